Context: an optimization exercise on an open-source flow, tuned for small area and a short achievable clock period. The choices shown serve that exercise and are no tape-out recipe. At most, simulation tests tie the RTL to the original design; equivalence was not proved. Order is by start time. A run may have started before the one above it ended, and the first run may already hold edits. Some runs may be left out. An edit can pass the tests and still lose a function that they never use. For runs 8 to 11 and 20, only the layout was checked, not whether the RTL still works. Power figures rest on the tool's default switching activity, not on a simulated workload.

**flow/config.mk**
```make
export PLATFORM = sky130hd
export DESIGN_NAME = addrgen_top
export DESIGN_NICKNAME = addrgen_top
export VERILOG_FILES = /design/flow/design.v
export SDC_FILE = /design/flow/constraint.sdc
export NUM_CORES = 4
export LEC_CHECK = 0
export CAP_MARGIN = 20
export CORE_MARGIN = 2
export CORE_UTILIZATION = 40
export SLEW_MARGIN = 20
```
**flow/constraint.sdc**
```tcl
create_clock -name core_clock -period 5.5 [get_ports {clk_i}]
set_input_delay 1.1000 -clock core_clock [delete_from_list [all_inputs] [get_ports {clk_i}]]
set_output_delay 1.1000 -clock core_clock [all_outputs]
set_load 0.01 [all_outputs]
```
**flow/design.v**
```verilog
`timescale 1ns/1ps
`default_nettype none
package addrgen_pkg;
  typedef logic [32-1:0] addr_t;      
  typedef logic [10-1:0] cnt_t;        
  typedef logic [16-1:0] trans_t;    
  typedef logic [16-1:0] len_t;     
  typedef logic signed [16-1:0] stride_t;
  typedef logic [4-1:0] strb_t;      
  typedef enum logic [1:0] {
    RUN_IDLE = 2'd0,   
    RUN_BUSY = 2'd1,   
    RUN_DONE = 2'd2    
  } run_state_e;
endpackage
`default_nettype wire
`timescale 1ns/1ps
`default_nettype none
module addrgen_cfg_regs (
  input  wire logic                 clk_i,
  input  wire logic                 rst_ni,
  input  wire logic                 start_i,
  input  wire addrgen_pkg::addr_t   base_addr_i,
  input  wire addrgen_pkg::trans_t  trans_size_i,
  input  wire addrgen_pkg::len_t    line_length_i,
  input  wire addrgen_pkg::stride_t line_stride_i,
  input  wire addrgen_pkg::len_t    feat_length_i,
  input  wire addrgen_pkg::stride_t feat_stride_i,
  input  wire addrgen_pkg::len_t    feat_roll_i,
  input  wire logic                 loop_outer_i,
  output addrgen_pkg::addr_t        cfg_base_addr,
  output addrgen_pkg::stride_t      cfg_line_stride,
  output addrgen_pkg::stride_t      cfg_feat_stride,
  output addrgen_pkg::len_t         cfg_line_last,
  output addrgen_pkg::len_t         cfg_feat_len_last,
  output addrgen_pkg::len_t         cfg_roll_last,
  output logic                      cfg_roll_zero,
  output logic                      cfg_loop_outer,
  output logic                      cfg_misaligned,
  output addrgen_pkg::trans_t       cfg_trans_size,
  output logic                      cfg_start
);
  logic              misaligned_d;   
  addrgen_pkg::len_t line_last_d;
  assign misaligned_d = (base_addr_i[1:0] != 2'b00) |
                        (line_stride_i[1:0] != 2'b00) |
                        (feat_stride_i[1:0] != 2'b00);
  assign line_last_d = misaligned_d ? line_length_i
                                    : line_length_i - addrgen_pkg::len_t'(1);
  always_ff @(posedge clk_i or negedge rst_ni) begin
    if (!rst_ni) begin
      cfg_base_addr     <= '0;
      cfg_line_stride   <= '0;
      cfg_feat_stride   <= '0;
      cfg_line_last     <= '0;
      cfg_feat_len_last <= '0;
      cfg_roll_last     <= '0;
      cfg_roll_zero     <= 1'b1;
      cfg_loop_outer    <= 1'b0;
      cfg_misaligned    <= 1'b0;
      cfg_trans_size    <= '0;
    end else if (start_i) begin
      cfg_base_addr     <= base_addr_i;
      cfg_line_stride   <= line_stride_i;
      cfg_feat_stride   <= feat_stride_i;
      cfg_line_last     <= line_last_d;
      cfg_feat_len_last <= feat_length_i - addrgen_pkg::len_t'(1);
      cfg_roll_last     <= feat_roll_i - addrgen_pkg::len_t'(1);   
      cfg_roll_zero     <= (feat_roll_i == '0);
      cfg_loop_outer    <= loop_outer_i;
      cfg_misaligned    <= misaligned_d;
      cfg_trans_size    <= trans_size_i;
    end
  end
  always_ff @(posedge clk_i or negedge rst_ni) begin
    if (!rst_ni) begin
      cfg_start <= 1'b0;
    end else begin
      cfg_start <= start_i;
    end
  end
endmodule
`default_nettype wire
`timescale 1ns/1ps
`default_nettype none
module addrgen_loop_counters (
  input  wire logic     clk_i,
  input  wire logic     rst_ni,
  input  wire logic                 cfg_start,
  input  wire addrgen_pkg::stride_t cfg_line_stride,
  input  wire addrgen_pkg::stride_t cfg_feat_stride,
  input  wire addrgen_pkg::len_t    cfg_line_last,
  input  wire addrgen_pkg::len_t    cfg_feat_len_last,
  input  wire addrgen_pkg::len_t    cfg_roll_last,
  input  wire logic                 cfg_roll_zero,
  input  wire logic                 cfg_loop_outer,
  input  wire logic                 loop_step,
  output addrgen_pkg::addr_t        loop_feat_off,
  output addrgen_pkg::addr_t        loop_line_off,
  output addrgen_pkg::addr_t        loop_word_off,
  output logic                      loop_first_word,
  output logic                      loop_last_word,
  output logic          word_update_o,
  output logic          line_update_o,
  output logic          feat_update_o
);
  addrgen_pkg::cnt_t  word_idx;
  addrgen_pkg::cnt_t  line_idx;
  addrgen_pkg::cnt_t  feat_idx;
  addrgen_pkg::addr_t word_off;
  addrgen_pkg::addr_t line_off;
  addrgen_pkg::addr_t feat_off;
  logic word_more;   
  logic line_more;   
  logic feat_wrap;   
  logic feat_more;   
  addrgen_pkg::addr_t line_step;   
  addrgen_pkg::addr_t feat_step;
  assign word_more = addrgen_pkg::len_t'(word_idx) < cfg_line_last;
  assign line_more = addrgen_pkg::len_t'(line_idx) < cfg_feat_len_last;
  assign feat_wrap = (addrgen_pkg::len_t'(feat_idx) == cfg_roll_last) | cfg_roll_zero;
  assign feat_more = (addrgen_pkg::len_t'(feat_idx) < cfg_roll_last) | cfg_roll_zero;
  assign line_step = addrgen_pkg::addr_t'(cfg_line_stride);
  assign feat_step = addrgen_pkg::addr_t'(cfg_feat_stride);
  always_ff @(posedge clk_i or negedge rst_ni) begin
    if (!rst_ni) begin
      word_idx <= '0;
      line_idx <= '0;
      feat_idx <= '0;
      word_off <= '0;
      line_off <= '0;
      feat_off <= '0;
    end else if (cfg_start) begin   
      word_idx <= '0;
      line_idx <= '0;
      feat_idx <= '0;
      word_off <= '0;
      line_off <= '0;
      feat_off <= '0;
    end else if (loop_step) begin
      if (word_more) begin
        word_idx <= word_idx + addrgen_pkg::cnt_t'(1);
        word_off <= word_off + addrgen_pkg::addr_t'(4);
      end else if (line_more) begin   
        word_idx <= '0;
        word_off <= '0;
        line_idx <= line_idx + addrgen_pkg::cnt_t'(1);
        line_off <= line_off + line_step;
      end else begin
        word_idx <= '0;
        word_off <= '0;
        line_idx <= '0;
        line_off <= '0;
        if (cfg_loop_outer) begin
          if (feat_wrap) begin   
            feat_idx <= '0;
            feat_off <= feat_off + feat_step;
          end else begin
            feat_idx <= feat_idx + addrgen_pkg::cnt_t'(1);
          end
        end else if (feat_more) begin
          feat_idx <= feat_idx + addrgen_pkg::cnt_t'(1);
          feat_off <= feat_off + feat_step;
        end else begin   
          feat_idx <= '0;
          feat_off <= '0;
        end
      end
    end
  end
  assign loop_word_off   = word_off;
  assign loop_line_off   = line_off;
  assign loop_feat_off   = feat_off;
  assign loop_first_word = (word_idx == '0);
  assign loop_last_word  = (addrgen_pkg::len_t'(word_idx) == cfg_line_last);
  assign word_update_o = loop_step;
  assign line_update_o = loop_step & ~word_more;
  assign feat_update_o = loop_step & ~word_more & ~line_more;
endmodule
`default_nettype wire
`timescale 1ns/1ps
`default_nettype none
module addrgen_strobe_gen (
  input  wire addrgen_pkg::addr_t cfg_base_addr,
  input  wire logic               cfg_misaligned,
  input  wire addrgen_pkg::addr_t loop_feat_off,
  input  wire addrgen_pkg::addr_t loop_line_off,
  input  wire addrgen_pkg::addr_t loop_word_off,
  input  wire logic               loop_first_word,
  input  wire logic               loop_last_word,
  output addrgen_pkg::addr_t  addr_o,
  output addrgen_pkg::strb_t  strb_o
);
  addrgen_pkg::addr_t addr_sum;   
  logic [1:0]         byte_off;   
  addrgen_pkg::strb_t lead_mask;
  assign addr_sum = cfg_base_addr + loop_feat_off + loop_line_off + loop_word_off;
  assign byte_off = addr_sum[1:0];
  assign addr_o = {addr_sum[32-1:2], 2'b00};
  assign lead_mask = addrgen_pkg::strb_t'('1) << byte_off;
  always_comb begin
    strb_o = '1;
    if (cfg_misaligned) begin
      if (loop_first_word) begin
        strb_o = lead_mask;
      end
      if (loop_last_word) begin
        strb_o = ~lead_mask;   
      end
    end
  end
endmodule
`default_nettype wire
`timescale 1ns/1ps
`default_nettype none
module addrgen_progress (
  input  wire logic     clk_i,
  input  wire logic     rst_ni,
  input  wire logic     enable_i,
  input  wire logic     cfg_start,
  input  wire logic     cfg_misaligned,
  input  wire addrgen_pkg::trans_t cfg_trans_size,
  input  wire logic     loop_first_word,
  output logic          loop_step,
  output logic          busy_o,
  output logic          done_o
);
  addrgen_pkg::run_state_e state_q, state_d;
  addrgen_pkg::trans_t     trans_cnt;
  addrgen_pkg::trans_t     trans_cnt_nxt;
  logic                    count_en;
  assign count_en      = loop_step & ~(cfg_misaligned & loop_first_word);
  assign trans_cnt_nxt = trans_cnt + addrgen_pkg::trans_t'(1);
  always_comb begin
    state_d = state_q;
    if (cfg_start) begin
      state_d = (cfg_trans_size == '0) ? addrgen_pkg::RUN_DONE : addrgen_pkg::RUN_BUSY;
    end else begin
      case (state_q)
        addrgen_pkg::RUN_BUSY: begin
          if (count_en && (trans_cnt_nxt == cfg_trans_size)) begin
            state_d = addrgen_pkg::RUN_DONE;
          end
        end
        default: state_d = state_q;   
      endcase
    end
  end
  always_ff @(posedge clk_i or negedge rst_ni) begin
    if (!rst_ni) begin
      state_q   <= addrgen_pkg::RUN_IDLE;
      trans_cnt <= '0;
    end else begin
      state_q <= state_d;
      if (cfg_start) begin
        trans_cnt <= '0;
      end else if (count_en) begin
        trans_cnt <= trans_cnt_nxt;
      end
    end
  end
  assign loop_step = enable_i & (state_q == addrgen_pkg::RUN_BUSY) & ~cfg_start;
  assign busy_o = (state_q == addrgen_pkg::RUN_BUSY);
  assign done_o = (state_q == addrgen_pkg::RUN_DONE);
endmodule
`default_nettype wire
`timescale 1ns/1ps
`default_nettype none
module addrgen_top (
  input  wire logic                 clk_i,
  input  wire logic                 rst_ni,
  input  wire logic                 start_i,
  input  wire logic                 enable_i,
  input  wire addrgen_pkg::addr_t   base_addr_i,
  input  wire addrgen_pkg::trans_t  trans_size_i,
  input  wire addrgen_pkg::len_t    line_length_i,
  input  wire addrgen_pkg::stride_t line_stride_i,
  input  wire addrgen_pkg::len_t    feat_length_i,
  input  wire addrgen_pkg::stride_t feat_stride_i,
  input  wire addrgen_pkg::len_t    feat_roll_i,
  input  wire logic                 loop_outer_i,
  output addrgen_pkg::addr_t        addr_o,
  output addrgen_pkg::strb_t        strb_o,
  output logic                      first_o,
  output logic                      last_o,
  output logic                      word_update_o,
  output logic                      line_update_o,
  output logic                      feat_update_o,
  output logic                      busy_o,
  output logic                      done_o
);
  addrgen_pkg::addr_t   cfg_base_addr;
  addrgen_pkg::stride_t cfg_line_stride;
  addrgen_pkg::stride_t cfg_feat_stride;
  addrgen_pkg::len_t    cfg_line_last;       
  addrgen_pkg::len_t    cfg_feat_len_last;   
  addrgen_pkg::len_t    cfg_roll_last;       
  logic                 cfg_roll_zero;
  logic                 cfg_loop_outer;
  logic                 cfg_misaligned;      
  addrgen_pkg::trans_t  cfg_trans_size;
  logic                 cfg_start;           
  logic                 loop_step;           
  addrgen_pkg::addr_t   loop_feat_off;
  addrgen_pkg::addr_t   loop_line_off;
  addrgen_pkg::addr_t   loop_word_off;
  logic                 loop_first_word;     
  logic                 loop_last_word;      
  addrgen_cfg_regs u_cfg_regs (
    .clk_i             (clk_i),
    .rst_ni            (rst_ni),
    .start_i           (start_i),
    .base_addr_i       (base_addr_i),
    .trans_size_i      (trans_size_i),
    .line_length_i     (line_length_i),
    .line_stride_i     (line_stride_i),
    .feat_length_i     (feat_length_i),
    .feat_stride_i     (feat_stride_i),
    .feat_roll_i       (feat_roll_i),
    .loop_outer_i      (loop_outer_i),
    .cfg_base_addr     (cfg_base_addr),
    .cfg_line_stride   (cfg_line_stride),
    .cfg_feat_stride   (cfg_feat_stride),
    .cfg_line_last     (cfg_line_last),
    .cfg_feat_len_last (cfg_feat_len_last),
    .cfg_roll_last     (cfg_roll_last),
    .cfg_roll_zero     (cfg_roll_zero),
    .cfg_loop_outer    (cfg_loop_outer),
    .cfg_misaligned    (cfg_misaligned),
    .cfg_trans_size    (cfg_trans_size),
    .cfg_start         (cfg_start)
  );
  addrgen_loop_counters u_loop_counters (
    .clk_i             (clk_i),
    .rst_ni            (rst_ni),
    .cfg_start         (cfg_start),
    .cfg_line_stride   (cfg_line_stride),
    .cfg_feat_stride   (cfg_feat_stride),
    .cfg_line_last     (cfg_line_last),
    .cfg_feat_len_last (cfg_feat_len_last),
    .cfg_roll_last     (cfg_roll_last),
    .cfg_roll_zero     (cfg_roll_zero),
    .cfg_loop_outer    (cfg_loop_outer),
    .loop_step         (loop_step),
    .loop_feat_off     (loop_feat_off),
    .loop_line_off     (loop_line_off),
    .loop_word_off     (loop_word_off),
    .loop_first_word   (loop_first_word),
    .loop_last_word    (loop_last_word),
    .word_update_o     (word_update_o),
    .line_update_o     (line_update_o),
    .feat_update_o     (feat_update_o)
  );
  addrgen_strobe_gen u_strobe_gen (
    .cfg_base_addr   (cfg_base_addr),
    .cfg_misaligned  (cfg_misaligned),
    .loop_feat_off   (loop_feat_off),
    .loop_line_off   (loop_line_off),
    .loop_word_off   (loop_word_off),
    .loop_first_word (loop_first_word),
    .loop_last_word  (loop_last_word),
    .addr_o          (addr_o),
    .strb_o          (strb_o)
  );
  addrgen_progress u_progress (
    .clk_i           (clk_i),
    .rst_ni          (rst_ni),
    .enable_i        (enable_i),
    .cfg_start       (cfg_start),
    .cfg_misaligned  (cfg_misaligned),
    .cfg_trans_size  (cfg_trans_size),
    .loop_first_word (loop_first_word),
    .loop_step       (loop_step),
    .busy_o          (busy_o),
    .done_o          (done_o)
  );
  assign first_o = loop_first_word;
  assign last_o  = loop_last_word;
endmodule
`default_nettype wire
```
**flow/run.sh**
```bash
#!/bin/bash
# synth_recipe.tcl (not shown) runs the flow's synth.tcl, then flattens the netlist and writes it again
# the make line also repeats each setting of config.mk as NAME=value (left out here)
make -C /OpenROAD-flow-scripts/flow DESIGN_CONFIG=/design/flow/config.mk WORK_HOME=/design/flow/orfs CLKGATE_MAP_FILE= SYNTH_SCRIPT=/design/flow/synth_recipe.tcl finish
```
==> run_results.csv, run 1 <==
group,metric,value,unit
sta,fin_crit,5400,ps
place,place.gp.congestion,0.899,
power,p_seq_share,21.2,%
final_layout,instances_no_fill,3026,
logic_synthesis,synth_xor_area_share,7.97,%
power,p_sw,4.77,mW
grt,grt_usage,20.4,%
power,p_clk_share,21.5,%
place,dpl-instance-area,22100,um2
route,vias_per_cell,5.26,
final_layout,drive_above_1_share,11.1,%
logic_synthesis,ys_seq_area_share,35.7,%
sta,hold_viol,0,
route,drt-wirelength-per-cell,16.5,um
sta,fin_skew,18.4,ps
setup_path,required,4400,ps
logic_synthesis,synth-edff-count,0,
clock_network,clock_sinks,274,
logic_synthesis,ys.flop_type,"dfrtp_1",
grt,first_global_vias,16100,
setup_path,max_stage_delay,520,ps
setup_path,path_cells,"inv_2 > fa_1 > fa_1 > inv_1 > ha_1 > a211o_1 > a21oi_2 > o21ai_2 > a21oi_2 > o21ai_2 > a21oi_1 > buf_4 > o31ai_4 > buf_4 > and4_1 > nor3_2 > buf_2",
sta,worst_pin_slew,1110,ps
sta,finalMaxSlewViolations,0,
grt,grt_max_degree,131,
logic_synthesis,synthAdderAreaFrac,15.0,%
clock_network,clkLatencyLatePin,560,ps
sta,relSlewSlack,25.9,%
clock_network,path_clk_slew,60,ps
setup_path,slowest_stage,"fa_1",
logic_synthesis,yosys.area_share.simple,16.0,%
route,dr.pass1.iters,5,
logic_synthesis,synthMuxAreaShare,3.32,%
power,swShare,39.7,%
run,cap_violations,0,
sta,post-route-period-util,98.2,%
sta,setup-violations-final,0,
setup_path,critPathKind,"register to output pin",
clock_network,clockBufferDepth,3,
logic_synthesis,ys_ff_latch,274,
route,ant_nets,0,
sta,totalNegativeSetupSlack,0,ps
clock_network,cts_tree,"done",
logic_synthesis,yosys_warnings,4,
setup_path,path_buf_inv,5,
floorplanning,core,47600,um2
logic_synthesis,syn-mean-instance-area,8.99,um2
setup_path,critPathTopFamily,"adder cells",
logic_synthesis,async_flop_share,100,%
grt,grt-ovfl-total,0,
power,p_per_area,507,nW/um2
logic_synthesis,ys_types,73,
logic_synthesis,syn_area,19200,um2
floorplanning,die_w,223,um
logic_synthesis,synth_comb_area_leader,"compound AO/OA/AOI/OAI gates",
clock_network,numCtsBuffers,37,
clock_network,cts_root_buf,"clkbuf_16",
status,outcome,"finished clean",
min_path,min_path_type,"input port to asynchronous set/reset pin",
place,dpl.hpwl,37200,um
setup_path,path_max_fanout,3,
setup_path,worstSetupEndpointType,"output pin",
setup_path,cp-start-kind,"register",
place,numPortBuffers,173,
final_layout,design_area,23700,um2
place,placed_cells,2946,
sta,rsz0062_at_grt,"true",
floorplanning,start_util,40.4,%
floorplanning,dieHeight,223,um
floorplanning,io_pins,176,
sta,fmax,0.185,GHz
route,num_vias,15900,
route,post-route-drc-count,0,
floorplanning,dieArea,49800,um2
floorplanning,fp-row-count,80,
power,peakVddDrop,0.232,mV
final_layout,utilization,49.7,%
route,wl,49900,um
logic_synthesis,syn_inst,2139,
setup_path,arrival,4300,ps
final_layout,syn_to_final_growth,23.1,%
route,drt-initial-drc-count,845,
final_layout,fin_nets,2706,
power,power.internal,7.24,mW
grt,grt_pass1_wl,82500,um
power,power_frac_comb,57.3,%
power,total_power,12.0,mW
logic_synthesis,synth_compound_area_share,16.4,%
clock_network,cts_max_level,2,
power,leakage,10.8,nW
grt,antenna_found_initial,2,
-- power by group through the flow --
stage	combinational, mW	sequential [mW]	clock (mW)
after floorplan	4.14	2.50	0
after global placement	6.61	2.57	0
after detailed placement	6.70	2.58	0
after CTS	6.78	2.55	2.66
after global routing	7.67	2.59	2.74
final	6.89	2.55	2.58
-- cell usage after synthesis (15+ instances only) --
master / n / area, um2
a21o_1: 46 / 345
a21oi_1: 137 / 686
and3_1: 32 / 200
clkbuf_1: 55 / 206
dfrtp_1: 273 / 6830
fa_1: 63 / 1260
ha_1: 130 / 1630
inv_1: 220 / 826
mux2_2: 54 / 608
nand2_1: 190 / 713
nand2b_1: 24 / 150
nand3_1: 53 / 265
nand4_1: 25 / 156
nor2_1: 171 / 642
nor3_1: 53 / 265
nor4_1: 25 / 156
o21a_1: 15 / 113
o21ai_0: 152 / 761
o22ai_1: 20 / 125
o31ai_1: 31 / 233
or3_1: 20 / 125
xnor2_1: 100 / 876
xor2_1: 75 / 657
-- sequential cells by signal, indices dropped and copies added (netlist names) --
name                          cells
u_cfg_regs.cfg_trans_size        16
u_cfg_regs.cfg_line_last         16
u_cfg_regs.cfg_feat_stride       16
u_cfg_regs.cfg_roll_last         16
u_cfg_regs.cfg_base_addr         32
u_cfg_regs.cfg_feat_len_last     16
u_progress.trans_cnt             16
u_cfg_regs.cfg_loop_outer         1
u_cfg_regs.cfg_start              1
u_cfg_regs.cfg_misaligned         1
u_loop_counters.feat_idx         10
u_progress.state_q                2
u_cfg_regs.cfg_roll_zero          1
u_loop_counters.line_off         32
u_loop_counters.feat_off         32
u_cfg_regs.cfg_line_stride       16
u_loop_counters.word_off         30
u_loop_counters.line_idx         10
u_loop_counters.word_idx         10
-- final cells by class --
type | instances | area (um2)
timing repair buffer | 263 | 2430
fill | 4507 | 24000
antenna | 2 | 5.00
clock inverter | 21 | 284
multi-input combinational | 1584 | 11500
tap | 615 | 769
clock buffer | 47 | 1020
inverter | 220 | 826
sequential | 274 | 6860
-- layer usage --
metal | vias up | track usage, % | part of all wire (%)
met4 | 0 | 5.94 | 2.2
met5 | - | 0 | 0
met3 | 71 | 2.92 | 4.1
met1 | 7610 | 28.3 | 48
met2 | 312 | 33.3 | 46
li1 | 7920 | - | -
-- logic make-up after synthesis --
logic type | Yosys count
other | 1
multiplexers | 57
flip-flops | 274
AO/OA/AOI/OAI | 506
AND/OR/NAND/NOR | 650
XOR/XNOR | 175
buffers and inverters | 283
adder cells (fa/ha/maj) | 193
-- worst register-to-register path: cells and delay by family (launching register included) --
family | cells | cell delay (ps)
simple gates | 4 | 1700
flops | 1 | 370
compound gates | 3 | 1440
-- cells in the final DEF (no fill, tap or decap), types with 51 or more instances in the layout --
cell type        count
inv_1              212
xnor2_1            100
nor2_1             169
mux2_2              54
clkdlybuf4s50_1    157
a21oi_1            127
xor2_1              75
fa_1                62
buf_4               86
o21ai_0            146
dfrtp_1            273
nor3_1              52
nand3_1             51
nand2_1            190
ha_1               127
-- metrics by stage --
step / hold WS [ps] / setup slack [ps]
6_report: 479 / 99.4
3_3_place_gp: 487 / -134
4_1_cts: 494 / 15.4
2_1_floorplan: 449 / 702
3_5_place_dp: 481 / -271
5_1_grt: 511 / -113
-- final timing paths --
check / start / to / slack [ps] / cells after the start
min in group core_clock: u_loop_counters.feat_idx[9] / u_loop_counters.feat_idx[9] / 500 / 1
worst min-delay path: rst_ni / u_cfg_regs.cfg_line_stride[4] / 480 / 1
worst max-delay path: u_loop_counters.line_off[3] / addr_o[31] / 100 / 17
max in group asynchronous: rst_ni / u_cfg_regs.cfg_roll_last[13] / 3970 / 2
worst min register to register: u_loop_counters.feat_idx[9] / u_loop_counters.feat_idx[9] / 500 / 1
worst max register to register: u_cfg_regs.cfg_feat_len_last[12] / u_loop_counters.feat_idx[5] / 1880 / 7
-- what timing repair did --
action / CTS / global route
hold buffers: 0 / 0
hold endpoints to repair: 0 / 0
pin swaps: 19 / 17
gates resized for setup: 52 / 30
setup buffers: 3 / 6
endpoints found under the setup margin: 17 / 17
==> run 2: changes to the inputs <==
==> flow/design.v (replaced) <==
`timescale 1ns/1ps
`default_nettype none
package addrgen_pkg;
  typedef logic [32-1:0] addr_t;      
  typedef logic [10-1:0] cnt_t;        
  typedef logic [16-1:0] trans_t;    
  typedef logic [16-1:0] len_t;     
  typedef logic signed [16-1:0] stride_t;
  typedef logic [4-1:0] strb_t;      
  typedef enum logic [1:0] {
    RUN_IDLE = 2'd0,   
    RUN_BUSY = 2'd1,   
    RUN_DONE = 2'd2    
  } run_state_e;
endpackage
`default_nettype wire
`timescale 1ns/1ps
`default_nettype none
module addrgen_top (
  input  wire logic                 clk_i,
  input  wire logic                 rst_ni,
  input  wire logic                 start_i,
  input  wire logic                 enable_i,
  input  wire addrgen_pkg::addr_t   base_addr_i,
  input  wire addrgen_pkg::trans_t  trans_size_i,
  input  wire addrgen_pkg::len_t    line_length_i,
  input  wire addrgen_pkg::stride_t line_stride_i,
  input  wire addrgen_pkg::len_t    feat_length_i,
  input  wire addrgen_pkg::stride_t feat_stride_i,
  input  wire addrgen_pkg::len_t    feat_roll_i,
  input  wire logic                 loop_outer_i,
  output addrgen_pkg::addr_t        addr_o,
  output addrgen_pkg::strb_t        strb_o,
  output logic                      first_o,
  output logic                      last_o,
  output logic                      word_update_o,
  output logic                      line_update_o,
  output logic                      feat_update_o,
  output logic                      busy_o,
  output logic                      done_o
);
  logic        mis_d;
  logic [15:0] line_last_d, feat_last_d, roll_last_d;
  logic        roll_zero_d;
  assign mis_d = (base_addr_i[1:0] != 2'b00) |
                 (line_stride_i[1:0] != 2'b00) |
                 (feat_stride_i[1:0] != 2'b00);
  assign line_last_d = mis_d ? line_length_i : line_length_i - 16'd1;
  assign feat_last_d = feat_length_i - 16'd1;
  assign roll_zero_d = (feat_roll_i == 16'd0);
  assign roll_last_d = (roll_zero_d & loop_outer_i) ? 16'd0 : feat_roll_i - 16'd1;
  logic        start_q;       
  logic        busy_q, done_q;
  logic [31:0] base_q;        
  logic [31:0] fstart_q;      
  logic [31:0] addr_q;        
  logic [16:0] jump_q;        
  logic [15:0] fstride_q;
  logic [9:0]  line_last_q, feat_last_q, roll_last_q;
  logic        line_big_q, feat_big_q, roll_big_q;   
  logic        outer_q;
  logic [15:0] rem_q;         
  logic [9:0]  word_idx, line_idx, feat_idx;
  logic step, word_more, line_more, roll_match, mis, count_en;
  logic [31:0] fstep;         
  logic [31:0] fnext;         
  logic [31:0] astep;         
  assign mis        = (base_q[1:0] != 2'b00) | (jump_q[1:0] != 2'b00) |
                      (fstride_q[1:0] != 2'b00);
  assign step       = enable_i & busy_q & ~start_q;
  assign word_more  = line_big_q | (word_idx != line_last_q);
  assign line_more  = feat_big_q | (line_idx != feat_last_q);
  assign roll_match = ~roll_big_q & (feat_idx == roll_last_q);
  assign count_en   = step & ~(mis & (word_idx == 10'd0));
  assign fstep = fstart_q + {{16{fstride_q[15]}}, fstride_q};
  assign fnext = outer_q ? (roll_match ? fstep : fstart_q) : (roll_match ? base_q : fstep);
  assign astep = addr_q + (word_more ? 32'd4 : {{15{jump_q[16]}}, jump_q});
  always_ff @(posedge clk_i or negedge rst_ni) begin
    if (!rst_ni) begin
      start_q <= 1'b0;
      busy_q  <= 1'b0;
      done_q  <= 1'b0;
    end else begin
      start_q <= start_i;
      if (start_q) begin
        busy_q <= (rem_q != 16'd0);
        done_q <= (rem_q == 16'd0);
      end else if (count_en && rem_q == 16'd1) begin
        busy_q <= 1'b0;
        done_q <= 1'b1;
      end
    end
  end
  always_ff @(posedge clk_i) begin
    if (start_i) begin
      base_q      <= base_addr_i;
      fstart_q    <= base_addr_i;
      addr_q      <= base_addr_i;
      jump_q      <= {line_stride_i[15], line_stride_i};
      fstride_q   <= feat_stride_i;
      line_last_q <= line_last_d[9:0];
      line_big_q  <= (line_last_d[15:10] != 6'd0);
      feat_last_q <= feat_last_d[9:0];
      feat_big_q  <= (feat_last_d[15:10] != 6'd0);
      roll_last_q <= roll_last_d[9:0];
      roll_big_q  <= (roll_last_d[15:10] != 6'd0);
      outer_q     <= loop_outer_i;
      rem_q       <= trans_size_i;
    end else if (start_q) begin
      jump_q      <= jump_q - {5'd0, line_last_q, 2'b00};
      word_idx    <= 10'd0;
      line_idx    <= 10'd0;
      feat_idx    <= 10'd0;
    end else if (step) begin
      if (count_en) rem_q <= rem_q - 16'd1;
      if (word_more) begin
        word_idx <= word_idx + 10'd1;
        addr_q   <= astep;
      end else begin
        word_idx <= 10'd0;
        if (line_more) begin
          line_idx <= line_idx + 10'd1;
          addr_q   <= astep;
        end else begin
          line_idx <= 10'd0;
          feat_idx <= roll_match ? 10'd0 : feat_idx + 10'd1;
          fstart_q <= fnext;
          addr_q   <= fnext;
        end
      end
    end
  end
  logic [3:0] lead_mask;
  assign lead_mask = 4'b1111 << addr_q[1:0];
  always_comb begin
    strb_o = 4'b1111;
    if (mis) begin
      if (word_idx == 10'd0) strb_o = lead_mask;
      if (!word_more)        strb_o = ~lead_mask;
    end
  end
  assign addr_o        = {addr_q[31:2], 2'b00};
  assign first_o       = (word_idx == 10'd0);
  assign last_o        = ~word_more;
  assign word_update_o = step;
  assign line_update_o = step & ~word_more;
  assign feat_update_o = step & ~word_more & ~line_more;
  assign busy_o        = busy_q;
  assign done_o        = done_q;
endmodule
`default_nettype wire
==> run_results.csv, run 2 <==
group,metric,value,unit
final_layout,drive_above_1_share,4.16,%
power,leakage,6.57,nW
sta,fin_skew,21.6,ps
grt,first_global_vias,11400,
floorplanning,dieArea,36900,um2
setup_path,rr_startpoint,"word_idx[6]",
power,p_per_area,298,nW/um2
logic_synthesis,async_flop_share,1.42,%
power,peakVddDrop,0.292,mV
logic_synthesis,yosys-top-cells-area,"edfxtp_1, ha_1, nand2_1",
route,drt-initial-drc-count,824,
sta,post-route-period-util,86.8,%
grt,grt_usage,21.7,%
logic_synthesis,synth-edff-count,209,
logic_synthesis,ys_types,70,
logic_synthesis,ys_ff_latch,212,
final_layout,design_area,17000,um2
clock_network,cts_root_buf,"clkbuf_16",
place,place.gp.congestion,0.866,
logic_synthesis,syn-mean-instance-area,9.50,um2
logic_synthesis,syn_inst,1491,
clock_network,postCtsSetupBuffers,0,
min_path,hp-start,"busy_q",
logic_synthesis,yosys_warnings,1,
sta,worst_pin_slew,1010,ps
place,placed_cells,2041,
clock_network,clkLatencyLatePin,550,ps
sta,holdWs,552,ps
logic_synthesis,syn_area,14200,um2
place,numPortBuffers,173,
setup_path,path_max_fanout,22,
setup_path,critPathKind,"register to register",
sta,totalNegativeSetupSlack,0,ps
setup_path,arrival,5030,ps
place,dpl.hpwl,30000,um
route,vias_per_cell,5.60,
sta,relSlewSlack,32.1,%
min_path,holdPathStages,1,
sta,fin_crit,4780,ps
grt,grt-ovfl-total,0,
final_layout,layout_common_cells,"nand2_1, edfxtp_1, clkdlybuf4s50_1",
setup_path,reg2reg_depth,14,
setup_path,rrSetupSlack,720,ps
clock_network,cts_resized,0,
setup_path,worstSetupEndpointType,"register",
grt,grt_pass1_wl,62800,um
floorplanning,die_w,192,um
logic_synthesis,synth_top_area_share,44.3,%
clock_network,cts_max_level,1,
logic_synthesis,yosysTopAreaCell,"edfxtp_1",
logic_synthesis,ys.flop_type,"edfxtp_1",
final_layout,fillers,3243,
power,total_power,5.07,mW
route,wl,40200,um
floorplanning,core,34700,um2
clock_network,path_clk_slew,60,ps
clock_network,clockBufferDepth,3,
clock_network,cts_tree,"done",
min_path,holdPathEnd,"busy_q",
sta,hold_viol,0,
route,ant_nets,0,
logic_synthesis,ys_seq_area_share,44.9,%
setup_path,cp-start-kind,"register",
logic_synthesis,yosys-top-cells-count,"nand2_1, edfxtp_1, nor2_1",
route,post-route-drc-count,0,
sta,rsz0062_at_grt,"false",
floorplanning,dieHeight,192,um
sta,finalMaxSlewViolations,0,
run,cap_violations,0,
route,num_vias,11700,
final_layout,top_regs,"addr_q (32), base_q (32), fstart_q (32)",
grt,grt_max_degree,84,
status,outcome,"finished clean",
final_layout,seqCellArea,6350,um2
place,dpl-instance-area,16100,um2
floorplanning,fp-row-count,68,
logic_synthesis,synth_most_common_cell,"nand2_1",
final_layout,layout_commonest_cell,"nand2_1",
final_layout,fin_nets,1816,
sta,fmax,0.209,GHz
grt,antenna_found_initial,0,
final_layout,instances_no_fill,2089,
sta,setup-violations-final,0,
min_path,min_path_type,"register to register",
setup_path,rr_endpoint,"addr_q[18]",
route,drt-wirelength-per-cell,19.2,um
clock_network,clock_sinks,212,
final_layout,syn_to_final_growth,20.3,%
floorplanning,start_util,40.8,%
setup_path,required,5750,ps
route,dr.pass1.iters,5,
final_layout,diodes,0,
final_layout,multiInputGateArea,7170,um2
clock_network,numCtsBuffers,26,
clock_network,cts_hold_buffers,0,
floorplanning,io_pins,176,
## run 2: critical path, cell delays in order, from the launching register on
cell and delay [ps]:
edfxtp_1 480, xor2_1 220, nor4_2 350, and3_1 680, inv_1 260, nor2_1 150
ha_1 280, a21oi_1 270, o21ai_0 180, a31oi_1 350, a31oi_1 340, or4_1 540
o21ai_1 100, xnor2_1 130, o221ai_1 140
## run 2: per-layer routing
layer | part of all wire (%) | global-route usage [%] | up-vias
li1 | - | - | 5675
met3 | 5.3 | 2.41 | 72
met4 | 3.8 | 7.57 | 0
met2 | 48 | 37.4 | 370
met1 | 43 | 28.3 | 5591
met5 | 0 | 0 | -
## run 2: cell families after synthesis
kind of cell,Yosys count,synth area share [%]
compound gates,347,15.7
xor+xnor,147,9.09
fa+ha+maj,69,6.26
buf+inv,140,4.61
flops,212,44.9
mux,9,0.663
other cells,1,0.0265
simple gates,566,18.8
## run 2: per-stage QoR
step / worst slack (ps) / utilization, %
global route: 272 / 49.1
global placement: 951 / 46.4
detailed placement: 778 / 46.4
floorplan: 1200 / -
CTS: 797 / 49.1
finish: 723 / 49.1
## run 2: final cells by class
cell class / count / share of cell area (%)
clock buffers: 37 / 4.30
inverters: 49 / 1.08
repair buffers: 185 / 10.7
clock inverters: 11 / 1.22
flip-flops and latches: 212 / 37.3
well taps: 455 / 3.34
multi-input cells: 1140 / 42.1
## run 2: how the worst max path moves through the flow
stage / start / to / slack, ps / cells past startpoint
floorplan: word_idx[6] / fstart_q[0] / 1200 / 6
global placement: word_idx[6] / addr_q[18] / 950 / 14
detailed placement: word_idx[6] / addr_q[18] / 780 / 14
CTS: word_idx[6] / addr_q[18] / 800 / 14
global route: word_idx[6] / addr_q[24] / 270 / 16
finish: word_idx[6] / addr_q[18] / 720 / 14
## run 2: power by group
group / leakage, nW / switching, mW / internal [mW]
clock network: 0.457 / 0.699 / 1.16
registers: 2.09 / 0.135 / 1.97
logic: 4.02 / 0.613 / 0.492
==> run 3: changes to the inputs <==
==> flow/design.v (replaced) <==
`timescale 1ns/1ps
`default_nettype none
package addrgen_pkg;
  typedef logic [32-1:0] addr_t;      
  typedef logic [10-1:0] cnt_t;        
  typedef logic [16-1:0] trans_t;    
  typedef logic [16-1:0] len_t;     
  typedef logic signed [16-1:0] stride_t;
  typedef logic [4-1:0] strb_t;      
  typedef enum logic [1:0] {
    RUN_IDLE = 2'd0,   
    RUN_BUSY = 2'd1,   
    RUN_DONE = 2'd2    
  } run_state_e;
endpackage
`default_nettype wire
`timescale 1ns/1ps
`default_nettype none
module addrgen_top (
  input  wire logic                 clk_i,
  input  wire logic                 rst_ni,
  input  wire logic                 start_i,
  input  wire logic                 enable_i,
  input  wire addrgen_pkg::addr_t   base_addr_i,
  input  wire addrgen_pkg::trans_t  trans_size_i,
  input  wire addrgen_pkg::len_t    line_length_i,
  input  wire addrgen_pkg::stride_t line_stride_i,
  input  wire addrgen_pkg::len_t    feat_length_i,
  input  wire addrgen_pkg::stride_t feat_stride_i,
  input  wire addrgen_pkg::len_t    feat_roll_i,
  input  wire logic                 loop_outer_i,
  output addrgen_pkg::addr_t        addr_o,
  output addrgen_pkg::strb_t        strb_o,
  output logic                      first_o,
  output logic                      last_o,
  output logic                      word_update_o,
  output logic                      line_update_o,
  output logic                      feat_update_o,
  output logic                      busy_o,
  output logic                      done_o
);
  logic mis_d, roll_zero_d;
  logic line_big_d, feat_big_d, roll_big_d;
  assign mis_d = (base_addr_i[1:0] != 2'b00) |
                 (line_stride_i[1:0] != 2'b00) |
                 (feat_stride_i[1:0] != 2'b00);
  logic line_over_d, feat_over_d, roll_over_d;
  assign line_over_d = (line_length_i[15:11] != 5'd0) |
                       (line_length_i[10] & (line_length_i[9:0] != 10'd0));
  assign feat_over_d = (feat_length_i[15:11] != 5'd0) |
                       (feat_length_i[10] & (feat_length_i[9:0] != 10'd0));
  assign roll_over_d = (feat_roll_i[15:11] != 5'd0) |
                       (feat_roll_i[10] & (feat_roll_i[9:0] != 10'd0));
  assign line_big_d  = mis_d ? (line_length_i[15:10] != 6'd0)
                             : (line_length_i == 16'd0) | line_over_d;
  assign feat_big_d  = (feat_length_i == 16'd0) | feat_over_d;
  assign roll_zero_d = (feat_roll_i == 16'd0);
  assign roll_big_d  = (roll_zero_d & ~loop_outer_i) | roll_over_d;
  logic        start_q, busy_q, done_q;
  logic [31:0] base_q;        
  logic [31:0] fstart_q;      
  logic [31:0] addr_q;        
  logic [16:0] jump_q;        
  logic        jump_done_q;   
  logic [15:0] fstride_q;
  logic [9:0]  line_len_q, feat_len_q, roll_len_q;
  logic        line_big_q, feat_big_q, roll_big_q;
  logic        outer_q;
  logic [15:0] rem_q;         
  logic [9:0]  wcnt_q;        
  logic [9:0]  lcnt_q;        
  logic [9:0]  rcnt_q;        
  logic        wlast_q;       
  logic        llast_q;       
  logic        rlast_q;       
  logic mis, first, step, count_en, feat_step;
  logic [9:0] wcnt_d, lcnt_d, rcnt_d;
  assign mis       = (base_q[1:0] != 2'b00) | (jump_q[1:0] != 2'b00) |
                     (fstride_q[1:0] != 2'b00);
  assign first     = (wcnt_q == {9'd0, ~mis});
  assign step      = enable_i & busy_q & ~start_q;
  assign count_en  = step & ~(mis & first);
  assign feat_step = step & wlast_q & llast_q;
  assign wcnt_d = (start_q | wlast_q) ? {9'd0, ~mis} : wcnt_q + 10'd1;
  assign lcnt_d = (start_q | llast_q) ? 10'd1 : lcnt_q + 10'd1;
  assign rcnt_d = (start_q | rlast_q) ? 10'd1 : rcnt_q + 10'd1;
  logic        sel_feat, use_base, add_fstride;
  logic [31:0] add_a, add_b, sum;
  assign sel_feat    = start_q | (wlast_q & llast_q);
  assign use_base    = start_q | (~outer_q & rlast_q);
  assign add_fstride = ~start_q & (outer_q ~^ rlast_q);
  assign add_a = ~sel_feat ? addr_q : (use_base ? base_q : fstart_q);
  assign add_b = ~sel_feat ? (wlast_q ? {{15{jump_q[16]}}, jump_q} : 32'd4)
                           : (add_fstride ? {{16{fstride_q[15]}}, fstride_q} : 32'd0);
  assign sum   = add_a + add_b;
  always_ff @(posedge clk_i or negedge rst_ni) begin
    if (!rst_ni) begin
      start_q <= 1'b0;
      busy_q  <= 1'b0;
      done_q  <= 1'b0;
    end else begin
      start_q <= start_i;
      if (start_q) begin
        busy_q <= (rem_q != 16'd0);
        done_q <= (rem_q == 16'd0);
      end else if (count_en && rem_q == 16'd1) begin
        busy_q <= 1'b0;
        done_q <= 1'b1;
      end
    end
  end
  always_ff @(posedge clk_i) begin
    if (start_i) begin
      base_q     <= base_addr_i;
      fstride_q  <= feat_stride_i;
      line_len_q <= line_length_i[9:0];
      line_big_q <= line_big_d;
      feat_len_q <= feat_length_i[9:0];
      feat_big_q <= feat_big_d;
      roll_len_q <= {feat_roll_i[9:1], feat_roll_i[0] | (roll_zero_d & loop_outer_i)};
      roll_big_q <= roll_big_d;
      outer_q    <= loop_outer_i;
    end
  end
  always_ff @(posedge clk_i) begin
    if (start_i) begin
      rem_q <= trans_size_i;
    end else if (count_en) begin
      rem_q <= rem_q - 16'd1;
    end
  end
  always_ff @(posedge clk_i) begin
    if (start_i) begin
      jump_q <= {line_stride_i[15], line_stride_i};
    end else if (step && !wlast_q && !jump_done_q) begin
      jump_q[16:2] <= jump_q[16:2] - 15'd1;
    end
  end
  always_ff @(posedge clk_i) begin
    if (start_q) begin
      jump_done_q <= 1'b0;
    end else if (step && wlast_q) begin
      jump_done_q <= 1'b1;
    end
  end
  always_ff @(posedge clk_i) begin
    if (start_q || step) begin
      addr_q <= sum;
    end
    if (start_q || feat_step) begin
      fstart_q <= sum;
    end
  end
  always_ff @(posedge clk_i) begin
    if (start_q || step) begin
      wcnt_q  <= wcnt_d;
      wlast_q <= ~line_big_q & (wcnt_d == line_len_q);
    end
    if (start_q || (step && wlast_q)) begin
      lcnt_q  <= lcnt_d;
      llast_q <= ~feat_big_q & (lcnt_d == feat_len_q);
    end
    if (start_q || feat_step) begin
      rcnt_q  <= rcnt_d;
      rlast_q <= ~roll_big_q & (rcnt_d == roll_len_q);
    end
  end
  logic [3:0] lead_mask;
  assign lead_mask = 4'b1111 << addr_q[1:0];
  always_comb begin
    strb_o = 4'b1111;
    if (mis) begin
      if (first)   strb_o = lead_mask;
      if (wlast_q) strb_o = ~lead_mask;
    end
  end
  assign addr_o        = {addr_q[31:2], 2'b00};
  assign first_o       = first;
  assign last_o        = wlast_q;
  assign word_update_o = step;
  assign line_update_o = step & wlast_q;
  assign feat_update_o = feat_step;
  assign busy_o        = busy_q;
  assign done_o        = done_q;
endmodule
`default_nettype wire
==> run_results.csv, run 3 <==
group,metric,value,unit
status,outcome,"finished clean",
clock_network,postCtsSetupBuffers,0,
final_layout,syn_to_final_growth,24.4,%
floorplanning,core,27900,um2
final_layout,top_regs,"addr_q (32), base_q (32), fstart_q (32)",
floorplanning,dieArea,29800,um2
sta,hold_viol,0,
final_layout,utilization,50.7,%
grt,grt_pass1_wl,40000,um
clock_network,cts_tree,"done",
setup_path,rr_startpoint,"start_q",
setup_path,path_max_fanout,16,
place,numPortBuffers,173,
floorplanning,io_pins,176,
floorplanning,dieHeight,173,um
clock_network,clkLatencyLatePin,530,ps
final_layout,fin_nets,1296,
route,post-route-drc-count,0,
logic_synthesis,synth_most_common_cell,"edfxtp_1",
sta,setup-violations-final,0,
clock_network,cts_root_buf,"clkbuf_16",
logic_synthesis,syn_inst,981,
route,num_vias,7720,
final_layout,instances_no_fill,1526,
setup_path,slowest_stage,"dfrtp_1",
place,pre_cts_slack,1200,ps
min_path,holdPathEnd,"jump_done_q",
power,leakage,5.18,nW
clock_network,cts_hold_buffers,0,
clock_network,cts_resized,0,
logic_synthesis,yosys_warnings,1,
clock_network,clockBufferDepth,3,
clock_network,numCtsBuffers,26,
sta,rsz0062_at_grt,"false",
route,wl,25400,um
final_layout,layout_commonest_cell,"edfxtp_1",
logic_synthesis,ys_ff_latch,216,
power,peakVddDrop,0.194,mV
logic_synthesis,synth_top_area_share,55.9,%
sta,fmax,0.232,GHz
logic_synthesis,ys_seq_area_share,56.7,%
setup_path,path_cells,"nor2_4 > mux2i_1 > o21ai_0 > ha_1 > fa_1 > a211o_1 > a211o_1 > nand3_1 > o21a_1 > o31ai_2 > a31o_2 > a31o_2 > a21oi_1 > xnor2_1",
route,ant_nets,0,
min_path,hp-start,"jump_done_q",
floorplanning,start_util,40.8,%
power,total_power,4.58,mW
logic_synthesis,async_flop_share,1.39,%
logic_synthesis,yosysTopAreaCell,"edfxtp_1",
route,drt-wirelength-per-cell,16.6,um
setup_path,cp-start-kind,"register",
grt,first_global_vias,7671,
place,placed_cells,1480,
setup_path,rr_endpoint,"fstart_q[24]",
logic_synthesis,syn-mean-instance-area,11.6,um2
final_layout,drive_above_1_share,6.71,%
setup_path,rrSetupSlack,1190,ps
route,vias_per_cell,5.06,
sta,finalMaxSlewViolations,0,
clock_network,clock_sinks,216,
min_path,holdPathStages,1,
logic_synthesis,ys.flop_type,"edfxtp_1",
grt,antenna_found_initial,2,
grt,grt-ovfl-total,0,
floorplanning,die_w,173,um
setup_path,max_stage_delay,610,ps
sta,worst_pin_slew,902,ps
final_layout,design_area,14200,um2
setup_path,worstSetupEndpointType,"register",
logic_synthesis,yosys-top-cells-count,"edfxtp_1, nand2_1, o21ai_0",
route,dr.pass1.iters,5,
sta,totalNegativeSetupSlack,0,ps
sta,relSlewSlack,39.9,%
final_layout,layout_common_cells,"edfxtp_1, clkdlybuf4s50_1, nand2_1",
min_path,min_path_type,"register to register",
sta,fin_skew,8.70,ps
final_layout,fillers,2549,
sta,holdWs,476,ps
place,dpl.hpwl,18600,um
floorplanning,fp-row-count,61,
logic_synthesis,yosys-top-cells-area,"edfxtp_1, xnor2_1, xor2_1",
run,cap_violations,0,
setup_path,required,5770,ps
place,dpl-instance-area,13300,um2
clock_network,path_clk_slew,60,ps
power,p_per_area,324,nW/um2
grt,grt_max_degree,78,
setup_path,arrival,4580,ps
sta,worst_slack,1190,ps
clock_network,cts_max_level,1,
route,drt-initial-drc-count,360,
logic_synthesis,ys_types,61,
setup_path,critPathKind,"register to register",
sta,fin_crit,4310,ps
logic_synthesis,synth-edff-count,212,
logic_synthesis,syn_area,11400,um2
setup_path,reg2reg_depth,14,
sta,post-route-period-util,78.3,%
grt,grt_usage,16.6,%
place,place.gp.congestion,0.823,
## run 3: metal layers
layer  vias to the layer above  share of wire [%]  global-route usage [%]
met2                       207                 48                    28.2
met5                         -              0.051                       0
li1                       3865                  -                       -
met1                      3609                 44                    21.6
met4                         2                2.0                    4.63
met3                        37                6.6                    3.58
## run 3: worst max path at each step
stage,start,endpoint,slack (ps),cells past startpoint
floorplan,rlast_q,addr_q[24],1170,17
global placement,start_q,addr_q[24],1260,14
detailed placement,start_q,addr_q[24],1200,14
CTS,start_q,fstart_q[24],1170,14
global route,start_q,fstart_q[24],930,14
finish,start_q,fstart_q[24],1190,14
## run 3: power by group
part           internal, mW  switching, mW  total, mW  leakage, nW
clock                  1.03          0.658       1.69        0.394
combinational         0.367          0.376      0.743         2.63
sequential             2.04          0.108       2.15         2.16
## run 3: area by class of cell
type / instances / area, um2 / share of cell area [%]
antenna: 1 / 2.50 / 0.0177
clock buffer: 30 / 687 / 4.85
clock inverter: 15 / 160 / 1.13
inverter: 15 / 56.3 / 0.398
multi-input combinational: 687 / 4510 / 31.8
sequential: 216 / 6460 / 45.6
tap: 378 / 473 / 3.34
timing repair buffer: 184 / 1810 / 12.8
## run 3: cells by family (layout without fill, tap and decap cells)
| family | count (synthesis) | after routing | synth area share (%) |
|---|---|---|---|
| and+or+nand+nor | 331 | 331 | 14.6 |
| DFF | 216 | 216 | 56.7 |
| AOI/OAI and AO/OA | 173 | 173 | 9.37 |
| xor gates and xnor gates | 112 | 112 | 8.62 |
| buffers and inverters | 79 | 244 | 3.81 |
| muxes | 36 | 36 | 3.16 |
| adders and majority gates | 33 | 33 | 3.69 |
| other | 1 | 3 | 0.0329 |
## run 3: worst max-delay path, delay by kind of cell (launching register included)
| family | cells | cell delay, ps |
|---|---|---|
| adder cells (fa/ha/maj) | 2 | 680 |
| multiplexers | 1 | 240 |
| flip-flops | 1 | 610 |
| AO/OA/AOI/OAI | 8 | 1740 |
| AND/OR/NAND/NOR | 2 | 670 |
| XOR/XNOR | 1 | 90 |
==> run 4: changes to the inputs <==
--- a/flow/config.mk
+++ b/flow/config.mk
@@ -6,6 +6,8 @@
 export NUM_CORES = 4
 export LEC_CHECK = 0
+export ABC_CLOCK_PERIOD_IN_PS = 2500
 export CAP_MARGIN = 20
 export CORE_MARGIN = 2
-export CORE_UTILIZATION = 40
+export CORE_UTILIZATION = 60
+export SETUP_SLACK_MARGIN = 2.0
 export SLEW_MARGIN = 20
==> run_results.csv, run 4 <==
group,metric,value,unit
clock_network,clockBufferDepth,3,
route,num_vias,8092,
clock_network,cts_tree,"done",
clock_network,cts_root_buf,"clkbuf_16",
setup_path,rr_endpoint,"addr_q[26]",
final_layout,top_regs,"addr_q (32), base_q (32), fstart_q (32)",
logic_synthesis,yosysTopAreaCell,"edfxtp_1",
clock_network,clock_sinks,216,
grt,grt_usage,24.0,%
sta,hold_viol,0,
logic_synthesis,ys_types,61,
setup_path,worstSetupEndpoint,"addr_q[26]",
setup_path,rr_startpoint,"rlast_q",
floorplanning,start_util,61.1,%
logic_synthesis,ys_ff_latch,216,
power,peakVddDrop,0.224,mV
sta,finalMaxSlewViolations,0,
logic_synthesis,async_flop_share,1.39,%
logic_synthesis,syn-mean-instance-area,11.6,um2
place,dpl.hpwl,17000,um
final_layout,diodes,0,
setup_path,cp-start-kind,"register",
setup_path,path_max_fanout,6,
power,p_per_area,306,nW/um2
sta,fin_skew,17.7,ps
clock_network,numCtsBuffers,24,
sta,fmax,0.269,GHz
logic_synthesis,synth-edff-count,212,
route,ant_nets,0,
floorplanning,die_w,142,um
sta,totalNegativeSetupSlack,0,ps
route,drt-initial-drc-count,620,
logic_synthesis,synth_top_area_share,55.9,%
place,place.gp.congestion,0.867,
logic_synthesis,ys.flop_type,"edfxtp_1",
logic_synthesis,syn_inst,981,
clock_network,cts_max_level,1,
run,cap_violations,0,
floorplanning,io_pins,176,
final_layout,fin_nets,1337,
floorplanning,core,18600,um2
logic_synthesis,syn_area,11400,um2
floorplanning,dieHeight,142,um
logic_synthesis,yosys_warnings,1,
setup_path,startpoint,"rlast_q",
setup_path,reg2reg_depth,18,
sta,rsz0062_at_grt,"true",
final_layout,drive_above_1_share,12.5,%
route,drt-wirelength-per-cell,17.3,um
clock_network,cts_hold_buffers,0,
floorplanning,fp-row-count,50,
sta,fin_crit,3710,ps
grt,grt_max_degree,72,
setup_path,arrival,3960,ps
final_layout,layout_commonest_cell,"edfxtp_1",
route,wl,24600,um
route,vias_per_cell,5.69,
logic_synthesis,synth_most_common_cell,"edfxtp_1",
setup_path,worstSetupEndpointType,"register",
logic_synthesis,yosys-top-cells-area,"edfxtp_1, xnor2_1, xor2_1",
route,post-route-drc-count,0,
setup_path,required,5750,ps
setup_path,rrSetupSlack,1790,ps
route,dr.pass1.iters,5,
min_path,min_path_type,"register to register",
status,outcome,"finished clean",
floorplanning,dieArea,20100,um2
grt,first_global_vias,7944,
setup_path,critPathKind,"register to register",
logic_synthesis,yosys-top-cells-count,"edfxtp_1, nand2_1, o21ai_0",
clock_network,path_clk_slew,60,ps
sta,worst_pin_slew,1060,ps
grt,antenna_found_initial,0,
logic_synthesis,ys_seq_area_share,56.7,%
sta,relSlewSlack,29.6,%
sta,post-route-period-util,67.5,%
power,leakage,5.43,nW
final_layout,layout_common_cells,"edfxtp_1, clkdlybuf4s50_1, nand2_1",
final_layout,syn_to_final_growth,27.0,%
final_layout,utilization,77.6,%
clock_network,clkLatencyLatePin,520,ps
sta,setup-violations-final,0,
place,numPortBuffers,173,
grt,grt-ovfl-total,0,
grt,grt_pass1_wl,38400,um
[run 4: cell counts after synthesis]
No cell type changed its count.
[run 4: worst min path at each step]
stage | from | to | slack [ps] | cells after the start
2_1_floorplan | jump_done_q | jump_done_q | 430 | 1
3_3_place_gp | jump_done_q | jump_done_q | 450 | 1
3_5_place_dp | jump_done_q | jump_done_q | 460 | 1
4_1_cts | jump_done_q | jump_done_q | 480 | 1
5_1_grt | jump_done_q | jump_done_q | 480 | 1
6_report | jump_done_q | jump_done_q | 470 | 1
[run 4: cell families (layout without fill, tap and decap cells)]
| kind of cell | count (synthesis) | count (layout) | synth area share, % |
|---|---|---|---|
| simple gates | 331 | 331 | 14.6 |
| flops | 216 | 216 | 56.7 |
| compound gates | 173 | 173 | 9.37 |
| xor+xnor | 112 | 112 | 8.62 |
| buf+inv | 79 | 286 | 3.81 |
| mux | 36 | 36 | 3.16 |
| fa+ha+maj | 33 | 33 | 3.69 |
| other cells | 1 | 2 | 0.0329 |
[run 4: area by class of cell]
type / instances / area, um2
clock buffers: 30 / 644
inverters: 15 / 58.8
multi-input cells: 687 / 4690
clock inverters: 14 / 70.1
flip-flops and latches: 216 / 6460
fillers: 1198 / 4180
well taps: 234 / 293
repair buffers: 227 / 2240
[run 4: per-stage QoR]
step | power, mW | setup slack, ps | hold slack [ps] | cell area (um2) | cells
2_1_floorplan | 2.64 | 1740 | 426 | 11400 | 982
3_3_place_gp | 2.90 | 1330 | 454 | 13100 | 1331
3_5_place_dp | 2.92 | 1220 | 462 | 13100 | 1331
4_1_cts | 4.40 | 1790 | 475 | 14200 | 1404
5_1_grt | 4.60 | 1650 | 485 | 14500 | 1423
6_report | 4.42 | 1790 | 474 | 14500 | 1423
[run 4: worst max-delay path, stage by stage (launching register included)]
cell and delay, ps:
edfxtp_1 430, ha_4 200, nor2_4 110, buf_12 130, buf_8 100, buf_6 100, mux2i_1 160, o21ai_0 110
ha_1 410, o211a_1 210, nand3b_1 160, nand3_2 110, o21a_1 230, o31ai_4 230, buf_4 170, a31oi_4 90
o21ai_2 160, mux2i_1 230, xnor2_1 100
[run 4: metal layers]
metal	vias up	GRT usage, %	part of all wire [%]
met5	-	0	0
met4	0	7.79	2.7
met3	54	4.52	7.2
met2	316	39.9	47
met1	3779	32.0	43
li1	3943	-	-
[run 4: timing repair]
item	CTS	global route
setup endpoints to repair	47	33
gates resized for setup	31	43
setup buffers	28	18
pin swaps	26	15
gates cloned	1	1
[run 4: power by group]
group / total, mW / leakage [nW] / internal (mW) / switching (mW)
Clock: 1.45 / 0.345 / 0.828 / 0.621
Combinational: 0.822 / 2.92 / 0.417 / 0.404
Sequential: 2.15 / 2.16 / 2.04 / 0.109
==> run 5: changes to the inputs <==
==> flow/flow/run.sh (new file) <==
#!/bin/bash
# standard layout with small port buffers; full output in standard.log
export BUFFER_PORTS_ARGS="-buffer_cell sky130_fd_sc_hd__buf_1"
bash standard.sh > standard.log 2>&1
==> flow/standard.sh (new file) <==
#!/bin/bash
# synth_recipe.tcl (not shown) runs the flow's synth.tcl, then flattens the netlist and writes it again
# the make line also repeats each setting of config.mk as NAME=value (left out here)
make -C /OpenROAD-flow-scripts/flow DESIGN_CONFIG=/design/flow/config.mk WORK_HOME=/design/flow/orfs CLKGATE_MAP_FILE= SYNTH_SCRIPT=/design/flow/synth_recipe.tcl "${@:-finish}"
removed: flow/run.sh
==> run_results.csv, run 5 <==
group,metric,value,unit
logic_synthesis,yosysTopAreaCell,"edfxtp_1",
logic_synthesis,ys_seq_area_share,56.7,%
floorplanning,dieArea,20100,um2
logic_synthesis,yosys-top-cells-count,"edfxtp_1, nand2_1, o21ai_0",
power,peakVddDrop,0.230,mV
setup_path,path_max_fanout,7,
sta,totalNegativeSetupSlack,0,ps
setup_path,required,5840,ps
place,dpl.hpwl,16600,um
final_layout,diodes,0,
floorplanning,core,18600,um2
clock_network,cts_hold_buffers,0,
sta,hold_viol,0,
grt,grt_max_degree,72,
clock_network,cts_max_level,1,
sta,fin_skew,14.4,ps
setup_path,startpoint,"wlast_q",
run,cap_violations,0,
grt,grt-ovfl-total,0,
clock_network,path_clk_slew,60,ps
logic_synthesis,ys.flop_type,"edfxtp_1",
final_layout,syn_to_final_growth,17.0,%
sta,holdWs,407,ps
status,outcome,"finished clean",
logic_synthesis,synth-edff-count,212,
sta,setup-violations-final,0,
logic_synthesis,yosys_warnings,1,
route,ant_nets,0,
power,p_per_area,326,nW/um2
floorplanning,dieHeight,142,um
route,wl,23900,um
logic_synthesis,synth_top_area_share,55.9,%
route,post-route-drc-count,0,
logic_synthesis,yosys-top-cells-area,"edfxtp_1, xnor2_1, xor2_1",
setup_path,arrival,3970,ps
clock_network,clockBufferDepth,3,
min_path,min_path_type,"input port to asynchronous set/reset pin",
route,num_vias,7890,
clock_network,cts_tree,"done",
floorplanning,fp-row-count,50,
grt,first_global_vias,7629,
sta,finalMaxSlewViolations,0,
sta,fin_crit,3620,ps
sta,rsz0062_at_grt,"true",
floorplanning,io_pins,176,
power,total_power,4.35,mW
setup_path,reg2reg_depth,16,
final_layout,top_regs,"addr_q (32), base_q (32), fstart_q (32)",
final_layout,drive_above_1_share,11.6,%
logic_synthesis,ys_types,61,
place,placed_cells,1333,
setup_path,rr_startpoint,"wlast_q",
logic_synthesis,synth_most_common_cell,"edfxtp_1",
place,numPortBuffers,173,
sta,relSlewSlack,29.3,%
logic_synthesis,syn_area,11400,um2
setup_path,cp-start-kind,"register",
power,leakage,4.91,nW
final_layout,fillers,1373,
route,dr.pass1.iters,6,
setup_path,critPathKind,"register to register",
route,vias_per_cell,5.58,
floorplanning,start_util,61.1,%
final_layout,layout_commonest_cell,"edfxtp_1",
floorplanning,die_w,142,um
clock_network,numCtsBuffers,24,
clock_network,clkLatencyLatePin,520,ps
final_layout,fin_nets,1328,
sta,post-route-period-util,65.9,%
grt,antenna_found_initial,0,
clock_network,clock_sinks,216,
logic_synthesis,ys_ff_latch,216,
sta,fmax,0.276,GHz
route,drt-wirelength-per-cell,16.9,um
logic_synthesis,syn-mean-instance-area,11.6,um2
route,drt-initial-drc-count,472,
grt,grt_usage,23.7,%
logic_synthesis,async_flop_share,1.39,%
clock_network,cts_root_buf,"clkbuf_16",
setup_path,worstSetupEndpointType,"register",
sta,worst_pin_slew,1060,ps
final_layout,instances_no_fill,1413,
place,place.gp.congestion,0.869,
final_layout,layout_common_cells,"edfxtp_1, buf_1, nand2_1",
grt,grt_pass1_wl,37900,um
logic_synthesis,syn_inst,981,
## run 5: cell counts after synthesis
Identical to the previous run, type by type.
## run 5: timing repair
action	CTS	global route
pin swaps	23	12
setup buffers	22	14
endpoints found under the setup margin	35	29
gates cloned	1	0
resized for setup	29	23
## run 5: layer usage
layer / GRT usage [%] / vias up / routed length [um]
met4: 6.95 / 0 / 618
li1: - / 3930 / -
met1: 33.4 / 3665 / 10800
met3: 3.44 / 44 / 1360
met2: 38.7 / 251 / 11100
met5: 0 / - / 0
## run 5: area by class of cell
cell class	instances	area [um2]	share of cell area, %
Sequential cell	216	6460	48.5
Multi-Input combinational cell	688	4690	35.2
Timing Repair Buffer	217	1070	8.03
Clock buffer	33	664	4.99
Tap cell	234	293	2.20
Clock inverter	10	83.8	0.629
Inverter	15	58.8	0.441
## run 5: where the power goes
group / switching (mW) / total (mW) / internal (mW)
Sequential: 0.104 / 2.15 / 2.04
Clock: 0.616 / 1.51 / 0.890
Combinational: 0.402 / 0.695 / 0.293
## run 5: worst paths after layout
check	to	slack, ps
setup / recovery	addr_q[27]	1880
hold / removal	done_q	410
setup reg to reg	addr_q[27]	1880
hold reg to reg	jump_done_q	490
max in group asynchronous	start_q	4870
min in group core_clock	jump_done_q	490
## run 5: cell families after synthesis
logic type	count (synthesis)	share of synthesized area, %
simple gates	331	14.6
xor+xnor	112	8.62
fa+ha+maj	33	3.69
other cells	1	0.0329
mux	36	3.16
buf+inv	79	3.81
compound gates	173	9.37
flops	216	56.7
## run 5: stage by stage
step                util (%)  worst slack [ps]  area (um2)
floorplan                  -              1740       11400
global placement        64.6              1360       12000
detailed placement      64.7              1300       12100
CTS                     70.4              1840       13100
global route            71.5              1660       13300
finish                  71.5              1880       13300
## run 5: critical path, stage by stage (launching register included)
cell	delay [ps]
edfxtp_1	470
buf_4	200
a21oi_4	220
buf_4	210
nand2_1	60
o21ai_1	160
ha_4	270
buf_4	150
nand3_1	60
nand2_1	50
a221o_1	380
o21ai_2	230
a2111oi_4	120
nor4_2	180
o21ba_2	230
mux2i_1	220
xor2_1	210
==> run 6: changes to the inputs <==
==> flow/flow/run.sh (replaced) <==
#!/bin/bash
# standard layout with small port buffers and no full/half-adder cell extraction
export BUFFER_PORTS_ARGS="-buffer_cell sky130_fd_sc_hd__buf_1"
bash standard.sh ADDER_MAP_FILE= finish > standard.log 2>&1
--- a/flow/config.mk
+++ b/flow/config.mk
@@ -6,8 +6,7 @@
 export NUM_CORES = 4
 export LEC_CHECK = 0
-export ABC_CLOCK_PERIOD_IN_PS = 2500
 export CAP_MARGIN = 20
 export CORE_MARGIN = 2
 export CORE_UTILIZATION = 60
-export SETUP_SLACK_MARGIN = 2.0
+export SETUP_SLACK_MARGIN = 2.8
 export SLEW_MARGIN = 20
==> run_results.csv, run 6 <==
group,metric,value,unit
status,outcome,"finished clean",
place,dpl.hpwl,18100,um
logic_synthesis,async_flop_share,1.39,%
setup_path,critPathKind,"register to register",
sta,post-route-period-util,65.1,%
power,p_per_area,318,nW/um2
logic_synthesis,synth_compound_area_share,13.3,%
logic_synthesis,synthAdderAreaFrac,0.709,%
final_layout,drive_above_1_share,27.7,%
grt,grt-ovfl-total,0,
clock_network,clock_sinks,216,
logic_synthesis,syn-mean-instance-area,11.4,um2
logic_synthesis,synth-edff-count,212,
logic_synthesis,yosys-top-cells-count,"edfxtp_1, nand2_1, nor2_1",
clock_network,cts_root_buf,"clkbuf_16",
setup_path,path_depth,13,
clock_network,clkLatencyLatePin,530,ps
setup_path,critPathTopFamily,"compound AO/OA/AOI/OAI gates",
logic_synthesis,yosysTopAreaCell,"edfxtp_1",
clock_network,clockBufferDepth,3,
logic_synthesis,ys_types,87,
final_layout,top_regs,"addr_q (32), base_q (32), fstart_q (32)",
final_layout,layout_commonest_cell,"edfxtp_1",
setup_path,path_cells,"buf_6 > and3b_2 > and2_4 > a22oi_2 > buf_4 > a2111oi_4 > o31ai_2 > o21bai_1 > a31o_2 > o21bai_1 > nor4_1 > a311oi_2 > nand3_1",
logic_synthesis,syn_inst,1020,
setup_path,cp-start-kind,"register",
floorplanning,dieArea,20500,um2
logic_synthesis,ys_ff_latch,216,
final_layout,syn_to_final_growth,32.2,%
sta,rsz0062_at_grt,"true",
floorplanning,start_util,61.7,%
setup_path,worstSetupEndpointType,"register",
grt,first_global_vias,8836,
clock_network,path_clk_slew,70,ps
route,dr.pass1.iters,7,
sta,fmax,0.279,GHz
final_layout,fin_nets,1421,
floorplanning,dieHeight,143,um
logic_synthesis,ys.flop_type,"edfxtp_1",
floorplanning,fp-row-count,50,
logic_synthesis,synth_comb_area_leader,"simple AND/OR/NAND/NOR gates",
route,vias_per_cell,6.10,
place,place.gp.congestion,0.903,
clock_network,cts_hold_buffers,0,
setup_path,path_max_fanout,7,
sta,fin_crit,3580,ps
sta,fin_skew,21.1,ps
final_layout,multiInputGateArea,5810,um2
floorplanning,die_w,143,um
logic_synthesis,synth_top_area_share,54.6,%
sta,totalNegativeSetupSlack,0,ps
final_layout,utilization,81.5,%
place,numPortBuffers,173,
logic_synthesis,yosys_warnings,1,
setup_path,rr_endpoint,"addr_q[25]",
clock_network,cts_tree,"done",
clock_network,cts_max_level,1,
setup_path,crit_top_cell,"o21bai_1",
route,drt-initial-drc-count,912,
min_path,min_path_type,"input port to asynchronous set/reset pin",
final_layout,fillers,1092,
logic_synthesis,yosys.area_share.simple,14.8,%
route,wl,33100,um
setup_path,rrSetupSlack,1920,ps
floorplanning,io_pins,176,
logic_synthesis,yosys-top-cells-area,"edfxtp_1, xnor2_1, xor2_1",
route,drt-wirelength-per-cell,21.1,um
logic_synthesis,synthMuxAreaShare,1.20,%
logic_synthesis,syn_area,11700,um2
setup_path,max_stage_delay,530,ps
route,num_vias,9547,
floorplanning,core,18900,um2
final_layout,layout_common_cells,"edfxtp_1, buf_1, buf_4",
power,leakage,5.46,nW
setup_path,rr_startpoint,"wlast_q",
setup_path,arrival,3830,ps
sta,holdWs,426,ps
grt,antenna_found_initial,0,
sta,hold_viol,0,
sta,setup-violations-final,0,
setup_path,reg2reg_depth,13,
logic_synthesis,synth_most_common_cell,"edfxtp_1",
route,ant_nets,0,
sta,worst_slack,1920,ps
final_layout,seqCellArea,6460,um2
grt,grt_max_degree,62,
place,pre_cts_slack,1440,ps
logic_synthesis,ys_seq_area_share,55.5,%
sta,finalMaxSlewViolations,0,
sta,relSlewSlack,51.4,%
grt,grt_pass1_wl,45700,um
sta,worst_pin_slew,729,ps
setup_path,slowest_stage,"edfxtp_1",
power,peakVddDrop,0.242,mV
run,cap_violations,0,
setup_path,path_buf_inv,2,
final_layout,diodes,0,
route,post-route-drc-count,0,
grt,grt_usage,28.6,%
logic_synthesis,synth_xor_area_share,9.89,%
setup_path,required,5750,ps
clock_network,numCtsBuffers,24,
==> run 6: changes by cell type in the layout (fill, tap and decap cells not counted), moves of 10 or more <==
cell,before,now
buf_4,35,104
nor2_1,59,88
buf_6,2,30
ha_1,28,0
mux2i_1,34,12
a21oi_1,40,19
nand2b_1,22,6
nand3_1,47,32
nor3_1,24,12
a31oi_4,1,12
o21ai_0,59,48
xnor2_1,63,52
xnor2_2,1,11
==> run 6: worst max-delay path by stage <==
stage	startpoint	to	slack (ps)
6_report	wlast_q	addr_q[25]	1920
5_1_grt	wlast_q	fstart_q[25]	1830
4_1_cts	outer_q	addr_q[30]	2280
3_5_place_dp	start_q	addr_q[27]	1440
3_3_place_gp	wlast_q	addr_q[25]	1540
2_1_floorplan	wlast_q	addr_q[30]	2360
==> run 6: cells by family after synthesis <==
logic type,count (synthesis)
other,1
multiplexers,14
flip-flops,216
AND/OR/NAND/NOR,354
AO/OA/AOI/OAI,212
buffers and inverters,86
XOR/XNOR,129
adder cells (fa/ha/maj),8
==> run 6: metal layers <==
metal / track usage (%) / share of wire [%] / vias up
met1: 38.7 / 38 / 4547
met3: 4.77 / 8.9 / 126
met4: 10.1 / 5.0 / 0
li1: - / - / 4297
met2: 47.4 / 48 / 577
met5: 0 / 0 / -
==> run 6: report_power, final <==
| part | total [mW] | internal (mW) | switching [mW] |
|---|---|---|---|
| Clock | 1.68 | 1.03 | 0.651 |
| Sequential | 2.17 | 2.04 | 0.129 |
| Combinational | 1.04 | 0.429 | 0.610 |
==> run 6: area by class of cell <==
class	count	share of cell area [%]
inverter	11	0.292
clock buffer	25	3.92
multi-input combinational	723	37.7
tap	260	2.11
sequential	216	42.0
clock inverter	18	1.47
timing repair buffer	312	12.5
==> run 6: worst reg2reg max path: stages, from the launching register on <==
cell and delay [ps]:
edfxtp_1 530, buf_6 180, and3b_2 260, and2_4 210, a22oi_2 360, buf_4 190
a2111oi_4 60, o31ai_2 270, o21bai_1 160, a31o_2 320, o21bai_1 270, nor4_1 100
a311oi_2 270, nand3_1 140
==> run 6: what timing repair did <==
| action | CTS | global route |
|---|---|---|
| setup buffers | 92 | 33 |
| endpoints found under the setup margin | 103 | 123 |
| pin swaps | 60 | 41 |
| cloned | 5 | 0 |
| gates resized for setup | 152 | 77 |
==> run 6: stage by stage <==
| step | total power, mW | area, um2 | std cells |
|---|---|---|---|
| after floorplan | 2.70 | 11700 | 1021 |
| after global placement | 2.86 | 12300 | 1392 |
| after detailed placement | 2.88 | 12300 | 1392 |
| after CTS | 4.73 | 14700 | 1532 |
| after global routing | 5.04 | 15400 | 1565 |
| final | 4.90 | 15400 | 1565 |
==> run 7: changes to the inputs <==
==> flow/flow/run.sh (replaced) <==
#!/bin/bash
# standard layout with small port buffers; full output in standard.log
export BUFFER_PORTS_ARGS="-buffer_cell sky130_fd_sc_hd__buf_1"
bash standard.sh > standard.log 2>&1
==> run_results.csv, run 7 <==
group,metric,value,unit
status,outcome,"finished clean",
final_layout,top_regs,"addr_q (32), base_q (32), fstart_q (32)",
clock_network,clockBufferDepth,3,
grt,first_global_vias,7612,
place,dpl.hpwl,16700,um
setup_path,path_max_fanout,6,
grt,antenna_found_initial,0,
sta,worst_pin_slew,1050,ps
grt,grt-ovfl-total,0,
clock_network,clock_sinks,216,
clock_network,cts_hold_buffers,0,
route,post-route-drc-count,0,
floorplanning,io_pins,176,
setup_path,reg2reg_depth,16,
setup_path,rrSetupSlack,1770,ps
route,top_layer_used,"met4",
sta,hold_viol,0,
logic_synthesis,ys_ff_latch,216,
logic_synthesis,ys_types,61,
sta,fin_crit,3730,ps
sta,finalMaxSlewViolations,0,
setup_path,cp-start-kind,"register",
min_path,min_path_type,"input port to asynchronous set/reset pin",
sta,rsz0062_at_grt,"true",
logic_synthesis,yosysTopAreaCell,"edfxtp_1",
setup_path,worstSetupEndpointType,"register",
final_layout,instances_no_fill,1433,
floorplanning,core,18600,um2
grt,grt_usage,23.9,%
logic_synthesis,synth_most_common_cell,"edfxtp_1",
setup_path,required,5840,ps
grt,grt_max_degree,55,
clock_network,cts_max_level,1,
logic_synthesis,syn-mean-instance-area,11.6,um2
final_layout,diodes,0,
final_layout,layout_commonest_cell,"edfxtp_1",
setup_path,critPathKind,"register to register",
power,peakVddDrop,0.255,mV
sta,setup-violations-final,0,
floorplanning,fp-row-count,50,
logic_synthesis,ys_seq_area_share,56.7,%
route,drt-initial-drc-count,454,
sta,totalNegativeSetupSlack,0,ps
logic_synthesis,yosys-top-cells-count,"edfxtp_1, nand2_1, o21ai_0",
sta,fmax,0.268,GHz
logic_synthesis,async_flop_share,1.39,%
clock_network,clkLatencyLatePin,510,ps
final_layout,fin_nets,1348,
route,dr.pass1.iters,5,
logic_synthesis,syn_area,11400,um2
route,num_vias,8032,
power,p_per_area,321,nW/um2
place,numPortBuffers,173,
logic_synthesis,synth_top_area_share,55.9,%
setup_path,rr_endpoint,"addr_q[27]",
final_layout,fillers,1313,
setup_path,rr_startpoint,"rlast_q",
route,route.met2.wl,11600,um
floorplanning,dieArea,20100,um2
grt,grt_pass1_wl,37900,um
final_layout,multiInputGateArea,4890,um2
power,total_power,4.41,mW
clock_network,cts_tree,"done",
sta,relSlewSlack,29.8,%
floorplanning,dieHeight,142,um
final_layout,drive_above_1_share,15.6,%
route,ant_nets,0,
setup_path,arrival,4070,ps
floorplanning,start_util,61.1,%
final_layout,design_area,13700,um2
final_layout,seqCellArea,6460,um2
place,place.gp.congestion,0.833,
logic_synthesis,yosys-top-cells-area,"edfxtp_1, xnor2_1, xor2_1",
final_layout,layout_common_cells,"edfxtp_1, buf_1, nand2_1",
sta,post-route-period-util,67.9,%
final_layout,syn_to_final_growth,20.4,%
run,cap_violations,0,
floorplanning,die_w,142,um
place,dpl-instance-area,12100,um2
clock_network,path_clk_slew,60,ps
route,vias_per_cell,5.61,
place,pre_cts_slack,1220,ps
power,leakage,5.09,nW
logic_synthesis,syn_inst,981,
route,wl,24300,um
place,placed_cells,1334,
clock_network,numCtsBuffers,24,
logic_synthesis,yosys_warnings,1,
route,wl_met1,10800,um
logic_synthesis,synth-edff-count,212,
logic_synthesis,ys.flop_type,"edfxtp_1",
route,wl_met3,1460,um
sta,worst_slack,1770,ps
route,drt-wirelength-per-cell,17.0,um
sta,fin_skew,7.19,ps
clock_network,cts_root_buf,"clkbuf_16",
## run 7: cell types whose count changed in the layout (fill, tap and decap cells not counted), sizes merged, moves of 16 or more
cell,previous run,this run
mux2i,14,36
a21oi,30,48
a31oi,31,5
nand2b,7,23
buf,309,235
nor2,95,61
ha,0,32
## run 7: worst max-delay path, stage by stage, from the launching register on
cell	delay, ps
edfxtp_1	440
ha_4	210
nor2_4	160
buf_12	160
buf_8	130
mux2i_2	230
o21ai_1	100
ha_2	200
a21oi_2	180
nand2_1	80
a221o_1	380
o21ai_2	210
a2111oi_4	120
nor4_2	310
o21ba_2	230
mux2i_1	220
xor2_1	220
## run 7: kinds of logic (layout without fill, tap and decap cells)
logic type / after synthesis / in the layout / synth area share (%)
AO/OA/AOI/OAI: 173 / 174 / 9.37
AND/OR/NAND/NOR: 331 / 331 / 14.6
other: 1 / 2 / 0.0329
buffers and inverters: 79 / 295 / 3.81
flip-flops: 216 / 216 / 56.7
multiplexers: 36 / 36 / 3.16
XOR/XNOR: 112 / 112 / 8.62
adder cells (fa/ha/maj): 33 / 33 / 3.69
## run 7: stage by stage
step,utilization (%),hold slack [ps]
after floorplan,-,448
after global placement,64.9,455
after detailed placement,64.9,485
after CTS,71.7,388
after global routing,73.6,391
final,73.6,401
## run 7: how the worst max path moves through the flow
| stage | cells after the start | slack (ps) | endpoint | start |
|---|---|---|---|---|
| floorplan | 17 | 1750 | addr_q[24] | rlast_q |
| global placement | 14 | 1300 | addr_q[24] | start_q |
| detailed placement | 14 | 1220 | addr_q[24] | start_q |
| CTS | 16 | 1740 | addr_q[24] | rlast_q |
| global route | 16 | 1610 | addr_q[27] | rlast_q |
| finish | 16 | 1770 | addr_q[27] | rlast_q |
## run 7: layer usage
layer  global-route usage (%)  up-vias
met5                        0        -
met4                     5.58        0
met3                     3.85       36
met2                     40.8      234
met1                     32.4     3802
li1                         -     3960
## run 7: area by class of cell
| type | count | area share, % |
|---|---|---|
| Sequential cell | 216 | 47.1 |
| Tap cell | 234 | 2.14 |
| Timing Repair Buffer | 237 | 9.15 |
| Multi-Input combinational cell | 688 | 35.7 |
| Clock inverter | 5 | 0.347 |
| Inverter | 15 | 0.429 |
| Clock buffer | 38 | 5.14 |
## run 7: where the power goes
group	internal (mW)	leakage [nW]	switching, mW
registers	2.04	2.16	0.104
clock network	0.918	0.367	0.602
logic	0.317	2.56	0.421
total	3.28	5.09	1.13
## run 7: what timing repair did
| item | 4_1_cts | 5_1_grt |
|---|---|---|
| setup buffers | 37 | 18 |
| resized for setup | 51 | 43 |
| gates cloned | 1 | 0 |
| pin swaps | 30 | 16 |
| setup endpoints to repair | 69 | 70 |
==> run 8: changes to the inputs <==
--- a/flow/design.v
+++ b/flow/design.v
@@ -85,13 +85,54 @@
   assign lcnt_d = (start_q | llast_q) ? 10'd1 : lcnt_q + 10'd1;
   assign rcnt_d = (start_q | rlast_q) ? 10'd1 : rcnt_q + 10'd1;
-  logic        sel_feat, use_base, add_fstride;
+  logic        sa_addr_q, sa_fstart_q, sa_base_q;    
+  logic        sb_four_q, sb_jump_q, sb_fstride_q;   
   logic [31:0] add_a, add_b, sum;
-  assign sel_feat    = start_q | (wlast_q & llast_q);
-  assign use_base    = start_q | (~outer_q & rlast_q);
-  assign add_fstride = ~start_q & (outer_q ~^ rlast_q);
-  assign add_a = ~sel_feat ? addr_q : (use_base ? base_q : fstart_q);
-  assign add_b = ~sel_feat ? (wlast_q ? {{15{jump_q[16]}}, jump_q} : 32'd4)
-                           : (add_fstride ? {{16{fstride_q[15]}}, fstride_q} : 32'd0);
-  assign sum   = add_a + add_b;
+  assign add_a = ({32{sa_addr_q}}   & addr_q) |
+                 ({32{sa_fstart_q}} & fstart_q) |
+                 ({32{sa_base_q}}   & base_q);
+  assign add_b = ({32{sb_four_q}}    & 32'd4) |
+                 ({32{sb_jump_q}}    & {{15{jump_q[16]}}, jump_q}) |
+                 ({32{sb_fstride_q}} & {{16{fstride_q[15]}}, fstride_q});
+  logic [31:0] pg_p [0:5];
+  logic [31:0] pg_g [0:5];
+  assign pg_p[0] = add_a ^ add_b;
+  assign pg_g[0] = add_a & add_b;
+  for (genvar k = 0; k < 5; k++) begin : g_lvl
+    for (genvar i = 0; i < 32; i++) begin : g_bit
+      if (((i >> k) & 1) == 1) begin : g_op
+        localparam int J = ((i >> k) << k) - 1;
+        assign pg_g[k+1][i] = pg_g[k][i] | (pg_p[k][i] & pg_g[k][J]);
+        assign pg_p[k+1][i] = pg_p[k][i] & pg_p[k][J];
+      end else begin : g_pass
+        assign pg_g[k+1][i] = pg_g[k][i];
+        assign pg_p[k+1][i] = pg_p[k][i];
+      end
+    end
+  end
+  assign sum = pg_p[0] ^ {pg_g[5][30:0], 1'b0};
+  logic wlast_n, llast_n, rlast_n, fend_n, base_n;
+  assign wlast_n = ~line_big_q & (wcnt_d == line_len_q);
+  assign llast_n = (start_q | wlast_q) ? (~feat_big_q & (lcnt_d == feat_len_q)) : llast_q;
+  assign rlast_n = (start_q | (wlast_q & llast_q)) ? (~roll_big_q & (rcnt_d == roll_len_q))
+                                                   : rlast_q;
+  assign fend_n  = wlast_n & llast_n;
+  assign base_n  = ~outer_q & rlast_n;
+  always_ff @(posedge clk_i) begin
+    if (start_i) begin
+      sa_addr_q    <= 1'b0;
+      sa_fstart_q  <= 1'b0;
+      sa_base_q    <= 1'b1;
+      sb_four_q    <= 1'b0;
+      sb_jump_q    <= 1'b0;
+      sb_fstride_q <= 1'b0;
+    end else if (start_q || step) begin
+      sa_addr_q    <= ~fend_n;
+      sa_fstart_q  <= fend_n & ~base_n;
+      sa_base_q    <= fend_n & base_n;
+      sb_four_q    <= ~wlast_n;
+      sb_jump_q    <= wlast_n & ~llast_n;
+      sb_fstride_q <= fend_n & (outer_q ~^ rlast_n);
+    end
+  end
   always_ff @(posedge clk_i or negedge rst_ni) begin
     if (!rst_ni) begin
@@ -155,13 +196,13 @@
     if (start_q || step) begin
       wcnt_q  <= wcnt_d;
-      wlast_q <= ~line_big_q & (wcnt_d == line_len_q);
+      wlast_q <= wlast_n;
     end
     if (start_q || (step && wlast_q)) begin
       lcnt_q  <= lcnt_d;
-      llast_q <= ~feat_big_q & (lcnt_d == feat_len_q);
+      llast_q <= llast_n;
     end
     if (start_q || feat_step) begin
       rcnt_q  <= rcnt_d;
-      rlast_q <= ~roll_big_q & (rcnt_d == roll_len_q);
+      rlast_q <= rlast_n;
     end
   end
--- a/flow/config.mk
+++ b/flow/config.mk
@@ -9,4 +9,4 @@
 export CORE_MARGIN = 2
 export CORE_UTILIZATION = 60
-export SETUP_SLACK_MARGIN = 2.8
+export SETUP_SLACK_MARGIN = 2.0
 export SLEW_MARGIN = 20
==> run_results.csv, run 8 <==
group,metric,value,unit
floorplanning,io_pins,176,
final_layout,diodes,0,
logic_synthesis,syn_area,11200,um2
route,ant_nets,0,
logic_synthesis,yosys-top-cells-count,"edfxtp_1, nand2_1, inv_1",
setup_path,rr_startpoint,"sa_addr_q",
grt,first_global_vias,7422,
clock_network,cts_max_level,1,
final_layout,drive_above_1_share,8.17,%
setup_path,arrival,3630,ps
clock_network,cts_tree,"done",
sta,fin_crit,3370,ps
logic_synthesis,syn-mean-instance-area,12.3,um2
clock_network,cts_root_buf,"clkbuf_16",
clock_network,numCtsBuffers,24,
floorplanning,fp-row-count,49,
logic_synthesis,synth_compound_area_share,12.0,%
route,drt-initial-drc-count,639,
place,placed_cells,1259,
place,place.gp.congestion,0.882,
final_layout,layout_common_cells,"edfxtp_1, buf_1, nand2_1",
clock_network,path_clk_slew,60,ps
final_layout,utilization,70.1,%
logic_synthesis,synth_comb_area_leader,"compound AO/OA/AOI/OAI gates",
setup_path,rr_endpoint,"addr_q[27]",
floorplanning,dieArea,19800,um2
sta,worst_pin_slew,931,ps
logic_synthesis,syn_inst,910,
logic_synthesis,yosys-top-cells-area,"edfxtp_1, ha_1, xnor2_1",
sta,rsz0062_at_grt,"false",
place,numPortBuffers,173,
final_layout,syn_to_final_growth,13.7,%
logic_synthesis,synth_xor_area_share,7.16,%
power,peakVddDrop,0.287,mV
final_layout,instances_no_fill,1306,
clock_network,clockBufferDepth,3,
logic_synthesis,ys_seq_area_share,58.8,%
route,drt-wirelength-per-cell,18.0,um
logic_synthesis,async_flop_share,1.35,%
setup_path,cp-start-kind,"register",
grt,gr-max-usage-layer,"met2",
run,cap_violations,0,
power,total_power,4.19,mW
sta,fmax,0.297,GHz
route,vias_per_cell,5.90,
setup_path,required,5760,ps
setup_path,rrSetupSlack,2130,ps
final_layout,fin_nets,1235,
setup_path,worstSetupEndpointType,"register",
setup_path,reg2reg_depth,11,
grt,antenna_found_initial,0,
setup_path,critPathKind,"register to register",
final_layout,layout_commonest_cell,"edfxtp_1",
logic_synthesis,ys.flop_type,"edfxtp_1",
logic_synthesis,synth_top_area_share,56.9,%
logic_synthesis,synthMuxAreaShare,0.693,%
floorplanning,start_util,61.7,%
grt,grt_max_degree,57,
logic_synthesis,synth_most_common_cell,"edfxtp_1",
final_layout,top_regs,"addr_q (32), base_q (32), fstart_q (32)",
power,leakage,4.80,nW
sta,post-route-period-util,61.3,%
logic_synthesis,ys_ff_latch,222,
grt,grt_usage,23.7,%
route,wl,23600,um
sta,hold_viol,0,
power,p_per_area,329,nW/um2
floorplanning,core,18100,um2
logic_synthesis,ys_types,68,
sta,finalMaxSlewViolations,0,
clock_network,clkLatencyLatePin,510,ps
logic_synthesis,synthAdderAreaFrac,5.03,%
logic_synthesis,yosysTopAreaCell,"edfxtp_1",
status,outcome,"finished clean",
logic_synthesis,synth-edff-count,212,
clock_network,clock_sinks,222,
place,dpl.hpwl,16800,um
setup_path,path_max_fanout,19,
floorplanning,die_w,141,um
sta,setup-violations-final,0,
grt,met1_usage,33.2,%
grt,grt_pass1_wl,37500,um
sta,totalNegativeSetupSlack,0,ps
grt,grt-ovfl-total,0,
grt,grtUsageMet2,40.2,%
route,post-route-drc-count,0,
logic_synthesis,yosys.area_share.simple,11.0,%
floorplanning,dieHeight,141,um
min_path,min_path_type,"input port to asynchronous set/reset pin",
sta,fin_skew,20.9,ps
route,dr.pass1.iters,5,
route,num_vias,7705,
grt,met3_usage,3.02,%
logic_synthesis,yosys_warnings,3,
sta,relSlewSlack,37.9,%
==> run 8: cell types whose count changed after synthesis, sizes merged, moves of 20 or more <==
| cell | previous run | this run |
|---|---|---|
| inv | 14 | 59 |
| mux2i | 36 | 1 |
| o21ai | 74 | 40 |
| a222oi | 0 | 32 |
| nand2 | 88 | 61 |
| nand3 | 50 | 24 |
| a21oi | 47 | 26 |
| nand2b | 23 | 3 |
==> run 8: cell families (layout without fill, tap and decap cells) <==
kind of cell | Yosys count | after routing
AOI/OAI and AO/OA | 182 | 182
xor gates and xnor gates | 90 | 90
adders and majority gates | 42 | 42
buffers and inverters | 122 | 288
DFF | 222 | 222
muxes | 7 | 7
other | 1 | 2
and+or+nand+nor | 244 | 244
==> run 8: worst max path at each step <==
stage | startpoint | to | slack [ps] | depth (start not counted)
floorplan | sa_addr_q | addr_q[30] | 2210 | 13
global placement | sa_fstart_q | addr_q[30] | 1710 | 11
detailed placement | sb_jump_q | fstart_q[27] | 1590 | 10
CTS | addr_q[0] | fstart_q[30] | 2020 | 11
global route | sa_addr_q | addr_q[27] | 1950 | 11
finish | sa_addr_q | addr_q[27] | 2130 | 11
==> run 8: cell type report <==
type,instances,area (um2)
flip-flops and latches,222,6590
multi-input cells,567,4100
clock inverters,6,58.8
fillers,1314,5420
clock buffers,37,721
inverters,60,226
repair buffers,185,747
well taps,229,287
==> run 8: power by group <==
| part | total, mW | switching [mW] | internal, mW |
|---|---|---|---|
| clock | 1.58 | 0.628 | 0.947 |
| sequential | 2.15 | 0.104 | 2.05 |
| combinational | 0.466 | 0.275 | 0.191 |
==> run 8: repair_timing <==
item	in CTS	in global routing
hold buffers	0	0
cloned	0	0
setup buffers	1	3
pin swaps	1	4
hold endpoints to repair	0	0
setup endpoints to repair	32	33
gates resized for setup	9	8
==> run 8: through the flow <==
step                      setup WS (ps)  instance area (um2)  hold WS [ps]
after floorplan                    2210                11200           426
after detailed placement           1590                11800           479
after CTS                          2020                12700           377
final                              2130                12700           386
after global routing               1950                12700           389
after global placement             1710                11800           463
==> run 8: worst max-delay path: stages, from the launching register on <==
cell       delay, ps
dfxtp_2          430
buf_6            220
a222oi_1         410
inv_1            100
ha_1             330
a211oi_2         260
o211ai_1         170
a31o_2           310
a2bb2oi_4        200
nand2_1          160
a311o_1          390
o311ai_0         130
==> run 8: layer usage <==
layer / vias up / wire [um]
li1: 3716 / -
met1: 3662 / 10000
met3: 44 / 1470
met2: 283 / 11600
met4: 0 / 505
met5: - / 0
==> run 9: changes to the inputs <==
==> flow/flow/run.sh (replaced) <==
#!/bin/bash
# standard layout with small port buffers and no full/half-adder cell extraction
export BUFFER_PORTS_ARGS="-buffer_cell sky130_fd_sc_hd__buf_1"
bash standard.sh ADDER_MAP_FILE= finish > standard.log 2>&1
==> run_results.csv, run 9 <==
group,metric,value,unit
setup_path,critPathTopFamily,"compound AO/OA/AOI/OAI gates",
setup_path,cp-start-kind,"register",
sta,worst_pin_slew,918,ps
place,dpl-instance-area,11600,um2
place,place.gp.congestion,0.816,
route,ant_nets,0,
final_layout,design_area,12700,um2
route,dr.pass1.iters,5,
grt,grt_pass1_wl,38700,um
sta,post-route-period-util,61.2,%
logic_synthesis,syn-mean-instance-area,11.9,um2
setup_path,path_buf_inv,1,
setup_path,slowest_stage,"dfxtp_4",
logic_synthesis,yosys-top-cells-count,"edfxtp_1, nand2_1, nor2_1",
setup_path,max_stage_delay,460,ps
logic_synthesis,yosys_warnings,3,
final_layout,drive_above_1_share,9.53,%
sta,setup-violations-final,0,
floorplanning,die_w,139,um
clock_network,path_clk_slew,60,ps
place,pre_cts_slack,1090,ps
setup_path,crit_top_cell,"maj3_2",
sta,rsz0062_at_grt,"false",
sta,relSlewSlack,38.5,%
clock_network,clkLatencyLatePin,520,ps
final_layout,fillers,1289,
clock_network,cts_tree,"done",
sta,finalMaxSlewViolations,0,
setup_path,arrival,3620,ps
grt,grt_usage,24.7,%
power,p_per_area,341,nW/um2
power,peakVddDrop,0.334,mV
grt,grt_max_degree,77,
sta,totalNegativeSetupSlack,0,ps
setup_path,path_cells,"a222oi_1 > buf_4 > a22oi_1 > a21oi_2 > maj3_4 > o41ai_4 > a21o_1 > a21oi_1 > maj3_2 > maj3_2 > xor2_1",
route,wl,25000,um
status,outcome,"finished clean",
final_layout,fin_nets,1217,
route,drt-wirelength-per-cell,18.8,um
clock_network,numCtsBuffers,24,
grt,antenna_found_initial,1,
sta,fin_crit,3370,ps
final_layout,top_regs,"addr_q (32), base_q (32), fstart_q (32)",
floorplanning,fp-row-count,49,
final_layout,layout_common_cells,"edfxtp_1, buf_1, nand2_1",
logic_synthesis,synth-edff-count,212,
min_path,min_path_type,"input port to asynchronous set/reset pin",
final_layout,layout_commonest_cell,"edfxtp_1",
grt,first_global_vias,7675,
floorplanning,io_pins,176,
grt,grt-ovfl-total,0,
floorplanning,start_util,61.3,%
sta,hold_viol,0,
sta,fin_skew,8.14,ps
setup_path,worstSetupEndpointType,"register",
clock_network,clock_sinks,222,
clock_network,cts_hold_buffers,0,
final_layout,diodes,0,
power,leakage,4.38,nW
floorplanning,core,18000,um2
logic_synthesis,synth_most_common_cell,"edfxtp_1",
setup_path,critPathKind,"register to register",
sta,worst_slack,2140,ps
setup_path,required,5750,ps
clock_network,cts_root_buf,"clkbuf_16",
sta,fmax,0.297,GHz
logic_synthesis,async_flop_share,1.35,%
logic_synthesis,syn_inst,925,
logic_synthesis,ys_seq_area_share,59.8,%
logic_synthesis,yosysTopAreaCell,"edfxtp_1",
route,vias_per_cell,5.99,
final_layout,syn_to_final_growth,15.7,%
place,dpl.hpwl,16800,um
logic_synthesis,syn_area,11000,um2
route,num_vias,7979,
clock_network,clockBufferDepth,3,
logic_synthesis,synth_top_area_share,57.9,%
logic_synthesis,ys.flop_type,"edfxtp_1",
floorplanning,dieArea,19400,um2
route,drt-initial-drc-count,660,
logic_synthesis,ys_types,67,
setup_path,path_max_fanout,12,
floorplanning,dieHeight,139,um
clock_network,cts_max_level,1,
run,cap_violations,0,
logic_synthesis,ys_ff_latch,222,
route,post-route-drc-count,0,
place,numPortBuffers,173,
logic_synthesis,yosys-top-cells-area,"edfxtp_1, xnor2_1, xor2_1",
run 9: metal layers:
layer / share of wire, % / track usage [%] / vias to the layer above
met4: 2.4 / 7.71 / 2
met3: 7.2 / 4.51 / 37
met2: 48 / 41.2 / 326
li1: - / - / 3803
met5: 0.048 / 0 / -
met1: 42 / 33.2 / 3811
run 9: logic make-up after synthesis:
family | count (synthesis) | synth area share [%]
and+or+nand+nor | 303 | 13.2
DFF | 222 | 59.8
AOI/OAI and AO/OA | 187 | 12.3
xor gates and xnor gates | 111 | 8.84
buffers and inverters | 85 | 4.23
adders and majority gates | 9 | 0.887
muxes | 7 | 0.671
other | 1 | 0.0341
run 9: report_power, final:
| part | switching (mW) | internal (mW) |
|---|---|---|
| logic | 0.274 | 0.190 |
| clock network | 0.647 | 1.08 |
| registers | 0.106 | 2.04 |
run 9: worst register-to-register path: stages (launching register included):
cell and delay, ps:
dfxtp_4 460, a222oi_1 120, buf_4 160, a22oi_1 220, a21oi_2 110, maj3_4 370, o41ai_4 420, a21o_1 250
a21oi_1 150, maj3_2 370, maj3_2 320, xor2_1 160
run 9: final cells by class:
| class | instances | area, um2 | area share (%) |
|---|---|---|---|
| Clock buffer | 32 | 662 | 5.20 |
| Clock inverter | 12 | 191 | 1.50 |
| Inverter | 12 | 45.0 | 0.354 |
| Multi-Input combinational cell | 621 | 4030 | 31.7 |
| Sequential cell | 222 | 6600 | 51.9 |
| Tap cell | 229 | 287 | 2.25 |
| Timing Repair Buffer | 203 | 910 | 7.15 |
run 9: final timing paths:
kind	start	endpoint	slack (ps)	cells after the start
hold reg to reg	jump_done_q	jump_done_q	490	1
min in group core_clock	jump_done_q	jump_done_q	490	1
max in group asynchronous	rst_ni	done_q	4960	1
setup / recovery	sa_fstart_q	fstart_q[14]	2140	11
hold / removal	rst_ni	busy_q	380	1
setup reg to reg	sa_fstart_q	fstart_q[14]	2140	11
run 9: through the flow:
step	total power [mW]	hold WS (ps)	utilization (%)	instances
after floorplan	2.48	426	-	926
after global placement	2.61	460	64.6	1264
after detailed placement	2.62	475	64.7	1265
after CTS	4.34	374	69.7	1313
after global routing	4.49	384	70.9	1331
final	4.34	380	70.9	1331
run 9: timing repair:
action | 4_1_cts | 5_1_grt
gates resized for setup | 12 | 12
gates cloned | 0 | 2
pin swaps | 3 | 8
setup endpoints to repair | 43 | 37
setup buffers | 4 | 15
==> run 10: changes to the inputs <==
==> flow/flow/run.sh (replaced) <==
#!/bin/bash
# standard layout with small port buffers; full output in standard.log
export BUFFER_PORTS_ARGS="-buffer_cell sky130_fd_sc_hd__buf_1"
bash standard.sh > standard.log 2>&1
--- a/flow/config.mk
+++ b/flow/config.mk
@@ -9,4 +9,6 @@
 export CORE_MARGIN = 2
 export CORE_UTILIZATION = 60
+export CTS_BUF_LIST = sky130_fd_sc_hd__clkbuf_8
+export CTS_CLUSTER_SIZE = 30
 export SETUP_SLACK_MARGIN = 2.0
 export SLEW_MARGIN = 20
==> run_results.csv, run 10 <==
group,metric,value,unit
logic_synthesis,syn_inst,910,
final_layout,diodes,0,
place,placed_cells,1259,
sta,rsz0062_at_grt,"false",
grt,grt_max_degree,57,
setup_path,max_stage_delay,430,ps
place,dpl.hpwl,16800,um
final_layout,layout_commonest_cell,"edfxtp_1",
floorplanning,io_pins,176,
clock_network,clkLatencyLatePin,530,ps
logic_synthesis,ys_seq_area_share,58.8,%
final_layout,fin_nets,1247,
logic_synthesis,ys_ff_latch,222,
clock_network,cts_max_level,2,
sta,finalMaxSlewViolations,0,
sta,relSlewSlack,39.0,%
grt,grt_usage,24.2,%
setup_path,arrival,3600,ps
setup_path,cp-start-kind,"register",
sta,fin_skew,16.2,ps
clock_network,numCtsBuffers,37,
route,wl,23900,um
floorplanning,fp-row-count,49,
sta,post-route-period-util,60.6,%
route,num_vias,7763,
floorplanning,die_w,141,um
clock_network,cts_hold_buffers,0,
logic_synthesis,ys_types,68,
min_path,min_path_type,"input port to asynchronous set/reset pin",
setup_path,slowest_stage,"a222oi_1",
grt,grt-ovfl-total,0,
floorplanning,dieArea,19800,um2
route,post-route-drc-count,0,
setup_path,path_buf_inv,2,
grt,antenna_found_initial,0,
run,cap_violations,0,
sta,hold_viol,0,
place,pre_cts_slack,1590,ps
setup_path,path_cells,"buf_4 > a222oi_1 > inv_1 > ha_1 > a211oi_2 > o211ai_1 > a31o_2 > a2bb2oi_4 > a21oi_1 > o41ai_2 > xnor2_1",
logic_synthesis,yosysTopAreaCell,"edfxtp_1",
final_layout,layout_common_cells,"edfxtp_1, buf_1, inv_1",
logic_synthesis,syn_area,11200,um2
route,drt-wirelength-per-cell,18.0,um
route,drt-initial-drc-count,545,
floorplanning,start_util,61.7,%
setup_path,critPathTopFamily,"compound AO/OA/AOI/OAI gates",
sta,worst_slack,2170,ps
route,ant_nets,0,
setup_path,path_max_fanout,19,
logic_synthesis,async_flop_share,1.35,%
grt,first_global_vias,7605,
final_layout,top_regs,"addr_q (32), base_q (32), fstart_q (32)",
sta,worst_pin_slew,915,ps
place,numPortBuffers,173,
setup_path,critPathKind,"register to register",
final_layout,utilization,69.4,%
logic_synthesis,synth_most_common_cell,"edfxtp_1",
sta,totalNegativeSetupSlack,0,ps
final_layout,drive_above_1_share,8.91,%
final_layout,syn_to_final_growth,12.6,%
logic_synthesis,syn-mean-instance-area,12.3,um2
clock_network,clock_sinks,222,
sta,setup-violations-final,0,
power,leakage,4.82,nW
grt,grt_pass1_wl,37800,um
clock_network,cts_tree,"done",
clock_network,cts_root_buf,"clkbuf_8",
floorplanning,dieHeight,141,um
logic_synthesis,ys.flop_type,"edfxtp_1",
sta,fin_crit,3330,ps
logic_synthesis,synth_top_area_share,56.9,%
clock_network,clockBufferDepth,3,
logic_synthesis,yosys-top-cells-count,"edfxtp_1, nand2_1, inv_1",
place,place.gp.congestion,0.882,
setup_path,worstSetupEndpointType,"register",
floorplanning,core,18100,um2
final_layout,instances_no_fill,1329,
clock_network,path_clk_slew,60,ps
route,vias_per_cell,5.84,
setup_path,required,5770,ps
power,p_per_area,310,nW/um2
route,dr.pass1.iters,6,
sta,fmax,0.300,GHz
logic_synthesis,yosys-top-cells-area,"edfxtp_1, ha_1, xnor2_1",
status,outcome,"finished clean",
logic_synthesis,synth-edff-count,212,
logic_synthesis,yosys_warnings,3,
power,peakVddDrop,0.251,mV
==> run 10: worst reg2reg max path, stage by stage, from the launching register on <==
cell,delay (ps)
dfxtp_4,410
buf_4,230
a222oi_1,430
inv_1,100
ha_1,340
a211oi_2,260
o211ai_1,170
a31o_2,310
a2bb2oi_4,210
a21oi_1,130
o41ai_2,340
xnor2_1,130
==> run 10: cells by family (layout without fill, tap and decap cells) <==
kind of cell / after synthesis / count (layout) / synth area share, %
simple gates: 244 / 244 / 11.0
flops: 222 / 222 / 58.8
compound gates: 182 / 182 / 12.0
buf+inv: 122 / 311 / 5.22
xor+xnor: 90 / 90 / 7.16
fa+ha+maj: 42 / 42 / 5.03
mux: 7 / 7 / 0.693
other cells: 1 / 2 / 0.0335
==> run 10: layout make-up <==
class	instances	area [um2]
Clock inverter	28	111
Sequential cell	222	6590
Multi-Input combinational cell	567	4110
Clock buffer	39	537
Fill cell	1332	5550
Tap cell	229	287
Timing Repair Buffer	184	736
Inverter	60	226
==> run 10: layer usage <==
metal  global-route usage, %  share of wire (%)  wire length [um]  vias up
met2                    40.2                 49             11700      294
met3                    4.35                6.6              1580       41
met4                    7.74                2.1               495        0
met1                    32.7                 42             10100     3677
met5                       0                  0                 0        -
li1                        -                  -                 -     3751
==> run 10: power breakdown <==
| part | switching (mW) | total, mW | internal (mW) |
|---|---|---|---|
| clock | 0.633 | 1.29 | 0.654 |
| sequential | 0.105 | 2.15 | 2.05 |
| combinational | 0.275 | 0.467 | 0.191 |
| total | 1.01 | 3.91 | 2.89 |
==> run 10: path summary, 6_finish.rpt <==
check                                    end        start  slack (ps)  depth (start not counted)
max in group asynchronous             busy_q       rst_ni        4970                          1
worst max register to register  fstart_q[30]    sa_addr_q        2170                         11
worst min register to register   jump_done_q  jump_done_q         500                          1
min in group core_clock          jump_done_q  jump_done_q         500                          1
worst max-delay path            fstart_q[30]    sa_addr_q        2170                         11
worst min-delay path                  done_q       rst_ni         380                          1
==> run 10: stage by stage <==
step	area (um2)	power (mW)	hold WS, ps
finish	12600	3.91	376
global route	12600	4.08	381
CTS	12500	3.93	357
detailed placement	11800	2.64	479
global placement	11800	2.63	463
floorplan	11200	2.50	426
==> run 10: timing repair <==
action                                  CTS  global route
gates resized for setup                   8            12
setup buffers                             1             2
pin swaps                                 1             3
endpoints found under the setup margin   32            33
==> run 11: changes to the inputs <==
--- a/flow/config.mk
+++ b/flow/config.mk
@@ -9,6 +9,4 @@
 export CORE_MARGIN = 2
 export CORE_UTILIZATION = 60
-export CTS_BUF_LIST = sky130_fd_sc_hd__clkbuf_8
-export CTS_CLUSTER_SIZE = 30
-export SETUP_SLACK_MARGIN = 2.0
+export SETUP_SLACK_MARGIN = 2.5
 export SLEW_MARGIN = 20
==> run_results.csv, run 11 <==
group,metric,value,unit
route,wl,25700,um
logic_synthesis,ys_types,68,
floorplanning,fp-row-count,49,
final_layout,syn_to_final_growth,21.8,%
floorplanning,start_util,61.7,%
status,outcome,"finished clean",
place,placed_cells,1257,
clock_network,cts_root_buf,"clkbuf_16",
clock_network,clkLatencyLatePin,510,ps
sta,fmax,0.304,GHz
setup_path,worstSetupEndpointType,"register",
logic_synthesis,async_flop_share,1.35,%
setup_path,critPathKind,"register to register",
route,num_vias,8024,
clock_network,clockBufferDepth,3,
logic_synthesis,ys.flop_type,"edfxtp_1",
route,dr.pass1.iters,5,
power,peakVddDrop,0.232,mV
sta,relSlewSlack,31.7,%
sta,finalMaxSlewViolations,0,
logic_synthesis,syn-mean-instance-area,12.3,um2
clock_network,cts_tree,"done",
setup_path,slowest_stage,"a222oi_1",
sta,post-route-period-util,59.8,%
final_layout,fin_nets,1293,
clock_network,numCtsBuffers,25,
logic_synthesis,synth_most_common_cell,"edfxtp_1",
clock_network,cts_max_level,1,
grt,grt_max_degree,95,
logic_synthesis,synth_top_area_share,56.9,%
grt,grt_pass1_wl,38900,um
floorplanning,dieArea,19800,um2
final_layout,layout_commonest_cell,"edfxtp_1",
logic_synthesis,yosys_warnings,3,
floorplanning,io_pins,176,
setup_path,cp-start-kind,"register",
route,drt-wirelength-per-cell,18.8,um
sta,rsz0062_at_grt,"true",
logic_synthesis,ys_seq_area_share,58.8,%
setup_path,required,5740,ps
setup_path,path_buf_inv,2,
floorplanning,dieHeight,141,um
final_layout,layout_common_cells,"edfxtp_1, buf_1, nand2_1, inv_1, buf_4",
route,drt-initial-drc-count,744,
place,place.gp.congestion,0.862,
place,dpl.hpwl,16200,um
grt,antenna_found_initial,0,
sta,fin_crit,3290,ps
clock_network,clock_sinks,222,
setup_path,path_max_fanout,6,
clock_network,path_clk_slew,60,ps
logic_synthesis,syn_inst,910,
grt,first_global_vias,7585,
final_layout,drive_above_1_share,17.4,%
setup_path,path_cells,"buf_12 > a222oi_1 > inv_1 > ha_4 > a211oi_4 > o211ai_1 > a31o_2 > a2bb2oi_4 > a21oi_2 > o41ai_2 > xnor2_1",
setup_path,max_stage_delay,530,ps
sta,fin_skew,11.2,ps
logic_synthesis,yosys-top-cells-area,"edfxtp_1, ha_1, xnor2_1",
grt,grt-ovfl-total,0,
min_path,min_path_type,"input port to asynchronous set/reset pin",
logic_synthesis,yosysTopAreaCell,"edfxtp_1",
logic_synthesis,yosys-top-cells-count,"edfxtp_1, nand2_1, inv_1",
logic_synthesis,synth-edff-count,212,
sta,hold_viol,0,
setup_path,rrSetupSlack,2210,ps
power,p_per_area,309,nW/um2
floorplanning,core,18100,um2
final_layout,diodes,0,
sta,totalNegativeSetupSlack,0,ps
run,cap_violations,0,
logic_synthesis,ys_ff_latch,222,
route,post-route-drc-count,0,
grt,grt_usage,24.7,%
setup_path,arrival,3530,ps
power,leakage,5.23,nW
sta,setup-violations-final,0,
floorplanning,die_w,141,um
route,vias_per_cell,5.88,
final_layout,instances_no_fill,1365,
sta,worst_pin_slew,1020,ps
place,numPortBuffers,173,
final_layout,top_regs,"addr_q (32), base_q (32), fstart_q (32)",
setup_path,critPathTopFamily,"compound AO/OA/AOI/OAI gates",
logic_synthesis,syn_area,11200,um2
route,ant_nets,0,
[run 11: changes by cell type in the layout (fill, tap and decap cells not counted), moves of 6 or more]
cell	delta
a21oi_1	-7
a21oi_2	+6
buf_4	+44
buf_6	+8
clkbuf_1	+7
clkbuf_16	+27
clkbuf_8	-39
inv_1	-20
nor2_1	-9
[run 11: path summary, 6_finish.rpt]
| kind | start | cells after the start | end |
|---|---|---|---|
| max reg2reg | sa_addr_q | 11 | fstart_q[30] |
| min | rst_ni | 1 | busy_q |
| min reg2reg | jump_done_q | 1 | jump_done_q |
| max | sa_addr_q | 11 | fstart_q[30] |
| max in group asynchronous | rst_ni | 1 | start_q |
| min in group core_clock | jump_done_q | 1 | jump_done_q |
[run 11: logic make-up (layout without fill, tap and decap cells)]
| family | Yosys count | in the layout | share of synthesized area, % |
|---|---|---|---|
| AND/OR/NAND/NOR | 244 | 244 | 11.0 |
| flip-flops | 222 | 222 | 58.8 |
| AO/OA/AOI/OAI | 182 | 182 | 12.0 |
| buffers and inverters | 122 | 347 | 5.22 |
| XOR/XNOR | 90 | 90 | 7.16 |
| adder cells (fa/ha/maj) | 42 | 42 | 5.03 |
| multiplexers | 7 | 7 | 0.693 |
| other | 1 | 2 | 0.0335 |
[run 11: per-stage QoR]
step,util (%),power [mW],hold WS (ps),instance area (um2),worst slack (ps)
6_report,75.1,4.21,414,13600,2210
5_1_grt,75.1,4.38,408,13600,2140
4_1_cts,73.1,4.19,399,13300,2360
3_5_place_dp,65.3,2.64,470,11900,1800
2_1_floorplan,-,2.50,426,11200,2480
3_3_place_gp,65.3,2.63,465,11900,1880
[run 11: area by class of cell]
| type | count | area (um2) |
|---|---|---|
| Sequential cell | 222 | 6600 |
| Fill cell | 1223 | 4510 |
| Multi-Input combinational cell | 567 | 4440 |
| Timing Repair Buffer | 242 | 1350 |
| Clock buffer | 32 | 652 |
| Tap cell | 229 | 287 |
| Inverter | 60 | 229 |
| Clock inverter | 13 | 83.8 |
[run 11: timing repair]
item | 4_1_cts | 5_1_grt
resized for setup | 70 | 36
cloned | 2 | 2
endpoints found under the setup margin | 53 | 54
hold buffers | 0 | 0
setup buffers | 41 | 17
pin swaps | 42 | 24
[run 11: power by group]
part | total (mW) | internal [mW] | switching (mW)
registers | 2.15 | 2.05 | 0.103
clock network | 1.50 | 0.878 | 0.623
logic | 0.562 | 0.247 | 0.315
total | 4.21 | 3.17 | 1.04
[run 11: layer usage]
| layer | routed length [um] | GRT usage [%] | vias up |
|---|---|---|---|
| li1 | - | - | 3840 |
| met1 | 10800 | 34.7 | 3802 |
| met2 | 12500 | 41.0 | 331 |
| met3 | 1760 | 3.91 | 51 |
| met4 | 656 | 6.16 | 0 |
| met5 | 0 | 0 | - |
==> run 12: changes to the inputs <==
--- a/flow/design.v
+++ b/flow/design.v
@@ -67,4 +67,6 @@
   logic        line_big_q, feat_big_q, roll_big_q;
   logic        outer_q;
+  logic        mis_q;         
+  logic        first_q;       
   logic [15:0] rem_q;         
   logic [9:0]  wcnt_q;        
@@ -76,7 +78,6 @@
   logic mis, first, step, count_en, feat_step;
   logic [9:0] wcnt_d, lcnt_d, rcnt_d;
-  assign mis       = (base_q[1:0] != 2'b00) | (jump_q[1:0] != 2'b00) |
-                     (fstride_q[1:0] != 2'b00);
-  assign first     = (wcnt_q == {9'd0, ~mis});
+  assign mis       = mis_q;
+  assign first     = first_q;
   assign step      = enable_i & busy_q & ~start_q;
   assign count_en  = step & ~(mis & first);
@@ -162,4 +163,5 @@
       roll_big_q <= roll_big_d;
       outer_q    <= loop_outer_i;
+      mis_q      <= mis_d;
     end
   end
@@ -196,4 +198,5 @@
     if (start_q || step) begin
       wcnt_q  <= wcnt_d;
+      first_q <= (wcnt_d == {9'd0, ~mis});
       wlast_q <= wlast_n;
     end
--- a/flow/config.mk
+++ b/flow/config.mk
@@ -9,4 +9,7 @@
 export CORE_MARGIN = 2
 export CORE_UTILIZATION = 60
-export SETUP_SLACK_MARGIN = 2.5
+export CTS_BUF_LIST = sky130_fd_sc_hd__clkbuf_16
+export CTS_CLUSTER_DIAMETER = 150
+export CTS_CLUSTER_SIZE = 30
+export SETUP_SLACK_MARGIN = 2.0
 export SLEW_MARGIN = 20
==> run_results.csv, run 12 <==
group,metric,value,unit
floorplanning,dieHeight,141,um
route,post-route-drc-count,0,
status,outcome,"finished clean",
setup_path,cp-start-kind,"register",
sta,post-route-period-util,61.3,%
power,leakage,4.61,nW
logic_synthesis,syn-mean-instance-area,12.4,um2
final_layout,layout_common_cells,"edfxtp_1, buf_1, nand2_1",
logic_synthesis,ys.flop_type,"edfxtp_1",
clock_network,numCtsBuffers,11,
sta,fin_skew,23.6,ps
logic_synthesis,synth_top_area_share,57.5,%
sta,setup-violations-final,0,
final_layout,layout_commonest_cell,"edfxtp_1",
route,dr.pass1.iters,5,
grt,grt_usage,22.9,%
floorplanning,die_w,141,um
clock_network,clockBufferDepth,3,
place,pre_cts_slack,1170,ps
sta,fin_crit,3370,ps
setup_path,worstSetupEndpointType,"register",
sta,rsz0062_at_grt,"false",
route,ant_nets,0,
route,wl,22900,um
power,p_clk_share,25.2,%
setup_path,path_cells,"buf_4 > a222oi_1 > inv_1 > ha_1 > a21oi_1 > o21ai_1 > a221o_1 > a32oi_1 > nand2b_1 > nand4_1 > a311oi_2 > xnor2_1",
setup_path,arrival,3590,ps
floorplanning,start_util,61.6,%
final_layout,top_regs,"addr_q (32), base_q (32), fstart_q (32)",
sta,fmax,0.297,GHz
route,drt-wirelength-per-cell,17.8,um
sta,hold_viol,0,
power,peakVddDrop,0.335,mV
grt,first_global_vias,7061,
clock_network,clkLatencyLatePin,470,ps
logic_synthesis,yosys-top-cells-area,"edfxtp_1, ha_1, xnor2_1",
power,p_per_area,285,nW/um2
place,dpl.hpwl,16400,um
logic_synthesis,yosys-top-cells-count,"edfxtp_1, nand2_1, inv_1",
clock_network,path_clk_slew,110,ps
logic_synthesis,syn_area,11200,um2
sta,finalMaxSlewViolations,0,
logic_synthesis,ys_ff_latch,224,
logic_synthesis,syn_inst,905,
clock_network,clock_sinks,224,
power,p_sw,0.877,mW
logic_synthesis,async_flop_share,1.34,%
grt,grt_pass1_wl,35900,um
min_path,min_path_type,"input port to asynchronous set/reset pin",
setup_path,slowest_stage,"dfxtp_2",
power,total_power,3.49,mW
run,cap_violations,0,
logic_synthesis,yosys_warnings,3,
setup_path,path_max_fanout,17,
setup_path,max_stage_delay,440,ps
sta,totalNegativeSetupSlack,0,ps
place,numPortBuffers,173,
final_layout,utilization,67.7,%
place,place.gp.congestion,0.859,
route,drt-initial-drc-count,555,
final_layout,syn_to_final_growth,9.85,%
sta,worst_pin_slew,844,ps
final_layout,diodes,0,
sta,relSlewSlack,43.5,%
floorplanning,fp-row-count,49,
grt,grt-ovfl-total,0,
grt,antenna_found_initial,0,
setup_path,rrSetupSlack,2130,ps
logic_synthesis,ys_types,70,
logic_synthesis,synth_most_common_cell,"edfxtp_1",
clock_network,cts_tree,"done",
power,swShare,25.1,%
final_layout,drive_above_1_share,6.54,%
floorplanning,dieArea,19700,um2
logic_synthesis,synth-edff-count,214,
setup_path,required,5710,ps
floorplanning,io_pins,176,
grt,grt_max_degree,65,
route,vias_per_cell,5.79,
clock_network,cts_max_level,1,
floorplanning,core,18100,um2
power,power.internal,2.62,mW
logic_synthesis,ys_seq_area_share,59.4,%
power,p_seq_share,62.0,%
setup_path,critPathKind,"register to register",
route,num_vias,7440,
logic_synthesis,yosysTopAreaCell,"edfxtp_1",
power,power_frac_comb,12.8,%
sta,worst_slack,2130,ps
final_layout,fin_nets,1226,
clock_network,cts_root_buf,"clkbuf_16",
## run 12: cell count changes in the layout (fill, tap and decap cells not counted), sizes merged, moves of 5 or more
cell | before | now
clkbuf | 37 | 12
buf | 235 | 193
nor3 | 20 | 15
inv | 58 | 67
nand2 | 61 | 69
clkinv | 12 | 0
## run 12: kinds of logic (layout without fill, tap and decap cells)
family	count (synthesis)	after routing	synth area share, %
fa+ha+maj	42	42	5.04
simple gates	244	244	11.0
buf+inv	124	273	5.56
compound gates	175	175	11.5
mux	4	4	0.380
flops	224	224	59.4
other cells	1	2	0.0335
xor+xnor	91	91	7.13
## run 12: metal layers
layer	vias to the layer above	wire [um]	GRT usage, %	part of all wire (%)
met5	-	0	0	0
met4	0	417	5.16	1.8
met3	20	1570	3.28	6.9
met2	269	10800	37.6	47
met1	3504	10100	32.7	44
li1	3647	-	-	-
## run 12: area by class of cell
class	instances	area [um2]
clock buffer	11	275
multi-input combinational	558	3990
clock inverter	6	35.0
tap	229	287
inverter	62	236
fill	1381	5870
sequential	224	6650
timing repair buffer	194	811
## run 12: per-stage QoR
| stage | hold slack, ps | instance area (um2) | std cells |
|---|---|---|---|
| finish | 421 | 12300 | 1284 |
| global route | 417 | 12300 | 1284 |
| CTS | 409 | 12200 | 1276 |
| detailed placement | 501 | 11800 | 1255 |
| global placement | 492 | 11800 | 1255 |
| floorplan | 426 | 11200 | 906 |
## run 12: repair_timing
item / CTS / global route
hold buffers: 0 / 0
setup buffers: 4 / 8
setup endpoints to repair: 38 / 33
resized for setup: 11 / 11
pin swaps: 1 / 5
## run 12: final timing paths
kind	from	endpoint	cells after the start
min in group core_clock	sb_four_q	sb_four_q	2
min	rst_ni	done_q	1
max	sa_fstart_q	fstart_q[31]	12
min reg2reg	sb_four_q	sb_four_q	2
max in group asynchronous	rst_ni	busy_q	1
max reg2reg	sa_fstart_q	fstart_q[31]	12
## run 12: critical path: cells and delay by family, from the launching register on
kind,cells,cell delay [ps]
compound gates,6,1360
flops,1,440
simple gates,2,390
fa+ha+maj,1,370
buf+inv,2,360
xor+xnor,1,180
## run 12: power by group through the flow
| stage | Combinational [mW] | Clock, mW | Sequential [mW] |
|---|---|---|---|
| after floorplan | 0.337 | 0 | 2.16 |
| after global placement | 0.431 | 0 | 2.20 |
| after detailed placement | 0.437 | 0 | 2.20 |
| after CTS | 0.441 | 0.907 | 2.17 |
| after global routing | 0.504 | 0.955 | 2.18 |
| final | 0.447 | 0.882 | 2.17 |
==> run 13: changes to the inputs <==
--- a/flow/design.v
+++ b/flow/design.v
@@ -95,10 +95,12 @@
                  ({32{sb_jump_q}}    & {{15{jump_q[16]}}, jump_q}) |
                  ({32{sb_fstride_q}} & {{16{fstride_q[15]}}, fstride_q});
-  logic [31:0] pg_p [0:5];
-  logic [31:0] pg_g [0:5];
-  assign pg_p[0] = add_a ^ add_b;
-  assign pg_g[0] = add_a & add_b;
+  logic c2_q;
+  assign sum[1:0] = add_a[1:0] + add_b[1:0];
+  logic [30:0] pg_p [0:5];
+  logic [30:0] pg_g [0:5];
+  assign pg_p[0] = {add_a[31:2] ^ add_b[31:2], 1'b0};
+  assign pg_g[0] = {add_a[31:2] & add_b[31:2], c2_q};
   for (genvar k = 0; k < 5; k++) begin : g_lvl
-    for (genvar i = 0; i < 32; i++) begin : g_bit
+    for (genvar i = 0; i < 31; i++) begin : g_bit
       if (((i >> k) & 1) == 1) begin : g_op
         localparam int J = ((i >> k) << k) - 1;
@@ -111,5 +113,5 @@
     end
   end
-  assign sum = pg_p[0] ^ {pg_g[5][30:0], 1'b0};
+  assign sum[31:2] = pg_p[0][30:1] ^ pg_g[5][29:0];
   logic wlast_n, llast_n, rlast_n, fend_n, base_n;
   assign wlast_n = ~line_big_q & (wcnt_d == line_len_q);
@@ -119,4 +121,18 @@
   assign fend_n  = wlast_n & llast_n;
   assign base_n  = ~outer_q & rlast_n;
+  logic       sa_addr_m, sa_fstart_m, sa_base_m, sb_four_m, sb_jump_m, sb_fstride_m;
+  logic [1:0] fstart_lo_m, a_lo_m, b_lo_m;
+  assign sa_addr_m    = ~fend_n;
+  assign sa_fstart_m  = fend_n & ~base_n;
+  assign sa_base_m    = fend_n & base_n;
+  assign sb_four_m    = ~wlast_n;
+  assign sb_jump_m    = wlast_n & ~llast_n;
+  assign sb_fstride_m = fend_n & (outer_q ~^ rlast_n);
+  assign fstart_lo_m  = (start_q | (wlast_q & llast_q)) ? sum[1:0] : fstart_q[1:0];
+  assign a_lo_m = ({2{sa_addr_m}}   & sum[1:0]) |
+                  ({2{sa_fstart_m}} & fstart_lo_m) |
+                  ({2{sa_base_m}}   & base_q[1:0]);
+  assign b_lo_m = ({2{sb_jump_m}}    & jump_q[1:0]) |
+                  ({2{sb_fstride_m}} & fstride_q[1:0]);
   always_ff @(posedge clk_i) begin
     if (start_i) begin
@@ -127,11 +143,13 @@
       sb_jump_q    <= 1'b0;
       sb_fstride_q <= 1'b0;
+      c2_q         <= 1'b0;   
     end else if (start_q || step) begin
-      sa_addr_q    <= ~fend_n;
-      sa_fstart_q  <= fend_n & ~base_n;
-      sa_base_q    <= fend_n & base_n;
-      sb_four_q    <= ~wlast_n;
-      sb_jump_q    <= wlast_n & ~llast_n;
-      sb_fstride_q <= fend_n & (outer_q ~^ rlast_n);
+      sa_addr_q    <= sa_addr_m;
+      sa_fstart_q  <= sa_fstart_m;
+      sa_base_q    <= sa_base_m;
+      sb_four_q    <= sb_four_m;
+      sb_jump_q    <= sb_jump_m;
+      sb_fstride_q <= sb_fstride_m;
+      c2_q         <= (a_lo_m[1] & b_lo_m[1]) | ((a_lo_m[1] | b_lo_m[1]) & a_lo_m[0] & b_lo_m[0]);
     end
   end
--- a/flow/config.mk
+++ b/flow/config.mk
@@ -9,7 +9,7 @@
 export CORE_MARGIN = 2
 export CORE_UTILIZATION = 60
-export CTS_BUF_LIST = sky130_fd_sc_hd__clkbuf_16
-export CTS_CLUSTER_DIAMETER = 150
-export CTS_CLUSTER_SIZE = 30
+export CTS_BUF_LIST = sky130_fd_sc_hd__clkbuf_8
+export CTS_CLUSTER_DIAMETER = 100
+export CTS_CLUSTER_SIZE = 16
 export SETUP_SLACK_MARGIN = 2.0
 export SLEW_MARGIN = 20
==> run_results.csv, run 13 <==
group,metric,value,unit
status,outcome,"finished clean",
setup_path,arrival,3580,ps
logic_synthesis,async_flop_share,1.33,%
logic_synthesis,yosysTopAreaCell,"edfxtp_1",
setup_path,reg2reg_depth,12,
setup_path,worstSetupEndpointType,"register",
grt,grt_pass1_wl,35900,um
floorplanning,fp-row-count,50,
clock_network,cts_tree,"done",
final_layout,instances_no_fill,1314,
floorplanning,dieHeight,141,um
grt,antenna_found_initial,0,
floorplanning,start_util,60.7,%
sta,fin_crit,3310,ps
logic_synthesis,yosys_warnings,3,
power,power_frac_comb,12.9,%
setup_path,rr_startpoint,"sa_addr_q",
sta,hold_viol,0,
floorplanning,io_pins,176,
min_path,min_path_type,"input port to asynchronous set/reset pin",
place,pre_cts_slack,1470,ps
logic_synthesis,ys_ff_latch,225,
route,num_vias,7552,
power,p_per_area,285,nW/um2
floorplanning,die_w,141,um
setup_path,cp-start-kind,"register",
logic_synthesis,yosys-top-cells-area,"edfxtp_1, xnor2_1, ha_1",
power,leakage,4.55,nW
logic_synthesis,syn-mean-instance-area,12.2,um2
grt,grt-ovfl-total,0,
logic_synthesis,syn_area,11300,um2
setup_path,rrSetupSlack,2190,ps
place,numPortBuffers,173,
clock_network,path_clk_slew,120,ps
place,placed_cells,1279,
logic_synthesis,synth_most_common_cell,"edfxtp_1",
power,p_sw,0.924,mW
clock_network,cts_max_level,1,
power,peakVddDrop,0.219,mV
final_layout,diodes,0,
setup_path,required,5780,ps
logic_synthesis,ys.flop_type,"edfxtp_1",
route,drt-wirelength-per-cell,17.3,um
setup_path,rr_endpoint,"addr_q[25]",
setup_path,critPathKind,"register to register",
sta,rsz0062_at_grt,"false",
route,drt-initial-drc-count,611,
sta,setup-violations-final,0,
grt,grt_usage,22.6,%
final_layout,fin_nets,1242,
route,wl,22700,um
clock_network,clkLatencyLatePin,530,ps
route,vias_per_cell,5.75,
final_layout,top_regs,"addr_q (32), base_q (32), fstart_q (32)",
final_layout,layout_commonest_cell,"edfxtp_1",
logic_synthesis,ys_types,70,
place,place.gp.congestion,0.810,
sta,fin_skew,23.5,ps
final_layout,drive_above_1_share,5.93,%
clock_network,cts_hold_buffers,0,
route,ant_nets,0,
clock_network,clock_sinks,225,
run,cap_violations,0,
sta,fmax,0.302,GHz
place,dpl-instance-area,11900,um2
grt,grt_max_degree,104,
route,dr.pass1.iters,5,
sta,relSlewSlack,30.2,%
clock_network,numCtsBuffers,18,
sta,worst_slack,2190,ps
logic_synthesis,synth-edff-count,214,
logic_synthesis,syn_inst,925,
logic_synthesis,yosys-top-cells-count,"edfxtp_1, nand2_1, inv_1",
clock_network,cts_root_buf,"clkbuf_8",
sta,post-route-period-util,60.1,%
sta,holdWs,335,ps
logic_synthesis,ys_seq_area_share,59.0,%
clock_network,clockBufferDepth,3,
power,p_clk_share,25.0,%
power,p_seq_share,62.1,%
floorplanning,core,18600,um2
sta,finalMaxSlewViolations,0,
grt,first_global_vias,7193,
floorplanning,dieArea,19900,um2
place,dpl.hpwl,16100,um
logic_synthesis,synth_top_area_share,56.9,%
power,power.internal,2.59,mW
route,post-route-drc-count,0,
final_layout,syn_to_final_growth,9.25,%
final_layout,layout_common_cells,"edfxtp_1, buf_1, nand2_1",
sta,totalNegativeSetupSlack,0,ps
sta,worst_pin_slew,1050,ps
power,swShare,26.3,%
final_layout,design_area,12300,um2
setup_path,path_max_fanout,22,
run 13: cell type report:
class                   instances  area [um2]
clock buffers                  19         262
well taps                     234         293
repair buffers                183         728
flip-flops and latches        225        6670
multi-input cells             581        4090
fillers                      1471        6250
inverters                      59         224
clock inverters                13        61.3
run 13: metal layers:
layer / share of wire [%] / wire [um] / global-route usage, % / vias up
met4: 1.8 / 415 / 5.37 / 0
met1: 45 / 10200 / 31.5 / 3574
met2: 48 / 10800 / 38.0 / 212
li1: - / - / - / 3738
met3: 5.6 / 1270 / 3.26 / 28
met5: 0 / 0 / 0 / -
run 13: cell families (layout without fill, tap and decap cells):
logic type | after synthesis | count (layout) | synth area share, %
AND/OR/NAND/NOR | 257 | 257 | 11.4
flip-flops | 225 | 225 | 59.0
AO/OA/AOI/OAI | 183 | 183 | 11.8
buffers and inverters | 120 | 274 | 5.06
XOR/XNOR | 91 | 91 | 7.18
adder cells (fa/ha/maj) | 41 | 41 | 4.88
multiplexers | 7 | 7 | 0.665
other | 1 | 2 | 0.0332
run 13: worst max-delay path by stage:
| stage | startpoint | end | cells past startpoint |
|---|---|---|---|
| finish | sa_addr_q | addr_q[25] | 12 |
| global route | start_q | c2_q | 14 |
| CTS | sa_addr_q | fstart_q[30] | 12 |
| detailed placement | sa_addr_q | fstart_q[30] | 11 |
| global placement | sa_addr_q | addr_q[30] | 11 |
| floorplan | sa_fstart_q | addr_q[30] | 13 |
run 13: metrics by stage:
| step | util, % | total power [mW] |
|---|---|---|
| global placement | 64.3 | 2.66 |
| CTS | 66.1 | 3.54 |
| floorplan | - | 2.52 |
| detailed placement | 64.3 | 2.67 |
| finish | 66.4 | 3.51 |
| global route | 66.4 | 3.67 |
run 13: repair_timing:
item / 4_1_cts / 5_1_grt
setup buffers: 0 / 3
endpoints found under the setup margin: 16 / 14
gates resized for setup: 9 / 6
pin swaps: 0 / 4
run 13: power by group through the flow:
stage / logic, mW / clock network (mW) / registers (mW)
2_1_floorplan: 0.347 / 0 / 2.17
3_3_place_gp: 0.440 / 0 / 2.22
3_5_place_dp: 0.450 / 0 / 2.22
4_1_cts: 0.453 / 0.906 / 2.18
5_1_grt: 0.509 / 0.963 / 2.20
6_report: 0.452 / 0.879 / 2.18
run 13: critical path: stages, from the launching register on:
cell	delay, ps
dfxtp_4	440
a222oi_1	390
inv_1	90
ha_1	350
a21o_1	170
a21o_1	180
a211o_1	290
nand3_1	100
o311a_1	250
nor2_1	110
a31o_2	270
a211oi_1	300
nor3_1	120
==> run 14: changes to the inputs <==
==> flow/design.v: back to that of run 12 <==
==> run_results.csv, run 14 <==
group,metric,value,unit
status,outcome,"finished clean",
sta,finalMaxSlewViolations,0,
logic_synthesis,synth_most_common_cell,"edfxtp_1",
setup_path,worstSetupEndpoint,"fstart_q[31]",
clock_network,cts_max_level,1,
logic_synthesis,synth-edff-count,214,
clock_network,clock_sinks,224,
grt,first_global_vias,7144,
logic_synthesis,yosys_warnings,3,
route,vias_per_cell,5.72,
min_path,min_path_type,"input port to asynchronous set/reset pin",
grt,grt_pass1_wl,36100,um
setup_path,critPathKind,"register to register",
sta,worst_pin_slew,812,ps
logic_synthesis,synth_top_area_share,57.5,%
setup_path,path_max_fanout,17,
logic_synthesis,synthMuxAreaShare,0.380,%
power,p_sw,0.881,mW
clock_network,clockBufferDepth,3,
floorplanning,io_pins,176,
setup_path,startpoint,"sa_base_q",
clock_network,path_clk_slew,100,ps
logic_synthesis,ys_types,70,
grt,grt_max_degree,65,
logic_synthesis,syn_area,11200,um2
setup_path,rr_endpoint,"fstart_q[31]",
place,place.gp.congestion,0.859,
place,dpl-instance-area,11800,um2
setup_path,required,5750,ps
power,power.internal,2.53,mW
floorplanning,fp-row-count,49,
route,post-route-drc-count,0,
power,p_per_area,279,nW/um2
logic_synthesis,synth_compound_area_share,11.5,%
sta,fmax,0.300,GHz
logic_synthesis,synthAdderAreaFrac,5.04,%
setup_path,reg2reg_depth,13,
final_layout,syn_to_final_growth,9.59,%
grt,antenna_found_initial,0,
final_layout,instances_no_fill,1296,
sta,relSlewSlack,45.7,%
power,p_clk_share,23.6,%
logic_synthesis,ys_seq_area_share,59.4,%
sta,fin_crit,3340,ps
route,drt-initial-drc-count,576,
sta,post-route-period-util,60.7,%
clock_network,numCtsBuffers,17,
route,drt-wirelength-per-cell,17.6,um
floorplanning,start_util,61.6,%
setup_path,rrSetupSlack,2160,ps
route,dr.pass1.iters,7,
grt,grt-ovfl-total,0,
clock_network,clkLatencyLatePin,520,ps
logic_synthesis,ys_ff_latch,224,
logic_synthesis,syn_inst,905,
power,peakVddDrop,0.164,mV
final_layout,layout_commonest_cell,"edfxtp_1",
place,numPortBuffers,173,
sta,rsz0062_at_grt,"false",
logic_synthesis,yosys-top-cells-area,"edfxtp_1, ha_1, xnor2_1",
logic_synthesis,synth_comb_area_leader,"compound AO/OA/AOI/OAI gates",
final_layout,diodes,0,
place,placed_cells,1255,
sta,fin_skew,15.9,ps
sta,setup-violations-final,0,
route,ant_nets,0,
final_layout,fin_nets,1231,
logic_synthesis,yosysTopAreaCell,"edfxtp_1",
logic_synthesis,yosys.area_share.simple,11.0,%
run,cap_violations,0,
power,swShare,25.8,%
final_layout,utilization,67.5,%
setup_path,rr_startpoint,"sa_base_q",
final_layout,design_area,12300,um2
clock_network,cts_tree,"done",
setup_path,arrival,3590,ps
power,leakage,4.62,nW
sta,totalNegativeSetupSlack,0,ps
clock_network,cts_hold_buffers,0,
final_layout,layout_common_cells,"edfxtp_1, buf_1, inv_1",
sta,hold_viol,0,
final_layout,top_regs,"addr_q (32), base_q (32), fstart_q (32)",
floorplanning,core,18100,um2
clock_network,cts_root_buf,"clkbuf_8",
setup_path,cp-start-kind,"register",
power,power_frac_comb,13.0,%
power,total_power,3.42,mW
floorplanning,dieHeight,141,um
final_layout,drive_above_1_share,6.94,%
place,dpl.hpwl,16400,um
power,p_seq_share,63.4,%
logic_synthesis,ys.flop_type,"edfxtp_1",
logic_synthesis,async_flop_share,1.34,%
logic_synthesis,syn-mean-instance-area,12.4,um2
route,wl,22800,um
grt,grt_usage,22.9,%
setup_path,worstSetupEndpointType,"register",
floorplanning,dieArea,19700,um2
logic_synthesis,synth_xor_area_share,7.13,%
logic_synthesis,yosys-top-cells-count,"edfxtp_1, nand2_1, inv_1",
route,num_vias,7418,
floorplanning,die_w,141,um
final_layout,fillers,1384,
run 14: critical path, stage by stage (launching register included):
cell and delay, ps:
dfxtp_4 430, buf_4 240, a222oi_1 250, inv_1 110
fa_2 430, a211oi_2 220, o21ai_2 120, o311ai_2 260
buf_4 180, a21oi_1 50, nand2b_1 260, nand4_1 210
a311oi_2 130, xnor2_1 180
run 14: layout make-up:
cell class	count	area, um2	share of cell area [%]
timing repair buffer	193	803	6.56
sequential	224	6660	54.3
tap	229	287	2.34
clock buffer	17	234	1.91
inverter	62	236	1.93
clock inverter	13	52.6	0.429
multi-input combinational	558	3990	32.5
run 14: worst min path at each step:
stage / startpoint / to / cells past startpoint / slack, ps
4_1_cts: rst_ni / start_q / 1 / 370
3_3_place_gp: sb_four_q / sb_four_q / 2 / 490
2_1_floorplan: jump_done_q / jump_done_q / 1 / 430
3_5_place_dp: jump_done_q / jump_done_q / 1 / 500
5_1_grt: rst_ni / done_q / 1 / 380
6_report: rst_ni / start_q / 1 / 390
run 14: power by group through the flow:
stage	sequential [mW]	combinational (mW)	clock [mW]
floorplan	2.16	0.337	0
global placement	2.20	0.431	0
detailed placement	2.20	0.437	0
CTS	2.16	0.442	0.828
global route	2.18	0.503	0.888
finish	2.17	0.445	0.805
run 14: cells by family after synthesis:
group           count (synthesis)
simple gates                  244
other cells                     1
flops                         224
xor+xnor                       91
mux                             4
compound gates                175
fa+ha+maj                      42
buf+inv                       124
run 14: stage by stage:
| step | setup WS, ps | hold WS (ps) |
|---|---|---|
| global placement | 1210 | 492 |
| floorplan | 2090 | 426 |
| global route | 2000 | 375 |
| CTS | 2010 | 367 |
| detailed placement | 1170 | 501 |
| finish | 2160 | 386 |
run 14: layer usage:
layer	GRT usage, %	vias to the layer above	routed length (um)
li1	-	3663	-
met1	32.7	3496	10300
met2	37.5	226	10500
met3	3.66	33	1550
met4	5.47	0	436
met5	0	-	0
run 14: timing repair:
item | 4_1_cts | 5_1_grt
gates resized for setup | 11 | 12
setup buffers | 5 | 6
endpoints found under the setup margin | 38 | 31
pin swaps | 1 | 5
==> run 15: changes to the inputs <==
==> flow/design.v: back to that of run 13 <==
--- a/flow/config.mk
+++ b/flow/config.mk
@@ -12,4 +12,5 @@
 export CTS_CLUSTER_DIAMETER = 100
 export CTS_CLUSTER_SIZE = 16
+export PLACE_DENSITY = 0.8
 export SETUP_SLACK_MARGIN = 2.0
 export SLEW_MARGIN = 20
==> run_results.csv, run 15 <==
group,metric,value,unit
route,ant_nets,0,
floorplanning,dieHeight,141,um
clock_network,numCtsBuffers,18,
logic_synthesis,ys_seq_area_share,59.0,%
clock_network,clockBufferDepth,3,
run,cap_violations,0,
setup_path,worstSetupEndpointType,"register",
final_layout,top_regs,"addr_q (32), base_q (32), fstart_q (32)",
place,place.gp.congestion,0.918,
setup_path,rr_endpoint,"addr_q[25]",
logic_synthesis,yosysTopAreaCell,"edfxtp_1",
logic_synthesis,syn_inst,925,
sta,finalMaxSlewViolations,0,
setup_path,path_cells,"buf_12 > a222oi_1 > inv_1 > ha_1 > a21o_1 > a21o_1 > a211o_1 > nand3_1 > o311a_1 > nor2_1 > a31o_2 > a211oi_1 > nor3_1",
setup_path,cp-start-kind,"register",
clock_network,clkLatencyLatePin,520,ps
final_layout,fillers,1401,
final_layout,utilization,66.7,%
grt,first_global_vias,7386,
setup_path,critPathKind,"register to register",
final_layout,diodes,0,
sta,worst_pin_slew,1060,ps
logic_synthesis,ys_types,70,
sta,totalNegativeSetupSlack,0,ps
clock_network,cts_tree,"done",
floorplanning,fp-row-count,50,
sta,setup-violations-final,0,
sta,fmax,0.304,GHz
setup_path,slowest_stage,"dfxtp_4",
grt,grt_pass1_wl,36300,um
route,vias_per_cell,5.88,
place,dpl.hpwl,16400,um
clock_network,cts_max_level,1,
grt,grt_max_degree,96,
setup_path,arrival,3570,ps
route,wl,23000,um
setup_path,max_stage_delay,400,ps
setup_path,path_max_fanout,8,
grt,antenna_found_initial,0,
floorplanning,start_util,60.7,%
final_layout,instances_no_fill,1317,
route,post-route-drc-count,0,
grt,grt_usage,22.7,%
floorplanning,core,18600,um2
logic_synthesis,ys_ff_latch,225,
power,leakage,4.58,nW
route,drt-wirelength-per-cell,17.5,um
route,num_vias,7738,
sta,post-route-period-util,59.8,%
power,p_per_area,283,nW/um2
logic_synthesis,synth-edff-count,214,
floorplanning,dieArea,19900,um2
sta,rsz0062_at_grt,"false",
logic_synthesis,yosys_warnings,3,
clock_network,clock_sinks,225,
sta,relSlewSlack,29.3,%
final_layout,drive_above_1_share,6.19,%
setup_path,rr_startpoint,"sa_addr_q",
final_layout,fin_nets,1245,
min_path,min_path_type,"input port to asynchronous set/reset pin",
floorplanning,io_pins,176,
floorplanning,die_w,141,um
place,placed_cells,1278,
route,drt-initial-drc-count,637,
clock_network,cts_root_buf,"clkbuf_8",
setup_path,required,5780,ps
setup_path,startpoint,"sa_addr_q",
power,peakVddDrop,0.157,mV
logic_synthesis,synth_most_common_cell,"edfxtp_1",
setup_path,reg2reg_depth,13,
place,numPortBuffers,173,
final_layout,layout_commonest_cell,"edfxtp_1",
logic_synthesis,async_flop_share,1.33,%
setup_path,crit_top_cell,"a21o_1",
logic_synthesis,synth_top_area_share,56.9,%
final_layout,layout_common_cells,"edfxtp_1, buf_1, nand2_1",
sta,hold_viol,0,
sta,fin_skew,24.6,ps
status,outcome,"finished clean",
logic_synthesis,yosys-top-cells-count,"edfxtp_1, nand2_1, inv_1",
sta,fin_crit,3290,ps
grt,grt-ovfl-total,0,
route,dr.pass1.iters,6,
logic_synthesis,syn-mean-instance-area,12.2,um2
logic_synthesis,yosys-top-cells-area,"edfxtp_1, xnor2_1, ha_1",
final_layout,syn_to_final_growth,9.79,%
setup_path,rrSetupSlack,2210,ps
logic_synthesis,syn_area,11300,um2
clock_network,path_clk_slew,100,ps
logic_synthesis,ys.flop_type,"edfxtp_1",
-- run 15: cell types whose count changed in the layout (fill, tap and decap cells not counted), sizes merged, moves of 6 or more --
cell / delta
o21ai: +10
xor2: -10
xnor2: +9
buf: -7
nor2: -7
nor3: +7
a21oi: -6
and3: -6
nand2: +6
-- run 15: worst max-delay path, delay by kind of cell, from the launching register on --
kind | cells | cell delay, ps
compound gates | 7 | 1750
simple gates | 3 | 300
buf+inv | 2 | 250
fa+ha+maj | 1 | 360
flops | 1 | 400
-- run 15: timing repair --
item,CTS,global route
gates resized for setup,11,11
endpoints found under the setup margin,14,16
gates cloned,0,0
pin swaps,0,4
setup buffers,0,7
hold buffers,0,0
-- run 15: cell families after synthesis --
logic type | Yosys count | share of synthesized area, %
AOI/OAI and AO/OA | 183 | 11.8
xor gates and xnor gates | 91 | 7.18
adders and majority gates | 41 | 4.88
buffers and inverters | 120 | 5.06
DFF | 225 | 59.0
muxes | 7 | 0.665
other | 1 | 0.0332
and+or+nand+nor | 257 | 11.4
-- run 15: through the flow --
step	instance area, um2	setup WS [ps]	power, mW	hold slack (ps)
2_1_floorplan	11300	2190	2.52	426
3_3_place_gp	11900	1610	2.65	458
3_5_place_dp	11900	1470	2.67	465
4_1_cts	12300	2010	3.52	343
5_1_grt	12400	2010	3.65	355
6_report	12400	2210	3.51	370
-- run 15: cell type report --
| type | count | area [um2] | area share, % |
|---|---|---|---|
| well taps | 234 | 293 | 2.36 |
| flip-flops and latches | 225 | 6680 | 53.9 |
| repair buffers | 186 | 778 | 6.28 |
| clock inverters | 13 | 61.3 | 0.495 |
| inverters | 59 | 221 | 1.79 |
| multi-input cells | 581 | 4100 | 33.1 |
| clock buffers | 19 | 262 | 2.11 |
-- run 15: worst max path at each step --
stage,to,slack (ps),cells past startpoint
final,addr_q[25],2210,13
after CTS,addr_q[30],2010,12
after floorplan,addr_q[30],2190,13
after global placement,addr_q[30],1610,12
after global routing,addr_q[30],2010,12
after detailed placement,fstart_q[30],1470,12
-- run 15: power by group --
part	internal, mW	switching (mW)	leakage (nW)
Sequential	2.07	0.110	2.24
Clock	0.330	0.534	0.208
Combinational	0.193	0.270	2.13
Total	2.59	0.914	4.58
-- run 15: routing by layer --
| layer | global-route usage, % | share of wire, % |
|---|---|---|
| met5 | 0 | 0 |
| met4 | 6.21 | 2.2 |
| met3 | 3.84 | 7.9 |
| met2 | 37.6 | 48 |
| met1 | 31.5 | 42 |
==> run 16: changes to the inputs <==
==> flow/flow/run.sh (replaced) <==
#!/bin/bash
# standard layout with small port buffers and power (size) recovery; full output in standard.log
export BUFFER_PORTS_ARGS="-buffer_cell sky130_fd_sc_hd__buf_1"
bash standard.sh RECOVER_POWER=20 finish > standard.log 2>&1
--- a/flow/config.mk
+++ b/flow/config.mk
@@ -12,5 +12,4 @@
 export CTS_CLUSTER_DIAMETER = 100
 export CTS_CLUSTER_SIZE = 16
-export PLACE_DENSITY = 0.8
 export SETUP_SLACK_MARGIN = 2.0
 export SLEW_MARGIN = 20
==> run_results.csv, run 16 <==
group,metric,value,unit
grt,antenna_found_initial,0,
route,drt-wirelength-per-cell,17.3,um
logic_synthesis,synth-edff-count,214,
route,num_vias,7574,
clock_network,cts_max_level,1,
logic_synthesis,ys_types,70,
logic_synthesis,syn_area,11300,um2
status,violations,"max-capacitance violations, max-slew violations",
run,cap_violations,1,
floorplanning,start_util,60.7,%
final_layout,top_regs,"addr_q (32), base_q (32), fstart_q (32)",
power,total_power,3.51,mW
logic_synthesis,syn-mean-instance-area,12.2,um2
final_layout,syn_to_final_growth,9.20,%
setup_path,worstSetupEndpointType,"register",
route,wl,22700,um
min_path,min_path_type,"input port to asynchronous set/reset pin",
sta,relSlewSlack,-49.5,%
route,post-route-drc-count,0,
grt,grt_pass1_wl,35900,um
floorplanning,core,18600,um2
logic_synthesis,yosysTopAreaCell,"edfxtp_1",
sta,worst_slack,2060,ps
sta,fmax,0.291,GHz
sta,fin_skew,24.9,ps
logic_synthesis,synth_top_area_share,56.9,%
clock_network,clock_sinks,225,
setup_path,arrival,3930,ps
clock_network,numCtsBuffers,18,
logic_synthesis,syn_inst,925,
sta,finalMaxSlewViolations,47,
clock_network,path_clk_slew,120,ps
final_layout,drive_above_1_share,5.56,%
route,vias_per_cell,5.76,
logic_synthesis,ys.flop_type,"edfxtp_1",
final_layout,diodes,0,
setup_path,rrSetupSlack,2060,ps
grt,grt_usage,22.6,%
clock_network,cts_tree,"done",
route,ant_nets,0,
sta,rsz0062_at_grt,"false",
logic_synthesis,ys_seq_area_share,59.0,%
final_layout,layout_common_cells,"edfxtp_1, buf_1, nand2_1",
floorplanning,die_w,141,um
power,p_per_area,285,nW/um2
place,numPortBuffers,173,
floorplanning,fp-row-count,50,
floorplanning,dieHeight,141,um
clock_network,clockBufferDepth,3,
route,dr.pass1.iters,5,
sta,totalNegativeSetupSlack,0,ps
sta,worst_pin_slew,2240,ps
floorplanning,io_pins,176,
logic_synthesis,yosys-top-cells-count,"edfxtp_1, nand2_1, inv_1",
grt,grt_max_degree,104,
setup_path,rr_startpoint,"start_q",
sta,hold_viol,0,
place,dpl.hpwl,16100,um
sta,setup-violations-final,0,
setup_path,required,5990,ps
logic_synthesis,ys_ff_latch,225,
final_layout,utilization,66.3,%
logic_synthesis,async_flop_share,1.33,%
power,leakage,4.54,nW
power,peakVddDrop,0.219,mV
final_layout,multiInputGateArea,4090,um2
status,outcome,"failed layout checks",
final_layout,fillers,1474,
final_layout,seqCellArea,6670,um2
logic_synthesis,yosys-top-cells-area,"edfxtp_1, xnor2_1, ha_1",
setup_path,rr_endpoint,"c2_q",
route,drt-initial-drc-count,611,
logic_synthesis,synth_most_common_cell,"edfxtp_1",
setup_path,critPathKind,"register to register",
setup_path,path_max_fanout,16,
setup_path,reg2reg_depth,12,
grt,first_global_vias,7193,
final_layout,fin_nets,1242,
clock_network,clkLatencyLatePin,530,ps
setup_path,cp-start-kind,"register",
final_layout,layout_commonest_cell,"edfxtp_1",
sta,fin_crit,3440,ps
logic_synthesis,yosys_warnings,3,
clock_network,cts_root_buf,"clkbuf_8",
floorplanning,dieArea,19900,um2
sta,post-route-period-util,62.5,%
clock_network,cts_hold_buffers,0,
grt,grt-ovfl-total,0,
place,pre_cts_slack,1470,ps
place,place.gp.congestion,0.810,
==> run 16: cell counts after synthesis <==
No cell type changed its count.
==> run 16: kinds of logic (layout without fill, tap and decap cells) <==
| kind of cell | after synthesis | after routing | synth area share [%] |
|---|---|---|---|
| simple gates | 257 | 257 | 11.4 |
| flops | 225 | 225 | 59.0 |
| compound gates | 183 | 183 | 11.8 |
| buf+inv | 120 | 274 | 5.06 |
| xor+xnor | 91 | 91 | 7.18 |
| fa+ha+maj | 41 | 41 | 4.88 |
| mux | 7 | 7 | 0.665 |
| other cells | 1 | 2 | 0.0332 |
==> run 16: routing by layer <==
layer / vias to the layer above / part of all wire, % / global-route usage [%]
li1: 3735 / - / -
met4: 0 / 1.8 / 5.37
met3: 28 / 5.1 / 3.26
met5: - / 0 / 0
met2: 208 / 48 / 38.0
met1: 3603 / 45 / 31.5
==> run 16: metrics by stage <==
stage / area (um2) / hold WS [ps] / std cells
after floorplan: 11300 / 426 / 926
after global placement: 11900 / 463 / 1279
after detailed placement: 11900 / 463 / 1279
after CTS: 12300 / 308 / 1311
after global routing: 12300 / 324 / 1314
final: 12300 / 335 / 1314
==> run 16: how the worst max path moves through the flow <==
stage / from / end / slack, ps
detailed placement: sa_addr_q / fstart_q[30] / 1470
global placement: sa_addr_q / addr_q[30] / 1590
global route: start_q / c2_q / 1730
floorplan: sa_fstart_q / addr_q[30] / 2190
CTS: sa_addr_q / fstart_q[30] / 2070
finish: start_q / c2_q / 2060
==> run 16: repair_timing <==
action                                  4_1_cts  5_1_grt
endpoints found under the setup margin       16       14
setup buffers                                 0        3
resized for setup                             9        6
pin swaps                                     0        4
==> run 16: where the power goes <==
part / switching [mW] / internal, mW / leakage [nW]
logic: 0.264 / 0.187 / 2.10
registers: 0.111 / 2.07 / 2.24
clock network: 0.549 / 0.330 / 0.208
==> run 16: layout make-up <==
type / count / area share [%]
Sequential cell: 225 / 54.1
Multi-Input combinational cell: 581 / 33.2
Timing Repair Buffer: 183 / 5.88
Tap cell: 234 / 2.38
Clock buffer: 19 / 2.12
Inverter: 59 / 1.82
Clock inverter: 13 / 0.498
==> run 16: critical path: stages, from the launching register on <==
cell and delay [ps]:
dfrtp_1 700, or2_0 500, nand2_1 270, nor4_1 340, nand4_1 130, o21ai_0 250
ha_2 310, nand2_1 60, o21ai_0 70, nand3_1 100, mux2_4 270, a221o_1 340
nand2_1 50
==> run 17: changes to the inputs <==
==> flow/flow/run.sh (replaced) <==
#!/bin/bash
# standard layout with small port buffers; full output in standard.log
export BUFFER_PORTS_ARGS="-buffer_cell sky130_fd_sc_hd__buf_1"
bash standard.sh > standard.log 2>&1
--- a/flow/config.mk
+++ b/flow/config.mk
@@ -12,4 +12,5 @@
 export CTS_CLUSTER_DIAMETER = 100
 export CTS_CLUSTER_SIZE = 16
+export GPL_ROUTABILITY_DRIVEN = 0
 export SETUP_SLACK_MARGIN = 2.0
 export SLEW_MARGIN = 20
==> run_results.csv, run 17 <==
group,metric,value,unit
sta,rsz0062_at_grt,"false",
grt,grt_max_degree,104,
floorplanning,dieHeight,141,um
final_layout,drive_above_1_share,5.93,%
final_layout,top_regs,"addr_q (32), base_q (32), fstart_q (32)",
run,cap_violations,0,
sta,fmax,0.302,GHz
clock_network,clock_sinks,225,
sta,fin_skew,23.5,ps
sta,finalMaxSlewViolations,0,
final_layout,layout_common_cells,"edfxtp_1, buf_1, nand2_1",
clock_network,cts_max_level,1,
final_layout,syn_to_final_growth,9.25,%
floorplanning,dieArea,19900,um2
grt,grt_pass1_wl,35900,um
floorplanning,start_util,60.7,%
place,numPortBuffers,173,
clock_network,numCtsBuffers,18,
sta,relSlewSlack,30.2,%
place,placed_cells,1279,
logic_synthesis,yosys_warnings,3,
logic_synthesis,ys_ff_latch,225,
power,p_per_area,285,nW/um2
final_layout,instances_no_fill,1314,
floorplanning,io_pins,176,
sta,worst_pin_slew,1050,ps
floorplanning,fp-row-count,50,
logic_synthesis,ys_types,70,
logic_synthesis,async_flop_share,1.33,%
clock_network,cts_root_buf,"clkbuf_8",
logic_synthesis,syn_area,11300,um2
clock_network,cts_hold_buffers,0,
logic_synthesis,ys.flop_type,"edfxtp_1",
sta,hold_viol,0,
logic_synthesis,ys_seq_area_share,59.0,%
clock_network,clockBufferDepth,3,
logic_synthesis,synth_top_area_share,56.9,%
clock_network,path_clk_slew,120,ps
power,leakage,4.55,nW
logic_synthesis,yosys-top-cells-count,"edfxtp_1, nand2_1, inv_1",
floorplanning,core,18600,um2
route,vias_per_cell,5.75,
route,drt-initial-drc-count,611,
floorplanning,die_w,141,um
setup_path,startpoint,"sa_addr_q",
place,dpl.hpwl,16100,um
grt,antenna_found_initial,0,
final_layout,utilization,66.4,%
setup_path,rr_startpoint,"sa_addr_q",
setup_path,arrival,3580,ps
setup_path,worstSetupEndpointType,"register",
power,peakVddDrop,0.219,mV
logic_synthesis,synth_most_common_cell,"edfxtp_1",
setup_path,required,5780,ps
sta,holdWs,335,ps
grt,grt-ovfl-total,0,
grt,first_global_vias,7193,
setup_path,path_max_fanout,22,
logic_synthesis,syn_inst,925,
setup_path,critPathKind,"register to register",
min_path,min_path_type,"input port to asynchronous set/reset pin",
final_layout,diodes,0,
final_layout,fin_nets,1242,
logic_synthesis,yosys-top-cells-area,"edfxtp_1, xnor2_1, ha_1",
clock_network,cts_tree,"done",
logic_synthesis,yosysTopAreaCell,"edfxtp_1",
sta,post-route-period-util,60.1,%
route,drt-wirelength-per-cell,17.3,um
sta,totalNegativeSetupSlack,0,ps
route,post-route-drc-count,0,
route,wl,22700,um
setup_path,cp-start-kind,"register",
sta,setup-violations-final,0,
clock_network,clkLatencyLatePin,530,ps
route,ant_nets,0,
logic_synthesis,synth-edff-count,214,
status,outcome,"finished clean",
logic_synthesis,syn-mean-instance-area,12.2,um2
final_layout,layout_commonest_cell,"edfxtp_1",
grt,grt_usage,22.6,%
route,dr.pass1.iters,5,
sta,fin_crit,3310,ps
route,num_vias,7552,
==> run 17: cell counts after synthesis <==
Identical to the previous run, type by type.
==> run 17: per-layer routing <==
layer	up-vias	part of all wire, %	GRT usage [%]
met5	-	0	0
met2	212	48	38.0
met3	28	5.6	3.26
met1	3574	45	31.5
li1	3738	-	-
met4	0	1.8	5.37
==> run 17: through the flow <==
stage                     area (um2)  power [mW]  worst slack (ps)
after floorplan                11300        2.52              2190
after global placement         11900        2.66              1590
after detailed placement       11900        2.67              1470
after CTS                      12300        3.54              2070
after global routing           12300        3.67              2010
final                          12300        3.51              2190
==> run 17: worst max-delay path, stage by stage, from the launching register on <==
cell,delay (ps)
dfxtp_4,440
a222oi_1,390
inv_1,90
ha_1,350
a21o_1,170
a21o_1,180
a211o_1,290
nand3_1,100
o311a_1,250
nor2_1,110
a31o_2,270
a211oi_1,300
nor3_1,120
==> run 17: what timing repair did <==
action,4_1_cts,5_1_grt
gates resized for setup,9,6
endpoints found under the setup margin,16,14
setup buffers,0,3
pin swaps,0,4
==> run 17: final cells by class <==
class,count,area (um2)
repair buffers,183,728
multi-input cells,581,4090
fillers,1471,6250
clock inverters,13,61.3
flip-flops and latches,225,6670
well taps,234,293
clock buffers,19,262
inverters,59,224
==> run 17: where the power goes <==
group	leakage (nW)	switching (mW)	internal, mW
clock	0.208	0.549	0.330
sequential	2.24	0.111	2.07
combinational	2.10	0.264	0.188
total	4.55	0.924	2.59
==> run 17: final timing paths <==
kind	to	slack (ps)	cells after the start
setup / recovery	addr_q[25]	2190	12
hold / removal	done_q	330	1
setup reg to reg	addr_q[25]	2190	12
hold reg to reg	jump_done_q	490	1
max in group asynchronous	start_q	4990	1
min in group core_clock	jump_done_q	490	1
==> run 17: kinds of logic (layout without fill, tap and decap cells) <==
kind of cell,count (synthesis),after routing,synth area share (%)
AO/OA/AOI/OAI,183,183,11.8
multiplexers,7,7,0.665
flip-flops,225,225,59.0
adder cells (fa/ha/maj),41,41,4.88
XOR/XNOR,91,91,7.18
AND/OR/NAND/NOR,257,257,11.4
buffers and inverters,120,274,5.06
other,1,2,0.0332
==> run 18: changes to the inputs <==
--- a/flow/config.mk
+++ b/flow/config.mk
@@ -12,5 +12,4 @@
 export CTS_CLUSTER_DIAMETER = 100
 export CTS_CLUSTER_SIZE = 16
-export GPL_ROUTABILITY_DRIVEN = 0
-export SETUP_SLACK_MARGIN = 2.0
+export SETUP_SLACK_MARGIN = 2.5
 export SLEW_MARGIN = 20
==> run_results.csv, run 18 <==
group,metric,value,unit
logic_synthesis,yosysTopAreaCell,"edfxtp_1",
place,place.gp.congestion,0.829,
logic_synthesis,syn-mean-instance-area,12.2,um2
clock_network,clock_sinks,225,
setup_path,critPathKind,"register to register",
sta,relSlewSlack,37.7,%
setup_path,slowest_stage,"a222oi_1",
power,leakage,4.97,nW
route,drt-initial-drc-count,614,
min_path,min_path_type,"input port to asynchronous set/reset pin",
route,post-route-drc-count,0,
logic_synthesis,async_flop_share,1.33,%
power,power_frac_comb,15.4,%
clock_network,cts_max_level,1,
grt,grt-ovfl-total,0,
sta,fin_crit,3270,ps
place,numPortBuffers,173,
floorplanning,core,18600,um2
logic_synthesis,synth-edff-count,214,
setup_path,path_cells,"buf_6 > a222oi_1 > inv_1 > ha_1 > a21o_1 > a21o_1 > a211o_1 > nand3_2 > o311a_4 > nor3_4 > buf_4 > o31a_1 > nor2_1 > xnor2_1",
logic_synthesis,ys_types,70,
place,placed_cells,1281,
sta,hold_viol,0,
logic_synthesis,ys_seq_area_share,59.0,%
route,ant_nets,0,
final_layout,layout_common_cells,"edfxtp_1, buf_1, nand2_1",
setup_path,reg2reg_depth,14,
floorplanning,dieHeight,141,um
sta,totalNegativeSetupSlack,0,ps
place,dpl.hpwl,16400,um
logic_synthesis,synth_top_area_share,56.9,%
place,pre_cts_slack,1800,ps
floorplanning,dieArea,19900,um2
setup_path,arrival,3560,ps
status,outcome,"finished clean",
final_layout,fillers,1359,
route,wl,24900,um
setup_path,cp-start-kind,"register",
sta,finalMaxSlewViolations,0,
setup_path,rr_endpoint,"fstart_q[27]",
final_layout,fin_nets,1307,
final_layout,seqCellArea,6670,um2
logic_synthesis,ys.flop_type,"edfxtp_1",
floorplanning,io_pins,176,
power,power.internal,2.65,mW
floorplanning,die_w,141,um
route,num_vias,7988,
sta,worst_slack,2230,ps
power,swShare,26.5,%
sta,setup-violations-final,0,
final_layout,instances_no_fill,1379,
logic_synthesis,syn_inst,925,
setup_path,max_stage_delay,410,ps
final_layout,syn_to_final_growth,18.0,%
final_layout,utilization,71.6,%
run,cap_violations,0,
final_layout,drive_above_1_share,16.2,%
power,p_seq_share,60.5,%
clock_network,clkLatencyLatePin,530,ps
setup_path,rrSetupSlack,2230,ps
floorplanning,start_util,60.7,%
clock_network,cts_tree,"done",
grt,grt_max_degree,66,
power,p_per_area,270,nW/um2
logic_synthesis,syn_area,11300,um2
logic_synthesis,yosys_warnings,3,
logic_synthesis,yosys-top-cells-count,"edfxtp_1, nand2_1, inv_1",
route,dr.pass1.iters,5,
final_layout,top_regs,"addr_q (32), base_q (32), fstart_q (32)",
grt,grt_pass1_wl,38000,um
grt,antenna_found_initial,0,
floorplanning,fp-row-count,50,
final_layout,diodes,0,
power,peakVddDrop,0.301,mV
route,vias_per_cell,5.79,
grt,grt_usage,24.0,%
clock_network,numCtsBuffers,18,
sta,rsz0062_at_grt,"true",
setup_path,required,5780,ps
grt,first_global_vias,7548,
setup_path,path_max_fanout,12,
power,p_clk_share,24.1,%
setup_path,worstSetupEndpointType,"register",
clock_network,clockBufferDepth,3,
final_layout,multiInputGateArea,4470,um2
setup_path,crit_top_cell,"a21o_1",
power,p_sw,0.953,mW
final_layout,layout_commonest_cell,"edfxtp_1",
sta,fin_skew,34.7,ps
clock_network,cts_root_buf,"clkbuf_8",
logic_synthesis,synth_most_common_cell,"edfxtp_1",
logic_synthesis,yosys-top-cells-area,"edfxtp_1, xnor2_1, ha_1",
sta,post-route-period-util,59.5,%
sta,worst_pin_slew,931,ps
power,total_power,3.60,mW
route,drt-wirelength-per-cell,18.1,um
logic_synthesis,ys_ff_latch,225,
setup_path,rr_startpoint,"sa_fstart_q",
sta,fmax,0.305,GHz
clock_network,path_clk_slew,100,ps
## run 18: changes by cell type in the layout (fill, tap and decap cells not counted), sizes merged
cell	delta
buf	+64
clkbuf	+1
## run 18: timing repair
action | CTS | global route
setup endpoints to repair | 53 | 47
hold buffers | 0 | 0
setup buffers | 44 | 21
cloned | 1 | 0
pin swaps | 25 | 45
endpoints found under the hold margin | 0 | 0
resized for setup | 53 | 50
## run 18: final cells by class
class	instances	share of cell area [%]
Clock buffer	19	1.96
Clock inverter	13	0.461
Inverter	59	1.66
Multi-Input combinational cell	581	33.6
Sequential cell	225	50.1
Tap cell	234	2.20
Timing Repair Buffer	248	9.95
## run 18: worst max path at each step
| stage | from | end | slack (ps) | depth (start not counted) |
|---|---|---|---|---|
| after floorplan | sa_addr_q | addr_q[17] | 2500 | 13 |
| after global placement | sa_addr_q | addr_q[29] | 1900 | 13 |
| after detailed placement | sa_addr_q | addr_q[29] | 1800 | 13 |
| after CTS | sa_addr_q | addr_q[29] | 2250 | 13 |
| after global routing | sa_addr_q | addr_q[30] | 2070 | 14 |
| final | sa_fstart_q | fstart_q[27] | 2230 | 14 |
## run 18: logic make-up after synthesis
logic type	after synthesis	share of synthesized area, %
AOI/OAI and AO/OA	183	11.8
buffers and inverters	120	5.06
DFF	225	59.0
other	1	0.0332
muxes	7	0.665
xor gates and xnor gates	91	7.18
and+or+nand+nor	257	11.4
adders and majority gates	41	4.88
## run 18: layer usage
layer	vias to the layer above	share of wire, %	routed length [um]	global-route usage (%)
met2	297	50	12300	41.5
met5	-	0	0	0
met3	44	7.2	1800	3.77
met1	3782	41	10200	32.0
met4	0	2.2	547	6.21
li1	3865	-	-	-
## run 18: power groups by stage
stage / Combinational (mW) / Clock [mW] / Sequential (mW)
final: 0.553 / 0.869 / 2.18
after global routing: 0.613 / 0.955 / 2.20
after CTS: 0.512 / 0.895 / 2.18
after detailed placement: 0.453 / 0 / 2.22
after global placement: 0.444 / 0 / 2.22
after floorplan: 0.354 / 0 / 2.17
## run 18: critical path: cells and delay by family (launching register included)
kind	cells	cell delay (ps)
AO/OA/AOI/OAI	6	1570
XOR/XNOR	1	100
adder cells (fa/ha/maj)	1	310
buffers and inverters	3	410
flip-flops	1	370
AND/OR/NAND/NOR	3	280
## run 18: through the flow
step           area, um2  hold slack, ps
6_report           13300             381
5_1_grt            13300             358
4_1_cts            12900             361
3_5_place_dp       12000             468
3_3_place_gp       12000             467
2_1_floorplan      11400             426
==> run 19: changes to the inputs <==
--- a/flow/config.mk
+++ b/flow/config.mk
@@ -12,4 +12,4 @@
 export CTS_CLUSTER_DIAMETER = 100
 export CTS_CLUSTER_SIZE = 16
-export SETUP_SLACK_MARGIN = 2.5
+export SETUP_SLACK_MARGIN = 2.25
 export SLEW_MARGIN = 20
==> run_results.csv, run 19 <==
group,metric,value,unit
setup_path,crit_top_cell,"nand4_1",
status,outcome,"finished clean",
logic_synthesis,yosys_warnings,3,
setup_path,rrSetupSlack,2300,ps
logic_synthesis,synth_most_common_cell,"edfxtp_1",
logic_synthesis,syn_inst,925,
sta,hold_viol,0,
floorplanning,die_w,141,um
floorplanning,dieHeight,141,um
route,route.met2.wl,11100,um
clock_network,numCtsBuffers,18,
grt,grt_usage,22.4,%
grt,first_global_vias,7147,
run,cap_violations,0,
floorplanning,start_util,60.7,%
power,power.internal,2.60,mW
final_layout,diodes,0,
logic_synthesis,yosysTopAreaCell,"edfxtp_1",
route,wl_met3,1540,um
setup_path,arrival,3480,ps
logic_synthesis,yosys-top-cells-count,"edfxtp_1, nand2_1, inv_1",
sta,setup-violations-final,0,
setup_path,path_cells,"buf_6 > a222oi_1 > inv_1 > ha_1 > o211ai_1 > nand4_1 > nand4_1 > o311a_4 > nor3_4 > o2111ai_2 > nor2b_4 > xnor2_2",
route,wl,23100,um
final_layout,fillers,1434,
final_layout,utilization,67.5,%
route,drt-wirelength-per-cell,17.3,um
place,dpl-instance-area,12000,um2
setup_path,required,5780,ps
final_layout,syn_to_final_growth,11.2,%
setup_path,critPathKind,"register to register",
logic_synthesis,synth_top_area_share,56.9,%
power,p_per_area,280,nW/um2
sta,worst_pin_slew,889,ps
floorplanning,dieArea,19900,um2
setup_path,rr_startpoint,"sa_addr_q",
setup_path,path_buf_inv,2,
logic_synthesis,ys.flop_type,"edfxtp_1",
power,power_frac_comb,13.6,%
min_path,min_path_type,"input port to asynchronous set/reset pin",
route,num_vias,7666,
setup_path,worstSetupEndpointType,"register",
sta,totalNegativeSetupSlack,0,ps
clock_network,path_clk_slew,110,ps
logic_synthesis,ys_seq_area_share,59.0,%
floorplanning,core,18600,um2
route,drt-initial-drc-count,569,
final_layout,layout_common_cells,"edfxtp_1, buf_1, nand2_1",
clock_network,clockBufferDepth,3,
route,top_layer_used,"met4",
floorplanning,fp-row-count,50,
logic_synthesis,syn-mean-instance-area,12.2,um2
logic_synthesis,yosys-top-cells-area,"edfxtp_1, xnor2_1, ha_1",
power,p_sw,0.918,mW
setup_path,cp-start-kind,"register",
power,leakage,4.67,nW
logic_synthesis,syn_area,11300,um2
logic_synthesis,async_flop_share,1.33,%
setup_path,max_stage_delay,420,ps
sta,post-route-period-util,58.2,%
final_layout,top_regs,"addr_q (32), base_q (32), fstart_q (32)",
logic_synthesis,synth-edff-count,214,
place,dpl.hpwl,16300,um
sta,rsz0062_at_grt,"true",
sta,fin_skew,25.1,ps
power,peakVddDrop,0.203,mV
clock_network,clock_sinks,225,
setup_path,slowest_stage,"o311a_4",
setup_path,critPathTopFamily,"compound AO/OA/AOI/OAI gates",
route,wl_met1,10000,um
floorplanning,io_pins,176,
grt,grt_pass1_wl,35700,um
grt,antenna_found_initial,0,
final_layout,design_area,12500,um2
route,ant_nets,0,
clock_network,clkLatencyLatePin,520,ps
final_layout,layout_commonest_cell,"edfxtp_1",
route,vias_per_cell,5.76,
final_layout,fin_nets,1260,
power,p_seq_share,61.8,%
route,dr.pass1.iters,9,
sta,fmax,0.312,GHz
final_layout,drive_above_1_share,8.47,%
power,p_clk_share,24.6,%
clock_network,cts_root_buf,"clkbuf_8",
place,numPortBuffers,173,
logic_synthesis,ys_types,70,
sta,relSlewSlack,40.5,%
route,post-route-drc-count,0,
grt,grt_max_degree,67,
sta,finalMaxSlewViolations,0,
power,swShare,26.1,%
place,place.gp.congestion,0.827,
setup_path,rr_endpoint,"addr_q[29]",
grt,grt-ovfl-total,0,
sta,fin_crit,3200,ps
setup_path,reg2reg_depth,12,
clock_network,cts_hold_buffers,0,
clock_network,cts_tree,"done",
clock_network,cts_max_level,1,
setup_path,path_max_fanout,8,
logic_synthesis,ys_ff_latch,225,
## run 19: worst max path at each step
stage | from | to | depth (start not counted)
after floorplan | sa_fstart_q | addr_q[30] | 13
after global routing | sa_addr_q | addr_q[30] | 12
after CTS | sa_fstart_q | addr_q[25] | 13
final | sa_addr_q | addr_q[29] | 12
after detailed placement | sa_fstart_q | addr_q[30] | 11
after global placement | sa_fstart_q | addr_q[30] | 11
## run 19: cell type report
class / instances / area [um2] / share of cell area, %
multi-input cells: 581 / 4160 / 33.2
inverters: 59 / 221 / 1.76
well taps: 234 / 293 / 2.33
repair buffers: 201 / 871 / 6.94
clock buffers: 19 / 262 / 2.08
flip-flops and latches: 225 / 6680 / 53.2
clock inverters: 13 / 61.3 / 0.489
## run 19: cell families after synthesis
group	count (synthesis)	synth area share [%]
DFF	225	59.0
xor gates and xnor gates	91	7.18
muxes	7	0.665
other	1	0.0332
and+or+nand+nor	257	11.4
AOI/OAI and AO/OA	183	11.8
buffers and inverters	120	5.06
adders and majority gates	41	4.88
## run 19: worst register-to-register path: cells and delay by family (launching register included)
kind / cells / cell delay [ps]
AO/OA/AOI/OAI: 4 / 1030
XOR/XNOR: 1 / 140
adder cells (fa/ha/maj): 1 / 310
buffers and inverters: 2 / 260
flip-flops: 1 / 400
AND/OR/NAND/NOR: 4 / 810
## run 19: metal layers
layer  up-vias  track usage (%)
met5         -                0
met3        26             3.50
li1       3772                -
met2       244             37.6
met1      3624             31.4
met4         0             4.37
## run 19: what timing repair did
item | CTS | global route
cloned | 0 | 0
resized for setup | 17 | 18
pin swaps | 6 | 15
setup buffers | 3 | 16
setup endpoints to repair | 40 | 28
hold endpoints to repair | 0 | 0
## run 19: power groups by stage
stage | Sequential, mW | Clock (mW) | Combinational, mW
after floorplan | 2.17 | 0 | 0.347
after global placement | 2.22 | 0 | 0.440
after detailed placement | 2.22 | 0 | 0.449
after CTS | 2.18 | 0.891 | 0.455
after global routing | 2.19 | 0.951 | 0.535
final | 2.17 | 0.865 | 0.477
## run 19: per-stage QoR
stage | hold slack [ps] | std cells | setup slack, ps | power [mW]
after floorplan | 426 | 926 | 2300 | 2.52
after global placement | 461 | 1281 | 1760 | 2.66
after detailed placement | 462 | 1281 | 1670 | 2.67
after CTS | 335 | 1316 | 2250 | 3.53
after global routing | 340 | 1332 | 2110 | 3.68
final | 357 | 1332 | 2300 | 3.52
==> run 20: changes to the inputs <==
--- a/flow/design.v
+++ b/flow/design.v
@@ -58,4 +58,5 @@
   assign roll_big_d  = (roll_zero_d & ~loop_outer_i) | roll_over_d;
   logic        start_q, busy_q, done_q;
+  logic        start_dp_q;    
   logic [31:0] base_q;        
   logic [31:0] fstart_q;      
@@ -83,7 +84,7 @@
   assign count_en  = step & ~(mis & first);
   assign feat_step = step & wlast_q & llast_q;
-  assign wcnt_d = (start_q | wlast_q) ? {9'd0, ~mis} : wcnt_q + 10'd1;
-  assign lcnt_d = (start_q | llast_q) ? 10'd1 : lcnt_q + 10'd1;
-  assign rcnt_d = (start_q | rlast_q) ? 10'd1 : rcnt_q + 10'd1;
+  assign wcnt_d = (start_dp_q | wlast_q) ? {9'd0, ~mis} : wcnt_q + 10'd1;
+  assign lcnt_d = (start_dp_q | llast_q) ? 10'd1 : lcnt_q + 10'd1;
+  assign rcnt_d = (start_dp_q | rlast_q) ? 10'd1 : rcnt_q + 10'd1;
   logic        sa_addr_q, sa_fstart_q, sa_base_q;    
   logic        sb_four_q, sb_jump_q, sb_fstride_q;   
@@ -116,6 +117,6 @@
   logic wlast_n, llast_n, rlast_n, fend_n, base_n;
   assign wlast_n = ~line_big_q & (wcnt_d == line_len_q);
-  assign llast_n = (start_q | wlast_q) ? (~feat_big_q & (lcnt_d == feat_len_q)) : llast_q;
-  assign rlast_n = (start_q | (wlast_q & llast_q)) ? (~roll_big_q & (rcnt_d == roll_len_q))
+  assign llast_n = (start_dp_q | wlast_q) ? (~feat_big_q & (lcnt_d == feat_len_q)) : llast_q;
+  assign rlast_n = (start_dp_q | (wlast_q & llast_q)) ? (~roll_big_q & (rcnt_d == roll_len_q))
                                                    : rlast_q;
   assign fend_n  = wlast_n & llast_n;
@@ -129,5 +130,5 @@
   assign sb_jump_m    = wlast_n & ~llast_n;
   assign sb_fstride_m = fend_n & (outer_q ~^ rlast_n);
-  assign fstart_lo_m  = (start_q | (wlast_q & llast_q)) ? sum[1:0] : fstart_q[1:0];
+  assign fstart_lo_m  = (start_dp_q | (wlast_q & llast_q)) ? sum[1:0] : fstart_q[1:0];
   assign a_lo_m = ({2{sa_addr_m}}   & sum[1:0]) |
                   ({2{sa_fstart_m}} & fstart_lo_m) |
@@ -144,5 +145,5 @@
       sb_fstride_q <= 1'b0;
       c2_q         <= 1'b0;   
-    end else if (start_q || step) begin
+    end else if (start_dp_q || step) begin
       sa_addr_q    <= sa_addr_m;
       sa_fstart_q  <= sa_fstart_m;
@@ -153,4 +154,7 @@
       c2_q         <= (a_lo_m[1] & b_lo_m[1]) | ((a_lo_m[1] | b_lo_m[1]) & a_lo_m[0] & b_lo_m[0]);
     end
+  end
+  always_ff @(posedge clk_i) begin
+    start_dp_q <= start_i;
   end
   always_ff @(posedge clk_i or negedge rst_ni) begin
@@ -199,5 +203,5 @@
   end
   always_ff @(posedge clk_i) begin
-    if (start_q) begin
+    if (start_dp_q) begin
       jump_done_q <= 1'b0;
     end else if (step && wlast_q) begin
@@ -206,22 +210,22 @@
   end
   always_ff @(posedge clk_i) begin
-    if (start_q || step) begin
+    if (start_dp_q || step) begin
       addr_q <= sum;
     end
-    if (start_q || feat_step) begin
+    if (start_dp_q || feat_step) begin
       fstart_q <= sum;
     end
   end
   always_ff @(posedge clk_i) begin
-    if (start_q || step) begin
+    if (start_dp_q || step) begin
       wcnt_q  <= wcnt_d;
       first_q <= (wcnt_d == {9'd0, ~mis});
       wlast_q <= wlast_n;
     end
-    if (start_q || (step && wlast_q)) begin
+    if (start_dp_q || (step && wlast_q)) begin
       lcnt_q  <= lcnt_d;
       llast_q <= llast_n;
     end
-    if (start_q || feat_step) begin
+    if (start_dp_q || feat_step) begin
       rcnt_q  <= rcnt_d;
       rlast_q <= rlast_n;
@@ -242,5 +246,5 @@
   assign word_update_o = step;
   assign line_update_o = step & wlast_q;
-  assign feat_update_o = feat_step;
+  assign feat_update_o = step & ~sa_addr_q;   
   assign busy_o        = busy_q;
   assign done_o        = done_q;
==> run_results.csv, run 20 <==
group,metric,value,unit
grt,first_global_vias,7520,
setup_path,path_max_fanout,15,
min_path,min_path_type,"input port to asynchronous set/reset pin",
setup_path,required,5880,ps
floorplanning,core,18600,um2
logic_synthesis,ys_ff_latch,226,
setup_path,cp-start-kind,"register",
sta,fmax,0.309,GHz
setup_path,rrSetupSlack,2260,ps
logic_synthesis,async_flop_share,1.33,%
route,drt-wirelength-per-cell,18.2,um
place,dpl-instance-area,12000,um2
logic_synthesis,syn_area,11300,um2
setup_path,path_cells,"buf_12 > a222oi_1 > inv_1 > ha_1 > nor2b_1 > o21a_1 > o21ai_2 > a21o_1 > a21o_1 > nor2_2 > o311a_1 > or4_1 > nand3_2",
power,swShare,26.3,%
setup_path,critPathKind,"register to register",
setup_path,path_buf_inv,2,
floorplanning,fp-row-count,50,
logic_synthesis,syn-mean-instance-area,12.2,um2
logic_synthesis,yosys-top-cells-area,"edfxtp_1, xnor2_1, ha_1",
power,total_power,3.52,mW
setup_path,critPathTopFamily,"compound AO/OA/AOI/OAI gates",
clock_network,cts_hold_buffers,0,
floorplanning,io_pins,176,
clock_network,numCtsBuffers,18,
setup_path,reg2reg_depth,13,
grt,grt_pass1_wl,38500,um
final_layout,drive_above_1_share,9.36,%
logic_synthesis,yosysTopAreaCell,"edfxtp_1",
sta,finalMaxSlewViolations,0,
floorplanning,start_util,60.9,%
setup_path,max_stage_delay,430,ps
final_layout,syn_to_final_growth,11.7,%
final_layout,multiInputGateArea,4260,um2
place,dpl.hpwl,17400,um
power,p_seq_share,61.7,%
power,power.internal,2.59,mW
clock_network,cts_tree,"done",
power,peakVddDrop,0.230,mV
route,post-route-drc-count,0,
logic_synthesis,yosys_warnings,3,
route,num_vias,7756,
sta,fin_crit,3240,ps
route,ant_nets,0,
power,power_frac_comb,13.5,%
sta,totalNegativeSetupSlack,0,ps
grt,antenna_found_initial,0,
setup_path,rr_endpoint,"addr_q[16]",
logic_synthesis,synth_most_common_cell,"edfxtp_1",
sta,rsz0062_at_grt,"true",
clock_network,cts_max_level,1,
setup_path,rr_startpoint,"sa_addr_q",
status,outcome,"finished clean",
grt,grt_usage,24.2,%
final_layout,layout_common_cells,"edfxtp_1, buf_1, inv_1",
logic_synthesis,synth_top_area_share,56.8,%
sta,post-route-period-util,58.8,%
logic_synthesis,ys_seq_area_share,59.0,%
sta,setup-violations-final,0,
logic_synthesis,syn_inst,929,
logic_synthesis,synth-edff-count,214,
clock_network,clockBufferDepth,3,
final_layout,design_area,12600,um2
power,p_per_area,278,nW/um2
sta,hold_viol,0,
setup_path,arrival,3620,ps
clock_network,cts_root_buf,"clkbuf_8",
power,leakage,4.66,nW
logic_synthesis,ys_types,60,
setup_path,slowest_stage,"or4_1",
sta,fin_skew,28.9,ps
setup_path,worstSetupEndpointType,"register",
final_layout,fin_nets,1262,
setup_path,crit_top_cell,"a21o_1",
sta,relSlewSlack,37.6,%
power,p_sw,0.926,mW
run,cap_violations,0,
logic_synthesis,yosys-top-cells-count,"edfxtp_1, nand2_1, inv_1",
final_layout,fillers,1432,
final_layout,top_regs,"addr_q (32), base_q (32), fstart_q (32)",
power,p_clk_share,24.8,%
floorplanning,dieArea,20000,um2
floorplanning,dieHeight,141,um
final_layout,seqCellArea,6690,um2
logic_synthesis,ys.flop_type,"edfxtp_1",
floorplanning,die_w,141,um
route,dr.pass1.iters,6,
sta,worst_pin_slew,933,ps
clock_network,clock_sinks,226,
route,drt-initial-drc-count,621,
grt,grt_max_degree,69,
place,numPortBuffers,173,
clock_network,clkLatencyLatePin,520,ps
route,vias_per_cell,5.81,
grt,grt-ovfl-total,0,
route,wl,24300,um
final_layout,diodes,0,
place,place.gp.congestion,0.815,
final_layout,layout_commonest_cell,"edfxtp_1",
clock_network,path_clk_slew,110,ps
-- run 20: cell count changes after synthesis, moves of 4 or more --
cell | previous run | this run
nand2_1 | 74 | 59
nor2_1 | 44 | 53
xor2_1 | 32 | 41
and4_1 | 0 | 6
xnor2_1 | 58 | 52
a211oi_1 | 5 | 1
o31a_1 | 4 | 0
-- run 20: layout make-up --
class | instances | area share [%]
clock inverters | 13 | 0.485
inverters | 57 | 1.69
clock buffers | 19 | 2.07
well taps | 234 | 2.32
repair buffers | 199 | 6.85
multi-input cells | 586 | 33.7
flip-flops and latches | 226 | 52.9
-- run 20: power by group through the flow --
stage / sequential [mW] / combinational (mW) / clock, mW
finish: 2.17 / 0.474 / 0.873
global route: 2.19 / 0.530 / 0.961
CTS: 2.17 / 0.463 / 0.901
detailed placement: 2.21 / 0.443 / 0
global placement: 2.21 / 0.433 / 0
floorplan: 2.17 / 0.334 / 0
-- run 20: worst max path at each step --
| stage | startpoint | cells after the start | end |
|---|---|---|---|
| floorplan | enable_i | 5 | fstart_q[0] |
| detailed placement | wlast_q | 14 | c2_q |
| global placement | wlast_q | 14 | c2_q |
| finish | sa_addr_q | 13 | addr_q[16] |
| global route | sa_addr_q | 13 | addr_q[16] |
| CTS | sa_addr_q | 13 | addr_q[16] |
-- run 20: layer usage --
metal / global-route usage (%) / share of wire [%]
met1: 33.8 / 43
met2: 41.4 / 49
met3: 3.41 / 6.3
met4: 4.53 / 1.4
met5: 0 / 0
-- run 20: cell families (layout without fill, tap and decap cells) --
| group | count (synthesis) | after routing | share of synthesized area, % |
|---|---|---|---|
| flip-flops | 226 | 226 | 59.0 |
| adder cells (fa/ha/maj) | 41 | 41 | 4.86 |
| other | 1 | 2 | 0.0331 |
| multiplexers | 5 | 5 | 0.442 |
| XOR/XNOR | 93 | 93 | 7.20 |
| AO/OA/AOI/OAI | 180 | 180 | 11.4 |
| AND/OR/NAND/NOR | 265 | 265 | 12.1 |
| buffers and inverters | 118 | 288 | 5.00 |
-- run 20: metrics by stage --
step	setup slack [ps]	hold slack, ps	instances	utilization (%)
2_1_floorplan	2250	440	930	-
3_3_place_gp	1590	475	1284	64.5
3_5_place_dp	1540	481	1284	64.5
4_1_cts	2250	356	1323	66.9
5_1_grt	2070	361	1334	68.1
6_report	2260	375	1334	68.1
-- run 20: what timing repair did --
item                                    4_1_cts  5_1_grt
endpoints found under the setup margin       45       28
pin swaps                                     5       18
resized for setup                            30       30
setup buffers                                 7       11
cloned                                        0        0

## static timing again, ports no longer ideal
How much do the figures lean on ideal ports? The routed layouts below were timed once more, with nothing changed but the port constraints. Step 1 (the two cells are an assumption about what drives the block):
set clk [get_ports {clk_i}]
set_driving_cell -lib_cell sky130_fd_sc_hd__clkbuf_16 $clk
set_driving_cell -lib_cell sky130_fd_sc_hd__buf_2 [delete_from_list [all_inputs] $clk]
Step 2 times the ports against the registers' clock, not the clock port: input delays grow and output delays shrink by t, the midpoint of the rising clock arrivals with the driver on. a / b / c = no drivers / after step 1 / after step 2; a / b = the first two.
| run | t (ns) | slack for setup (ns) | clock arrival spread, ns | worst register clock-pin slew, ns |
|---|---|---|---|---|
| run 1 | 0.606 | 0.099 / 0.046 / 0.652 | 0.018 / 0.018 | 0.06 / 0.06 |
| run 2 | 0.589 | 0.723 / 0.723 / 0.723 | 0.022 / 0.022 | 0.06 / 0.06 |
| run 3 | 0.569 | 1.191 / 1.191 / 1.191 | 0.009 / 0.009 | 0.06 / 0.06 |
| run 4 | 0.555 | 1.789 / 1.789 / 1.789 | 0.017 / 0.018 | 0.06 / 0.06 |
| run 5 | 0.563 | 1.876 / 1.876 / 1.876 | 0.016 / 0.016 | 0.06 / 0.06 |
| run 6 | 0.566 | 1.917 / 1.917 / 1.917 | 0.021 / 0.021 | 0.07 / 0.07 |
| run 7 | 0.556 | 1.767 / 1.767 / 1.767 | 0.007 / 0.007 | 0.06 / 0.06 |
| run 8 | 0.544 | 2.129 / 2.129 / 1.803 | 0.023 / 0.022 | 0.06 / 0.06 |
| run 9 | 0.560 | 2.135 / 2.101 / 2.135 | 0.009 / 0.009 | 0.06 / 0.06 |
| run 10 | 0.560 | 2.167 / 2.154 / 1.838 | 0.016 / 0.016 | 0.06 / 0.06 |
| run 11 | 0.552 | 2.209 / 2.209 / 2.209 | 0.012 / 0.012 | 0.06 / 0.06 |
| run 12 | 0.504 | 2.128 / 2.128 / 2.128 | 0.025 / 0.025 | 0.11 / 0.11 |
| run 13 | 0.571 | 2.193 / 2.193 / 2.193 | 0.033 / 0.033 | 0.12 / 0.12 |
| run 14 | 0.549 | 2.162 / 2.162 / 2.162 | 0.016 / 0.016 | 0.11 / 0.11 |
| run 15 | 0.551 | 2.211 / 2.211 / 2.211 | 0.028 / 0.028 | 0.11 / 0.11 |
| run 16 | 0.570 | 2.063 / 2.063 / 1.965 | 0.034 / 0.033 | 0.12 / 0.12 |
| run 17 | 0.571 | 2.193 / 2.193 / 2.193 | 0.033 / 0.033 | 0.12 / 0.12 |
| run 18 | 0.552 | 2.226 / 2.226 / 2.226 | 0.035 / 0.036 | 0.11 / 0.11 |
| run 19 | 0.549 | 2.297 / 2.297 / 2.157 | 0.026 / 0.026 | 0.11 / 0.11 |
| run 20 | 0.549 | 2.265 / 2.265 / 2.013 | 0.029 / 0.029 | 0.11 / 0.11 |
For run 10, which loses most, drivers alone change the setup slack by -0.013 ns; drivers and shift together by -0.329 ns.
